Source: an optimization exercise on an open RTL-to-GDS flow (aim: small area, a short achievable clock period and few clock cycles per item). Production flows keep margins and buffers that such runs may drop. RTL that was checked went through simulation tests only; none was proved equivalent to the original. Order is by start time. A run may have started before the one above it ended, and the first run may already hold edits. Not every run is shown, and edits may drop behaviour that the tests do not exercise. No functional check of the RTL was part of runs 5 to 7 and 13 to 15. Power figures rest on the tool's default switching activity, not on a simulated workload.

==> flow/run.sh <==
#!/bin/bash
# synth_recipe.tcl (not shown) runs the flow's synth.tcl, then flattens the netlist and writes it again
# the make line also repeats each setting of config.mk as NAME=value (left out here)
make -C /OpenROAD-flow-scripts/flow DESIGN_CONFIG=/design/flow/config.mk WORK_HOME=/design/flow/orfs CLKGATE_MAP_FILE= SYNTH_SCRIPT=/design/flow/synth_recipe.tcl finish
==> flow/config.mk <==
export PLATFORM = sky130hd
export DESIGN_NAME = xip_line_cache_ahbl
export DESIGN_NICKNAME = xip_line_cache_ahbl
export VERILOG_FILES = /design/flow/design.v
export SDC_FILE = /design/flow/constraint.sdc
export NUM_CORES = 4
export LEC_CHECK = 0
export CAP_MARGIN = 20
export CORE_MARGIN = 2
export CORE_UTILIZATION = 40
export SLEW_MARGIN = 20
==> flow/constraint.sdc <==
create_clock -name core_clock -period 5.5 [get_ports {HCLK}]
set_input_delay 1.1000 -clock core_clock [delete_from_list [all_inputs] [get_ports {HCLK}]]
set_output_delay 1.1000 -clock core_clock [all_outputs]
set_load 0.01 [all_outputs]
==> flow/design.v <==
package ahbl_pkg;
  localparam logic [1:0] HTRANS_IDLE   = 2'b00;
  localparam logic [1:0] HTRANS_BUSY   = 2'b01;
  localparam logic [1:0] HTRANS_NONSEQ = 2'b10;
  localparam logic [1:0] HTRANS_SEQ    = 2'b11;
  typedef enum logic [1:0] {
    StIdle = 2'd0,
    StFill = 2'd1,
    StResp = 2'd2
  } cache_state_e;
  function automatic logic htrans_active(input logic [1:0] htrans);
    case (htrans)
      HTRANS_NONSEQ, HTRANS_SEQ: htrans_active = 1'b1;
      HTRANS_IDLE, HTRANS_BUSY:  htrans_active = 1'b0;
      default:                   htrans_active = 1'b0;
    endcase
  endfunction
endpackage
module xip_line_cache_store #(
  parameter int unsigned NUM_LINES  = 16,
  parameter int unsigned LINE_WORDS = 4,
  parameter int unsigned TAG_W      = 16
) (
  input  logic                          clk_i,
  input  logic                          rst_ni,
  input  logic                          clear_i,
  input  logic                          we_i,
  input  logic [$clog2(NUM_LINES)-1:0]  widx_i,
  input  logic [$clog2(LINE_WORDS)-1:0] wword_i,
  input  logic [31:0]                   wdata_i,
  input  logic                          tag_we_i,
  input  logic [TAG_W-1:0]              tag_i,
  input  logic                          valid_i,
  input  logic [$clog2(NUM_LINES)-1:0]  ridx_i,
  input  logic [$clog2(LINE_WORDS)-1:0] rword_i,
  output logic [31:0]                   rdata_o,
  output logic [TAG_W-1:0]              rtag_o,
  output logic                          rvalid_o
);
  logic [31:0]      data_q [NUM_LINES][LINE_WORDS];
  logic [TAG_W-1:0] tag_q  [NUM_LINES];
  logic [NUM_LINES-1:0] valid_q;
  always_ff @(posedge clk_i) begin
    if (we_i) begin
      data_q[widx_i][wword_i] <= wdata_i;
    end
    if (tag_we_i) begin
      tag_q[widx_i] <= tag_i;
    end
  end
  always_ff @(posedge clk_i or negedge rst_ni) begin
    if (!rst_ni) begin
      valid_q <= '0;
    end else if (clear_i) begin
      valid_q <= '0;
    end else if (tag_we_i) begin
      valid_q[widx_i] <= valid_i;
    end
  end
  assign rdata_o  = data_q[ridx_i][rword_i];
  assign rtag_o   = tag_q[ridx_i];
  assign rvalid_o = valid_q[ridx_i];
endmodule
module xip_line_cache_ahbl #(
  parameter int unsigned NUM_LINES  = 16,
  parameter int unsigned LINE_WORDS = 4,
  parameter int unsigned ADDR_W     = 24
) (
  input  logic        HCLK,
  input  logic        HRESETn,
  input  logic        HSEL,
  input  logic [31:0] HADDR,
  input  logic [1:0]  HTRANS,
  input  logic        HWRITE,
  input  logic        HREADY,
  output logic        HREADYOUT,
  output logic [31:0] HRDATA,
  output logic        HRESP,
  output logic        M_HSEL,
  output logic [31:0] M_HADDR,
  output logic [1:0]  M_HTRANS,
  input  logic        M_HREADY,
  input  logic [31:0] M_HRDATA,
  input  logic        flush
);
  localparam int unsigned OFF_W = $clog2(LINE_WORDS);
  localparam int unsigned IDX_W = $clog2(NUM_LINES);
  localparam int unsigned TAG_W = ADDR_W - OFF_W - IDX_W - 2;
  localparam int unsigned CNT_W = OFF_W + 1;
  ahbl_pkg::cache_state_e     state_q, state_d;
  logic             rd_pend_q;
  logic [OFF_W-1:0] off_q;
  logic [IDX_W-1:0] idx_q;
  logic [TAG_W-1:0] tag_q;
  logic [CNT_W-1:0] issue_cnt_q, issue_cnt_d;
  logic [OFF_W-1:0] data_cnt_q, data_cnt_d;
  logic             data_pend_q, data_pend_d;
  logic             fill_flush_q, fill_flush_d;
  logic              accept, hit, issuing, capture, last_word;
  logic              st_tag_we, st_valid;
  logic [31:0]       st_rdata;
  logic [TAG_W-1:0]  st_rtag;
  logic              st_rvalid;
  logic [ADDR_W-1:0] fill_addr;
  logic              unused_addr;
  assign unused_addr = ^{HADDR[31:ADDR_W], HADDR[1:0]};
  assign accept    = HSEL & ahbl_pkg::htrans_active(HTRANS) & HREADY;
  assign hit       = st_rvalid & (st_rtag == tag_q);
  assign issuing   = (state_q == ahbl_pkg::StFill) && (issue_cnt_q < CNT_W'(LINE_WORDS));
  assign capture   = (state_q == ahbl_pkg::StFill) && data_pend_q && M_HREADY;
  assign last_word = data_cnt_q == OFF_W'(LINE_WORDS - 1);
  assign fill_addr = {tag_q, idx_q, issue_cnt_q[OFF_W-1:0], 2'b00};
  always_ff @(posedge HCLK or negedge HRESETn) begin
    if (!HRESETn) begin
      rd_pend_q <= 1'b0;
      off_q     <= '0;
      idx_q     <= '0;
      tag_q     <= '0;
    end else if (HREADY) begin
      rd_pend_q <= accept & ~HWRITE;
      if (accept) begin
        {tag_q, idx_q, off_q} <= HADDR[ADDR_W-1:2];
      end
    end
  end
  always_ff @(posedge HCLK or negedge HRESETn) begin
    if (!HRESETn) begin
      state_q      <= ahbl_pkg::StIdle;
      issue_cnt_q  <= '0;
      data_cnt_q   <= '0;
      data_pend_q  <= 1'b0;
      fill_flush_q <= 1'b0;
    end else begin
      state_q      <= state_d;
      issue_cnt_q  <= issue_cnt_d;
      data_cnt_q   <= data_cnt_d;
      data_pend_q  <= data_pend_d;
      fill_flush_q <= fill_flush_d;
    end
  end
  always_comb begin
    state_d      = state_q;
    issue_cnt_d  = issue_cnt_q;
    data_cnt_d   = data_cnt_q;
    data_pend_d  = data_pend_q;
    fill_flush_d = fill_flush_q | flush;
    unique case (state_q)
      ahbl_pkg::StIdle: begin
        if (rd_pend_q && !hit) begin
          state_d      = ahbl_pkg::StFill;
          issue_cnt_d  = '0;
          data_cnt_d   = '0;
          data_pend_d  = 1'b0;
          fill_flush_d = flush;
        end
      end
      ahbl_pkg::StFill: begin
        if (M_HREADY) begin
          data_pend_d = issuing;
          if (issuing) begin
            issue_cnt_d = issue_cnt_q + CNT_W'(1);
          end
        end
        if (capture) begin
          data_cnt_d = data_cnt_q + OFF_W'(1);
          if (last_word) begin
            state_d = ahbl_pkg::StResp;
          end
        end
      end
      ahbl_pkg::StResp:  state_d = ahbl_pkg::StIdle;
      default: state_d = ahbl_pkg::StIdle;
    endcase
  end
  always_comb begin
    HREADYOUT = 1'b1;
    HRDATA    = '0;
    M_HSEL    = 1'b0;
    M_HTRANS  = ahbl_pkg::HTRANS_IDLE;
    M_HADDR   = '0;
    unique case (state_q)
      ahbl_pkg::StIdle: begin
        if (rd_pend_q) begin
          if (hit) begin
            HRDATA = st_rdata;
          end else begin
            HREADYOUT = 1'b0;
          end
        end
      end
      ahbl_pkg::StFill: begin
        HREADYOUT = 1'b0;
        M_HSEL    = issuing | data_pend_q;
        if (issuing) begin
          M_HTRANS = ahbl_pkg::HTRANS_NONSEQ;
          M_HADDR  = 32'(fill_addr);
        end
      end
      ahbl_pkg::StResp:  HRDATA = st_rdata;
      default: ;
    endcase
  end
  assign HRESP     = 1'b0;
  assign st_tag_we = capture & last_word;
  assign st_valid  = ~(fill_flush_q | flush);
  xip_line_cache_store #(
    .NUM_LINES  (NUM_LINES),
    .LINE_WORDS (LINE_WORDS),
    .TAG_W      (TAG_W)
  ) u_store (
    .clk_i    (HCLK),
    .rst_ni   (HRESETn),
    .clear_i  (flush),
    .we_i     (capture),
    .widx_i   (idx_q),
    .wword_i  (data_cnt_q),
    .wdata_i  (M_HRDATA),
    .tag_we_i (st_tag_we),
    .tag_i    (tag_q),
    .valid_i  (st_valid),
    .ridx_i   (idx_q),
    .rword_i  (off_q),
    .rdata_o  (st_rdata),
    .rtag_o   (st_rtag),
    .rvalid_o (st_rvalid)
  );
endmodule
==> notes.md, run 1 <==
critical path required time=~4.4 ns; Sink Count=~2.4k; CTS Buffer Depth=3; sequential power share=between 40% and 50%; vias in the first global route=41.6k; Vias/cell=about 5.6; Starting Density=roughly two fifths; Tcrit/Tclk final=97.9%; Leak=approximately 33 nW; area grow syn2layout=16.2%; Compound-Gate Fraction of Synth Area=0.583%; # nets final=about 4.2k; largest family of logic cells by synthesized area=multiplexers; Die Area=roughly 230000 um^2; count of cell types in the netlist=around 50; outcome=finished clean; share of layout cells above drive strength 1=33.5%; first-pass GRT wire length=roughly 300 mm; NetSw=10.1 mW; Site Rows=roughly 170; fraction of the mapped netlist area in adder cells=less than 1%; worst-margin pin slew=between 1 and 1.5 ns; worst r2r path cells=6; Seq/Total Area, Yosys=77.8%; leading post-synthesis cells by cell area=edfxtp_1, mux4_2, dfrtp_1, clkbuf_1, nor2_1; clock latency (worst-skew pair)=between 0.8 and 0.9 ns; Die Wd=around 480 um; post-synth top area cell=edfxtp_1; clock period minus worst slack=between 5 and 6 ns; TritonRoute pass-1 iters=7; Top Ports=~140; max frequency=around 190 MHz; WL per Instance=29.1 um; Slew Limit Fails=0; detailed-placement wirelength estimate=about 120 mm; Initial DRC Count=about 4.3k; Hold Crit Class=primary input to asynchronous set/reset pin; total wire length=around 210 mm; Switching Share=roughly a quarter; Max-Slew Margin vs Limit=26.7%; Final setup viols=0; placeable core area=~220000 um^2; Yosys warnings=2; crit path launch type=flop; RSZ-0062 raised after global routing=false; kind of critical path=flop to primary output; TNS Setup=0 ns; clock power share=a little over a third; Die H=about 480 um; async set-reset flop share out of synthesis=slightly above 2%; port bufs=about 120; predominant post-synthesis flop cell=edfxtp_1; CP Data Arrival Time=between 4 and 5 ns; Post-synth EDFFs=2304; clock root cell=clkbuf_16; FF-to-FF Start=idx_q[2]; worst-case hold slack=between 0.3 and 0.4 ns; design internal power=roughly 31 mW; GRT overflow=0; ANT nets after route=0; DRC violations left=0; Synth Register Bits=~2.4k; XOR/XNOR share of the synthesized area=0.271%; Placed Cells=between 6k and 7k; Final Skew=between 0.05 and 0.06 ns; pin count of the biggest net entering global routing=87; Placer Congestion=0.763; Post-Syn Area=slightly above 90000 um^2; max-cap violations=0; TritonCTS clock tree=done; multiplexer area fraction after synthesis=around a fifth; total track usage=between 10% and 20%; cell count after synthesis=roughly 3.7k; Setup crit end kind=primary output; share of the synthesized area in the top cell type=76.4%; CTS buffer count=226; P per Cell Area=about 390 nW/um^2; CP max FO=4; initial antenna violation count=30; Filler cells=around 18k; simple-gate share of the synthesized area=around 1.3%; Post-Syn Area per Cell=24.3 um^2; via count=40.9k; slack of the worst reg-to-reg path=approximately 1.5 ns; Gate power share=~15%; # H-tree levels=4; Cell Count, Final, Fillers Out=7340; register clock-pin slew on the reported worst setup and hold paths=~0.060 ns; worst ir drop on vdd=0.280 mV; reg-to-reg critical path endpoint=u_store.data_q[30][1]; final hold viol count=0
## what timing repair did
item                       4_1_cts  5_1_grt
hold buffers                     0        0
setup buffers                   14       24
pin swaps                        3        5
gates cloned                     4        2
gates resized for setup         54       44
setup endpoints to repair       33       32
## power groups by stage
stage | sequential [mW] | clock (mW) | combinational (mW)
2_1_floorplan | 20.5 | 0 | 3.77
3_3_place_gp | 20.6 | 0 | 6.04
3_5_place_dp | 20.6 | 0 | 6.07
4_1_cts | 20.2 | 15.4 | 6.26
5_1_grt | 20.2 | 16.1 | 6.65
6_report | 20.2 | 15.1 | 6.28
## routing by layer
metal	vias to the layer above	GRT usage (%)	part of all wire (%)
met1	22400	25.2	41
met4	4	4.15	1.9
met3	285	4.16	6.9
met2	1322	30.3	50
li1	16900	-	-
met5	-	0	0.013
## logic make-up (layout without fill, tap and decap cells)
group / count (synthesis) / count (layout)
simple gates: 260 / 260
buf+inv: 211 / 808
fa+ha+maj: 7 / 7
mux: 801 / 801
xor+xnor: 28 / 28
flops: 2352 / 2352
compound gates: 72 / 72
other cells: 1 / 20
## worst max-delay path: stages (launching register included)
cell and delay (ns):
dfrtp_4 0.43, buf_4 0.16, mux4_2 0.51, mux4_2 0.55, xnor2_4 0.20, o211ai_1 0.23, a2111oi_4 0.31, buf_4 0.19
a2bb2oi_4 0.13, buf_12 0.19, buf_4 0.13, nor2b_1 0.09, dlygate4sd2_1 0.28
## final cells by class
type                    count  area, um^2  share of cell area, %
diodes                      8        20.0                 0.0190
clock buffers             294        6040                   5.74
clock inverters           127        1140                   1.09
inverters                  11        60.1                 0.0571
multi-input cells        1180       19800                   18.9
flip-flops and latches   2352       70400                   66.9
well taps                2992        3740                   3.56
repair buffers            376        3930                   3.74
## cell usage after synthesis (2+ instances only)
cell type / count
nand2b_1: 3
edfxtp_1: 2304
nand4_1: 2
o21ai_0: 11
a221oi_1: 4
dfrtp_1: 48
nand2_1: 44
xnor2_1: 18
mux2i_1: 44
mux4_2: 727
a21oi_1: 10
a31oi_1: 4
and2_1: 19
mux2_2: 30
o2111ai_1: 2
inv_1: 8
a22o_1: 8
buf_4: 22
a22oi_1: 12
nor3b_1: 2
and3_1: 3
clkbuf_1: 119
o211ai_1: 2
buf_6: 3
nor3_1: 14
nand3_1: 14
nor2b_1: 36
buf_2: 20
a211oi_1: 3
xor2_1: 10
or3_1: 4
o22ai_1: 6
nor2_1: 118
buf_1: 36
inv_2: 2
ha_1: 7
## registers in the layout, summed over array words and instances (netlist names), 2 cells and up
signal	cells
u_store.data_q	2048
idx_q	4
u_store.tag_q	256
u_store.valid_q	16
tag_q	16
data_cnt_q	2
state_q	2
issue_cnt_q	3
off_q	2
## metrics by stage
step | instance area [um^2] | total power [mW] | util, % | worst slack, ns
detailed placement | 97200 | 26.7 | 43.2 | 0.254
global route | 105000 | 42.9 | 46.8 | 0.00699
CTS | 105000 | 41.8 | 46.6 | 0.000281
floorplan | 90600 | 24.2 | - | 1.43
finish | 105000 | 41.5 | 46.8 | 0.117
global placement | 97200 | 26.6 | 43.2 | 0.299
## worst max path at each step
| stage | from | to | slack [ns] | cells past startpoint |
|---|---|---|---|---|
| after detailed placement | idx_q[1] | HRDATA[17] | 0.25 | 11 |
| after global routing | idx_q[1] | HRDATA[5] | 0.007 | 12 |
| final | idx_q[1] | HRDATA[6] | 0.12 | 12 |
| after floorplan | off_q[0] | HRDATA[13] | 1.43 | 7 |
| after CTS | off_q[0] | HRDATA[13] | 0.0003 | 8 |
| after global placement | idx_q[1] | HRDATA[15] | 0.30 | 11 |
## layout by cell type (no fill, tap or decap), drive strengths merged, types with 17 or more instances in the layout
cell           count
dfrtp             48
clkdlybuf4s50     52
mux2              30
nand2             44
clkbuf           308
nor2b             36
and2              19
mux2i             44
buf              286
edfxtp          2304
nor2             118
mux4             727
xnor2             18
inv               17
clkinv           100
Testbench counts, summed over its fixed seeds: cycles 57,272, reads 24,000.
==> inputs of run 2 (changes only) <==
==> flow/design.v (replaced) <==
package ahbl_pkg;
  localparam logic [1:0] HTRANS_IDLE   = 2'b00;
  localparam logic [1:0] HTRANS_BUSY   = 2'b01;
  localparam logic [1:0] HTRANS_NONSEQ = 2'b10;
  localparam logic [1:0] HTRANS_SEQ    = 2'b11;
  typedef enum logic [1:0] {
    StIdle = 2'd0,
    StFill = 2'd1,
    StResp = 2'd2
  } cache_state_e;
  function automatic logic htrans_active(input logic [1:0] htrans);
    case (htrans)
      HTRANS_NONSEQ, HTRANS_SEQ: htrans_active = 1'b1;
      HTRANS_IDLE, HTRANS_BUSY:  htrans_active = 1'b0;
      default:                   htrans_active = 1'b0;
    endcase
  endfunction
endpackage
module xip_line_cache_store #(
  parameter int unsigned NUM_LINES  = 16,
  parameter int unsigned LINE_WORDS = 4
) (
  input  logic                          clk_i,
  input  logic                          we_i,
  input  logic [$clog2(NUM_LINES)-1:0]  widx_i,
  input  logic [$clog2(LINE_WORDS)-1:0] wword_i,
  input  logic [31:0]                   wdata_i,
  input  logic [$clog2(NUM_LINES)-1:0]  ridx_i,
  input  logic [$clog2(LINE_WORDS)-1:0] rword_i,
  output logic [31:0]                   rdata_o
);
  logic [31:0] data_q [NUM_LINES][LINE_WORDS];
  always_ff @(posedge clk_i) begin
    if (we_i) begin
      data_q[widx_i][wword_i] <= wdata_i;
    end
  end
  assign rdata_o = data_q[ridx_i][rword_i];
endmodule
module xip_line_cache_ahbl #(
  parameter int unsigned NUM_LINES  = 16,
  parameter int unsigned LINE_WORDS = 4,
  parameter int unsigned ADDR_W     = 24
) (
  input  logic        HCLK,
  input  logic        HRESETn,
  input  logic        HSEL,
  input  logic [31:0] HADDR,
  input  logic [1:0]  HTRANS,
  input  logic        HWRITE,
  input  logic        HREADY,
  output logic        HREADYOUT,
  output logic [31:0] HRDATA,
  output logic        HRESP,
  output logic        M_HSEL,
  output logic [31:0] M_HADDR,
  output logic [1:0]  M_HTRANS,
  input  logic        M_HREADY,
  input  logic [31:0] M_HRDATA,
  input  logic        flush
);
  localparam int unsigned OFF_W  = $clog2(LINE_WORDS);
  localparam int unsigned IDX_W  = $clog2(NUM_LINES);
  localparam int unsigned TAG_W  = ADDR_W - OFF_W - IDX_W - 2;
  localparam int unsigned LINE_W = TAG_W + IDX_W;
  logic              accept, rd;
  logic [OFF_W-1:0]  a_word;
  logic [IDX_W-1:0]  a_idx;
  logic [TAG_W-1:0]  a_tag;
  logic [LINE_W-1:0] a_line;
  logic              unused_addr;
  assign unused_addr = ^{HADDR[31:ADDR_W], HADDR[1:0]};
  assign accept = HSEL & ahbl_pkg::htrans_active(HTRANS) & HREADY;
  assign rd     = accept & ~HWRITE;
  assign a_word = HADDR[OFF_W+1:2];
  assign a_idx  = HADDR[OFF_W+IDX_W+1:OFF_W+2];
  assign a_tag  = HADDR[ADDR_W-1:OFF_W+IDX_W+2];
  assign a_line = HADDR[ADDR_W-1:OFF_W+2];
  logic [TAG_W-1:0]     tag_q [NUM_LINES];
  logic [NUM_LINES-1:0] valid_q;
  logic                  gen_q;
  logic [IDX_W-1:0]      cur_idx_q;
  logic [LINE_WORDS-1:0] arrived_q;
  logic                  m_act_q;
  logic [LINE_W-1:0]     m_line_q;
  logic [OFF_W-1:0]      m_word_q;
  logic                  m_gen_q;
  logic                  pend_q;      
  logic                  dp_act_q;
  logic [IDX_W-1:0]      dp_idx_q;
  logic [OFF_W-1:0]      dp_word_q;
  logic                  dp_gen_q;
  logic                  ready_q;     
  logic [OFF_W-1:0]      wword_q;     
  logic [LINE_W-1:0]     line_q;      
  logic [31:0]           rdata_q;
  logic        tag_hit, arriving, bypass, word_ok, miss, m_free;
  logic [31:0] st_rdata;
  assign tag_hit  = valid_q[a_idx] & ~flush & (tag_q[a_idx] == a_tag);
  assign arriving = M_HREADY & dp_act_q & (dp_gen_q == gen_q);
  assign bypass   = arriving & (cur_idx_q == a_idx) & (dp_word_q == a_word);
  assign word_ok  = (cur_idx_q != a_idx) | arrived_q[a_word] | bypass;
  assign miss     = rd & ~tag_hit;
  assign m_free   = ~m_act_q | (M_HREADY & (m_word_q == OFF_W'(LINE_WORDS - 1)));
  xip_line_cache_store #(
    .NUM_LINES  (NUM_LINES),
    .LINE_WORDS (LINE_WORDS)
  ) u_store (
    .clk_i   (HCLK),
    .we_i    (M_HREADY & dp_act_q),
    .widx_i  (dp_idx_q),
    .wword_i (dp_word_q),
    .wdata_i (M_HRDATA),
    .ridx_i  (a_idx),
    .rword_i (a_word),
    .rdata_o (st_rdata)
  );
  always_ff @(posedge HCLK) begin
    if (rd) begin
      tag_q[a_idx] <= a_tag;
    end
  end
  always_ff @(posedge HCLK or negedge HRESETn) begin
    if (!HRESETn) begin
      valid_q <= '0;
    end else begin
      if (flush) begin
        valid_q <= '0;
      end
      if (rd) begin
        valid_q[a_idx] <= 1'b1;
      end
    end
  end
  always_ff @(posedge HCLK) begin
    rdata_q <= bypass ? M_HRDATA : st_rdata;
  end
  always_ff @(posedge HCLK or negedge HRESETn) begin
    if (!HRESETn) begin
      ready_q <= 1'b1;
      wword_q <= '0;
      line_q  <= '0;
    end else if (HREADY) begin
      ready_q <= ~rd | (tag_hit & word_ok);
      wword_q <= a_word;
      line_q  <= a_line;
    end
  end
  assign HREADYOUT = ready_q | (~ready_q & arriving & (dp_word_q == wword_q));
  assign HRDATA    = ready_q ? rdata_q : M_HRDATA;
  assign HRESP     = 1'b0;
  always_ff @(posedge HCLK or negedge HRESETn) begin
    if (!HRESETn) begin
      gen_q     <= 1'b0;
      cur_idx_q <= '0;
      arrived_q <= '1;
    end else if (miss) begin
      gen_q     <= ~gen_q;
      cur_idx_q <= a_idx;
      arrived_q <= '0;
    end else if (arriving) begin
      arrived_q[dp_word_q] <= 1'b1;
    end
  end
  always_ff @(posedge HCLK or negedge HRESETn) begin
    if (!HRESETn) begin
      m_act_q  <= 1'b0;
      m_line_q <= '0;
      m_word_q <= '0;
      m_gen_q  <= 1'b0;
      pend_q   <= 1'b0;
    end else begin
      if (m_free) begin
        m_act_q  <= miss | pend_q;
        m_line_q <= pend_q ? line_q : a_line;
        m_word_q <= '0;
        m_gen_q  <= pend_q ? gen_q : ~gen_q;
        pend_q   <= 1'b0;
      end else begin
        if (M_HREADY) begin
          m_word_q <= m_word_q + OFF_W'(1);
        end
        if (miss) begin
          pend_q <= 1'b1;
        end
      end
    end
  end
  always_ff @(posedge HCLK or negedge HRESETn) begin
    if (!HRESETn) begin
      dp_act_q  <= 1'b0;
      dp_idx_q  <= '0;
      dp_word_q <= '0;
      dp_gen_q  <= 1'b0;
    end else if (M_HREADY) begin
      dp_act_q  <= m_act_q;
      dp_idx_q  <= m_line_q[IDX_W-1:0];
      dp_word_q <= m_word_q;
      dp_gen_q  <= m_gen_q;
    end
  end
  assign M_HSEL   = m_act_q;
  assign M_HTRANS = m_act_q ? ahbl_pkg::HTRANS_NONSEQ : ahbl_pkg::HTRANS_IDLE;
  assign M_HADDR  = {{(32 - ADDR_W){1'b0}}, m_line_q, m_word_q, 2'b00};
endmodule
==> notes.md, run 2 <==
CP Data Arrival Time=3.50 ns (-0.78 ns); Final setup viols=0 (unchanged); Tcrit/Tclk final=83.7% (-14 points); clock latency (worst-skew pair)=0.88 ns (+0.03 ns); reg-to-reg critical path endpoint=u_store.data_q[9][31]; pre-CTS WS=0.947 ns (+0.694 ns); clock root cell=clkbuf_16; cell count after synthesis=3971 (+6.4%); TritonCTS clock tree=done; Post-Syn Area=93300 um^2 (+3.1%); worst-margin pin slew=1.01 ns (-0.0848 ns); TritonRoute pass-1 iters=5 (-2); Vias/cell=5.82 (+4.5%); max-cap violations=0 (unchanged); share of layout cells above drive strength 1=32.8% (-0.75 points); FF-to-FF Start=dp_word_q[0]; worst-case hold slack=0.260 ns (-0.118 ns); async set-reset flop share out of synthesis=3.35% (+1.3 points); worst r2r path cells=5 (-1); leading cell type in the layout, fill and taps excluded=edfxtp_1; count of cell types in the netlist=70 (+43%); via count=44.1k (+7.9%); Max-Slew Margin vs Limit=32.4% (+5.7 points); # hold bufs at CTS=0 (unchanged); Site Rows=177 (+1.7%); max frequency=217 MHz (+17%); P per Cell Area=381 nW/um^2 (-3.5%); Yosys warnings=2 (unchanged); DRC violations left=0 (unchanged); # H-tree levels=4 (unchanged); crit path launch type=primary input; CP max FO=13 (+9); initial antenna violation count=10 (-67%); setup bufs post-CTS=0 (-14); kind of critical path=primary input to primary output; final hold viol count=0 (unchanged); Synth top cells by count=edfxtp_1, mux4_2, mux2_2; vias in the first global route=44.3k (+6.3%); final setup margin=0.899 ns (+0.782 ns); Die Wd=487 um (+1.5%); Tot Pwr=41.0 mW (-1.2%); CTS-repair resized insts=0 (-100%); ANT nets after route=0 (unchanged); first-pass GRT wire length=347 mm (+14%); Starting Density=40.2% (-0.078 points); placeable core area=232000 um^2 (+3.3%); most used standard cell by instance count after synthesis=edfxtp_1; register clock-pin slew on the reported worst setup and hold paths=0.06 ns (about the same); Hold Crit Class=primary input to asynchronous set/reset pin; CTS buffer count=236 (+4.4%); leading post-synthesis cells by cell area=edfxtp_1, mux4_2, dfrtp_1, mux2_2, mux2i_1; Post-Syn Area per Cell=23.5 um^2 (-3.1%); post-synth top area cell=edfxtp_1; Seq/Total Area, Yosys=77.0% (-0.76 points); CTS Buffer Depth=3 (unchanged); Top Ports=142 (unchanged); worst ir drop on vdd=0.305 mV (+8.8%); Sink Count=2417 (+2.8%); detailed-placement wirelength estimate=140 mm (+13%); Setup crit end kind=primary output; Final Skew=0.0755 ns (+0.0240 ns); predominant post-synthesis flop cell=edfxtp_1; GRT overflow=0 (unchanged); Die Area=237000 um^2 (+3.1%); critical path required time=4.40 ns (about the same); area grow syn2layout=15.4%; WL per Instance=32.8 um (+13%); most frequent cells in the layout=edfxtp_1, mux4_2, clkbuf_16; Leak=33.7 nW (+3.1%); Biggest register=u_store.data_q; Slew Limit Fails=0 (unchanged); max reg flops=2048 (unchanged); Die H=487 um (+1.5%); total track usage=20.9% (+2.5 points); biggest regs=u_store.data_q: 2048 flops, tag_q: 256 flops, rdata_q: 32 flops; Initial DRC Count=5409 (+27%); pin count of the biggest net entering global routing=98 (+13%); slack of the worst reg-to-reg path=1.48 ns (+0.02 ns); Synth Register Bits=2417 (+2.8%); Post-synth EDFFs=2304 (unchanged); outcome=finished clean; port bufs=118 (unchanged); TNS Setup=0 ns (unchanged); share of the synthesized area in the top cell type=74.1% (-2.3 points); clock period minus worst slack=4.60 ns (-0.782 ns); total wire length=248 mm (+17%); # nets final=4406 (+4.2%); Placer Congestion=0.804 (+5.4%); RSZ-0062 raised after global routing=false
[run 2: changes by cell type after synthesis, moves of 22 or more]
cell,previous run,this run
buf_2,20,49
nor2b_1,36,7
nor2_1,118,96
dfrtp_1,48,76
mux2i_1,44,80
mux2_2,30,98
clkbuf_1,119,92
o21ai_0,11,37
dfxtp_1,0,32
nand2_1,44,70
[run 2: worst max-delay path by stage]
stage	start	end	slack, ns	depth (start not counted)
2_1_floorplan	M_HREADY	u_store.data_q[39][0]	1.71	4
3_3_place_gp	HADDR[4]	m_act_q	0.96	11
3_5_place_dp	HADDR[4]	m_act_q	0.95	11
4_1_cts	ready_q	HRDATA[4]	0.82	3
5_1_grt	M_HREADY	HREADYOUT	0.82	6
6_report	M_HREADY	HREADYOUT	0.90	6
[run 2: per-layer routing]
| layer | GRT usage (%) | wire length, um |
|---|---|---|
| met5 | 0.510 | 188 |
| met4 | 4.66 | 5140 |
| met3 | 3.95 | 18600 |
| met2 | 33.7 | 121000 |
| met1 | 29.6 | 103000 |
[run 2: power breakdown]
part,switching (mW),internal [mW]
clock,7.00,9.10
sequential,0.319,20.9
combinational,2.27,1.45
total,9.59,31.4
[run 2: through the flow]
step | instances | utilization [%] | cell area (um^2)
3_3_place_gp | 7132 | 43.0 | 100000
3_5_place_dp | 7132 | 43.0 | 100000
4_1_cts | 7577 | 46.3 | 108000
5_1_grt | 7577 | 46.3 | 108000
2_1_floorplan | 3982 | - | 93400
6_report | 7578 | 46.3 | 108000
[run 2: area by class of cell]
| type | instances | area [um^2] |
|---|---|---|
| fillers | 18900 | 125000 |
| flip-flops and latches | 2417 | 71900 |
| multi-input cells | 1310 | 20800 |
| clock buffers | 313 | 6300 |
| well taps | 3043 | 3810 |
| repair buffers | 336 | 3430 |
| clock inverters | 132 | 1410 |
| inverters | 26 | 108 |
| diodes | 1 | 2.50 |
[run 2: kinds of logic after synthesis]
group / share of synthesized area, %
compound gates: 0.886
fa+ha+maj: 0.0804
buf+inv: 1.32
other cells: 0.00402
xor+xnor: 0.235
flops: 77.0
simple gates: 1.21
mux: 19.3
[run 2: worst max-delay path, stage by stage]
cell and delay [ns]:
clkdlybuf4s50_1 0.47, buf_4 0.21, nand2_1 0.36, nor2_1 0.50, a31o_2 0.28, clkdlybuf4s50_1 0.57
Testbench counts for the RTL of run 2, summed over its fixed seeds: cycles 41,608, reads 24,000.
==> inputs of run 3 (changes only) <==
--- a/flow/config.mk
+++ b/flow/config.mk
@@ -8,4 +8,5 @@
 export CAP_MARGIN = 20
 export CORE_MARGIN = 2
 export CORE_UTILIZATION = 40
+export SETUP_SLACK_MARGIN = 1.5
 export SLEW_MARGIN = 20
==> notes.md, run 3 <==
register clock-pin slew on the reported worst setup and hold paths=0.06 ns (about the same); Tcrit/Tclk final=72.2% (-12 points); # nets final=4409 (+0.068%); Top Ports=142 (unchanged); cell count after synthesis=3971 (unchanged); CP max FO=22 (+9); Slew Limit Fails=0 (unchanged); clock latency (worst-skew pair)=0.88 ns (about the same); TritonCTS clock tree=done; pin count of the biggest net entering global routing=98 (unchanged); count of cell types in the netlist=70 (unchanged); Seq/Total Area, Yosys=77.0% (unchanged); area grow syn2layout=15.4% (about the same); vias in the first global route=44.3k (+0.056%); Setup crit end kind=flop; Synth top cells by count=edfxtp_1, mux4_2, mux2_2; Leak=33.8 nW (+0.12%); leading cell type in the layout, fill and taps excluded=edfxtp_1; most frequent cells in the layout=edfxtp_1, mux4_2, clkbuf_16; Placed Area=100000 um^2 (unchanged); CTS Buffer Depth=3 (unchanged); initial antenna violation count=9 (-1); Post-Syn Area per Cell=23.5 um^2 (unchanged); reg-to-reg critical path endpoint=u_store.data_q[10][31]; max-cap violations=0 (unchanged); RSZ-0062 raised after global routing=false; final hold viol count=0 (unchanged); FF-to-FF Start=dp_word_q[1]; first-pass GRT wire length=348 mm (about the same); WL per Instance=32.8 um (+0.17%); worst ir drop on vdd=0.304 mV (-0.22%); TritonRoute pass-1 iters=6 (+1); total wire length=249 mm (+0.22%); Hold Crit Class=primary input to asynchronous set/reset pin; DRC violations left=0 (unchanged); max reg flops=2048 (unchanged); GRT overflow=0 (unchanged); detailed-placement wirelength estimate=140 mm (unchanged); Post-synth EDFFs=2304 (unchanged); crit path launch type=flop; Max-Slew Margin vs Limit=30.3% (-2.0 points); Vias/cell=5.82 (-0.11%); predominant post-synthesis flop cell=edfxtp_1; Tot Pwr=41.1 mW (about the same); Site Rows=177 (unchanged); clock period minus worst slack=3.97 ns (-0.633 ns); async set-reset flop share out of synthesis=3.35% (unchanged); ANT nets after route=0 (unchanged); clock root cell=clkbuf_16; Yosys warnings=2 (unchanged); Post-Syn Area=93300 um^2 (unchanged); Die H=487 um (unchanged); kind of critical path=flop to flop; biggest regs=u_store.data_q: 2048 flops, tag_q: 256 flops, rdata_q: 32 flops; max frequency=252 MHz (+16%); Die Area=237000 um^2 (unchanged); critical path required time=6.00 ns (+1.60 ns); outcome=finished clean; TNS Setup=0 ns (unchanged); Final Skew=0.0759 ns (+0.000484 ns); total track usage=20.9% (about the same); CP Data Arrival Time=4.47 ns (+0.97 ns); share of the synthesized area in the top cell type=74.1% (unchanged); Placer Congestion=0.804 (unchanged); Final setup viols=0 (unchanged); placeable core area=232000 um^2 (unchanged); Synth Register Bits=2417 (unchanged); Biggest register=u_store.data_q; leading post-synthesis cells by cell area=edfxtp_1, mux4_2, dfrtp_1, mux2_2, mux2i_1; post-synth top area cell=edfxtp_1; P per Cell Area=381 nW/um^2 (about the same); Starting Density=40.2% (unchanged); # H-tree levels=4 (unchanged); worst r2r path cells=5 (unchanged); via count=44.1k (-0.059%); Initial DRC Count=5268 (-2.6%); worst-case hold slack=0.258 ns (-0.00197 ns); most used standard cell by instance count after synthesis=edfxtp_1; worst-margin pin slew=1.04 ns (+0.0307 ns); fin area=108000 um^2 (about the same); Die Wd=487 um (unchanged); Sink Count=2417 (unchanged); slack of the worst reg-to-reg path=1.53 ns (+0.05 ns); share of layout cells above drive strength 1=32.8% (+0.089 points); start point of the critical path=dp_word_q[1]; Worst Setup EP=u_store.data_q[10][31]; port bufs=118 (unchanged); CTS buffer count=236 (unchanged)
run 3: stage by stage:
step | std cells | utilization (%) | worst slack [ns]
final | 7582 | 46.4 | 1.53
after global routing | 7580 | 46.4 | 1.50
after CTS | 7580 | 46.4 | 1.50
after detailed placement | 7132 | 43.0 | 0.947
after global placement | 7132 | 43.0 | 0.959
after floorplan | 3982 | - | 1.71
run 3: how the worst min path moves through the flow:
stage / from / to / slack (ns) / cells past startpoint
floorplan: valid_q[8] / valid_q[8] / 0.45 / 2
global placement: m_line_q[11] / m_line_q[11] / 0.47 / 2
detailed placement: m_line_q[5] / m_line_q[5] / 0.47 / 2
CTS: HRESETn / valid_q[0] / 0.40 / 1
global route: HRESETn / line_q[16] / 0.30 / 1
finish: HRESETn / m_line_q[10] / 0.26 / 1
run 3: what timing repair did:
item / 4_1_cts / 5_1_grt
hold buffers: 0 / 0
setup endpoints to repair: 33 / 5
pin swaps: 1 / 1
resized for setup: 11 / 1
setup buffers: 3 / 0
cloned: 0 / 0
run 3: cell families (layout without fill, tap and decap cells):
family	Yosys count	count (layout)	synth area share, %
buffers and inverters	255	810	1.32
AO/OA/AOI/OAI	127	127	0.886
flip-flops	2417	2417	77.0
AND/OR/NAND/NOR	245	245	1.21
multiplexers	895	895	19.3
XOR/XNOR	25	25	0.235
other	1	14	0.00402
adder cells (fa/ha/maj)	6	6	0.0804
run 3: layer usage:
metal / GRT usage [%] / wire length, um
met4: 4.64 / 5100
met5: 0 / 18
met2: 33.8 / 122000
met1: 29.6 / 104000
met3: 3.96 / 18100
run 3: area by class of cell:
cell class                      count  area, um^2
Antenna cell                        2        5.00
Clock buffer                      313        6300
Clock inverter                    132        1410
Fill cell                       18900      125000
Inverter                           26         108
Multi-Input combinational cell   1310       20800
Sequential cell                  2417       71900
Tap cell                         3043        3810
Timing Repair Buffer              339        3460
run 3: worst max-delay path, stage by stage, from the launching register on:
cell	delay, ns
dfrtp_1	0.68
nor2b_1	0.71
nand2b_1	0.51
or2_2	0.55
nor2_4	0.76
buf_12	0.34
run 3: where the power goes:
part | internal [mW] | switching [mW] | leakage [nW]
Sequential | 20.9 | 0.319 | 22.0
Combinational | 1.46 | 2.28 | 8.04
Clock | 9.10 | 7.00 | 3.75
==> inputs of run 4 (changes only) <==
--- a/flow/config.mk
+++ b/flow/config.mk
@@ -5,8 +5,9 @@
 export SDC_FILE = /design/flow/constraint.sdc
 export NUM_CORES = 4
 export LEC_CHECK = 0
+export ABC_CLOCK_PERIOD_IN_PS = 3200
 export CAP_MARGIN = 20
 export CORE_MARGIN = 2
 export CORE_UTILIZATION = 40
-export SETUP_SLACK_MARGIN = 1.5
+export SETUP_SLACK_MARGIN = 2.3
 export SLEW_MARGIN = 20
==> notes.md, run 4 <==
worst-case hold slack=0.267 ns (+0.00845 ns); CP max FO=6 (-73%); max reg flops=2048 (unchanged); critical path's slowest cell=dfstp_4; leading cell type in the layout, fill and taps excluded=edfxtp_1; Die Wd=487 um (unchanged); cell family with most CP delay=flip-flops; Die Area=237000 um^2 (unchanged); # hold bufs at CTS=0 (unchanged); RSZ-0062 raised after global routing=true; WL per Instance=32.0 um (-2.5%); most used standard cell by instance count after synthesis=edfxtp_1; clock period minus worst slack=3.63 ns (-0.334 ns); most frequent cells in the layout=edfxtp_1, mux4_2, clkbuf_16; Starting Density=40.2% (unchanged); Top Ports=142 (unchanged); max frequency=275 MHz (+9.2%); final setup margin=1.87 ns (+0.334 ns); CP Data Arrival Time=2.53 ns (-1.94 ns); Biggest register=u_store.data_q; pin count of the biggest net entering global routing=82 (-16%); Sink Count=2417 (unchanged); TritonRoute pass-1 iters=8 (+2); placeable core area=232000 um^2 (unchanged); Placer Congestion=0.814 (+1.3%); detailed-placement wirelength estimate=140 mm (+0.29%); count of cell types in the netlist=70 (unchanged); Buf/Inv on CP=3 (+2); predominant post-synthesis flop cell=edfxtp_1; Yosys warnings=2 (unchanged); Post-synth EDFFs=2304 (unchanged); kind of critical path=flop to primary output; total track usage=20.5% (-0.37 points); Post-Syn Area=93300 um^2 (unchanged); worst-margin pin slew=1.05 ns (+0.00490 ns); biggest regs=u_store.data_q: 2048 flops, tag_q: 256 flops, rdata_q: 32 flops; Slew Limit Fails=0 (unchanged); port bufs=118 (unchanged); Die H=487 um (unchanged); Leak=34.4 nW (+1.9%); Post-Syn Area per Cell=23.5 um^2 (unchanged); Initial DRC Count=5291 (+0.44%); cell count after synthesis=3971 (unchanged); post-synth top area cell=edfxtp_1; TritonCTS clock tree=done; clock latency (worst-skew pair)=0.89 ns (about the same); critical path's largest stage delay=0.75 ns (about the same); async set-reset flop share out of synthesis=3.35% (unchanged); CP Cell Sequence=buf_12 > buf_16 > mux2_4 > buf_6; share of the synthesized area in the top cell type=74.1% (unchanged); Setup crit end kind=primary output; critical path required time=4.40 ns (-1.60 ns); Layout Utilization=46.8% (+0.42 points); # nets final=4462 (+1.2%); # H-tree levels=4 (unchanged); Synth top cells by count=edfxtp_1, mux4_2, mux2_2; TNS Setup=0 ns (unchanged); Cell Count, Final, Fillers Out=7630 (+0.63%); P per Cell Area=379 nW/um^2 (-0.62%); Seq/Total Area, Yosys=77.0% (unchanged); clock root cell=clkbuf_16; Final setup viols=0 (unchanged); Synth Register Bits=2417 (unchanged); via count=43.9k (-0.50%); max-cap violations=0 (unchanged); vias in the first global route=44.5k (+0.42%); GRT overflow=0 (unchanged); final hold viol count=0 (unchanged); Vias/cell=5.75 (-1.1%); initial antenna violation count=12 (+3); CTS buffer count=239 (+1.3%); crit path launch type=flop; register clock-pin slew on the reported worst setup and hold paths=0.06 ns (about the same); share of layout cells above drive strength 1=34.8% (+2.0 points); DRC violations left=0 (unchanged); outcome=finished clean; Tcrit/Tclk final=66.1% (-6.1 points); Hold Crit Class=primary input to asynchronous set/reset pin; Filler cells=18.9k (+0.12%); Max-Slew Margin vs Limit=30.1% (-0.16 points); Site Rows=177 (unchanged); CTS Buffer Depth=3 (unchanged); total wire length=244 mm (-1.9%); ANT nets after route=0 (unchanged); Reg area=71900 um^2 (about the same); area grow syn2layout=16.5%; leading post-synthesis cells by cell area=edfxtp_1, mux4_2, dfrtp_1, mux2_2, mux2i_1; Final Skew=0.0581 ns (-0.0179 ns); area of the multi-input gates=21000 um^2 (+1.1%); first-pass GRT wire length=342 mm (-1.6%); pre-CTS WS=0.781 ns (-0.167 ns); Placed Cells=7138 (+0.084%); worst ir drop on vdd=0.313 mV (+2.8%)
-- run 4: cell type report --
type / instances / area share (%)
flip-flops and latches: 2417 / 66.1
multi-input cells: 1310 / 19.3
clock buffers: 312 / 5.83
repair buffers: 389 / 3.84
well taps: 3043 / 3.50
clock inverters: 130 / 1.29
inverters: 26 / 0.104
diodes: 3 / 0.00690
-- run 4: timing repair --
action,CTS,global route
setup endpoints to repair,716,363
pin swaps,14,9
gates resized for setup,256,33
cloned,4,1
setup buffers,29,13
-- run 4: cell families (layout without fill, tap and decap cells) --
logic type	Yosys count	in the layout	synth area share [%]
mux	895	895	19.3
fa+ha+maj	6	6	0.0804
buf+inv	255	857	1.32
flops	2417	2417	77.0
other cells	1	15	0.00402
xor+xnor	25	25	0.235
simple gates	245	245	1.21
compound gates	127	127	0.886
-- run 4: per-layer routing --
layer,up-vias,wire length (um),global-route usage [%]
met2,1765,121000,33.6
li1,17800,-,-
met5,-,10,0
met4,2,6440,5.59
met3,319,17400,3.86
met1,24000,99800,28.3
-- run 4: path summary, 6_finish.rpt --
kind                             startpoint                     to  slack (ns)  depth (start not counted)
worst max-delay path                ready_q             HRDATA[27]        1.87                          4
worst min-delay path                HRESETn           m_line_q[14]        0.27                          1
worst max register to register  dp_idx_q[0]  u_store.data_q[16][8]        2.39                          4
worst min register to register  m_line_q[6]            m_line_q[6]        0.48                          2
max in group asynchronous           HRESETn           dp_word_q[0]        4.69                          1
min in group core_clock         m_line_q[6]            m_line_q[6]        0.48                          2
-- run 4: where the power goes --
group / switching [mW] / internal [mW]
sequential: 0.305 / 20.9
combinational: 2.28 / 1.55
clock: 6.92 / 9.22
total: 9.50 / 31.7
-- run 4: stage by stage --
| step | cell area, um^2 | total power [mW] |
|---|---|---|
| global placement | 99900 | 25.2 |
| detailed placement | 99900 | 25.3 |
| finish | 109000 | 41.2 |
| floorplan | 94300 | 23.5 |
| global route | 109000 | 42.4 |
| CTS | 108000 | 41.5 |
==> inputs of run 5 (changes only) <==
--- a/flow/design.v
+++ b/flow/design.v
@@ -22,20 +22,32 @@
 ) (
   input  logic                          clk_i,
   input  logic                          we_i,
-  input  logic [$clog2(NUM_LINES)-1:0]  widx_i,
-  input  logic [$clog2(LINE_WORDS)-1:0] wword_i,
+  input  logic [NUM_LINES-1:0]          widx_i,    
+  input  logic [LINE_WORDS-1:0]         wword_i,   
   input  logic [31:0]                   wdata_i,
   input  logic [$clog2(NUM_LINES)-1:0]  ridx_i,
   input  logic [$clog2(LINE_WORDS)-1:0] rword_i,
   output logic [31:0]                   rdata_o
 );
-  logic [31:0] data_q [NUM_LINES][LINE_WORDS];
-  always_ff @(posedge clk_i) begin
-    if (we_i) begin
-      data_q[widx_i][wword_i] <= wdata_i;
-    end
-  end
-  assign rdata_o = data_q[ridx_i][rword_i];
+  localparam int unsigned N = NUM_LINES * LINE_WORDS;
+  logic [31:0] data_q [N];
+  logic [N-1:0] rsel;
+  for (genvar l = 0; l < NUM_LINES; l++) begin : g_line
+    for (genvar w = 0; w < LINE_WORDS; w++) begin : g_word
+      always_ff @(posedge clk_i) begin
+        if (we_i & widx_i[l] & wword_i[w]) begin
+          data_q[l * LINE_WORDS + w] <= wdata_i;
+        end
+      end
+    end
+  end
+  assign rsel = N'(1) << {ridx_i, rword_i};
+  always_comb begin
+    rdata_o = '0;
+    for (int k = 0; k < N; k++) begin
+      rdata_o = rdata_o | (data_q[k] & {32{rsel[k]}});
+    end
+  end
 endmodule
 module xip_line_cache_ahbl #(
   parameter int unsigned NUM_LINES  = 16,
@@ -89,8 +101,10 @@
   logic                  dp_act_q;
   logic [IDX_W-1:0]      dp_idx_q;
   logic [OFF_W-1:0]      dp_word_q;
+  logic [NUM_LINES-1:0]  dp_idx_oh_q;    
+  logic [LINE_WORDS-1:0] dp_word_oh_q;
   logic                  dp_gen_q;
-  logic                  ready_q;     
+  logic                  wait_q;      
   logic [OFF_W-1:0]      wword_q;     
   logic [LINE_W-1:0]     line_q;      
   logic [31:0]           rdata_q;
@@ -108,8 +122,8 @@
   ) u_store (
     .clk_i   (HCLK),
     .we_i    (M_HREADY & dp_act_q),
-    .widx_i  (dp_idx_q),
-    .wword_i (dp_word_q),
+    .widx_i  (dp_idx_oh_q),
+    .wword_i (dp_word_oh_q),
     .wdata_i (M_HRDATA),
     .ridx_i  (a_idx),
     .rword_i (a_word),
@@ -137,17 +151,17 @@
   end
   always_ff @(posedge HCLK or negedge HRESETn) begin
     if (!HRESETn) begin
-      ready_q <= 1'b1;
+      wait_q  <= 1'b0;
       wword_q <= '0;
       line_q  <= '0;
     end else if (HREADY) begin
-      ready_q <= ~rd | (tag_hit & word_ok);
+      wait_q  <= rd & ~(tag_hit & word_ok);
       wword_q <= a_word;
       line_q  <= a_line;
     end
   end
-  assign HREADYOUT = ready_q | (~ready_q & arriving & (dp_word_q == wword_q));
-  assign HRDATA    = ready_q ? rdata_q : M_HRDATA;
+  assign HREADYOUT = ~wait_q | (arriving & (dp_word_q == wword_q));
+  assign HRDATA    = wait_q ? M_HRDATA : rdata_q;
   assign HRESP     = 1'b0;
   always_ff @(posedge HCLK or negedge HRESETn) begin
     if (!HRESETn) begin
@@ -192,11 +206,15 @@
       dp_idx_q  <= '0;
       dp_word_q <= '0;
       dp_gen_q  <= 1'b0;
+      dp_idx_oh_q  <= '0;
+      dp_word_oh_q <= '0;
     end else if (M_HREADY) begin
       dp_act_q  <= m_act_q;
       dp_idx_q  <= m_line_q[IDX_W-1:0];
       dp_word_q <= m_word_q;
       dp_gen_q  <= m_gen_q;
+      dp_idx_oh_q  <= NUM_LINES'(1) << m_line_q[IDX_W-1:0];
+      dp_word_oh_q <= LINE_WORDS'(1) << m_word_q;
     end
   end
   assign M_HSEL   = m_act_q;
--- a/flow/config.mk
+++ b/flow/config.mk
@@ -5,9 +5,9 @@
 export SDC_FILE = /design/flow/constraint.sdc
 export NUM_CORES = 4
 export LEC_CHECK = 0
-export ABC_CLOCK_PERIOD_IN_PS = 3200
+export ABC_CLOCK_PERIOD_IN_PS = 2900
 export CAP_MARGIN = 20
 export CORE_MARGIN = 2
 export CORE_UTILIZATION = 40
-export SETUP_SLACK_MARGIN = 2.3
+export SETUP_SLACK_MARGIN = 2.6
 export SLEW_MARGIN = 20
==> notes.md, run 5 <==
TNS Setup=0 ns (unchanged); Final Skew=0.0660 ns (+0.00791 ns); Sink Count=2433 (+0.66%); FF-to-FF Start=tag_q[3][13]; Placer Congestion=0.863 (+5.9%); Max-Slew Margin vs Limit=19.2% (-11 points); Post-synth EDFFs=2304 (unchanged); Post-Syn Area per Cell=17.9 um^2 (-24%); max reg flops=2048 (unchanged); most used standard cell by instance count after synthesis=edfxtp_1; # hold bufs at CTS=0 (unchanged); CP Data Arrival Time=2.28 ns (-0.25 ns); outcome=finished clean; post-synth top area cell=edfxtp_1; predominant post-synthesis flop cell=edfxtp_1; TritonRoute pass-1 iters=9 (+1); Final setup viols=0 (unchanged); crit path launch type=flop; total wire length=358 mm (+46%); async set-reset flop share out of synthesis=3.99% (+0.64 points); critical path required time=4.40 ns (about the same); most frequent cells in the layout=edfxtp_1, a22oi_1, buf_4; pre-CTS WS=0.603 ns (-0.178 ns); share of layout cells above drive strength 1=21.1% (-14 points); final setup margin=2.12 ns (+0.251 ns); Slew Limit Fails=0 (unchanged); WL per Instance=40.8 um (+27%); biggest regs=u_store.data_q: 2048 flops, tag_q: 256 flops, rdata_q: 32 flops; Synth top cells by count=edfxtp_1, a22oi_1, nand2_1; # H-tree levels=4 (unchanged); max frequency=296 MHz (+7.4%); clock latency (worst-skew pair)=0.90 ns (about the same); worst r2r path cells=8 (+4); Placed Cells=8174 (+15%); area grow syn2layout=19.4%; Die Wd=479 um (-1.7%); Setup crit end kind=primary output; via count=57.9k (+32%); clock root cell=clkbuf_16; worst ir drop on vdd=0.357 mV (+14%); max-cap violations=0 (unchanged); Seq/Total Area, Yosys=80.2% (+3.2 points); Yosys warnings=3 (+1); Site Rows=174 (-1.7%); final hold viol count=0 (unchanged); Starting Density=40.2% (about the same); Biggest register=u_store.data_q; slack of the worst reg-to-reg path=2.81 ns (+0.42 ns); GRT overflow=0 (unchanged); initial antenna violation count=21 (+9); Synth Register Bits=2433 (+0.66%); Die H=479 um (-1.7%); cell count after synthesis=5032 (+27%); ANT nets after route=0 (unchanged); kind of critical path=flop to primary output; clock period minus worst slack=3.38 ns (-0.251 ns); detailed-placement wirelength estimate=193 mm (+38%); Hold Crit Class=primary input to asynchronous set/reset pin; first-pass GRT wire length=469 mm (+37%); leading cell type in the layout, fill and taps excluded=edfxtp_1; vias in the first global route=53.1k (+19%); Die Area=229000 um^2 (-3.4%); Cell Count, Final, Fillers Out=8770 (+15%); placeable core area=224000 um^2 (-3.4%); P per Cell Area=376 nW/um^2 (-0.66%); # nets final=5637 (+26%); CP max FO=6 (unchanged); Post-Syn Area=90100 um^2 (-3.4%); DRC violations left=0 (unchanged); Initial DRC Count=12.9k (+140%); worst-margin pin slew=1.21 ns (+0.164 ns); register clock-pin slew on the reported worst setup and hold paths=0.06 ns (about the same); CTS Buffer Depth=3 (unchanged); CTS buffer count=232 (-2.9%); RSZ-0062 raised after global routing=true; share of the synthesized area in the top cell type=76.8% (+2.6 points); count of cell types in the netlist=81 (+16%); Tcrit/Tclk final=61.5% (-4.6 points); Leak=35.6 nW (+3.4%); Top Ports=142 (unchanged); Vias/cell=6.61 (+15%); total track usage=30.3% (+9.7 points); leading post-synthesis cells by cell area=edfxtp_1, a22oi_1, dfrtp_1, nand2_1, mux4_2; port bufs=118 (unchanged); pin count of the biggest net entering global routing=69 (-16%); TritonCTS clock tree=done; reg-to-reg critical path endpoint=cur_idx_q[0]
run 5: cell types whose count changed after synthesis, moves of 21 or more:
cell      change
a22o_1       +21
a22oi_1     +987
and2_1       +76
buf_1        -22
buf_2        -26
clkbuf_1    +122
mux2_2       -26
mux4_2      -664
nand2_1     +230
nand3_1      +41
nand4_1     +121
nor2_1       +22
nor3_1       +33
nor4_1       +49
run 5: per-layer routing:
| layer | share of wire (%) | vias to the layer above | GRT usage [%] |
|---|---|---|---|
| li1 | - | 21700 | - |
| met5 | 0.027 | - | 0 |
| met1 | 35 | 29600 | 40.4 |
| met3 | 15 | 1077 | 9.22 |
| met2 | 44 | 5545 | 45.3 |
| met4 | 5.8 | 12 | 14.2 |
run 5: kinds of logic (layout without fill, tap and decap cells):
kind of cell / Yosys count / count (layout) / synth area share [%]
AOI/OAI and AO/OA: 1181 / 1181 / 9.91
xor gates and xnor gates: 27 / 27 / 0.271
adders and majority gates: 9 / 9 / 0.125
buffers and inverters: 328 / 1047 / 1.64
DFF: 2433 / 2433 / 80.2
muxes: 194 / 194 / 3.06
other: 1 / 26 / 0.00416
and+or+nand+nor: 859 / 861 / 4.82
run 5: power breakdown:
part           internal [mW]  switching, mW  leakage, nW  total (mW)
Combinational          0.930           2.01         9.60        2.94
Clock                   9.09           7.18         3.77        16.3
Sequential              21.0          0.286         22.2        21.3
Total                   31.0           9.48         35.6        40.5
run 5: stage by stage:
stage | power [mW] | utilization, % | hold WS, ns | area, um^2
floorplan | 22.7 | - | 0.444 | 90600
global placement | 24.3 | 43.5 | 0.461 | 97600
CTS | 40.3 | 47.6 | 0.332 | 107000
global route | 41.3 | 47.9 | 0.387 | 108000
finish | 40.5 | 47.9 | 0.321 | 108000
detailed placement | 24.4 | 43.5 | 0.472 | 97600
run 5: area by class of cell:
cell class / instances / area, um^2
fill: 18500 / 117000
sequential: 2433 / 72300
multi-input combinational: 2284 / 17500
clock buffer: 316 / 6330
timing repair buffer: 575 / 6200
tap: 2992 / 3740
clock inverter: 127 / 1390
inverter: 29 / 113
antenna: 14 / 35.0
run 5: timing repair:
action                                  4_1_cts  5_1_grt
setup buffers                                95       33
resized for setup                           331       67
pin swaps                                    30       13
cloned                                        7        3
endpoints found under the setup margin     1693       88
run 5: how the worst max path moves through the flow:
| stage | startpoint | end | slack [ns] | depth (start not counted) |
|---|---|---|---|---|
| detailed placement | HADDR[3] | rdata_q[22] | 0.60 | 8 |
| CTS | wait_q | HRDATA[3] | 2.08 | 5 |
| floorplan | HADDR[4] | arrived_q[2] | 2.08 | 11 |
| global route | wait_q | HRDATA[18] | 2.09 | 5 |
| finish | wait_q | HRDATA[5] | 2.12 | 5 |
| global placement | HADDR[2] | rdata_q[7] | 0.64 | 11 |
run 5: critical path, cell delays in order (launching register included):
cell     delay, ns
dfrtp_4       0.48
buf_12        0.17
buf_12        0.17
buf_8         0.13
mux2_4        0.32
buf_6         0.13
==> inputs of run 6 (changes only) <==
--- a/flow/design.v
+++ b/flow/design.v
@@ -108,7 +108,7 @@
   logic [OFF_W-1:0]      wword_q;     
   logic [LINE_W-1:0]     line_q;      
   logic [31:0]           rdata_q;
-  logic        tag_hit, arriving, bypass, word_ok, miss, m_free;
+  logic        tag_hit, arriving, bypass, word_ok, miss, m_free, fwd;
   logic [31:0] st_rdata;
   assign tag_hit  = valid_q[a_idx] & ~flush & (tag_q[a_idx] == a_tag);
   assign arriving = M_HREADY & dp_act_q & (dp_gen_q == gen_q);
@@ -146,8 +146,9 @@
       end
     end
   end
+  assign fwd = wait_q & arriving & (dp_word_q == wword_q);
   always_ff @(posedge HCLK) begin
-    rdata_q <= bypass ? M_HRDATA : st_rdata;
+    rdata_q <= (wait_q | bypass) ? M_HRDATA : st_rdata;
   end
   always_ff @(posedge HCLK or negedge HRESETn) begin
     if (!HRESETn) begin
@@ -158,10 +159,12 @@
       wait_q  <= rd & ~(tag_hit & word_ok);
       wword_q <= a_word;
       line_q  <= a_line;
-    end
-  end
-  assign HREADYOUT = ~wait_q | (arriving & (dp_word_q == wword_q));
-  assign HRDATA    = wait_q ? M_HRDATA : rdata_q;
+    end else if (fwd) begin
+      wait_q  <= 1'b0;
+    end
+  end
+  assign HREADYOUT = ~wait_q;
+  assign HRDATA    = rdata_q;
   assign HRESP     = 1'b0;
   always_ff @(posedge HCLK or negedge HRESETn) begin
     if (!HRESETn) begin
--- a/flow/config.mk
+++ b/flow/config.mk
@@ -5,9 +5,9 @@
 export SDC_FILE = /design/flow/constraint.sdc
 export NUM_CORES = 4
 export LEC_CHECK = 0
-export ABC_CLOCK_PERIOD_IN_PS = 2900
+export ABC_CLOCK_PERIOD_IN_PS = 2600
 export CAP_MARGIN = 20
 export CORE_MARGIN = 2
 export CORE_UTILIZATION = 40
-export SETUP_SLACK_MARGIN = 2.6
+export SETUP_SLACK_MARGIN = 2.9
 export SLEW_MARGIN = 20
==> notes.md, run 6 <==
max frequency=328 MHz (+11%); Switching Share=24.0% (+0.62 points); register clock-pin slew on the reported worst setup and hold paths=0.06 ns (about the same); Die H=476 um (-0.58%); Post-Syn Area per Cell=18.3 um^2 (+1.9%); Placer Congestion=0.871 (+0.94%); Seq/Total Area, Yosys=81.1% (+0.95 points); max-cap violations=0 (unchanged); total track usage=32.3% (+2.0 points); NetSw=9.67 mW (+2.0%); worst ir drop on vdd=0.354 mV (-0.89%); # nets final=5788 (+2.7%); kind of critical path=primary input to flop; Sink Count=2433 (unchanged); Hold Crit Class=primary input to asynchronous set/reset pin; biggest regs=u_store.data_q: 2048 flops, tag_q: 256 flops, rdata_q: 32 flops; leading cell type in the layout, fill and taps excluded=edfxtp_1; Synth top cells by count=edfxtp_1, a22oi_1, nand2_1; total wire length=379 mm (+6.0%); Site Rows=173 (-0.57%); async set-reset flop share out of synthesis=3.99% (unchanged); design internal power=30.6 mW (-1.4%); Post-Syn Area=89100 um^2 (-1.2%); Starting Density=40.1% (about the same); sequential power share=53.2% (+0.7 points); pre-CTS WS=0.543 ns (-0.0599 ns); ANT nets after route=0 (unchanged); WL per Instance=42.6 um (+4.5%); P per Cell Area=361 nW/um^2 (-3.9%); CTS Buffer Depth=3 (unchanged); CP max FO=8 (+2); Final Skew=0.105 ns (+0.0388 ns); worst-case hold slack=0.350 ns (+0.0291 ns); via count=59.7k (+3.0%); critical path required time=6.20 ns (+1.80 ns); share of the synthesized area in the top cell type=77.7% (+0.91 points); CTS buffer count=227 (-2.2%); Top Ports=142 (unchanged); final setup margin=2.45 ns (+0.336 ns); post-synth top area cell=edfxtp_1; Slew Limit Fails=0 (unchanged); TritonRoute pass-1 iters=8 (-1); cell count after synthesis=4880 (-3.0%); worst r2r path cells=7 (-1); Max-Slew Margin vs Limit=9.84% (-9.4 points); TNS Setup=0 ns (unchanged); CP Data Arrival Time=3.75 ns (+1.47 ns); Biggest register=u_store.data_q; clock latency (worst-skew pair)=0.92 ns (+0.02 ns); detailed-placement wirelength estimate=196 mm (+1.3%); Gate power share=7.7% (+0.4 points); Leak=36.7 nW (+3.2%); outcome=finished clean; # H-tree levels=4 (unchanged); clock period minus worst slack=3.05 ns (-0.336 ns); predominant post-synthesis flop cell=edfxtp_1; final hold viol count=0 (unchanged); Synth Register Bits=2433 (unchanged); max reg flops=2048 (unchanged); Initial DRC Count=12.7k (-2.1%); Setup crit end kind=flop; Vias/cell=6.70 (+1.5%); DRC violations left=0 (unchanged); first-pass GRT wire length=487 mm (+3.8%); Yosys warnings=3 (unchanged); Tcrit/Tclk final=55.4% (-6.1 points); count of cell types in the netlist=71 (-12%); crit path launch type=primary input; initial antenna violation count=27 (+29%); # hold bufs at CTS=0 (unchanged); Layout Utilization=50.2% (+2.2 points); port bufs=118 (unchanged); vias in the first global route=54.3k (+2.3%); worst-margin pin slew=1.35 ns (+0.141 ns); most used standard cell by instance count after synthesis=edfxtp_1; pin count of the biggest net entering global routing=70 (+1.4%); clock root cell=clkbuf_16; RSZ-0062 raised after global routing=true; GRT overflow=0 (unchanged); slack of the worst reg-to-reg path=2.49 ns (-0.32 ns); share of layout cells above drive strength 1=28.4% (+7.3 points); TritonCTS clock tree=done; most frequent cells in the layout=edfxtp_1, a22oi_1, buf_4; Post-synth EDFFs=2304 (unchanged); Die Area=226000 um^2 (-1.2%); area grow syn2layout=25.0%; Final setup viols=0 (unchanged); clock power share=39.2% (-1.0 points); leading post-synthesis cells by cell area=edfxtp_1, a22oi_1, dfrtp_1, nand4_1, mux4_2; Die Wd=476 um (-0.58%); placeable core area=222000 um^2 (-1.2%)
## run 6: cell types whose count changed in the layout (fill, tap and decap cells not counted), sizes merged, moves of 16 or more
cell and change:
nand2 -75, clkdlybuf4s15 +17, nand3 -33, nand4 +50, a22oi -24, mux2 -26, dlygate4sd2 -16, buf +263
## run 6: final timing paths
| path | endpoint | from |
|---|---|---|
| setup / recovery | cur_idx_q[1] | HADDR[4] |
| hold / removal | m_line_q[13] | HRESETn |
| setup reg to reg | cur_idx_q[1] | tag_q[15][6] |
| hold reg to reg | m_line_q[19] | m_line_q[19] |
| max in group asynchronous | arrived_q[0] | HRESETn |
| min in group core_clock | m_line_q[19] | m_line_q[19] |
## run 6: repair_timing
item | in CTS | in global routing
setup buffers | 321 | 73
setup endpoints to repair | 2403 | 285
gates resized for setup | 630 | 178
pin swaps | 173 | 149
gates cloned | 24 | 14
## run 6: cells by family (layout without fill, tap and decap cells)
group | count (synthesis) | after routing | synth area share (%)
and+or+nand+nor | 780 | 798 | 4.52
AOI/OAI and AO/OA | 1151 | 1151 | 9.65
muxes | 162 | 162 | 2.65
DFF | 2433 | 2433 | 81.1
other | 1 | 30 | 0.00421
xor gates and xnor gates | 36 | 36 | 0.354
buffers and inverters | 308 | 1303 | 1.57
adders and majority gates | 9 | 9 | 0.126
## run 6: metrics by stage
stage                     cell area (um^2)  total power [mW]  std cells
after floorplan                      89700              22.7       4891
after global placement               96400              24.2       8012
after detailed placement             96500              24.3       8018
after CTS                           109000              39.9       8790
after global routing                111000              41.0       8884
final                               111000              40.2       8897
## run 6: area by class of cell
type	count	area [um^2]
flip-flops and latches	2433	72300
multi-input cells	2168	17900
inverters	32	129
clock buffers	299	6130
repair buffers	844	9740
well taps	2975	3720
diodes	18	45.0
clock inverters	128	1290
fillers	17700	111000
## run 6: power by group through the flow
stage / logic [mW] / clock network (mW) / registers, mW
final: 3.08 / 15.8 / 21.4
after global routing: 3.14 / 16.4 / 21.4
after CTS: 2.88 / 15.7 / 21.4
after detailed placement: 2.57 / 0 / 21.7
after global placement: 2.53 / 0 / 21.7
after floorplan: 1.02 / 0 / 21.6
## run 6: critical path, cell delays in order
cell     delay, ns
buf_16        0.14
mux4_2        0.52
mux4_2        0.47
xor2_1        0.16
or4_4         0.58
o31ai_4       0.30
buf_12        0.17
mux2_4        0.30
## run 6: per-layer routing
layer	vias up	track usage, %	share of wire, %
met3	1555	11.7	17
li1	21800	-	-
met5	-	0	0.099
met4	24	21.2	8.3
met2	6173	46.6	42
met1	30100	40.8	33
==> inputs of run 7 (changes only) <==
--- a/flow/design.v
+++ b/flow/design.v
@@ -108,9 +108,13 @@
   logic [OFF_W-1:0]      wword_q;     
   logic [LINE_W-1:0]     line_q;      
   logic [31:0]           rdata_q;
-  logic        tag_hit, arriving, bypass, word_ok, miss, m_free, fwd;
+  logic        tag_hit, arriving, bypass, word_ok, miss, m_free;
   logic [31:0] st_rdata;
-  assign tag_hit  = valid_q[a_idx] & ~flush & (tag_q[a_idx] == a_tag);
+  logic [NUM_LINES-1:0] line_match;
+  for (genvar i = 0; i < NUM_LINES; i++) begin : g_match
+    assign line_match[i] = valid_q[i] & (tag_q[i] == a_tag) & (a_idx == IDX_W'(i));
+  end
+  assign tag_hit  = (|line_match) & ~flush;
   assign arriving = M_HREADY & dp_act_q & (dp_gen_q == gen_q);
   assign bypass   = arriving & (cur_idx_q == a_idx) & (dp_word_q == a_word);
   assign word_ok  = (cur_idx_q != a_idx) | arrived_q[a_word] | bypass;
@@ -146,9 +150,8 @@
       end
     end
   end
-  assign fwd = wait_q & arriving & (dp_word_q == wword_q);
   always_ff @(posedge HCLK) begin
-    rdata_q <= (wait_q | bypass) ? M_HRDATA : st_rdata;
+    rdata_q <= bypass ? M_HRDATA : st_rdata;
   end
   always_ff @(posedge HCLK or negedge HRESETn) begin
     if (!HRESETn) begin
@@ -159,12 +162,10 @@
       wait_q  <= rd & ~(tag_hit & word_ok);
       wword_q <= a_word;
       line_q  <= a_line;
-    end else if (fwd) begin
-      wait_q  <= 1'b0;
-    end
-  end
-  assign HREADYOUT = ~wait_q;
-  assign HRDATA    = rdata_q;
+    end
+  end
+  assign HREADYOUT = ~wait_q | (arriving & (dp_word_q == wword_q));
+  assign HRDATA    = wait_q ? M_HRDATA : rdata_q;
   assign HRESP     = 1'b0;
   always_ff @(posedge HCLK or negedge HRESETn) begin
     if (!HRESETn) begin
--- a/flow/config.mk
+++ b/flow/config.mk
@@ -5,9 +5,9 @@
 export SDC_FILE = /design/flow/constraint.sdc
 export NUM_CORES = 4
 export LEC_CHECK = 0
-export ABC_CLOCK_PERIOD_IN_PS = 2600
+export ABC_CLOCK_PERIOD_IN_PS = 2800
 export CAP_MARGIN = 20
 export CORE_MARGIN = 2
 export CORE_UTILIZATION = 40
-export SETUP_SLACK_MARGIN = 2.9
+export SETUP_SLACK_MARGIN = 2.6
 export SLEW_MARGIN = 20
==> notes.md, run 7 <==
simple-gate share of the synthesized area=5.25% (+0.74 points); Post-Syn Area=90500 um^2 (+1.6%); most used standard cell by instance count after synthesis=edfxtp_1; critical path required time=4.40 ns (-1.80 ns); Placed Cells=8344 (+4.1%); Reg area=72300 um^2 (about the same); multiplexer area fraction after synthesis=1.13% (-1.5 points); Buf/Inv on CP=4 (+2); Synth top cells by count=edfxtp_1, a22oi_1, nand2_1; clock root cell=clkbuf_16; total wire length=360 mm (-5.1%); Setup crit end kind=primary output; Tcrit/Tclk final=62.8% (+7.4 points); post-synth top area cell=edfxtp_1; vias in the first global route=53.6k (-1.4%); final setup margin=2.04 ns (-0.408 ns); TritonRoute pass-1 iters=7 (-1); share of layout cells above drive strength 1=20.2% (-8.3 points); leading cell type in the layout, fill and taps excluded=edfxtp_1; GRT overflow=0 (unchanged); worst ir drop on vdd=0.288 mV (-19%); predominant post-synthesis flop cell=edfxtp_1; Filler cells=18.5k (+4.4%); max reg flops=2048 (unchanged); largest family of logic cells by synthesized area=compound AO/OA/AOI/OAI gates; critical path's largest stage delay=0.52 ns (-0.06 ns); Starting Density=40.2% (+0.078 points); ANT nets after route=0 (unchanged); Slew Limit Fails=0 (unchanged); P per Cell Area=383 nW/um^2 (+5.9%); CP max FO=6 (-2); area of the multi-input gates=17800 um^2 (-0.74%); Initial DRC Count=12.3k (-2.7%); via count=58.1k (-2.6%); biggest regs=u_store.data_q: 2048 flops, tag_q: 256 flops, rdata_q: 32 flops; TritonCTS clock tree=done; outcome=finished clean; WL per Instance=40.3 um (-5.4%); Post-Syn Area per Cell=17.4 um^2 (-4.5%); DRC violations left=0 (unchanged); Die Area=230000 um^2 (+1.5%); worst-case hold slack=0.313 ns (-0.0369 ns); Leak=35.6 nW (-3.1%); area grow syn2layout=19.2%; Site Rows=174 (+0.58%); pin count of the biggest net entering global routing=67 (-4.3%); max frequency=289 MHz (-12%); # H-tree levels=4 (unchanged); pre-CTS WS=0.643 ns (+0.0995 ns); # nets final=5788 (unchanged); Die H=480 um (+0.77%); Synth Register Bits=2433 (unchanged); Tot Pwr=41.3 mW (+2.6%); Vias/cell=6.51 (-2.9%); XOR/XNOR share of the synthesized area=2.59% (+2.2 points); Seq/Total Area, Yosys=79.9% (-1.2 points); final hold viol count=0 (unchanged); placeable core area=225000 um^2 (+1.4%); CTS Buffer Depth=3 (unchanged); Cell Count, Final, Fillers Out=8925 (+0.31%); register clock-pin slew on the reported worst setup and hold paths=0.06 ns (about the same); share of the synthesized area in the top cell type=76.5% (-1.2 points); most frequent cells in the layout=edfxtp_1, a22oi_1, buf_4; Placed Area=97800 um^2 (+1.3%); detailed-placement wirelength estimate=194 mm (-0.75%); clock power share=41.5% (+2.3 points); cell count after synthesis=5192 (+6.4%); Gate power share=6.9% (-0.8 points); first-pass GRT wire length=475 mm (-2.5%); port bufs=118 (unchanged); async set-reset flop share out of synthesis=3.99% (unchanged); sequential power share=51.6% (-1.6 points); worst-margin pin slew=1.26 ns (-0.0942 ns); Die Wd=480 um (+0.77%); max-cap violations=0 (unchanged); Placer Congestion=0.856 (-1.7%); CP Data Arrival Time=2.36 ns (-1.39 ns); clock period minus worst slack=3.46 ns (+0.408 ns); Hold Crit Class=primary input to asynchronous set/reset pin; crit path launch type=flop; clock latency (worst-skew pair)=0.94 ns (+0.02 ns); design internal power=31.6 mW (+3.6%); Sink Count=2433 (unchanged); critical path's slowest cell=dfrtp_4; kind of critical path=flop to primary output; Max-Slew Margin vs Limit=16.1% (+6.3 points); TNS Setup=0 ns (unchanged); Switching Share=23.3% (-0.74 points); count of cell types in the netlist=63 (-11%); CP Cell Sequence=buf_12 > buf_16 > buf_8 > mux2_4 > buf_6; Top Ports=142 (unchanged); Yosys warnings=3 (unchanged); Compound-Gate Fraction of Synth Area=9.36% (-0.29 points); Post-synth EDFFs=2304 (unchanged); Final Skew=0.0908 ns (-0.0140 ns); fin area=108000 um^2 (-3.2%); initial antenna violation count=23 (-15%); Final setup viols=0 (unchanged); CTS buffer count=237 (+4.4%); RSZ-0062 raised after global routing=true; fraction of the mapped netlist area in adder cells=0.124% (-0.0019 points); NetSw=9.61 mW (-0.61%); total track usage=30.5% (-1.7 points); Biggest register=u_store.data_q; leading post-synthesis cells by cell area=edfxtp_1, a22oi_1, dfrtp_1, xor2_1, nand2_1; cell family with most CP delay=buffers and inverters; Layout Utilization=47.9% (-2.2 points)
[run 7: cell count changes after synthesis, moves of 26 or more]
| cell | previous run | this run |
|---|---|---|
| mux4_2 | 45 | 1 |
| xnor2_1 | 20 | 52 |
| xor2_1 | 16 | 216 |
| nand3_1 | 21 | 47 |
| nor4_1 | 43 | 99 |
| mux2i_1 | 64 | 21 |
| nand2_1 | 225 | 299 |
| buf_1 | 48 | 5 |
| clkbuf_1 | 128 | 190 |
| mux2_2 | 44 | 70 |
[run 7: worst paths after layout]
kind	startpoint	to	slack [ns]	cells after the start
worst max register to register	dp_act_q	u_store.data_q[31][8]	2.70	3
max in group asynchronous	HRESETn	m_line_q[1]	4.13	2
worst min-delay path	HRESETn	m_line_q[9]	0.31	1
worst max-delay path	wait_q	HRDATA[6]	2.04	5
worst min register to register	m_line_q[19]	m_line_q[19]	0.47	2
min in group core_clock	M_HRDATA[3]	u_store.data_q[1][3]	0.40	1
[run 7: area by class of cell]
class | count | share of cell area, %
clock inverters | 142 | 1.67
flip-flops and latches | 2433 | 67.0
repair buffers | 565 | 5.19
diodes | 10 | 0.0232
inverters | 26 | 0.0998
clock buffers | 314 | 5.97
well taps | 2992 | 3.47
multi-input cells | 2443 | 16.5
[run 7: logic make-up (layout without fill, tap and decap cells)]
| family | Yosys count | count (layout) |
|---|---|---|
| AND/OR/NAND/NOR | 925 | 925 |
| AO/OA/AOI/OAI | 1137 | 1137 |
| other | 1 | 22 |
| multiplexers | 92 | 92 |
| XOR/XNOR | 268 | 268 |
| buffers and inverters | 327 | 1047 |
| adder cells (fa/ha/maj) | 9 | 9 |
| flip-flops | 2433 | 2433 |
[run 7: routing by layer]
layer	global-route usage (%)	vias to the layer above	wire length, um
met5	0	-	207
met4	17.4	29	24500
met3	9.84	1201	53500
met2	45.2	5299	156000
li1	-	22000	-
met1	39.7	29600	126000
[run 7: timing repair]
item | in CTS | in global routing
setup buffers | 93 | 19
gates resized for setup | 296 | 27
gates cloned | 2 | 0
hold buffers | 0 | 0
pin swaps | 26 | 12
setup endpoints to repair | 755 | 215
[run 7: power by group through the flow]
stage | clock, mW | combinational [mW] | sequential [mW]
4_1_cts | 17.1 | 2.74 | 21.3
3_3_place_gp | 0 | 2.60 | 21.7
2_1_floorplan | 0 | 1.08 | 21.6
6_report | 17.1 | 2.84 | 21.3
5_1_grt | 17.8 | 2.93 | 21.4
3_5_place_dp | 0 | 2.63 | 21.7
==> inputs of run 8 (changes only) <==
--- a/flow/design.v
+++ b/flow/design.v
@@ -108,7 +108,7 @@
   logic [OFF_W-1:0]      wword_q;     
   logic [LINE_W-1:0]     line_q;      
   logic [31:0]           rdata_q;
-  logic        tag_hit, arriving, bypass, word_ok, miss, m_free;
+  logic        tag_hit, arriving, bypass, word_ok, miss, m_free, fwd;
   logic [31:0] st_rdata;
   logic [NUM_LINES-1:0] line_match;
   for (genvar i = 0; i < NUM_LINES; i++) begin : g_match
@@ -150,8 +150,9 @@
       end
     end
   end
+  assign fwd = wait_q & arriving & (dp_word_q == wword_q);
   always_ff @(posedge HCLK) begin
-    rdata_q <= bypass ? M_HRDATA : st_rdata;
+    rdata_q <= (wait_q | bypass) ? M_HRDATA : st_rdata;
   end
   always_ff @(posedge HCLK or negedge HRESETn) begin
     if (!HRESETn) begin
@@ -162,10 +163,12 @@
       wait_q  <= rd & ~(tag_hit & word_ok);
       wword_q <= a_word;
       line_q  <= a_line;
-    end
-  end
-  assign HREADYOUT = ~wait_q | (arriving & (dp_word_q == wword_q));
-  assign HRDATA    = wait_q ? M_HRDATA : rdata_q;
+    end else if (fwd) begin
+      wait_q  <= 1'b0;
+    end
+  end
+  assign HREADYOUT = ~wait_q;
+  assign HRDATA    = rdata_q;
   assign HRESP     = 1'b0;
   always_ff @(posedge HCLK or negedge HRESETn) begin
     if (!HRESETn) begin
--- a/flow/config.mk
+++ b/flow/config.mk
@@ -5,9 +5,9 @@
 export SDC_FILE = /design/flow/constraint.sdc
 export NUM_CORES = 4
 export LEC_CHECK = 0
-export ABC_CLOCK_PERIOD_IN_PS = 2800
+export ABC_CLOCK_PERIOD_IN_PS = 2500
 export CAP_MARGIN = 20
 export CORE_MARGIN = 2
 export CORE_UTILIZATION = 40
-export SETUP_SLACK_MARGIN = 2.6
+export SETUP_SLACK_MARGIN = 3.0
 export SLEW_MARGIN = 20
==> notes.md, run 8 <==
Die Area=229000 um^2 (-0.28%); Vias/cell=6.79 (+4.3%); RSZ-0062 raised after global routing=true; final hold viol count=0 (unchanged); via count=61.0k (+5.0%); vias in the first global route=54.6k (+1.9%); critical path's largest stage delay=0.45 ns (-0.07 ns); Biggest register=u_store.data_q; CP max FO=29 (+23); ANT nets after route=0 (unchanged); pin count of the biggest net entering global routing=66 (-1.5%); Max-Slew Margin vs Limit=21.3% (+5.2 points); Sink Count=2433 (unchanged); leading cell type in the layout, fill and taps excluded=edfxtp_1; max frequency=358 MHz (+24%); worst-margin pin slew=1.18 ns (-0.0782 ns); Tcrit/Tclk final=50.8% (-12 points); Setup crit end kind=flop; share of the synthesized area in the top cell type=76.7% (+0.22 points); biggest regs=u_store.data_q: 2048 flops, tag_q: 256 flops, rdata_q: 32 flops; TritonCTS clock tree=done; detailed-placement wirelength estimate=182 mm (-6.6%); Top Ports=142 (unchanged); FF-to-FF Start=dp_act_q; worst ir drop on vdd=0.348 mV (+21%); cell mode on critical path=buf_12; Final Skew=0.110 ns (+0.0191 ns); total wire length=382 mm (+6.1%); Final setup viols=0 (unchanged); Die H=479 um (-0.14%); placeable core area=224000 um^2 (-0.19%); fin area=110000 um^2 (+2.1%); first-pass GRT wire length=492 mm (+3.7%); clock period minus worst slack=2.79 ns (-0.663 ns); Synth top cells by count=edfxtp_1, a22oi_1, nand2_1, xor2_1, nand4_1; Placer Congestion=0.841 (-1.8%); post-synth top area cell=edfxtp_1; cell count after synthesis=5096 (-1.8%); TNS Setup=0 ns (unchanged); count of cell types in the netlist=67 (+6.3%); most frequent cells in the layout=edfxtp_1, a22oi_1, buf_4; crit path launch type=primary input; # H-tree levels=4 (unchanged); most used standard cell by instance count after synthesis=edfxtp_1; cell family with most CP delay=simple AND/OR/NAND/NOR gates; slack of the worst reg-to-reg path=2.84 ns (+0.14 ns); Tot Pwr=40.9 mW (-0.82%); Hold Crit Class=primary input to asynchronous set/reset pin; DRC violations left=0 (unchanged); Leak=36.2 nW (+1.7%); Initial DRC Count=13.9k (+13%); critical path required time=6.23 ns (+1.83 ns); total track usage=32.1% (+1.5 points); Post-Syn Area=90200 um^2 (-0.28%); Yosys warnings=3 (unchanged); P per Cell Area=372 nW/um^2 (-2.8%); async set-reset flop share out of synthesis=3.99% (unchanged); Placed Area=96900 um^2 (-0.88%); worst r2r path cells=3 (unchanged); TritonRoute pass-1 iters=9 (+2); critical path's slowest cell=nand4_1; Die Wd=479 um (-0.14%); # nets final=5837 (+0.85%); CTS Buffer Depth=3 (unchanged); Post-Syn Area per Cell=17.7 um^2 (+1.6%); Post-synth EDFFs=2304 (unchanged); port bufs=118 (unchanged); # hold bufs at CTS=0 (unchanged); register clock-pin slew on the reported worst setup and hold paths=0.06 ns (about the same); CTS buffer count=237 (unchanged); outcome=finished clean; reg-to-reg critical path endpoint=u_store.data_q[43][10]; Synth Register Bits=2433 (unchanged); initial antenna violation count=41 (+78%); Seq/Total Area, Yosys=80.1% (+0.23 points); max-cap violations=0 (unchanged); WL per Instance=42.5 um (+5.4%); kind of critical path=primary input to flop; CP Cell Sequence=buf_16 > buf_12 > nand2b_4 > nor2_4 > buf_12 > a22oi_2 > nand2_1 > nor4_4 > nand4_1 > mux2_4; predominant post-synthesis flop cell=edfxtp_1; Slew Limit Fails=0 (unchanged); GRT overflow=0 (unchanged); Starting Density=40.2% (about the same); CP Data Arrival Time=3.52 ns (+1.16 ns); share of layout cells above drive strength 1=23.6% (+3.5 points); max reg flops=2048 (unchanged); Buf/Inv on CP=3 (-1); clock latency (worst-skew pair)=0.95 ns (about the same); clock root cell=clkbuf_16; area grow syn2layout=22.0%; leading post-synthesis cells by cell area=edfxtp_1, a22oi_1, dfrtp_1, xor2_1, nand4_1; Site Rows=174 (unchanged)
==> run 8: changes by cell type after synthesis, moves of 21 or more <==
cell	previous run	this run
a221oi_1	13	34
buf_2	63	116
nand2_1	299	219
mux2_2	70	40
a22o_1	23	51
clkbuf_1	190	97
nor4_1	99	78
a22oi_1	997	928
==> run 8: worst max-delay path by stage <==
stage               startpoint          end  slack, ns  cells after the start
floorplan             HADDR[6]   rdata_q[4]       2.44                     11
finish                HADDR[6]   rdata_q[6]       2.71                     10
global route          HADDR[3]   rdata_q[4]       2.75                     12
detailed placement    HADDR[3]   rdata_q[7]       0.45                     10
CTS                    m_act_q  M_HTRANS[1]       2.77                      2
global placement      HADDR[3]   rdata_q[7]       0.45                     10
==> run 8: power breakdown <==
group / total, mW / switching [mW] / internal (mW)
Clock: 16.2 / 7.24 / 8.97
Sequential: 21.5 / 0.486 / 21.0
Combinational: 3.21 / 2.24 / 0.968
Total: 40.9 / 9.97 / 31.0
==> run 8: worst register-to-register path, stage by stage, from the launching register on <==
cell and delay (ns):
dfrtp_1 0.70, and3_4 0.52, and2_4 0.50, buf_4 0.53
==> run 8: through the flow <==
step	hold WS, ns	std cells	setup slack (ns)	util [%]
floorplan	0.444	5107	2.44	-
global placement	0.463	8168	0.451	43.1
detailed placement	0.473	8172	0.449	43.2
CTS	0.247	8872	2.77	48.2
global route	0.297	8957	2.75	49.0
finish	0.270	8979	2.71	49.0
==> run 8: routing by layer <==
metal | track usage (%) | wire length (um) | vias up
li1 | - | - | 22100
met1 | 41.7 | 127000 | 30700
met2 | 44.9 | 156000 | 6596
met3 | 13.7 | 70100 | 1575
met4 | 17.9 | 27500 | 38
met5 | 0.539 | 862 | -
==> run 8: cells by family after synthesis <==
kind of cell,share of synthesized area (%)
other,0.00416
AOI/OAI and AO/OA,9.48
DFF,80.1
muxes,0.768
and+or+nand+nor,5.08
buffers and inverters,1.83
adders and majority gates,0.125
xor gates and xnor gates,2.60
==> run 8: layout make-up <==
| class | instances | area [um^2] |
|---|---|---|
| antenna | 32 | 80.1 |
| tap | 2992 | 3740 |
| clock inverter | 127 | 1270 |
| timing repair buffer | 664 | 7680 |
| fill | 18200 | 114000 |
| multi-input combinational | 2394 | 18400 |
| clock buffer | 312 | 6420 |
| inverter | 25 | 98.8 |
| sequential | 2433 | 72300 |
==> run 8: timing repair <==
item,4_1_cts,5_1_grt
pin swaps,99,121
hold endpoints to repair,0,0
gates resized for setup,533,153
gates cloned,43,11
endpoints found under the setup margin,2421,377
setup buffers,218,63
Testbench counts for the RTL of run 8, summed over its fixed seeds: cycles 44,339, reads 24,000.
==> inputs of run 9 (changes only) <==
--- a/flow/design.v
+++ b/flow/design.v
@@ -99,7 +99,6 @@
   logic                  m_gen_q;
   logic                  pend_q;      
   logic                  dp_act_q;
-  logic [IDX_W-1:0]      dp_idx_q;
   logic [OFF_W-1:0]      dp_word_q;
   logic [NUM_LINES-1:0]  dp_idx_oh_q;    
   logic [LINE_WORDS-1:0] dp_word_oh_q;
@@ -125,7 +124,7 @@
     .LINE_WORDS (LINE_WORDS)
   ) u_store (
     .clk_i   (HCLK),
-    .we_i    (M_HREADY & dp_act_q),
+    .we_i    (M_HREADY),
     .widx_i  (dp_idx_oh_q),
     .wword_i (dp_word_oh_q),
     .wdata_i (M_HRDATA),
@@ -153,16 +152,17 @@
   assign fwd = wait_q & arriving & (dp_word_q == wword_q);
   always_ff @(posedge HCLK) begin
     rdata_q <= (wait_q | bypass) ? M_HRDATA : st_rdata;
+    if (HREADY) begin
+      line_q <= a_line;
+    end
   end
   always_ff @(posedge HCLK or negedge HRESETn) begin
     if (!HRESETn) begin
       wait_q  <= 1'b0;
       wword_q <= '0;
-      line_q  <= '0;
     end else if (HREADY) begin
       wait_q  <= rd & ~(tag_hit & word_ok);
       wword_q <= a_word;
-      line_q  <= a_line;
     end else if (fwd) begin
       wait_q  <= 1'b0;
     end
@@ -186,14 +186,12 @@
   always_ff @(posedge HCLK or negedge HRESETn) begin
     if (!HRESETn) begin
       m_act_q  <= 1'b0;
-      m_line_q <= '0;
       m_word_q <= '0;
       m_gen_q  <= 1'b0;
       pend_q   <= 1'b0;
     end else begin
       if (m_free) begin
         m_act_q  <= miss | pend_q;
-        m_line_q <= pend_q ? line_q : a_line;
         m_word_q <= '0;
         m_gen_q  <= pend_q ? gen_q : ~gen_q;
         pend_q   <= 1'b0;
@@ -207,20 +205,23 @@
       end
     end
   end
+  always_ff @(posedge HCLK) begin
+    if (m_free) begin
+      m_line_q <= pend_q ? line_q : a_line;
+    end
+  end
   always_ff @(posedge HCLK or negedge HRESETn) begin
     if (!HRESETn) begin
       dp_act_q  <= 1'b0;
-      dp_idx_q  <= '0;
       dp_word_q <= '0;
       dp_gen_q  <= 1'b0;
       dp_idx_oh_q  <= '0;
       dp_word_oh_q <= '0;
     end else if (M_HREADY) begin
       dp_act_q  <= m_act_q;
-      dp_idx_q  <= m_line_q[IDX_W-1:0];
       dp_word_q <= m_word_q;
       dp_gen_q  <= m_gen_q;
-      dp_idx_oh_q  <= NUM_LINES'(1) << m_line_q[IDX_W-1:0];
+      dp_idx_oh_q  <= m_act_q ? NUM_LINES'(1) << m_line_q[IDX_W-1:0] : '0;
       dp_word_oh_q <= LINE_WORDS'(1) << m_word_q;
     end
   end
--- a/flow/config.mk
+++ b/flow/config.mk
@@ -8,6 +8,8 @@
 export ABC_CLOCK_PERIOD_IN_PS = 2500
 export CAP_MARGIN = 20
 export CORE_MARGIN = 2
-export CORE_UTILIZATION = 40
+export CORE_UTILIZATION = 30
+export CTS_CLUSTER_DIAMETER = 80
+export CTS_CLUSTER_SIZE = 30
 export SETUP_SLACK_MARGIN = 3.0
 export SLEW_MARGIN = 20
==> notes.md, run 9 <==
register clock-pin slew on the reported worst setup and hold paths=0.11 ns (+0.05 ns); Hold Crit Class=primary input to asynchronous set/reset pin; Sink Count=2433 (unchanged); placeable core area=297000 um^2 (+32%); via count=59.2k (-3.0%); Final Skew=0.112 ns (+0.00174 ns); Post-Syn Area per Cell=18.0 um^2 (+1.9%); total wire length=374 mm (-2.1%); outcome=finished clean; worst-margin pin slew=1.30 ns (+0.120 ns); Leak=33.9 nW (-6.3%); ANT nets after route=0 (unchanged); async set-reset flop share out of synthesis=2.34% (-1.6 points); Synth top cells by count=edfxtp_1, a22oi_1, xor2_1; biggest regs=u_store.data_q: 2048 flops, tag_q: 256 flops, rdata_q: 32 flops; Starting Density=30.2% (-10 points); TritonCTS clock tree=done; RSZ-0062 raised after global routing=true; kind of critical path=primary input to flop; Post-synth EDFFs=2344 (+1.7%); crit path launch type=primary input; Tot Pwr=34.1 mW (-17%); Die Wd=551 um (+15%); max frequency=349 MHz (-2.6%); most used standard cell by instance count after synthesis=edfxtp_1; Seq/Total Area, Yosys=80.8% (+0.69 points); detailed-placement wirelength estimate=188 mm (+3.6%); pin count of the biggest net entering global routing=66 (unchanged); CTS Buffer Depth=3 (unchanged); vias in the first global route=52.9k (-3.1%); critical path required time=6.19 ns (-0.04 ns); Initial DRC Count=12.9k (-7.6%); initial antenna violation count=36 (-12%); CP max FO=7 (-76%); Placer Congestion=0.840 (-0.12%); port bufs=118 (unchanged); Post-Syn Area=89700 um^2 (-0.58%); CP Data Arrival Time=3.56 ns (+0.04 ns); DRC violations left=0 (unchanged); Vias/cell=6.15 (-9.5%); XOR/XNOR share of the synthesized area=2.62% (+0.015 points); post-synth top area cell=edfxtp_1; total track usage=23.4% (-8.7 points); cell count after synthesis=4970 (-2.5%); Compound-Gate Fraction of Synth Area=9.40% (-0.075 points); first-pass GRT wire length=479 mm (-2.8%); final setup margin=2.63 ns (-0.0754 ns); fraction of the mapped netlist area in adder cells=0.126% (+0.00072 points); Biggest register=u_store.data_q; count of cell types in the netlist=68 (+1.5%); Slew Limit Fails=0 (unchanged); simple-gate share of the synthesized area=4.80% (-0.29 points); worst ir drop on vdd=0.288 mV (-17%); Final setup viols=0 (unchanged); share of the synthesized area in the top cell type=78.5% (+1.8 points); # hold bufs at CTS=0 (unchanged); multiplexer area fraction after synthesis=0.552% (-0.22 points); predominant post-synthesis flop cell=edfxtp_1; Synth Register Bits=2433 (unchanged); Max-Slew Margin vs Limit=13.4% (-8.0 points); Die Area=303000 um^2 (+32%); share of layout cells above drive strength 1=24.2% (+0.59 points); largest family of logic cells by synthesized area=compound AO/OA/AOI/OAI gates; Tcrit/Tclk final=52.1% (+1.4 points); Top Ports=142 (unchanged); GRT overflow=0 (unchanged); clock period minus worst slack=2.87 ns (+0.0754 ns); # nets final=5650 (-3.2%); clock latency (worst-skew pair)=0.84 ns (-0.11 ns); P per Cell Area=316 nW/um^2 (-15%); TritonRoute pass-1 iters=8 (-1); leading post-synthesis cells by cell area=edfxtp_1, a22oi_1, xor2_1, dfrtp_1, nand4_1; Site Rows=200 (+15%); max-cap violations=0 (unchanged); pre-CTS WS=0.344 ns (-0.105 ns); Yosys warnings=3 (unchanged); CTS buffer count=103 (-57%); TNS Setup=0 ns (unchanged); # H-tree levels=3 (-1); Setup crit end kind=flop; leading cell type in the layout, fill and taps excluded=edfxtp_1; max reg flops=2048 (unchanged); clock root cell=clkbuf_16; Die H=551 um (+15%); WL per Instance=38.9 um (-8.6%); area grow syn2layout=20.2%; final hold viol count=0 (unchanged); most frequent cells in the layout=edfxtp_1, a22oi_1, buf_4; Filler cells=27.0k (+48%)
-- run 9: cells by family (layout without fill, tap and decap cells) --
logic type / count (synthesis) / count (layout)
other: 1 / 37
muxes: 37 / 37
xor gates and xnor gates: 268 / 268
adders and majority gates: 9 / 9
DFF: 2433 / 2433
AOI/OAI and AO/OA: 1115 / 1115
buffers and inverters: 312 / 963
and+or+nand+nor: 795 / 817
-- run 9: final timing paths --
check	startpoint	end	slack [ns]	depth (start not counted)
worst max-delay path	HADDR[6]	rdata_q[3]	2.63	10
min in group core_clock	valid_q[13]	valid_q[13]	0.51	1
worst max register to register	dp_word_oh_q[0]	u_store.data_q[56][22]	2.91	2
max in group asynchronous	HRESETn	dp_word_oh_q[1]	4.41	2
worst min register to register	valid_q[13]	valid_q[13]	0.51	1
worst min-delay path	HRESETn	valid_q[9]	0.44	2
-- run 9: layout make-up --
cell class / instances / area (um^2) / area share [%]
Clock inverter: 48 / 768 / 0.712
Multi-Input combinational cell: 2258 / 18300 / 17.0
Tap cell: 3939 / 4930 / 4.57
Timing Repair Buffer: 747 / 8340 / 7.73
Antenna cell: 25 / 62.6 / 0.0580
Inverter: 25 / 106 / 0.0986
Sequential cell: 2433 / 72500 / 67.3
Clock buffer: 143 / 2800 / 2.59
-- run 9: repair_timing --
item / in CTS / in global routing
pin swaps: 168 / 135
gates resized for setup: 617 / 242
gates cloned: 25 / 10
setup buffers: 272 / 100
setup endpoints to repair: 1625 / 264
-- run 9: per-stage QoR --
step | util (%) | std cells | instance area, um^2 | hold WS [ns]
floorplan | - | 4981 | 90400 | 0.455
global placement | 32.7 | 8982 | 97100 | 0.472
detailed placement | 32.8 | 8993 | 97400 | 0.478
CTS | 35.5 | 9481 | 105000 | 0.424
global route | 36.3 | 9596 | 108000 | 0.481
finish | 36.3 | 9618 | 108000 | 0.444
-- run 9: critical path, cell delays in order --
cell,delay [ns]
buf_12,0.12
or2b_4,0.29
buf_12,0.17
nor2_4,0.08
buf_6,0.13
a22oi_2,0.20
nand2_1,0.15
nor4_4,0.33
or4b_4,0.57
o32a_1,0.38
-- run 9: per-layer routing --
| metal | global-route usage, % | up-vias | routed length [um] |
|---|---|---|---|
| li1 | - | 21500 | - |
| met1 | 29.8 | 29800 | 124000 |
| met4 | 13.5 | 28 | 28800 |
| met5 | 0.719 | - | 566 |
| met2 | 34.3 | 6290 | 157000 |
| met3 | 8.23 | 1526 | 63800 |
-- run 9: report_power, final --
| group | switching [mW] | internal [mW] | total [mW] | leakage (nW) |
|---|---|---|---|---|
| Combinational | 1.79 | 0.761 | 2.55 | 10.1 |
| Sequential | 0.439 | 20.9 | 21.4 | 22.1 |
| Clock | 6.08 | 4.11 | 10.2 | 1.69 |
Testbench counts for the RTL of run 9, summed over its fixed seeds: cycles 44,339, reads 24,000.
==> inputs of run 10 (changes only) <==
--- a/flow/config.mk
+++ b/flow/config.mk
@@ -8,8 +8,8 @@
 export ABC_CLOCK_PERIOD_IN_PS = 2500
 export CAP_MARGIN = 20
 export CORE_MARGIN = 2
-export CORE_UTILIZATION = 30
-export CTS_CLUSTER_DIAMETER = 80
-export CTS_CLUSTER_SIZE = 30
-export SETUP_SLACK_MARGIN = 3.0
+export CORE_UTILIZATION = 40
+export CTS_CLUSTER_DIAMETER = 60
+export CTS_CLUSTER_SIZE = 24
+export SETUP_SLACK_MARGIN = 2.7
 export SLEW_MARGIN = 20
==> notes.md, run 10 <==
outcome=finished clean; clock power share=35.4% (+5.5 points); max reg flops=2048 (unchanged); slack of the worst reg-to-reg path=2.72 ns (-0.19 ns); start point of the critical path=HADDR[5]; max-cap violations=0 (unchanged); clock period minus worst slack=2.95 ns (+0.0867 ns); ANT nets after route=0 (unchanged); P per Cell Area=350 nW/um^2 (+11%); Post-synth EDFFs=2344 (unchanged); count of cell types in the netlist=68 (unchanged); first-pass GRT wire length=459 mm (-4.2%); Biggest register=u_store.data_q; Slew Limit Fails=0 (unchanged); register clock-pin slew on the reported worst setup and hold paths=0.08 ns (-0.03 ns); Hold Crit Class=primary input to asynchronous set/reset pin; TritonRoute pass-1 iters=6 (-2); Initial DRC Count=12.0k (-6.8%); Setup crit end kind=flop; reg-to-reg critical path endpoint=u_store.data_q[43][22]; Placed Cells=8094 (-10%); Post-Syn Area per Cell=18.0 um^2 (unchanged); Vias/cell=6.64 (+7.9%); total track usage=29.7% (+6.3 points); most used standard cell by instance count after synthesis=edfxtp_1; Top Ports=142 (unchanged); CP Data Arrival Time=3.72 ns (+0.16 ns); Placer Congestion=0.867 (+3.2%); fin area=104000 um^2 (-3.3%); WL per Instance=41.0 um (+5.6%); Synth top cells by count=edfxtp_1, a22oi_1, xor2_1; Sink Count=2433 (unchanged); pin count of the biggest net entering global routing=66 (unchanged); biggest regs=u_store.data_q: 2048 flops, tag_q: 256 flops, rdata_q: 32 flops; Leak=33.4 nW (-1.6%); Placed Area=96600 um^2 (-0.79%); Die H=478 um (-13%); CP max FO=16 (+9); crit path launch type=primary input; FF-to-FF Start=dp_word_oh_q[3]; final hold viol count=0 (unchanged); Gate power share=6.5% (-1.0 points); share of the synthesized area in the top cell type=78.5% (unchanged); leading cell type in the layout, fill and taps excluded=edfxtp_1; Site Rows=173 (-14%); worst-margin pin slew=1.26 ns (-0.0399 ns); # nets final=5513 (-2.4%); vias in the first global route=51.7k (-2.1%); Worst Setup EP=rdata_q[14]; via count=56.7k (-4.2%); max frequency=338 MHz (-2.9%); Die Wd=478 um (-13%); critical path required time=6.27 ns (+0.08 ns); placeable core area=223000 um^2 (-25%); Layout Utilization=46.9% (+11 points); worst ir drop on vdd=0.312 mV (+8.5%); async set-reset flop share out of synthesis=2.34% (unchanged); post-synth top area cell=edfxtp_1; kind of critical path=primary input to flop; Seq/Total Area, Yosys=80.8% (unchanged); Final setup viols=0 (unchanged); GRT overflow=0 (unchanged); total wire length=350 mm (-6.3%); share of layout cells above drive strength 1=18.8% (-5.4 points); Max-Slew Margin vs Limit=16.0% (+2.7 points); NetSw=8.91 mW (+7.3%); DRC violations left=0 (unchanged); most frequent cells in the layout=edfxtp_1, a22oi_1, buf_4; Yosys warnings=3 (unchanged); Starting Density=40.3% (+10 points); Filler cells=18.7k (-31%); RSZ-0062 raised after global routing=true; clock latency (worst-skew pair)=0.88 ns (+0.04 ns); area grow syn2layout=16.3%; sequential power share=58.0% (-4.7 points); design internal power=27.6 mW (+6.9%); # H-tree levels=4 (+1); TritonCTS clock tree=done; final setup margin=2.55 ns (-0.0867 ns); Final Skew=0.0547 ns (-0.0569 ns); Cell Count, Final, Fillers Out=8538 (-11%); predominant post-synthesis flop cell=edfxtp_1; clock root cell=clkbuf_16; Switching Share=24.4% (+0.073 points); Synth Register Bits=2433 (unchanged); leading post-synthesis cells by cell area=edfxtp_1, a22oi_1, xor2_1, dfrtp_1, nand4_1; CTS buffer count=154 (+50%); detailed-placement wirelength estimate=197 mm (+4.6%); initial antenna violation count=19 (-47%); TNS Setup=0 ns (unchanged); Die Area=228000 um^2 (-25%); cell count after synthesis=4970 (unchanged); Tcrit/Tclk final=53.7% (+1.6 points); Post-Syn Area=89700 um^2 (unchanged); port bufs=118 (unchanged); pre-CTS WS=0.369 ns (+0.0247 ns); worst r2r path cells=2 (unchanged); CTS Buffer Depth=3 (unchanged)
## run 10: cell count changes in the layout (fill, tap and decap cells not counted), sizes merged, moves of 2 or more
cell           change
buf              -220
dlygate4sd2       +54
inv               +38
clkinv            +22
clkbuf            +20
and3              -18
diode             -15
clkinvlp           +6
bufinv             +3
clkdlybuf4s15      -3
nor2               -2
## run 10: kinds of logic after synthesis
family	synth area share [%]
multiplexers	0.552
other	0.00418
buffers and inverters	1.71
AND/OR/NAND/NOR	4.80
XOR/XNOR	2.62
flip-flops	80.8
AO/OA/AOI/OAI	9.40
adder cells (fa/ha/maj)	0.126
## run 10: power by group through the flow
stage | combinational, mW | sequential (mW) | clock, mW
floorplan | 0.881 | 21.5 | 0
global placement | 2.21 | 21.6 | 0
detailed placement | 2.25 | 21.6 | 0
CTS | 2.29 | 21.2 | 12.9
global route | 2.45 | 21.2 | 13.6
finish | 2.38 | 21.2 | 12.9
## run 10: per-stage QoR
step                      hold slack, ns  power, mW
after detailed placement           0.474       23.9
after global placement             0.471       23.8
after CTS                          0.378       36.4
after floorplan                    0.455       22.4
final                              0.399       36.5
after global routing               0.445       37.2
## run 10: repair_timing
action                     in CTS  in global routing
setup buffers                 112                 35
gates cloned                    3                  3
hold buffers                    0                  0
gates resized for setup       198                 56
pin swaps                      47                 15
setup endpoints to repair     663                323
## run 10: worst max-delay path, cell delays in order
cell	delay, ns
buf_6	0.19
buf_4	0.16
nand4_1	0.07
buf_4	0.19
nor2_4	0.62
buf_4	0.48
a22oi_1	0.12
and4_1	0.23
nand4_1	0.21
nor4_1	0.08
a21oi_1	0.20
## run 10: per-layer routing
layer | share of wire, % | up-vias | track usage (%)
li1 | - | 21300 | -
met1 | 35 | 28900 | 39.8
met3 | 16 | 1084 | 9.05
met2 | 43 | 5351 | 44.1
met5 | 0.041 | - | 0.0420
met4 | 6.0 | 20 | 14.1
## run 10: final cells by class
type	instances	area [um^2]	share of cell area, %
clock inverters	117	1500	1.44
clock buffers	161	3910	3.75
well taps	2975	3720	3.57
multi-input cells	2238	16900	16.2
repair buffers	579	5640	5.41
inverters	25	104	0.0996
diodes	10	25.0	0.0240
flip-flops and latches	2433	72500	69.5
## run 10: worst min-delay path by stage
stage	start	end	slack, ns	cells past startpoint
floorplan	valid_q[14]	valid_q[14]	0.45	1
global placement	valid_q[14]	valid_q[14]	0.47	1
detailed placement	valid_q[14]	valid_q[14]	0.47	1
CTS	HRESETn	cur_idx_q[3]	0.38	2
global route	HRESETn	cur_idx_q[3]	0.44	2
finish	HRESETn	cur_idx_q[3]	0.40	2
==> inputs of run 11 (changes only) <==
--- a/flow/config.mk
+++ b/flow/config.mk
@@ -9,7 +9,7 @@
 export CAP_MARGIN = 20
 export CORE_MARGIN = 2
 export CORE_UTILIZATION = 40
-export CTS_CLUSTER_DIAMETER = 60
-export CTS_CLUSTER_SIZE = 24
-export SETUP_SLACK_MARGIN = 2.7
+export CTS_CLUSTER_DIAMETER = 80
+export CTS_CLUSTER_SIZE = 30
+export SETUP_SLACK_MARGIN = 3.0
 export SLEW_MARGIN = 20
==> notes.md, run 11 <==
outcome=finished clean; kind of critical path=flop to primary output; most frequent cells in the layout=edfxtp_1, a22oi_1, buf_4; Cell Count, Final, Fillers Out=8667 (+1.5%); post-synth top area cell=edfxtp_1; Layout Utilization=47.9% (+1.1 points); Filler cells=18.5k (-1.0%); TritonCTS clock tree=done; Slew Limit Fails=0 (unchanged); Placer Congestion=0.847 (-2.3%); CP Data Arrival Time=1.61 ns (-2.11 ns); total wire length=374 mm (+6.9%); Die H=478 um (unchanged); max reg flops=2048 (unchanged); DRC violations left=0 (unchanged); max frequency=368 MHz (+8.9%); TritonRoute pass-1 iters=9 (+3); Final setup viols=0 (unchanged); Synth top cells by count=edfxtp_1, a22oi_1, xor2_1; vias in the first global route=52.3k (+1.2%); Biggest register=u_store.data_q; Starting Density=40.3% (unchanged); final setup margin=2.79 ns (+0.241 ns); FF-to-FF Start=gen_q; Tcrit/Tclk final=49.3% (-4.4 points); first-pass GRT wire length=478 mm (+4.3%); reg-to-reg critical path endpoint=rdata_q[20]; crit path launch type=flop; Seq/Total Area, Yosys=80.8% (unchanged); Leak=34.1 nW (+2.2%); P per Cell Area=326 nW/um^2 (-6.9%); CP max FO=2 (-14); async set-reset flop share out of synthesis=2.34% (unchanged); Die Area=228000 um^2 (unchanged); final hold viol count=0 (unchanged); Post-synth EDFFs=2344 (unchanged); Sink Count=2433 (unchanged); clock root cell=clkbuf_16; GRT overflow=0 (unchanged); max-cap violations=0 (unchanged); Max-Slew Margin vs Limit=13.1% (-3.0 points); port bufs=118 (unchanged); area of the multi-input gates=18100 um^2 (+7.2%); # nets final=5658 (+2.6%); critical path required time=4.40 ns (-1.87 ns); worst-margin pin slew=1.30 ns (+0.0443 ns); register clock-pin slew on the reported worst setup and hold paths=0.11 ns (+0.03 ns); RSZ-0062 raised after global routing=true; Site Rows=173 (unchanged); placeable core area=223000 um^2 (unchanged); CTS Buffer Depth=3 (unchanged); predominant post-synthesis flop cell=edfxtp_1; Top Ports=142 (unchanged); slack of the worst reg-to-reg path=2.94 ns (+0.22 ns); Synth Register Bits=2433 (unchanged); clock period minus worst slack=2.71 ns (-0.241 ns); pin count of the biggest net entering global routing=121 (+83%); WL per Instance=43.2 um (+5.3%); via count=58.9k (+3.9%); Final Skew=0.104 ns (+0.0492 ns); Initial DRC Count=13.0k (+8.1%); worst ir drop on vdd=0.329 mV (+5.4%); Placed Cells=8016 (-0.96%); Vias/cell=6.79 (+2.4%); CTS buffer count=110 (-29%); cell count after synthesis=4970 (unchanged); Hold Crit Class=primary input to asynchronous set/reset pin; TNS Setup=0 ns (unchanged); # H-tree levels=3 (-1); worst r2r path cells=7 (+5); most used standard cell by instance count after synthesis=edfxtp_1; clock latency (worst-skew pair)=0.87 ns (about the same); Yosys warnings=3 (unchanged); pre-CTS WS=0.493 ns (+0.125 ns); count of cell types in the netlist=68 (unchanged); Placed Area=96000 um^2 (-0.63%); ANT nets after route=0 (unchanged); biggest regs=u_store.data_q: 2048 flops, tag_q: 256 flops, rdata_q: 32 flops; share of the synthesized area in the top cell type=78.5% (unchanged); Post-Syn Area per Cell=18.0 um^2 (unchanged); share of layout cells above drive strength 1=23.9% (+5.1 points); Die Wd=478 um (unchanged); Post-Syn Area=89700 um^2 (unchanged); Reg area=72500 um^2 (about the same); initial antenna violation count=37 (+18); leading post-synthesis cells by cell area=edfxtp_1, a22oi_1, xor2_1, dfrtp_1, nand4_1; total track usage=31.2% (+1.5 points); area grow syn2layout=18.9%; fin area=107000 um^2 (+2.2%); Setup crit end kind=primary output; leading cell type in the layout, fill and taps excluded=edfxtp_1; detailed-placement wirelength estimate=183 mm (-6.8%)
-- run 11: final cells by class --
| class | instances | share of cell area [%] |
|---|---|---|
| repair buffers | 741 | 7.68 |
| diodes | 21 | 0.0493 |
| well taps | 2975 | 3.49 |
| clock buffers | 143 | 2.80 |
| clock inverters | 64 | 0.861 |
| flip-flops and latches | 2433 | 68.0 |
| multi-input cells | 2265 | 17.0 |
| inverters | 25 | 0.107 |
-- run 11: power by group --
part | leakage [nW] | switching (mW) | total, mW | internal [mW]
Combinational | 10.1 | 1.79 | 2.59 | 0.792
Clock | 1.86 | 6.39 | 10.8 | 4.36
Sequential | 22.1 | 0.473 | 21.4 | 20.9
-- run 11: stage by stage --
stage	hold slack (ns)	power, mW
after floorplan	0.455	22.4
after global placement	0.469	23.8
after detailed placement	0.481	23.8
after CTS	0.408	34.4
after global routing	0.491	35.3
final	0.424	34.7
-- run 11: how the worst max path moves through the flow --
stage / start / to / slack (ns) / depth (start not counted)
finish: m_act_q / M_HTRANS[1] / 2.79 / 3
global route: m_act_q / M_HTRANS[1] / 2.76 / 3
CTS: m_act_q / M_HTRANS[1] / 2.74 / 3
detailed placement: HADDR[4] / rdata_q[25] / 0.49 / 8
global placement: HADDR[4] / rdata_q[25] / 0.48 / 8
floorplan: HADDR[6] / rdata_q[25] / 2.42 / 11
-- run 11: routing by layer --
metal	up-vias	global-route usage, %	part of all wire [%]
li1	21600	-	-
met4	42	16.4	7.0
met3	1452	11.8	17
met1	29700	41.0	34
met2	6070	44.9	42
met5	-	0	0.15
-- run 11: critical path, cell delays in order, from the launching register on --
cell and delay, ns:
dfrtp_2 0.44, buf_6 0.12, buf_6 0.12, buf_6 0.11
-- run 11: cell families (layout without fill, tap and decap cells) --
| kind of cell | count (synthesis) | after routing | synth area share [%] |
|---|---|---|---|
| flops | 2433 | 2433 | 80.8 |
| mux | 37 | 37 | 0.552 |
| simple gates | 795 | 824 | 4.80 |
| xor+xnor | 268 | 268 | 2.62 |
| compound gates | 1115 | 1115 | 9.40 |
| fa+ha+maj | 9 | 9 | 0.126 |
| buf+inv | 312 | 973 | 1.71 |
| other cells | 1 | 33 | 0.00418 |
-- run 11: what timing repair did --
action | 4_1_cts | 5_1_grt
endpoints found under the setup margin | 1558 | 638
setup buffers | 255 | 124
resized for setup | 570 | 267
cloned | 32 | 12
hold buffers | 0 | 0
endpoints found under the hold margin | 0 | 0
pin swaps | 156 | 165
==> inputs of run 12 (changes only) <==
==> flow/config.mk (replaced) <==
export PLATFORM = sky130hd
export DESIGN_NAME = xip_line_cache_ahbl
export DESIGN_NICKNAME = xip_line_cache_ahbl
export VERILOG_FILES = /design/flow/design.v
export SDC_FILE = /design/flow/constraint.sdc
export NUM_CORES = 4
export LEC_CHECK = 0
export ABC_AREA = 1
export CAP_MARGIN = 20
export CORE_MARGIN = 2
export CORE_UTILIZATION = 40
export CTS_CLUSTER_DIAMETER = 60
export CTS_CLUSTER_SIZE = 24
export SETUP_SLACK_MARGIN = 3.0
export SLEW_MARGIN = 20
==> notes.md, run 12 <==
Synth top cells by count=edfxtp_1, nand2_1, nor2_1; total track usage=31.8% (+0.62 points); slack of the worst reg-to-reg path=3.29 ns (+0.35 ns); critical path required time=6.27 ns (+1.87 ns); Site Rows=177 (+2.3%); clock period minus worst slack=2.61 ns (-0.0994 ns); Post-Syn Area per Cell=13.4 um^2 (-26%); NetSw=9.50 mW (+9.8%); Hold Crit Class=primary input to asynchronous set/reset pin; final setup margin=2.89 ns (+0.0994 ns); Slew Limit Fails=0 (unchanged); most frequent cells in the layout=edfxtp_1, nand2_1, nor2_1; first-pass GRT wire length=508 mm (+6.2%); TNS Setup=0 ns (unchanged); CTS Buffer Depth=3 (unchanged); leading post-synthesis cells by cell area=edfxtp_1, nand2_1, nor2_1, dfrtp_1, inv_1; port bufs=118 (unchanged); Placer Congestion=0.904 (+6.8%); biggest regs=u_store.data_q: 2048 flops, tag_q: 256 flops, rdata_q: 32 flops; predominant post-synthesis flop cell=edfxtp_1; Biggest register=u_store.data_q; worst ir drop on vdd=0.316 mV (-4.1%); RSZ-0062 raised after global routing=true; Die Wd=488 um (+2.1%); fin area=113000 um^2 (+6.0%); via count=66.3k (+13%); share of the synthesized area in the top cell type=75.2% (-3.2 points); # hold bufs at CTS=0 (unchanged); max frequency=382 MHz (+3.8%); Setup crit end kind=flop; Vias/cell=6.13 (-9.7%); Final Skew=0.0734 ns (-0.0305 ns); Final setup viols=0 (unchanged); Buf/Inv on CP=6 (+3); pre-CTS WS=0.638 ns (+0.145 ns); Die Area=238000 um^2 (+4.3%); P per Cell Area=330 nW/um^2 (+1.4%); pin count of the biggest net entering global routing=66 (-45%); Tot Pwr=37.3 mW (+7.5%); FF-to-FF Start=cur_idx_q[2]; vias in the first global route=58.1k (+11%); Switching Share=25.4% (+0.54 points); Seq/Total Area, Yosys=77.5% (-3.3 points); cell family with most CP delay=simple AND/OR/NAND/NOR gates; clock power share=35.3% (+4.4 points); outcome=finished clean; Post-synth EDFFs=2344 (unchanged); Top Ports=142 (unchanged); clock latency (worst-skew pair)=0.91 ns (+0.04 ns); crit path launch type=primary input; placeable core area=233000 um^2 (+4.5%); worst r2r path cells=10 (+3); total wire length=392 mm (+4.6%); Starting Density=40.2% (-0.073 points); CP Cell Sequence=buf_12 > buf_8 > nor2_4 > buf_4 > nand3_4 > nor2_4 > buf_12 > clkbuf_16 > buf_16 > nand2_1 > nand2_1 > a211oi_2 > nand2_2 > nor2_1 > nand3_1 > nor2_2 > nor2_1; post-synth top area cell=edfxtp_1; worst-margin pin slew=1.14 ns (-0.168 ns); most used standard cell by instance count after synthesis=edfxtp_1; max-cap violations=0 (unchanged); WL per Instance=36.2 um (-16%); kind of critical path=primary input to flop; clock root cell=clkbuf_16; count of cell types in the netlist=53 (-22%); sequential power share=56.6% (-5.0 points); TritonRoute pass-1 iters=6 (-3); share of layout cells above drive strength 1=19.2% (-4.7 points); critical path's slowest cell=a211oi_2; critical path's largest stage delay=0.33 ns (-0.11 ns); max reg flops=2048 (unchanged); GRT overflow=0 (unchanged); # H-tree levels=4 (+1); area grow syn2layout=20.8%; Sink Count=2433 (unchanged); cell count after synthesis=6962 (+40%); Tcrit/Tclk final=47.5% (-1.8 points); CTS buffer count=157 (+43%); Filler cells=19.7k (+6.3%); final hold viol count=0 (unchanged); Max-Slew Margin vs Limit=24.3% (+11 points); CP max FO=8 (+6); Yosys warnings=3 (unchanged); Leak=40.0 nW (+17%); register clock-pin slew on the reported worst setup and hold paths=0.09 ns (-0.02 ns); DRC violations left=0 (unchanged); Post-Syn Area=93500 um^2 (+4.3%); TritonCTS clock tree=done; Gate power share=8.1% (+0.7 points); Initial DRC Count=12.3k (-5.4%); initial antenna violation count=36 (-2.7%); Placed Area=102000 um^2 (+5.9%); detailed-placement wirelength estimate=214 mm (+17%); Die H=488 um (+2.1%); ANT nets after route=0 (unchanged); async set-reset flop share out of synthesis=2.34% (unchanged); CP Data Arrival Time=3.39 ns (+1.78 ns); worst-case hold slack=0.405 ns (-0.0189 ns); # nets final=7692 (+36%); leading cell type in the layout, fill and taps excluded=edfxtp_1; design internal power=27.8 mW (+6.7%); reg-to-reg critical path endpoint=rdata_q[2]; Synth Register Bits=2433 (unchanged)
[run 12: metrics by stage]
stage | utilization [%] | instances
after floorplan | - | 6973
after global placement | 43.7 | 10200
after detailed placement | 43.7 | 10200
after CTS | 47.7 | 10700
after global routing | 48.6 | 10800
final | 48.6 | 10800
[run 12: power groups by stage]
stage / clock (mW) / sequential, mW / combinational, mW
2_1_floorplan: 0 / 21.5 / 0.964
3_3_place_gp: 0 / 21.5 / 2.56
3_5_place_dp: 0 / 21.6 / 2.59
4_1_cts: 13.2 / 21.1 / 2.79
5_1_grt: 13.8 / 21.2 / 3.10
6_report: 13.2 / 21.1 / 3.03
[run 12: layout make-up]
cell class / instances / area [um^2] / area share (%)
tap: 3043 / 3810 / 3.37
timing repair buffer: 736 / 8500 / 7.52
antenna: 36 / 90.1 / 0.0797
clock inverter: 117 / 1480 / 1.31
sequential: 2433 / 72500 / 64.2
timing repair inverter: 3 / 22.5 / 0.0199
inverter: 385 / 1830 / 1.62
clock buffer: 169 / 4050 / 3.58
multi-input combinational: 3894 / 20700 / 18.3
[run 12: what timing repair did]
item	4_1_cts	5_1_grt
cloned	10	6
setup buffers	217	91
setup endpoints to repair	2195	346
pin swaps	88	94
resized for setup	630	261
[run 12: worst max-delay path by stage]
| stage | start | endpoint | slack, ns | cells past startpoint |
|---|---|---|---|---|
| after floorplan | M_HREADY | u_store.data_q[32][0] | 2.68 | 3 |
| after global placement | HADDR[3] | rdata_q[30] | 0.67 | 13 |
| after detailed placement | HADDR[3] | rdata_q[30] | 0.64 | 13 |
| after CTS | m_act_q | M_HSEL | 2.65 | 2 |
| after global routing | m_act_q | M_HSEL | 2.84 | 2 |
| final | HADDR[2] | rdata_q[8] | 2.89 | 17 |
[run 12: cell families after synthesis]
kind of cell               Yosys count  synth area share (%)
AOI/OAI and AO/OA                  680                  5.25
xor gates and xnor gates            85                 0.796
adders and majority gates            9                 0.120
buffers and inverters              648                  2.99
DFF                               2433                  77.5
muxes                                1                0.0120
other                                1               0.00401
and+or+nand+nor                   3105                  13.4
[run 12: worst register-to-register path, delay by kind of cell (launching register included)]
| family | cells | cell delay [ns] |
|---|---|---|
| buffers and inverters | 2 | 0.46 |
| and+or+nand+nor | 7 | 1.12 |
| DFF | 1 | 0.41 |
| xor gates and xnor gates | 1 | 0.17 |
[run 12: per-layer routing]
layer  GRT usage [%]  part of all wire (%)
met1            41.1                    35
met2            46.6                    43
met3            10.6                    15
met4            19.0                   7.1
met5               0                  0.12
==> inputs of run 13 (changes only) <==
--- a/flow/design.v
+++ b/flow/design.v
@@ -75,7 +75,7 @@
   localparam int unsigned IDX_W  = $clog2(NUM_LINES);
   localparam int unsigned TAG_W  = ADDR_W - OFF_W - IDX_W - 2;
   localparam int unsigned LINE_W = TAG_W + IDX_W;
-  logic              accept, rd;
+  logic              accept, rd_raw, rd;
   logic [OFF_W-1:0]  a_word;
   logic [IDX_W-1:0]  a_idx;
   logic [TAG_W-1:0]  a_tag;
@@ -83,7 +83,8 @@
   logic              unused_addr;
   assign unused_addr = ^{HADDR[31:ADDR_W], HADDR[1:0]};
   assign accept = HSEL & ahbl_pkg::htrans_active(HTRANS) & HREADY;
-  assign rd     = accept & ~HWRITE;
+  assign rd_raw = HSEL & ahbl_pkg::htrans_active(HTRANS) & ~HWRITE;
+  assign rd     = rd_raw & HREADY;
   assign a_word = HADDR[OFF_W+1:2];
   assign a_idx  = HADDR[OFF_W+IDX_W+1:OFF_W+2];
   assign a_tag  = HADDR[ADDR_W-1:OFF_W+IDX_W+2];
@@ -98,6 +99,7 @@
   logic [OFF_W-1:0]      m_word_q;
   logic                  m_gen_q;
   logic                  pend_q;      
+  logic                  early_q;     
   logic                  dp_act_q;
   logic [OFF_W-1:0]      dp_word_q;
   logic [NUM_LINES-1:0]  dp_idx_oh_q;    
@@ -107,7 +109,7 @@
   logic [OFF_W-1:0]      wword_q;     
   logic [LINE_W-1:0]     line_q;      
   logic [31:0]           rdata_q;
-  logic        tag_hit, arriving, bypass, word_ok, miss, m_free, fwd;
+  logic        tag_hit, arriving, bypass, word_ok, miss, m_free, fwd, early;
   logic [31:0] st_rdata;
   logic [NUM_LINES-1:0] line_match;
   for (genvar i = 0; i < NUM_LINES; i++) begin : g_match
@@ -119,6 +121,7 @@
   assign word_ok  = (cur_idx_q != a_idx) | arrived_q[a_word] | bypass;
   assign miss     = rd & ~tag_hit;
   assign m_free   = ~m_act_q | (M_HREADY & (m_word_q == OFF_W'(LINE_WORDS - 1)));
+  assign early    = fwd & rd_raw & ~tag_hit & m_free & ~pend_q;
   xip_line_cache_store #(
     .NUM_LINES  (NUM_LINES),
     .LINE_WORDS (LINE_WORDS)
@@ -189,9 +192,11 @@
       m_word_q <= '0;
       m_gen_q  <= 1'b0;
       pend_q   <= 1'b0;
+      early_q  <= 1'b0;
     end else begin
+      early_q <= early;
       if (m_free) begin
-        m_act_q  <= miss | pend_q;
+        m_act_q  <= miss | pend_q | early;
         m_word_q <= '0;
         m_gen_q  <= pend_q ? gen_q : ~gen_q;
         pend_q   <= 1'b0;
@@ -199,7 +204,7 @@
         if (M_HREADY) begin
           m_word_q <= m_word_q + OFF_W'(1);
         end
-        if (miss) begin
+        if (miss & ~early_q) begin
           pend_q <= 1'b1;
         end
       end
--- a/flow/config.mk
+++ b/flow/config.mk
@@ -5,7 +5,6 @@
 export SDC_FILE = /design/flow/constraint.sdc
 export NUM_CORES = 4
 export LEC_CHECK = 0
-export ABC_AREA = 1
 export CAP_MARGIN = 20
 export CORE_MARGIN = 2
 export CORE_UTILIZATION = 40
==> notes.md, run 13 <==
Placer Congestion=0.849 (-6.1%); largest family of logic cells by synthesized area=compound AO/OA/AOI/OAI gates; Initial DRC Count=13.5k (+9.9%); initial antenna violation count=43 (+19%); Hold Crit Class=primary input to asynchronous set/reset pin; NetSw=9.23 mW (-2.8%); worst ir drop on vdd=0.332 mV (+5.0%); share of the synthesized area in the top cell type=78.0% (+2.8 points); slack of the worst reg-to-reg path=2.97 ns (-0.32 ns); vias in the first global route=54.1k (-6.9%); Post-Syn Area=90200 um^2 (-3.5%); worst-case hold slack=0.375 ns (-0.0300 ns); sequential power share=57.7% (+1.1 points); crit path launch type=primary input; Layout Utilization=49.4% (+0.84 points); Post-synth EDFFs=2344 (unchanged); pin count of the biggest net entering global routing=66 (unchanged); port bufs=118 (unchanged); async set-reset flop share out of synthesis=2.38% (+0.040 points); Site Rows=174 (-1.7%); clock latency (worst-skew pair)=0.89 ns (-0.02 ns); DRC violations left=0 (unchanged); fin area=111000 um^2 (-1.8%); critical path required time=6.22 ns (-0.05 ns); CP Cell Sequence=buf_16 > buf_12 > buf_16 > nand4b_1 > buf_4 > nor2_4 > buf_6 > a22oi_1 > nand4_1 > nor4_2 > a21oi_2; first-pass GRT wire length=488 mm (-3.9%); Final setup viols=0 (unchanged); # H-tree levels=4 (unchanged); final setup margin=2.70 ns (-0.187 ns); worst r2r path cells=8 (-2); Sink Count=2434 (+0.041%); Reg area=72500 um^2 (about the same); cell mode on critical path=buf_16; critical path's slowest cell=nor2_4; clock power share=35.0% (-0.3 points); design internal power=27.9 mW (+0.14%); Die Area=229000 um^2 (-3.5%); area of the multi-input gates=19400 um^2 (-6.6%); Vias/cell=6.86 (+12%); Yosys warnings=3 (unchanged); register clock-pin slew on the reported worst setup and hold paths=0.09 ns (about the same); max frequency=357 MHz (-6.7%); RSZ-0062 raised after global routing=true; CP max FO=10 (+2); XOR/XNOR share of the synthesized area=2.63% (+1.8 points); Synth Register Bits=2434 (+0.041%); # nets final=5807 (-25%); kind of critical path=primary input to flop; Post-Syn Area per Cell=18.1 um^2 (+35%); area grow syn2layout=23.0%; Starting Density=40.2% (about the same); critical path's largest stage delay=0.49 ns (+0.16 ns); most frequent cells in the layout=edfxtp_1, a22oi_1, buf_4; Switching Share=24.9% (-0.57 points); Die H=479 um (-1.8%); Synth top cells by count=edfxtp_1, a22oi_1, nand4_1; P per Cell Area=334 nW/um^2 (+1.2%); clock root cell=clkbuf_16; Compound-Gate Fraction of Synth Area=9.55% (+4.3 points); predominant post-synthesis flop cell=edfxtp_1; Seq/Total Area, Yosys=80.3% (+2.9 points); Tcrit/Tclk final=50.9% (+3.4 points); placeable core area=224000 um^2 (-3.5%); WL per Instance=43.4 um (+20%); reg-to-reg critical path endpoint=cur_idx_q[1]; Placed Cells=8100 (-20%); Leak=35.7 nW (-11%); Top Ports=142 (unchanged); Slew Limit Fails=0 (unchanged); FF-to-FF Start=valid_q[15]; GRT overflow=0 (unchanged); biggest regs=u_store.data_q: 2048 flops, tag_q: 256 flops, rdata_q: 32 flops; clock period minus worst slack=2.80 ns (+0.187 ns); most used standard cell by instance count after synthesis=edfxtp_1; leading cell type in the layout, fill and taps excluded=edfxtp_1; CTS buffer count=154 (-1.9%); CTS Buffer Depth=3 (unchanged); TNS Setup=0 ns (unchanged); Final Skew=0.0504 ns (-0.0230 ns); TritonCTS clock tree=done; count of cell types in the netlist=74 (+40%); share of layout cells above drive strength 1=27.3% (+8.1 points); Tot Pwr=37.1 mW (-0.62%); detailed-placement wirelength estimate=186 mm (-13%); post-synth top area cell=edfxtp_1; # hold bufs at CTS=0 (unchanged); via count=60.7k (-8.4%); Max-Slew Margin vs Limit=14.4% (-9.9 points); worst-margin pin slew=1.28 ns (+0.148 ns); Cell Count, Final, Fillers Out=8857 (-18%); Setup crit end kind=flop; max reg flops=2048 (unchanged); leading post-synthesis cells by cell area=edfxtp_1, a22oi_1, xor2_1, dfrtp_1, a221oi_1; total track usage=31.6% (-0.18 points); CP Data Arrival Time=3.53 ns (+0.14 ns); ANT nets after route=0 (unchanged); outcome=finished clean; Filler cells=18.1k (-8.0%); max-cap violations=0 (unchanged); cell count after synthesis=4991 (-28%); Die Wd=479 um (-1.8%); pre-CTS WS=0.493 ns (-0.145 ns); multiplexer area fraction after synthesis=0.523% (+0.51 points); TritonRoute pass-1 iters=8 (+2); Biggest register=u_store.data_q; fraction of the mapped netlist area in adder cells=0.125% (+0.0044 points); total wire length=385 mm (-1.8%); simple-gate share of the synthesized area=5.13% (-8.2 points); Placed Area=97400 um^2 (-4.2%); Gate power share=7.3% (-0.8 points); final hold viol count=0 (unchanged)
run 13: cell count changes after synthesis, moves of 125 or more:
cell / change
inv_1: -304
o21ai_0: -152
xor2_1: +125
a22oi_1: +518
nand2_1: -1964
nor2_1: -498
run 13: how the worst max path moves through the flow:
stage,slack (ns),cells after the start,to,start
final,2.70,11,rdata_q[20],HADDR[5]
after global routing,2.73,13,rdata_q[4],HADDR[4]
after CTS,2.76,4,u_store.data_q[61][11],M_HREADY
after detailed placement,0.49,12,rdata_q[12],HADDR[7]
after global placement,0.51,12,rdata_q[12],HADDR[7]
after floorplan,2.32,11,cur_idx_q[0],HADDR[5]
run 13: repair_timing:
action,4_1_cts,5_1_grt
cloned,31,21
pin swaps,189,193
setup buffers,264,143
setup endpoints to repair,675,1241
gates resized for setup,678,233
hold endpoints to repair,0,0
run 13: power by group through the flow:
stage | combinational (mW) | clock [mW] | sequential, mW
after floorplan | 0.962 | 0 | 21.6
after global placement | 2.20 | 0 | 21.7
after detailed placement | 2.22 | 0 | 21.7
after CTS | 2.48 | 12.9 | 21.3
after global routing | 2.76 | 13.6 | 21.4
final | 2.72 | 13.0 | 21.4
run 13: kinds of logic after synthesis:
| group | count (synthesis) |
|---|---|
| adder cells (fa/ha/maj) | 9 |
| multiplexers | 37 |
| AND/OR/NAND/NOR | 805 |
| XOR/XNOR | 271 |
| AO/OA/AOI/OAI | 1106 |
| other | 1 |
| flip-flops | 2434 |
| buffers and inverters | 328 |
run 13: final cells by class:
class                      instances  area share, %
sequential                      2434           65.4
multi-input combinational       2262           17.4
timing repair buffer             830           8.83
clock buffer                     164           3.53
tap                             2992           3.37
clock inverter                   112           1.28
inverter                          43          0.157
antenna                           20         0.0451
run 13: worst max-delay path, delay by kind of cell:
family | cells | cell delay [ns]
buffers and inverters | 5 | 0.97
AO/OA/AOI/OAI | 2 | 0.47
AND/OR/NAND/NOR | 4 | 0.96
run 13: layer usage:
metal	up-vias	track usage, %	share of wire, %
li1	22200	-	-
met2	6213	44.9	41
met1	30700	41.4	33
met5	-	0.476	0.30
met3	1548	12.1	17
met4	45	18.2	7.9
==> inputs of run 14 (changes only) <==
--- a/flow/config.mk
+++ b/flow/config.mk
@@ -5,10 +5,11 @@
 export SDC_FILE = /design/flow/constraint.sdc
 export NUM_CORES = 4
 export LEC_CHECK = 0
+export ABC_CLOCK_PERIOD_IN_PS = 2500
 export CAP_MARGIN = 20
 export CORE_MARGIN = 2
 export CORE_UTILIZATION = 40
-export CTS_CLUSTER_DIAMETER = 60
-export CTS_CLUSTER_SIZE = 24
+export CTS_CLUSTER_DIAMETER = 80
+export CTS_CLUSTER_SIZE = 30
 export SETUP_SLACK_MARGIN = 3.0
 export SLEW_MARGIN = 20
==> notes.md, run 14 <==
outcome=finished clean; Placer Congestion=0.849 (unchanged); ANT nets after route=0 (unchanged); leading post-synthesis cells by cell area=edfxtp_1, a22oi_1, xor2_1, dfrtp_1, a221oi_1; Compound-Gate Fraction of Synth Area=9.55% (unchanged); Tcrit/Tclk final=51.4% (+0.51 points); Synth top cells by count=edfxtp_1, a22oi_1, nand4_1; share of the synthesized area in the top cell type=78.0% (unchanged); critical path required time=6.18 ns (-0.04 ns); Initial DRC Count=14.0k (+4.0%); fraction of the mapped netlist area in adder cells=0.125% (unchanged); area of the multi-input gates=19400 um^2 (+0.24%); clock root cell=clkbuf_16; Cell Count, Final, Fillers Out=8781 (-0.86%); Biggest register=u_store.data_q; detailed-placement wirelength estimate=186 mm (unchanged); most used standard cell by instance count after synthesis=edfxtp_1; vias in the first global route=53.6k (-1.1%); Slew Limit Fails=0 (unchanged); post-synth top area cell=edfxtp_1; Synth Register Bits=2434 (unchanged); XOR/XNOR share of the synthesized area=2.63% (unchanged); TritonCTS clock tree=done; CP max FO=7 (-3); via count=60.9k (+0.27%); Die Wd=479 um (unchanged); leading cell type in the layout, fill and taps excluded=edfxtp_1; Starting Density=40.2% (unchanged); worst-margin pin slew=1.25 ns (-0.0307 ns); pin count of the biggest net entering global routing=66 (unchanged); Hold Crit Class=primary input to asynchronous set/reset pin; total wire length=389 mm (+1.2%); Placed Cells=8100 (unchanged); count of cell types in the netlist=74 (unchanged); WL per Instance=44.3 um (+2.1%); area grow syn2layout=21.1%; max frequency=353 MHz (-0.98%); Post-Syn Area=90200 um^2 (unchanged); Post-synth EDFFs=2344 (unchanged); Filler cells=18.3k (+1.3%); simple-gate share of the synthesized area=5.13% (unchanged); # nets final=5757 (-0.86%); TNS Setup=0 ns (unchanged); P per Cell Area=318 nW/um^2 (-4.7%); Sink Count=2434 (unchanged); Max-Slew Margin vs Limit=16.5% (+2.0 points); Post-Syn Area per Cell=18.1 um^2 (unchanged); share of layout cells above drive strength 1=25.8% (-1.5 points); kind of critical path=primary input to flop; async set-reset flop share out of synthesis=2.38% (unchanged); multiplexer area fraction after synthesis=0.523% (unchanged); Placed Area=97400 um^2 (unchanged); Leak=34.7 nW (-2.5%); TritonRoute pass-1 iters=9 (+1); biggest regs=u_store.data_q: 2048 flops, tag_q: 256 flops, rdata_q: 32 flops; largest family of logic cells by synthesized area=compound AO/OA/AOI/OAI gates; clock latency (worst-skew pair)=0.88 ns (about the same); worst ir drop on vdd=0.281 mV (-15%); Layout Utilization=48.7% (-0.78 points); CTS Buffer Depth=3 (unchanged); DRC violations left=0 (unchanged); RSZ-0062 raised after global routing=true; Die Area=229000 um^2 (unchanged); cell count after synthesis=4991 (unchanged); placeable core area=224000 um^2 (unchanged); total track usage=31.1% (-0.59 points); initial antenna violation count=38 (-12%); max-cap violations=0 (unchanged); crit path launch type=primary input; Setup crit end kind=flop; max reg flops=2048 (unchanged); Top Ports=142 (unchanged); # H-tree levels=3 (-1); first-pass GRT wire length=481 mm (-1.5%); Final setup viols=0 (unchanged); port bufs=118 (unchanged); Die H=479 um (unchanged); CTS buffer count=109 (-29%); GRT overflow=0 (unchanged); Vias/cell=6.93 (+1.1%); register clock-pin slew on the reported worst setup and hold paths=0.11 ns (+0.02 ns); predominant post-synthesis flop cell=edfxtp_1; Final Skew=0.0873 ns (+0.0370 ns); Site Rows=174 (unchanged); clock period minus worst slack=2.83 ns (+0.0278 ns); CP Data Arrival Time=3.51 ns (-0.02 ns); most frequent cells in the layout=edfxtp_1, a22oi_1, buf_4; Reg area=72500 um^2 (about the same); fin area=109000 um^2 (-1.6%); Yosys warnings=3 (unchanged); Seq/Total Area, Yosys=80.3% (unchanged); final hold viol count=0 (unchanged)
==> run 14: changes by cell type in the layout (fill, tap and decap cells not counted), moves of 13 or more <==
cell	change
a22oi_2	-13
inv_6	-17
buf_8	-18
and3_4	+21
a22oi_1	+13
clkbuf_1	+16
clkbuf_16	-42
==> run 14: through the flow <==
step                      worst slack [ns]  power, mW  hold slack [ns]
final                                 2.67       34.8            0.400
after global routing                  2.66       35.4            0.444
after CTS                             2.72       34.2            0.397
after detailed placement             0.493       23.9            0.418
after global placement               0.507       23.9            0.400
after floorplan                       2.32       22.5            0.396
==> run 14: worst max-delay path, cell delays in order <==
cell      delay, ns
buf_16         0.14
buf_16         0.14
buf_12         0.10
nand4b_1       0.19
buf_6          0.16
nor2_4         0.06
buf_4          0.17
a22oi_1        0.28
nand3_2        0.22
nor4_4         0.40
nand4_1        0.14
o32a_1         0.38
==> run 14: area by class of cell <==
| class | count | share of cell area (%) |
|---|---|---|
| inverter | 43 | 0.159 |
| antenna | 26 | 0.0596 |
| tap | 2992 | 3.43 |
| multi-input combinational | 2280 | 17.8 |
| clock buffer | 139 | 2.66 |
| timing repair buffer | 807 | 8.74 |
| sequential | 2434 | 66.4 |
| clock inverter | 60 | 0.800 |
==> run 14: where the power goes <==
| part | switching (mW) | internal (mW) | leakage, nW |
|---|---|---|---|
| Clock | 6.37 | 4.17 | 1.79 |
| Combinational | 1.90 | 0.884 | 10.8 |
| Sequential | 0.524 | 20.9 | 22.1 |
| Total | 8.79 | 26.0 | 34.7 |
==> run 14: cell families (layout without fill, tap and decap cells) <==
logic type | count (synthesis) | in the layout
DFF | 2434 | 2434
AOI/OAI and AO/OA | 1106 | 1106
and+or+nand+nor | 805 | 845
buffers and inverters | 328 | 1049
xor gates and xnor gates | 271 | 271
muxes | 37 | 37
adders and majority gates | 9 | 9
other | 1 | 38
==> run 14: repair_timing <==
item                                   CTS  global route
setup buffers                          248           140
setup endpoints to repair              784          1407
gates cloned                            25            41
pin swaps                              195           175
resized for setup                      640           219
hold buffers                             0             0
endpoints found under the hold margin    0             0
==> run 14: path summary, 6_finish.rpt <==
path                                       from  cells after the start  slack (ns)               endpoint
min in group core_clock                 early_q                      1        0.43                 pend_q
worst max-delay path                   HADDR[5]                     12        2.67             rdata_q[4]
max in group asynchronous               HRESETn                      2        4.51        dp_word_oh_q[3]
worst min-delay path                    HRESETn                      2        0.40                early_q
worst min register to register          early_q                      1        0.43                 pend_q
worst max register to register  dp_word_oh_q[0]                      2        2.87  u_store.data_q[0][16]
==> run 14: metal layers <==
layer / vias up / GRT usage (%) / part of all wire [%]
met5: - / 0 / 0.23
met4: 51 / 17.0 / 8.0
met3: 1590 / 10.4 / 18
met2: 6356 / 44.6 / 40
met1: 30800 / 41.6 / 33
li1: 22100 / - / -
==> inputs of run 15 (changes only) <==
==> flow/config.mk (replaced) <==
export PLATFORM = sky130hd
export DESIGN_NAME = xip_line_cache_ahbl
export DESIGN_NICKNAME = xip_line_cache_ahbl
export VERILOG_FILES = /design/flow/design.v
export SDC_FILE = /design/flow/constraint.sdc
export NUM_CORES = 4
export LEC_CHECK = 0
export CAP_MARGIN = 20
export CORE_MARGIN = 2
export CORE_UTILIZATION = 45
export CTS_CLUSTER_DIAMETER = 70
export CTS_CLUSTER_SIZE = 28
export SETUP_SLACK_MARGIN = 2.9
export SLEW_MARGIN = 20
==> notes.md, run 15 <==
area of the multi-input gates=19000 um^2 (-2.2%); final hold viol count=0 (unchanged); # H-tree levels=3 (unchanged); critical path required time=6.03 ns (-0.15 ns); register clock-pin slew on the reported worst setup and hold paths=0.10 ns (about the same); predominant post-synthesis flop cell=edfxtp_1; share of the synthesized area in the top cell type=78.0% (unchanged); worst ir drop on vdd=0.285 mV (+1.5%); Synth Register Bits=2434 (unchanged); GRT overflow=0 (unchanged); kind of critical path=flop to flop; met2 usage in global routing=49.7% (+5.1 points); port bufs=118 (unchanged); async set-reset flop share out of synthesis=2.38% (unchanged); most used standard cell by instance count after synthesis=edfxtp_1; crit path launch type=flop; leading cell type in the layout, fill and taps excluded=edfxtp_1; post-synth top area cell=edfxtp_1; Reg area=72500 um^2 (about the same); Filler cells=15.3k (-17%); Sink Count=2434 (unchanged); worst-margin pin slew=1.28 ns (+0.0226 ns); placeable core area=199000 um^2 (-11%); Post-Syn Area per Cell=18.1 um^2 (unchanged); TNS Setup=0 ns (unchanged); Final setup viols=0 (unchanged); Cell Count, Final, Fillers Out=8458 (-3.7%); Initial DRC Count=12.9k (-8.0%); Post-synth EDFFs=2344 (unchanged); Synth top cells by count=edfxtp_1, a22oi_1, nand4_1; count of cell types in the netlist=74 (unchanged); Die Area=204000 um^2 (-11%); grt met3 use=11.2% (+0.85 points); vias in the first global route=52.8k (-1.4%); clock root cell=clkbuf_16; Site Rows=164 (-5.7%); Top Ports=142 (unchanged); share of layout cells above drive strength 1=25.1% (-0.76 points); Die Wd=452 um (-5.7%); CP Data Arrival Time=3.62 ns (+0.11 ns); first-pass GRT wire length=473 mm (-1.6%); Biggest register=u_store.data_q; max-cap violations=0 (unchanged); Placed Cells=7760 (-4.2%); Placer Congestion=0.842 (-0.79%); total wire length=376 mm (-3.4%); outcome=finished clean; Final Skew=0.0808 ns (-0.00653 ns); Yosys warnings=3 (unchanged); biggest regs=u_store.data_q: 2048 flops, tag_q: 256 flops, rdata_q: 32 flops; TritonCTS clock tree=done; initial antenna violation count=37 (-2.6%); Slew Limit Fails=0 (unchanged); most frequent cells in the layout=edfxtp_1, a22oi_1, buf_4; P per Cell Area=319 nW/um^2 (+0.29%); GR Util met1=47.2% (+5.6 points); cell count after synthesis=4991 (unchanged); ANT nets after route=0 (unchanged); leading post-synthesis cells by cell area=edfxtp_1, a22oi_1, xor2_1, dfrtp_1, a221oi_1; area grow syn2layout=20.9%; via count=59.6k (-2.1%); pin count of the biggest net entering global routing=66 (unchanged); Tot Pwr=34.8 mW (+0.13%); Leak=34.9 nW (+0.35%); CTS buffer count=118 (+8.3%); detailed-placement wirelength estimate=187 mm (+0.53%); TritonRoute pass-1 iters=9 (unchanged); # nets final=5763 (+0.10%); max frequency=324 MHz (-8.2%); Starting Density=45.2% (+5.0 points); clock period minus worst slack=3.08 ns (+0.253 ns); busiest grt layer=met2; clock latency (worst-skew pair)=0.86 ns (-0.02 ns); CTS Buffer Depth=3 (unchanged); Hold Crit Class=primary input to asynchronous set/reset pin; Setup crit end kind=flop; Die H=452 um (-5.7%); Max-Slew Margin vs Limit=14.9% (-1.5 points); DRC violations left=0 (unchanged); Vias/cell=7.04 (+1.6%); total track usage=34.5% (+3.4 points); RSZ-0062 raised after global routing=true; Tcrit/Tclk final=56.1% (+4.6 points); WL per Instance=44.5 um (+0.32%); Seq/Total Area, Yosys=80.3% (unchanged); Post-Syn Area=90200 um^2 (unchanged); max reg flops=2048 (unchanged); CP max FO=20 (+13)
## run 15: power breakdown
part	switching (mW)	leakage (nW)	internal [mW]
Sequential	0.408	22.1	20.9
Clock	6.38	1.91	4.39
Combinational	1.85	10.8	0.871
## run 15: timing repair
action,in CTS,in global routing
setup buffers,274,143
endpoints found under the setup margin,1012,363
resized for setup,432,287
pin swaps,147,223
gates cloned,13,24
hold buffers,0,0
## run 15: worst paths after layout
kind | from | to | slack [ns] | cells past startpoint
min in group core_clock | early_q | pend_q | 0.47 | 1
max in group asynchronous | HRESETn | m_act_q | 4.48 | 2
setup reg to reg | dp_word_oh_q[3] | u_store.data_q[59][25] | 2.42 | 2
hold / removal | HRESETn | m_word_q[0] | 0.46 | 2
hold reg to reg | early_q | pend_q | 0.47 | 1
setup / recovery | dp_word_oh_q[3] | u_store.data_q[59][25] | 2.42 | 2
## run 15: worst max-delay path, cell delays in order (launching register included)
cell     delay, ns
dfrtp_1       1.15
and3_2        1.18
buf_4         0.46
## run 15: cell type report
cell class	count	area share, %
antenna	21	0.0482
clock buffer	152	2.91
clock inverter	68	0.747
inverter	43	0.165
multi-input combinational	2249	17.4
sequential	2434	66.5
tap	2656	3.05
timing repair buffer	834	9.18
timing repair inverter	1	0.00459
## run 15: logic make-up after synthesis
family / count (synthesis) / share of synthesized area [%]
muxes: 37 / 0.523
AOI/OAI and AO/OA: 1106 / 9.55
adders and majority gates: 9 / 0.125
xor gates and xnor gates: 271 / 2.63
buffers and inverters: 328 / 1.71
other: 1 / 0.00416
and+or+nand+nor: 805 / 5.13
DFF: 2434 / 80.3
## run 15: per-layer routing
layer,up-vias,share of wire [%],routed length [um]
li1,22100,-,-
met1,30100,34,128000
met2,6020,42,157000
met3,1368,17,65300
met4,34,7.0,26500
met5,-,0.061,231
## run 15: per-stage QoR
stage	setup WS [ns]	instance area, um^2	utilization (%)	hold slack [ns]
global route	2.51	109000	54.7	0.479
global placement	0.459	96900	48.6	0.402
CTS	2.53	106000	53.0	0.421
detailed placement	0.498	96900	48.6	0.417
floorplan	2.32	91700	-	0.396
finish	2.42	109000	54.7	0.456
==> inputs of run 16 (changes only) <==
--- a/flow/design.v
+++ b/flow/design.v
@@ -127,7 +127,7 @@
     .LINE_WORDS (LINE_WORDS)
   ) u_store (
     .clk_i   (HCLK),
-    .we_i    (M_HREADY),
+    .we_i    (1'b1),
     .widx_i  (dp_idx_oh_q),
     .wword_i (dp_word_oh_q),
     .wdata_i (M_HRDATA),
--- a/flow/config.mk
+++ b/flow/config.mk
@@ -7,8 +7,8 @@
 export LEC_CHECK = 0
 export CAP_MARGIN = 20
 export CORE_MARGIN = 2
-export CORE_UTILIZATION = 45
-export CTS_CLUSTER_DIAMETER = 70
-export CTS_CLUSTER_SIZE = 28
-export SETUP_SLACK_MARGIN = 2.9
+export CORE_UTILIZATION = 40
+export CTS_CLUSTER_DIAMETER = 80
+export CTS_CLUSTER_SIZE = 30
+export SETUP_SLACK_MARGIN = 2.8
 export SLEW_MARGIN = 20
==> notes.md, run 16 <==
Vias/cell=6.62 (-6.0%); total track usage=29.8% (-4.7 points); Biggest register=u_store.data_q; clock period minus worst slack=2.87 ns (-0.209 ns); CP max FO=7 (-65%); Die Area=230000 um^2 (+13%); Placed Cells=8357 (+7.7%); vias in the first global route=52.6k (-0.35%); Leak=34.0 nW (-2.5%); Yosys warnings=3 (unchanged); # nets final=5822 (+1.0%); Layout Utilization=47.0% (-7.7 points); predominant post-synthesis flop cell=edfxtp_1; max reg flops=2048 (unchanged); clock root cell=clkbuf_16; GRT overflow=0 (unchanged); critical path's slowest cell=or4_4; Sink Count=2434 (unchanged); Starting Density=40.3% (-5.0 points); initial antenna violation count=30 (-19%); Top Ports=142 (unchanged); register clock-pin slew on the reported worst setup and hold paths=0.11 ns (about the same); TritonCTS clock tree=done; biggest regs=u_store.data_q: 2048 flops, tag_q: 256 flops, rdata_q: 32 flops; cell mode on critical path=buf_4; Post-Syn Area per Cell=17.4 um^2 (-3.9%); worst-margin pin slew=1.29 ns (+0.0170 ns); Site Rows=174 (+6.1%); first-pass GRT wire length=465 mm (-1.8%); Tcrit/Tclk final=52.3% (-3.8 points); worst-case hold slack=0.423 ns (-0.0328 ns); Post-synth EDFFs=2344 (unchanged); post-synth top area cell=edfxtp_1; crit path launch type=primary input; Setup crit end kind=flop; cell count after synthesis=5216 (+4.5%); final setup margin=2.63 ns (+0.209 ns); outcome=finished clean; async set-reset flop share out of synthesis=2.38% (unchanged); most used standard cell by instance count after synthesis=edfxtp_1; final hold viol count=0 (unchanged); leading cell type in the layout, fill and taps excluded=edfxtp_1; Slew Limit Fails=0 (unchanged); Max-Slew Margin vs Limit=13.8% (-1.1 points); slack of the worst reg-to-reg path=2.68 ns (+0.26 ns); RSZ-0062 raised after global routing=true; P per Cell Area=334 nW/um^2 (+4.4%); critical path's largest stage delay=0.62 ns (-0.56 ns); kind of critical path=primary input to flop; Die H=480 um (+6.3%); share of layout cells above drive strength 1=19.2% (-5.9 points); WL per Instance=40.7 um (-8.4%); Hold Crit Class=primary input to asynchronous set/reset pin; Placed Area=97700 um^2 (+0.81%); share of the synthesized area in the top cell type=77.6% (-0.37 points); port bufs=118 (unchanged); Tot Pwr=35.3 mW (+1.3%); max frequency=348 MHz (+7.3%); Post-Syn Area=90700 um^2 (+0.48%); ANT nets after route=0 (unchanged); CP Data Arrival Time=3.58 ns (-0.04 ns); count of cell types in the netlist=72 (-2.7%); Die Wd=480 um (+6.3%); TNS Setup=0 ns (unchanged); Synth top cells by count=edfxtp_1, a22oi_1, nand2_1; most frequent cells in the layout=edfxtp_1, a22oi_1, buf_4; Placer Congestion=0.859 (+2.0%); max-cap violations=0 (unchanged); detailed-placement wirelength estimate=193 mm (+3.3%); total wire length=360 mm (-4.4%); Final setup viols=0 (unchanged); via count=58.5k (-1.8%); placeable core area=225000 um^2 (+13%); Final Skew=0.107 ns (+0.0261 ns); critical path required time=6.20 ns (+0.17 ns); clock latency (worst-skew pair)=0.85 ns (about the same); leading post-synthesis cells by cell area=edfxtp_1, a22oi_1, xor2_1, dfrtp_1, nand4_1; pin count of the biggest net entering global routing=66 (unchanged); TritonRoute pass-1 iters=9 (unchanged); CTS Buffer Depth=3 (unchanged); DRC violations left=0 (unchanged); CP Cell Sequence=buf_16 > buf_12 > nand4b_1 > buf_4 > nor2_4 > buf_4 > a22oi_1 > nand4_1 > or4_4 > nor4_4 > buf_4 > a31oi_1; Cell Count, Final, Fillers Out=8832 (+4.4%); Initial DRC Count=11.9k (-7.4%); Synth Register Bits=2434 (unchanged); # H-tree levels=3 (unchanged); worst ir drop on vdd=0.297 mV (+4.3%); Seq/Total Area, Yosys=79.9% (-0.38 points); CTS buffer count=109 (-7.6%); area grow syn2layout=16.7%; pre-CTS WS=0.588 ns (+0.0894 ns); fin area=106000 um^2 (-2.9%)
[run 16: cell types whose count changed after synthesis, moves of 17 or more]
cell	previous run	this run
a221oi_1	147	14
a22o_1	146	9
a22oi_1	681	972
and2_1	2	51
and3_1	76	7
buf_4	37	54
clkbuf_1	119	92
nand2_1	67	287
nand3_1	94	33
nor2_1	141	203
nor3_1	36	77
[run 16: kinds of logic after synthesis]
group | share of synthesized area (%)
flip-flops | 79.9
adder cells (fa/ha/maj) | 0.124
AO/OA/AOI/OAI | 9.07
XOR/XNOR | 2.61
AND/OR/NAND/NOR | 5.91
buffers and inverters | 1.78
other | 0.00414
multiplexers | 0.555
[run 16: path summary, 6_finish.rpt]
kind                            startpoint                    end  depth (start not counted)
max                               HADDR[4]             rdata_q[1]                         12
min                                HRESETn             wword_q[1]                          2
max reg2reg                dp_word_oh_q[0]  u_store.data_q[20][8]                          2
min reg2reg                        early_q                 pend_q                          1
max in group asynchronous          HRESETn            m_word_q[1]                          2
min in group core_clock            early_q                 pend_q                          1
[run 16: routing by layer]
metal / part of all wire (%) / wire length (um) / vias to the layer above / global-route usage [%]
met3: 15 / 54400 / 1283 / 8.11
met5: 0.015 / 54 / - / 0
met4: 7.3 / 26400 / 8 / 16.4
met1: 34 / 123000 / 29600 / 39.0
met2: 43 / 156000 / 5529 / 45.0
li1: - / - / 22000 / -
[run 16: power by group]
group | total [mW] | internal, mW | switching [mW]
sequential | 21.7 | 21.4 | 0.345
clock | 10.4 | 4.18 | 6.24
combinational | 3.18 | 0.785 | 2.39
[run 16: final cells by class]
type / instances / area (um^2)
Inverter: 42 / 171
Sequential cell: 2434 / 72500
Fill cell: 18900 / 119000
Antenna cell: 16 / 40.0
Multi-Input combinational cell: 2469 / 18200
Clock inverter: 58 / 841
Timing Repair inverter: 1 / 7.51
Tap cell: 2992 / 3740
Timing Repair Buffer: 683 / 7430
Clock buffer: 137 / 2880
[run 16: what timing repair did]
| item | 4_1_cts | 5_1_grt |
|---|---|---|
| cloned | 6 | 11 |
| pin swaps | 81 | 76 |
| hold buffers | 0 | 0 |
| setup endpoints to repair | 288 | 190 |
| setup buffers | 153 | 92 |
| resized for setup | 255 | 142 |
[run 16: worst max-delay path: cells and delay by family]
family	cells	cell delay, ns
AOI/OAI and AO/OA	2	0.26
buffers and inverters	5	0.86
and+or+nand+nor	5	1.33
Testbench counts for the RTL of run 16, summed over its fixed seeds: cycles 42,421, reads 24,000.
==> inputs of run 17 (changes only) <==
--- a/flow/config.mk
+++ b/flow/config.mk
@@ -5,10 +5,11 @@
 export SDC_FILE = /design/flow/constraint.sdc
 export NUM_CORES = 4
 export LEC_CHECK = 0
+export ABC_CLOCK_PERIOD_IN_PS = 2500
 export CAP_MARGIN = 20
 export CORE_MARGIN = 2
 export CORE_UTILIZATION = 40
 export CTS_CLUSTER_DIAMETER = 80
 export CTS_CLUSTER_SIZE = 30
-export SETUP_SLACK_MARGIN = 2.8
+export SETUP_SLACK_MARGIN = 3.0
 export SLEW_MARGIN = 20
==> notes.md, run 17 <==
TNS Setup=0 ns (unchanged); CP Data Arrival Time=3.61 ns (+0.03 ns); met2 usage in global routing=44.3% (-0.71 points); Synth Register Bits=2434 (unchanged); Worst path depth=15 (+3); TritonRoute pass-1 iters=8 (-1); max reg flops=2048 (unchanged); leading cell type in the layout, fill and taps excluded=edfxtp_1; outcome=finished clean; Yosys warnings=3 (unchanged); Die Area=230000 um^2 (unchanged); most used standard cell by instance count after synthesis=edfxtp_1; P per Cell Area=330 nW/um^2 (-1.0%); Leak=34.5 nW (+1.6%); via count=59.3k (+1.3%); post-synth top area cell=edfxtp_1; share of layout cells above drive strength 1=22.3% (+3.1 points); most frequent cells in the layout=edfxtp_1, a22oi_1, buf_4; Hold Crit Class=primary input to asynchronous set/reset pin; pin count of the biggest net entering global routing=66 (unchanged); Die Wd=480 um (unchanged); count of cell types in the netlist=72 (unchanged); detailed-placement wirelength estimate=190 mm (-1.7%); critical path's slowest cell=or4_4; worst-margin pin slew=1.26 ns (-0.0349 ns); DRC violations left=0 (unchanged); cell count after synthesis=5216 (unchanged); async set-reset flop share out of synthesis=2.38% (unchanged); clock latency (worst-skew pair)=0.87 ns (+0.02 ns); slack of the worst reg-to-reg path=2.83 ns (+0.15 ns); ANT nets after route=0 (unchanged); Tot Pwr=35.4 mW (+0.24%); worst r2r path cells=8 (+6); area grow syn2layout=18.2%; # H-tree levels=3 (unchanged); Starting Density=40.3% (unchanged); port bufs=118 (unchanged); CP Cell Sequence=buf_16 > buf_12 > buf_12 > buf_6 > or4_4 > buf_6 > nor2_4 > buf_6 > buf_12 > buf_16 > buf_12 > a22oi_1 > nand4_1 > nor4_1 > a31oi_1; WL per Instance=41.0 um (+0.50%); Setup crit end kind=flop; cell family with most CP delay=buffers and inverters; Die H=480 um (unchanged); Sink Count=2434 (unchanged); total wire length=364 mm (+1.2%); clock root cell=clkbuf_16; worst-case hold slack=0.420 ns (-0.00381 ns); vias in the first global route=53.5k (+1.7%); initial antenna violation count=23 (-23%); Cell Count, Final, Fillers Out=8895 (+0.71%); leading post-synthesis cells by cell area=edfxtp_1, a22oi_1, xor2_1, dfrtp_1, nand4_1; CTS buffer count=104 (-4.6%); TritonCTS clock tree=done; RSZ-0062 raised after global routing=true; Seq/Total Area, Yosys=79.9% (unchanged); CP max FO=7 (unchanged); GR Util met1=40.9% (+1.9 points); kind of critical path=primary input to flop; worst ir drop on vdd=0.324 mV (+9.0%); CTS Buffer Depth=3 (unchanged); clock period minus worst slack=2.82 ns (-0.0520 ns); share of the synthesized area in the top cell type=77.6% (unchanged); Max-Slew Margin vs Limit=16.1% (+2.3 points); predominant post-synthesis flop cell=edfxtp_1; Biggest register=u_store.data_q; critical path required time=6.29 ns (+0.09 ns); max frequency=354 MHz (+1.8%); final hold viol count=0 (unchanged); Site Rows=174 (unchanged); Vias/cell=6.66 (+0.58%); Slew Limit Fails=0 (unchanged); # nets final=5881 (+1.0%); Post-Syn Area per Cell=17.4 um^2 (unchanged); Synth top cells by count=edfxtp_1, a22oi_1, nand2_1; cell mode on critical path=buf_12; Layout Utilization=47.6% (+0.59 points); max-cap violations=0 (unchanged); Post-synth EDFFs=2344 (unchanged); crit path launch type=primary input; Buf/Inv on CP=9 (+4); Tcrit/Tclk final=51.3% (-0.95 points); register clock-pin slew on the reported worst setup and hold paths=0.11 ns (about the same); Initial DRC Count=12.1k (+1.3%); Placed Cells=8338 (-0.23%); Final Skew=0.0952 ns (-0.0117 ns); Placer Congestion=0.851 (-0.90%); critical path's largest stage delay=0.51 ns (-0.11 ns); Final setup viols=0 (unchanged); GRT overflow=0 (unchanged); Top Ports=142 (unchanged); placeable core area=225000 um^2 (unchanged); busiest grt layer=met2; Post-Syn Area=90700 um^2 (unchanged); grt met3 use=9.22% (+1.1 points); total track usage=30.2% (+0.46 points); biggest regs=u_store.data_q: 2048 flops, tag_q: 256 flops, rdata_q: 32 flops; first-pass GRT wire length=472 mm (+1.5%)
## run 17: cell counts after synthesis
Identical to the previous run, type by type.
## run 17: logic make-up (layout without fill, tap and decap cells)
| kind of cell | after synthesis | after routing | share of synthesized area [%] |
|---|---|---|---|
| AO/OA/AOI/OAI | 1100 | 1100 | 9.07 |
| XOR/XNOR | 270 | 270 | 2.61 |
| adder cells (fa/ha/maj) | 9 | 9 | 0.124 |
| buffers and inverters | 324 | 984 | 1.78 |
| flip-flops | 2434 | 2434 | 79.9 |
| multiplexers | 42 | 42 | 0.555 |
| other | 1 | 27 | 0.00414 |
| AND/OR/NAND/NOR | 1036 | 1037 | 5.91 |
## run 17: layout make-up
cell class / instances / area (um^2)
multi-input combinational: 2470 / 18800
inverter: 42 / 183
fill: 18700 / 118000
clock inverter: 53 / 860
sequential: 2434 / 72500
antenna: 15 / 37.5
clock buffer: 142 / 2820
tap: 2992 / 3740
timing repair inverter: 1 / 7.51
timing repair buffer: 746 / 8250
## run 17: worst register-to-register path, cell delays in order, from the launching register on
cell	delay [ns]
edfxtp_1	0.39
xor2_1	0.16
or4_1	0.52
nor4_1	0.43
a2bb2o_1	0.21
and4b_4	0.20
a21oi_4	0.19
nor2_4	0.12
mux2_4	0.32
## run 17: final timing paths
path / startpoint / end
max in group asynchronous: HRESETn / m_act_q
min reg2reg: early_q / pend_q
max reg2reg: tag_q[15][6] / cur_idx_q[1]
min in group core_clock: early_q / pend_q
min: HRESETn / valid_q[1]
max: HADDR[4] / rdata_q[7]
## run 17: per-layer routing
layer | wire length [um] | up-vias
met5 | 189 | -
met4 | 22200 | 20
met3 | 58800 | 1088
met2 | 156000 | 5719
met1 | 127000 | 30300
li1 | - | 22100
## run 17: through the flow
step	setup slack, ns	area [um^2]
final	2.68	107000
after CTS	2.61	105000
after detailed placement	0.671	97400
after global placement	0.641	97400
after floorplan	2.17	91300
after global routing	2.65	107000
## run 17: power breakdown
part           switching (mW)  total [mW]  leakage (nW)  internal [mW]
Clock                    6.17        10.4          1.75           4.22
Combinational            2.38        3.23          10.6          0.850
Sequential              0.397        21.8          22.1           21.4
## run 17: repair_timing
action                                  CTS  global route
cloned                                   13            10
endpoints found under the setup margin  953           339
pin swaps                               119           115
hold buffers                              0             0
setup buffers                           227            95
resized for setup                       600           189
==> inputs of run 18 (changes only) <==
--- a/flow/config.mk
+++ b/flow/config.mk
@@ -5,11 +5,10 @@
 export SDC_FILE = /design/flow/constraint.sdc
 export NUM_CORES = 4
 export LEC_CHECK = 0
-export ABC_CLOCK_PERIOD_IN_PS = 2500
-export CAP_MARGIN = 20
+export CAP_MARGIN = 5
 export CORE_MARGIN = 2
 export CORE_UTILIZATION = 40
 export CTS_CLUSTER_DIAMETER = 80
 export CTS_CLUSTER_SIZE = 30
 export SETUP_SLACK_MARGIN = 3.0
-export SLEW_MARGIN = 20
+export SLEW_MARGIN = 5
==> notes.md, run 18 <==
outcome=finished clean; Synth Register Bits=2434 (unchanged); Initial DRC Count=12.0k (-0.59%); Seq/Total Area, Yosys=79.9% (unchanged); area grow syn2layout=17.5%; Top Ports=142 (unchanged); port bufs=118 (unchanged); Die H=480 um (unchanged); register clock-pin slew on the reported worst setup and hold paths=0.10 ns (about the same); leading cell type in the layout, fill and taps excluded=edfxtp_1; Die Wd=480 um (unchanged); most frequent cells in the layout=edfxtp_1, a22oi_1, buf_4; vias in the first global route=53.4k (-0.21%); TritonCTS clock tree=done; critical path's slowest cell=nor4bb_2; max-cap violations=0 (unchanged); first-pass GRT wire length=474 mm (+0.48%); critical path required time=6.19 ns (-0.10 ns); Sink Count=2434 (unchanged); Final setup viols=0 (unchanged); max reg flops=2048 (unchanged); ANT nets after route=0 (unchanged); # H-tree levels=3 (unchanged); Slew Limit Fails=0 (unchanged); CP Data Arrival Time=3.50 ns (-0.11 ns); Hold Crit Class=flop to flop; most used standard cell by instance count after synthesis=edfxtp_1; Tcrit/Tclk final=51.0% (-0.28 points); Post-Syn Area=90700 um^2 (unchanged); clock period minus worst slack=2.81 ns (-0.0156 ns); final hold viol count=0 (unchanged); Vias/cell=6.69 (+0.47%); Post-synth EDFFs=2344 (unchanged); async set-reset flop share out of synthesis=2.38% (unchanged); Placed Area=97400 um^2 (about the same); initial antenna violation count=24 (+4.3%); Setup crit end kind=flop; Placed Cells=8338 (unchanged); DRC violations left=0 (unchanged); leading post-synthesis cells by cell area=edfxtp_1, a22oi_1, xor2_1, dfrtp_1, nand4_1; crit path launch type=primary input; CTS buffer count=104 (unchanged); Synth top cells by count=edfxtp_1, a22oi_1, nand2_1; reg-to-reg critical path endpoint=cur_idx_q[1]; Post-Syn Area per Cell=17.4 um^2 (unchanged); WHS Endpoint=pend_q; Starting Density=40.3% (unchanged); Leak=34.2 nW (-0.86%); placeable core area=225000 um^2 (unchanged); total track usage=30.4% (+0.18 points); Placer Congestion=0.851 (unchanged); Biggest register=u_store.data_q; max frequency=356 MHz (+0.55%); clock latency (worst-skew pair)=0.87 ns (about the same); cell count after synthesis=5216 (unchanged); detailed-placement wirelength estimate=190 mm (about the same); kind of critical path=primary input to flop; total wire length=361 mm (-0.90%); P per Cell Area=332 nW/um^2 (+0.58%); Filler cells=18.7k (+0.18%); fin area=107000 um^2 (-0.59%); worst-case hold slack=0.421 ns (+0.00116 ns); predominant post-synthesis flop cell=edfxtp_1; critical path's largest stage delay=0.41 ns (-0.10 ns); RSZ-0062 raised after global routing=true; Site Rows=174 (unchanged); biggest regs=u_store.data_q: 2048 flops, tag_q: 256 flops, rdata_q: 32 flops; Die Area=230000 um^2 (unchanged); FF-to-FF Start=tag_q[15][6]; share of layout cells above drive strength 1=21.5% (-0.80 points); clock root cell=clkbuf_16; area of the multi-input gates=18600 um^2 (-0.69%); CP max FO=13 (+6); TNS Setup=0 ns (unchanged); slack of the worst reg-to-reg path=2.85 ns (+0.02 ns); CP Cell Sequence=buf_12 > bufbuf_16 > nor4bb_2 > nand4b_1 > nor4_1 > o2bb2a_1 > and4b_4 > a21oi_4 > nor2_4 > mux2_4; Max-Slew Margin vs Limit=12.3% (-3.8 points); Hold Crit Start=early_q; worst r2r path cells=8 (unchanged); pin count of the biggest net entering global routing=66 (unchanged); worst-margin pin slew=1.31 ns (+0.0569 ns); count of cell types in the netlist=72 (unchanged); via count=59.3k (+0.030%); Reg area=72500 um^2 (unchanged); TritonRoute pass-1 iters=9 (+1); # nets final=5840 (-0.70%); Cell Count, Final, Fillers Out=8856 (-0.44%); Yosys warnings=3 (unchanged); # hold bufs at CTS=0 (unchanged); share of the synthesized area in the top cell type=77.6% (unchanged); WL per Instance=40.8 um (-0.46%); Final Skew=0.0965 ns (+0.00130 ns); GRT overflow=0 (unchanged); worst ir drop on vdd=0.323 mV (-0.39%); Worst Hold Depth=1; CTS Buffer Depth=3 (unchanged); post-synth top area cell=edfxtp_1
[run 18: cells by family (layout without fill, tap and decap cells)]
kind of cell	after synthesis	in the layout	share of synthesized area (%)
flip-flops	2434	2434	79.9
adder cells (fa/ha/maj)	9	9	0.124
other	1	29	0.00414
AND/OR/NAND/NOR	1036	1037	5.91
multiplexers	42	42	0.555
AO/OA/AOI/OAI	1100	1100	9.07
buffers and inverters	324	943	1.78
XOR/XNOR	270	270	2.61
[run 18: per-stage QoR]
stage | utilization, % | setup WS, ns | power (mW)
CTS | 46.8 | 2.61 | 35.1
detailed placement | 43.3 | 0.676 | 25.0
finish | 47.3 | 2.69 | 35.4
global placement | 43.3 | 0.641 | 24.9
global route | 47.3 | 2.65 | 36.0
floorplan | - | 2.17 | 23.2
[run 18: layer usage]
layer	vias up	GRT usage [%]	share of wire [%]
li1	22100	-	-
met1	30400	40.9	35
met2	5719	44.5	43
met3	1072	9.60	16
met4	16	15.1	6.0
met5	-	0	0.028
[run 18: cell type report]
class | instances | area share [%]
flip-flops and latches | 2434 | 68.1
multi-input cells | 2470 | 17.5
repair buffers | 705 | 7.27
well taps | 2992 | 3.51
clock buffers | 142 | 2.64
clock inverters | 53 | 0.807
inverters | 42 | 0.169
diodes | 17 | 0.0399
repair inverters | 1 | 0.00705
[run 18: power by group]
part	leakage, nW	total (mW)	internal (mW)	switching [mW]
clock network	1.75	10.4	4.23	6.19
registers	22.1	21.8	21.4	0.396
logic	10.3	3.20	0.833	2.37
[run 18: what timing repair did]
item                                    in CTS  in global routing
pin swaps                                  128                104
cloned                                      16                  1
gates resized for setup                    613                158
endpoints found under the hold margin        0                  0
endpoints found under the setup margin     984                321
setup buffers                              240                 49
[run 18: worst max path at each step]
| stage | from | end | slack (ns) | cells past startpoint |
|---|---|---|---|---|
| 5_1_grt | HADDR[4] | cur_idx_q[1] | 2.65 | 11 |
| 3_5_place_dp | HADDR[4] | rdata_q[16] | 0.68 | 9 |
| 3_3_place_gp | HADDR[4] | rdata_q[16] | 0.64 | 9 |
| 2_1_floorplan | HADDR[5] | cur_idx_q[0] | 2.17 | 12 |
| 4_1_cts | M_HREADY | rdata_q[16] | 2.61 | 8 |
| 6_report | HADDR[6] | cur_idx_q[1] | 2.69 | 10 |
[run 18: critical path, delay by kind of cell]
family	cells	cell delay, ns
buf+inv	2	0.42
compound gates	2	0.48
mux	1	0.31
simple gates	5	1.18
==> inputs of run 19 (changes only) <==
--- a/flow/config.mk
+++ b/flow/config.mk
@@ -5,10 +5,11 @@
 export SDC_FILE = /design/flow/constraint.sdc
 export NUM_CORES = 4
 export LEC_CHECK = 0
-export CAP_MARGIN = 5
+export CAP_MARGIN = 20
 export CORE_MARGIN = 2
 export CORE_UTILIZATION = 40
 export CTS_CLUSTER_DIAMETER = 80
 export CTS_CLUSTER_SIZE = 30
+export PLACE_DENSITY = 0.72
 export SETUP_SLACK_MARGIN = 3.0
-export SLEW_MARGIN = 5
+export SLEW_MARGIN = 20
==> notes.md, run 19 <==
first-pass GRT wire length=473 mm (-0.27%); GRT overflow=0 (unchanged); pin count of the biggest net entering global routing=66 (unchanged); share of the synthesized area in the top cell type=77.6% (unchanged); Synth top cells by count=edfxtp_1, a22oi_1, nand2_1; final hold viol count=0 (unchanged); reg-to-reg critical path endpoint=u_store.data_q[13][2]; cell family with most CP delay=buffers and inverters; clock period minus worst slack=3.03 ns (+0.224 ns); worst-margin pin slew=1.30 ns (-0.0120 ns); Worst Hold Depth=1 (unchanged); initial antenna violation count=42 (+75%); port bufs=118 (unchanged); crit path launch type=primary input; Tcrit/Tclk final=55.1% (+4.1 points); CP Cell Sequence=buf_12 > buf_12 > buf_12 > buf_8 > buf_6 > nand4b_1 > buf_6 > nor2_4 > buf_12 > a22oi_1 > nand4_1 > nor4_4 > a41oi_2 > buf_6; Placer Congestion=0.888 (+4.3%); ANT nets after route=0 (unchanged); Post-Syn Area per Cell=17.4 um^2 (unchanged); Setup crit end kind=flop; Hold Crit Start=early_q; Site Rows=174 (unchanged); worst-case hold slack=0.411 ns (-0.00955 ns); most frequent cells in the layout=edfxtp_1, a22oi_1, buf_4; # H-tree levels=3 (unchanged); worst ir drop on vdd=0.244 mV (-24%); post-synth top area cell=edfxtp_1; critical path required time=6.22 ns (+0.03 ns); biggest regs=u_store.data_q: 2048 flops, tag_q: 256 flops, rdata_q: 32 flops; Initial DRC Count=15.2k (+26%); vias in the first global route=54.9k (+2.7%); Max-Slew Margin vs Limit=13.1% (+0.80 points); max frequency=330 MHz (-7.4%); # nets final=5854 (+0.24%); total wire length=363 mm (+0.54%); Die Area=230000 um^2 (unchanged); critical path's largest stage delay=0.48 ns (+0.07 ns); via count=61.7k (+4.1%); register clock-pin slew on the reported worst setup and hold paths=0.10 ns (about the same); cell mode on critical path=buf_12; Die H=480 um (unchanged); Reg area=72500 um^2 (about the same); count of cell types in the netlist=72 (unchanged); Synth Register Bits=2434 (unchanged); Post-Syn Area=90700 um^2 (unchanged); CP max FO=6 (-7); clock latency (worst-skew pair)=0.82 ns (-0.05 ns); CP Data Arrival Time=3.75 ns (+0.25 ns); clock root cell=clkbuf_16; final setup margin=2.47 ns (-0.224 ns); Filler cells=18.1k (-3.2%); DRC violations left=0 (unchanged); most used standard cell by instance count after synthesis=edfxtp_1; Yosys warnings=3 (unchanged); max reg flops=2048 (unchanged); # hold bufs at CTS=0 (unchanged); placeable core area=225000 um^2 (unchanged); CTS Buffer Depth=3 (unchanged); pre-CTS WS=0.510 ns (-0.166 ns); share of layout cells above drive strength 1=22.2% (+0.72 points); Sink Count=2434 (unchanged); Post-synth EDFFs=2344 (unchanged); RSZ-0062 raised after global routing=true; leading post-synthesis cells by cell area=edfxtp_1, a22oi_1, xor2_1, dfrtp_1, nand4_1; leading cell type in the layout, fill and taps excluded=edfxtp_1; Starting Density=40.3% (unchanged); area of the multi-input gates=19000 um^2 (+1.8%); TritonCTS clock tree=done; kind of critical path=primary input to flop; worst r2r path cells=2 (-6); Biggest register=u_store.data_q; max-cap violations=0 (unchanged); WL per Instance=40.9 um (+0.25%); async set-reset flop share out of synthesis=2.38% (unchanged); outcome=finished clean; TNS Setup=0 ns (unchanged); WHS Endpoint=pend_q; Seq/Total Area, Yosys=79.9% (unchanged); FF-to-FF Start=dp_word_oh_q[1]; Final setup viols=0 (unchanged); slack of the worst reg-to-reg path=2.89 ns (+0.04 ns); predominant post-synthesis flop cell=edfxtp_1; cell count after synthesis=5216 (unchanged); Vias/cell=6.95 (+3.8%); detailed-placement wirelength estimate=182 mm (-4.3%); Buf/Inv on CP=8 (+6); CTS buffer count=101 (-2.9%); total track usage=30.2% (-0.24 points); Die Wd=480 um (unchanged); Final Skew=0.0546 ns (-0.0419 ns); Slew Limit Fails=0 (unchanged); P per Cell Area=323 nW/um^2 (-2.8%); area grow syn2layout=18.2%; Top Ports=142 (unchanged); critical path's slowest cell=nor4_4; TritonRoute pass-1 iters=13 (+4); Leak=34.3 nW (+0.29%); Hold Crit Class=flop to flop
[run 19: cell counts after synthesis]
Identical to the previous run, type by type.
[run 19: per-layer routing]
layer  share of wire, %  vias up  track usage [%]
met4                9.3       48             20.0
met1                 30    29800             37.0
met5               0.24        -            0.601
met2                 39     7558             40.9
li1                   -    22100                -
met3                 21     2122             16.0
[run 19: metrics by stage]
| step | area, um^2 | std cells | utilization (%) | total power, mW |
|---|---|---|---|---|
| floorplan | 91300 | 5227 | - | 23.2 |
| global placement | 97400 | 8323 | 43.3 | 24.9 |
| detailed placement | 97400 | 8324 | 43.3 | 24.9 |
| CTS | 105000 | 8786 | 46.8 | 34.1 |
| global route | 107000 | 8857 | 47.6 | 35.1 |
| finish | 107000 | 8882 | 47.6 | 34.6 |
[run 19: logic make-up (layout without fill, tap and decap cells)]
family	Yosys count	count (layout)	synth area share [%]
other	1	47	0.00414
adder cells (fa/ha/maj)	9	9	0.124
XOR/XNOR	270	270	2.61
buffers and inverters	324	950	1.78
multiplexers	42	42	0.555
flip-flops	2434	2434	79.9
AO/OA/AOI/OAI	1100	1100	9.07
AND/OR/NAND/NOR	1036	1038	5.91
[run 19: where the power goes]
group,internal [mW],leakage (nW),switching [mW]
sequential,21.4,22.1,0.415
clock,3.70,1.52,5.85
combinational,0.836,10.7,2.44
total,25.9,34.3,8.70
[run 19: cell type report]
class                           instances  area share [%]
Clock inverter                         34           0.399
Clock buffer                          152            2.56
Inverter                               42           0.174
Sequential cell                      2434            67.6
Multi-Input combinational cell       2471            17.7
Timing Repair Buffer                  722            7.96
Tap cell                             2992            3.49
Antenna cell                           35          0.0817
[run 19: worst max-delay path by stage]
stage / start / endpoint / cells after the start
after floorplan: HADDR[5] / cur_idx_q[0] / 12
after global placement: HADDR[5] / rdata_q[25] / 9
after detailed placement: HADDR[5] / rdata_q[25] / 9
after CTS: HADDR[4] / cur_idx_q[1] / 12
after global routing: HADDR[4] / rdata_q[1] / 14
final: HADDR[4] / rdata_q[11] / 14
[run 19: timing repair]
item,in CTS,in global routing
pin swaps,154,170
setup endpoints to repair,656,408
setup buffers,246,54
gates cloned,30,4
resized for setup,604,214
==> inputs of run 20 (changes only) <==
--- a/flow/config.mk
+++ b/flow/config.mk
@@ -5,11 +5,10 @@
 export SDC_FILE = /design/flow/constraint.sdc
 export NUM_CORES = 4
 export LEC_CHECK = 0
-export CAP_MARGIN = 20
+export CAP_MARGIN = 0
 export CORE_MARGIN = 2
 export CORE_UTILIZATION = 40
 export CTS_CLUSTER_DIAMETER = 80
 export CTS_CLUSTER_SIZE = 30
-export PLACE_DENSITY = 0.72
 export SETUP_SLACK_MARGIN = 3.0
-export SLEW_MARGIN = 20
+export SLEW_MARGIN = 0
==> notes.md, run 20 <==
critical path's slowest cell=nor4bb_2; # H-tree levels=3 (unchanged); Switching Share=25.3% (+0.15 points); Yosys warnings=3 (unchanged); clock power share=29.4% (+1.8 points); Placed Area=97400 um^2 (about the same); Seq/Total Area, Yosys=79.9% (unchanged); predominant post-synthesis flop cell=edfxtp_1; Die H=480 um (unchanged); critical path required time=6.19 ns (-0.03 ns); Starting Density=40.3% (unchanged); Final setup viols=0 (unchanged); Synth Register Bits=2434 (unchanged); register clock-pin slew on the reported worst setup and hold paths=0.10 ns (about the same); CP Cell Sequence=buf_12 > bufbuf_16 > nor4bb_2 > nand4b_1 > nor4_1 > o2bb2a_1 > and4b_4 > a21oi_4 > nor2_4 > mux2_4; Post-synth EDFFs=2344 (unchanged); Layout Utilization=47.3% (-0.29 points); share of layout cells above drive strength 1=21.5% (-0.72 points); Buf/Inv on CP=2 (-6); # nets final=5840 (-0.24%); clock latency (worst-skew pair)=0.87 ns (+0.05 ns); ANT nets after route=0 (unchanged); most frequent cells in the layout=edfxtp_1, a22oi_1, buf_4; port bufs=118 (unchanged); CP max FO=13 (+7); TNS Setup=0 ns (unchanged); Setup crit end kind=flop; TritonRoute pass-1 iters=9 (-4); count of cell types in the netlist=72 (unchanged); worst ir drop on vdd=0.323 mV (+32%); Initial DRC Count=12.0k (-21%); total track usage=30.4% (+0.24 points); worst-margin pin slew=1.31 ns (+0.0120 ns); Site Rows=174 (unchanged); P per Cell Area=332 nW/um^2 (+2.9%); Leak=34.2 nW (-0.29%); most used standard cell by instance count after synthesis=edfxtp_1; total wire length=361 mm (-0.54%); critical path's largest stage delay=0.41 ns (-0.07 ns); Top Ports=142 (unchanged); Placer Congestion=0.851 (-4.1%); worst r2r path cells=8 (+6); Final Skew=0.0965 ns (+0.0419 ns); sequential power share=61.5% (-1.5 points); TritonCTS clock tree=done; Die Area=230000 um^2 (unchanged); Synth top cells by count=edfxtp_1, a22oi_1, nand2_1; cell family with most CP delay=simple AND/OR/NAND/NOR gates; post-synth top area cell=edfxtp_1; leading cell type in the layout, fill and taps excluded=edfxtp_1; Hold Crit Class=flop to flop; Die Wd=480 um (unchanged); DRC violations left=0 (unchanged); max frequency=356 MHz (+8.0%); max reg flops=2048 (unchanged); Filler cells=18.7k (+3.3%); async set-reset flop share out of synthesis=2.38% (unchanged); crit path launch type=primary input; RSZ-0062 raised after global routing=true; final hold viol count=0 (unchanged); Worst Hold Depth=1 (unchanged); Tcrit/Tclk final=51.0% (-4.1 points); kind of critical path=primary input to flop; via count=59.3k (-3.9%); CTS Buffer Depth=3 (unchanged); Slew Limit Fails=0 (unchanged); fin area=107000 um^2 (-0.60%); Post-Syn Area=90700 um^2 (unchanged); GRT overflow=0 (unchanged); Worst path depth=10 (-4); cell count after synthesis=5216 (unchanged); Vias/cell=6.69 (-3.7%); max-cap violations=0 (unchanged); area grow syn2layout=17.5%; Max-Slew Margin vs Limit=12.3% (-0.80 points); share of the synthesized area in the top cell type=77.6% (unchanged); Gate power share=9.0% (-0.5 points); CTS buffer count=104 (+3.0%); leading post-synthesis cells by cell area=edfxtp_1, a22oi_1, xor2_1, dfrtp_1, nand4_1; Sink Count=2434 (unchanged); design internal power=26.4 mW (+2.0%); clock root cell=clkbuf_16; NetSw=8.95 mW (+2.9%); first-pass GRT wire length=474 mm (+0.27%); placeable core area=225000 um^2 (unchanged); initial antenna violation count=24 (-43%); Post-Syn Area per Cell=17.4 um^2 (unchanged); WL per Instance=40.8 um (-0.25%); CP Data Arrival Time=3.50 ns (-0.25 ns); pin count of the biggest net entering global routing=66 (unchanged); biggest regs=u_store.data_q: 2048 flops, tag_q: 256 flops, rdata_q: 32 flops; outcome=finished clean; clock period minus worst slack=2.81 ns (-0.224 ns); Biggest register=u_store.data_q; detailed-placement wirelength estimate=190 mm (+4.5%); vias in the first global route=53.4k (-2.7%)
run 20: repair_timing:
item	CTS	global route
setup buffers	240	49
gates cloned	16	1
pin swaps	128	104
hold buffers	0	0
setup endpoints to repair	984	321
gates resized for setup	613	158
run 20: final cells by class:
type / instances / area [um^2] / area share, %
Timing Repair Buffer: 705 / 7750 / 7.27
Clock inverter: 53 / 860 / 0.807
Multi-Input combinational cell: 2470 / 18600 / 17.5
Tap cell: 2992 / 3740 / 3.51
Timing Repair inverter: 1 / 7.51 / 0.00705
Antenna cell: 17 / 42.5 / 0.0399
Clock buffer: 142 / 2820 / 2.64
Inverter: 42 / 180 / 0.169
Sequential cell: 2434 / 72500 / 68.1
run 20: kinds of logic after synthesis:
kind of cell	count (synthesis)	share of synthesized area [%]
AO/OA/AOI/OAI	1100	9.07
buffers and inverters	324	1.78
other	1	0.00414
adder cells (fa/ha/maj)	9	0.124
flip-flops	2434	79.9
AND/OR/NAND/NOR	1036	5.91
multiplexers	42	0.555
XOR/XNOR	270	2.61
run 20: path summary, 6_finish.rpt:
path                       slack [ns]    startpoint      endpoint
min                              0.42       early_q        pend_q
max                              2.69      HADDR[6]  cur_idx_q[1]
min reg2reg                      0.42       early_q        pend_q
min in group asynchronous        0.45       HRESETn    valid_q[1]
max in group asynchronous        4.46       HRESETn   m_word_q[0]
max reg2reg                      2.85  tag_q[15][6]  cur_idx_q[1]
run 20: metal layers:
layer	wire length, um	GRT usage, %	vias up
met3	57100	9.60	1072
met5	102	0	-
li1	-	-	22100
met1	127000	40.9	30400
met2	155000	44.5	5719
met4	21700	15.1	16
run 20: per-stage QoR:
stage	hold slack, ns	worst slack, ns	power (mW)	std cells
floorplan	0.396	2.17	23.2	5227
global placement	0.407	0.641	24.9	8338
detailed placement	0.412	0.676	25.0	8338
CTS	0.426	2.61	35.1	8789
global route	0.449	2.65	36.0	8842
finish	0.421	2.69	35.4	8856
run 20: worst register-to-register path: stages, from the launching register on:
cell and delay [ns]:
edfxtp_1 0.39, xor2_1 0.16, or4_1 0.52, nor4_1 0.42
a2bb2o_1 0.21, and4b_4 0.20, a21oi_4 0.19, nor2_4 0.12
mux2_4 0.31
run 20: power groups by stage:
stage	logic (mW)	registers (mW)	clock network [mW]
after CTS	2.99	21.7	10.4
after global routing	3.23	21.8	10.9
after global placement	2.78	22.1	0
final	3.20	21.8	10.4
after detailed placement	2.81	22.2	0
after floorplan	1.11	22.0	0
==> inputs of run 21 (changes only) <==
--- a/flow/config.mk
+++ b/flow/config.mk
@@ -5,10 +5,10 @@
 export SDC_FILE = /design/flow/constraint.sdc
 export NUM_CORES = 4
 export LEC_CHECK = 0
-export CAP_MARGIN = 0
+export CAP_MARGIN = 5
 export CORE_MARGIN = 2
 export CORE_UTILIZATION = 40
 export CTS_CLUSTER_DIAMETER = 80
 export CTS_CLUSTER_SIZE = 30
-export SETUP_SLACK_MARGIN = 3.0
-export SLEW_MARGIN = 0
+export SETUP_SLACK_MARGIN = 3.2
+export SLEW_MARGIN = 5
==> notes.md, run 21 <==
port bufs=118 (unchanged); # hold bufs at CTS=0 (unchanged); Final setup viols=0 (unchanged); TritonRoute pass-1 iters=6 (-3); post-synth top area cell=edfxtp_1; CTS buffer count=109 (+4.8%); TNS Setup=0 ns (unchanged); ANT nets after route=0 (unchanged); Post-Syn Area=90700 um^2 (unchanged); Synth top cells by count=edfxtp_1, a22oi_1, nand2_1; design internal power=26.7 mW (+0.90%); # nets final=5878 (+0.65%); Sink Count=2434 (unchanged); most frequent cells in the layout=edfxtp_1, a22oi_1, buf_4; share of layout cells above drive strength 1=22.5% (+1.1 points); crit path launch type=primary input; most used standard cell by instance count after synthesis=edfxtp_1; outcome=finished clean; share of the synthesized area in the top cell type=77.6% (unchanged); WL per Instance=40.7 um (-0.12%); predominant post-synthesis flop cell=edfxtp_1; pin count of the biggest net entering global routing=66 (unchanged); cell count after synthesis=5216 (unchanged); area grow syn2layout=18.1%; max-cap violations=0 (unchanged); Gate power share=9.3% (+0.3 points); Site Rows=174 (unchanged); max frequency=330 MHz (-7.3%); Vias/cell=6.63 (-0.94%); kind of critical path=primary input to flop; first-pass GRT wire length=475 mm (+0.11%); sequential power share=60.9% (-0.6 points); Post-Syn Area per Cell=17.4 um^2 (unchanged); Post-synth EDFFs=2344 (unchanged); vias in the first global route=53.2k (-0.37%); Die H=480 um (unchanged); Synth Register Bits=2434 (unchanged); clock period minus worst slack=3.03 ns (+0.223 ns); fin area=107000 um^2 (+0.52%); Die Area=230000 um^2 (unchanged); Max-Slew Margin vs Limit=11.8% (-0.53 points); Switching Share=25.4% (+0.14 points); Placed Area=97600 um^2 (+0.15%); grt met3 use=8.82% (-0.79 points); placeable core area=225000 um^2 (unchanged); initial antenna violation count=33 (+38%); Setup crit end kind=flop; busiest grt layer=met2; Slew Limit Fails=0 (unchanged); clock power share=29.8% (+0.4 points); clock latency (worst-skew pair)=0.86 ns (about the same); # H-tree levels=3 (unchanged); clock root cell=clkbuf_16; worst-margin pin slew=1.32 ns (+0.00798 ns); P per Cell Area=334 nW/um^2 (+0.58%); CP Data Arrival Time=3.81 ns (+0.31 ns); GR Util met1=39.3% (-1.6 points); Biggest register=u_store.data_q; Placer Congestion=0.859 (+0.87%); Tcrit/Tclk final=55.1% (+4.0 points); Leak=34.5 nW (+0.78%); via count=59.0k (-0.44%); GRT overflow=0 (unchanged); leading cell type in the layout, fill and taps excluded=edfxtp_1; TritonCTS clock tree=done; CTS Buffer Depth=3 (unchanged); async set-reset flop share out of synthesis=2.38% (unchanged); total track usage=30.4% (+0.041 points); worst ir drop on vdd=0.353 mV (+9.5%); detailed-placement wirelength estimate=189 mm (-0.26%); Die Wd=480 um (unchanged); Top Ports=142 (unchanged); Filler cells=18.8k (+0.27%); Yosys warnings=3 (unchanged); Final Skew=0.0837 ns (-0.0129 ns); max reg flops=2048 (unchanged); CP max FO=6 (-7); critical path required time=6.28 ns (+0.09 ns); RSZ-0062 raised after global routing=true; final hold viol count=0 (unchanged); total wire length=362 mm (+0.37%); Seq/Total Area, Yosys=79.9% (unchanged); DRC violations left=0 (unchanged); Hold Crit Class=primary input to asynchronous set/reset pin; Initial DRC Count=11.4k (-5.0%); NetSw=9.10 mW (+1.7%); met2 usage in global routing=46.0% (+1.5 points); register clock-pin slew on the reported worst setup and hold paths=0.11 ns (about the same); count of cell types in the netlist=72 (unchanged); Starting Density=40.3% (unchanged); biggest regs=u_store.data_q: 2048 flops, tag_q: 256 flops, rdata_q: 32 flops; leading post-synthesis cells by cell area=edfxtp_1, a22oi_1, xor2_1, dfrtp_1, nand4_1
-- run 21: changes by cell type in the layout (fill, tap and decap cells not counted), moves of 4 or more --
cell,previous run,this run
buf_4,358,391
buf_6,85,109
dfxtp_2,9,25
buf_2,71,58
dfxtp_1,17,4
inv_8,2,11
clkbuf_16,106,113
clkinv_8,7,12
and2_4,36,40
buf_12,131,127
nor2_4,93,97
-- run 21: metrics by stage --
step                      hold WS (ns)  util [%]  setup WS (ns)  power (mW)  cells
after floorplan                  0.396         -           2.17        23.2   5227
after global placement           0.402      43.3          0.505        25.0   8348
after detailed placement         0.408      43.3          0.426        25.0   8348
after CTS                        0.404      47.0           2.52        35.5   8828
after global routing             0.448      47.6           2.47        36.4   8886
final                            0.411      47.6           2.47        35.8   8900
-- run 21: worst paths after layout --
kind | from | end | slack [ns] | cells after the start
worst max-delay path | HADDR[5] | rdata_q[3] | 2.47 | 19
worst min-delay path | HRESETn | cur_idx_q[2] | 0.41 | 2
worst max register to register | gen_q | rdata_q[28] | 2.92 | 8
worst min register to register | early_q | pend_q | 0.46 | 1
max in group asynchronous | HRESETn | dp_word_oh_q[2] | 4.51 | 2
min in group core_clock | early_q | pend_q | 0.46 | 1
-- run 21: logic make-up (layout without fill, tap and decap cells) --
logic type | Yosys count | after routing | share of synthesized area (%)
XOR/XNOR | 270 | 270 | 2.61
AO/OA/AOI/OAI | 1100 | 1100 | 9.07
multiplexers | 42 | 42 | 0.555
buffers and inverters | 324 | 984 | 1.78
other | 1 | 31 | 0.00414
adder cells (fa/ha/maj) | 9 | 9 | 0.124
AND/OR/NAND/NOR | 1036 | 1038 | 5.91
flip-flops | 2434 | 2434 | 79.9
-- run 21: repair_timing --
| action | in CTS | in global routing |
|---|---|---|
| pin swaps | 169 | 130 |
| setup buffers | 262 | 51 |
| setup endpoints to repair | 945 | 241 |
| gates resized for setup | 674 | 142 |
| gates cloned | 14 | 2 |
| endpoints found under the hold margin | 0 | 0 |
-- run 21: routing by layer --
layer,routed length [um],vias to the layer above
met3,53200,1275
met2,159000,5485
li1,-,22200
met5,161,-
met1,123000,30100
met4,26400,24
-- run 21: critical path: stages --
cell	delay (ns)
buf_12	0.11
buf_12	0.13
buf_4	0.13
buf_6	0.11
buf_8	0.12
or4b_4	0.63
buf_6	0.16
nor2_4	0.10
buf_6	0.15
buf_12	0.10
buf_12	0.16
buf_12	0.13
buf_8	0.11
a22oi_2	0.05
nand2_1	0.10
nor3_2	0.05
nand4_1	0.19
nor2_1	0.07
nor2_1	0.09
-- run 21: final cells by class --
class | instances | area, um^2 | share of cell area, %
Tap cell | 2992 | 3740 | 3.50
Clock buffer | 143 | 2930 | 2.73
Clock inverter | 61 | 960 | 0.896
Antenna cell | 19 | 47.5 | 0.0444
Multi-Input combinational cell | 2471 | 18700 | 17.5
Timing Repair Buffer | 737 | 7980 | 7.45
Inverter | 42 | 174 | 0.162
Sequential cell | 2434 | 72500 | 67.7
Timing Repair inverter | 1 | 7.51 | 0.00701
-- run 21: power by group through the flow --
stage | Clock [mW] | Combinational, mW | Sequential [mW]
finish | 10.7 | 3.33 | 21.8
global route | 11.3 | 3.35 | 21.8
CTS | 10.7 | 3.12 | 21.8
detailed placement | 0 | 2.83 | 22.2
global placement | 0 | 2.81 | 22.1
floorplan | 0 | 1.11 | 22.0
==> inputs of run 22 (changes only) <==
--- a/flow/config.mk
+++ b/flow/config.mk
@@ -10,5 +10,6 @@
 export CORE_UTILIZATION = 40
 export CTS_CLUSTER_DIAMETER = 80
 export CTS_CLUSTER_SIZE = 30
-export SETUP_SLACK_MARGIN = 3.2
+export SETUP_SLACK_MARGIN = 3.0
 export SLEW_MARGIN = 5
+export TNS_END_PERCENT = 30
==> notes.md, run 22 <==
share of layout cells above drive strength 1=23.5% (+0.96 points); Synth top cells by count=edfxtp_1, a22oi_1, nand2_1; Setup crit end kind=flop; Max-Slew Margin vs Limit=14.6% (+2.8 points); pin count of the biggest net entering global routing=66 (unchanged); kind of critical path=primary input to flop; most frequent cells in the layout=edfxtp_1, a22oi_1, buf_4; leading cell type in the layout, fill and taps excluded=edfxtp_1; placeable core area=225000 um^2 (unchanged); Site Rows=174 (unchanged); first-pass GRT wire length=478 mm (+0.72%); area grow syn2layout=19.2%; TNS Setup=0 ns (unchanged); Post-Syn Area=90700 um^2 (unchanged); Filler cells=18.6k (-0.94%); Die Area=230000 um^2 (unchanged); most used standard cell by instance count after synthesis=edfxtp_1; TritonRoute pass-1 iters=7 (+1); vias in the first global route=53.3k (+0.14%); Reg area=72500 um^2 (about the same); leading post-synthesis cells by cell area=edfxtp_1, a22oi_1, xor2_1, dfrtp_1, nand4_1; # H-tree levels=3 (unchanged); cell count after synthesis=5216 (unchanged); Starting Density=40.3% (unchanged); Top Ports=142 (unchanged); outcome=finished clean; CTS Buffer Depth=3 (unchanged); Final Skew=0.0884 ns (+0.00473 ns); clock root cell=clkbuf_16; CTS buffer count=108 (-0.92%); WL per Instance=41.5 um (+2.0%); Layout Utilization=48.0% (+0.45 points); via count=60.2k (+2.0%); Post-synth EDFFs=2344 (unchanged); TritonCTS clock tree=done; final hold viol count=0 (unchanged); total wire length=372 mm (+2.7%); DRC violations left=0 (unchanged); Placer Congestion=0.867 (+1.0%); crit path launch type=primary input; CP max FO=8 (+2); port bufs=118 (unchanged); Leak=35.0 nW (+1.4%); # hold bufs at CTS=0 (unchanged); CP Data Arrival Time=3.57 ns (-0.24 ns); Hold Crit Class=flop to flop; max-cap violations=0 (unchanged); Vias/cell=6.72 (+1.3%); critical path required time=6.26 ns (-0.02 ns); Final setup viols=0 (unchanged); Slew Limit Fails=0 (unchanged); clock period minus worst slack=2.81 ns (-0.215 ns); Initial DRC Count=13.3k (+17%); max frequency=355 MHz (+7.6%); predominant post-synthesis flop cell=edfxtp_1; Die Wd=480 um (unchanged); # nets final=5933 (+0.94%); P per Cell Area=329 nW/um^2 (-1.4%); detailed-placement wirelength estimate=195 mm (+3.3%); max reg flops=2048 (unchanged); biggest regs=u_store.data_q: 2048 flops, tag_q: 256 flops, rdata_q: 32 flops; Synth Register Bits=2434 (unchanged); async set-reset flop share out of synthesis=2.38% (unchanged); GRT overflow=0 (unchanged); Sink Count=2434 (unchanged); Yosys warnings=3 (unchanged); clock latency (worst-skew pair)=0.86 ns (about the same); Biggest register=u_store.data_q; Seq/Total Area, Yosys=79.9% (unchanged); register clock-pin slew on the reported worst setup and hold paths=0.11 ns (about the same); ANT nets after route=0 (unchanged); Die H=480 um (unchanged); RSZ-0062 raised after global routing=true; count of cell types in the netlist=72 (unchanged); worst ir drop on vdd=0.323 mV (-8.6%); Tcrit/Tclk final=51.2% (-3.9 points); initial antenna violation count=33 (unchanged); post-synth top area cell=edfxtp_1; area of the multi-input gates=18800 um^2 (+0.20%); share of the synthesized area in the top cell type=77.6% (unchanged); total track usage=30.7% (+0.30 points); worst-margin pin slew=1.28 ns (-0.0419 ns); Post-Syn Area per Cell=17.4 um^2 (unchanged)
run 22: changes by cell type in the layout (fill, tap and decap cells not counted), moves of 13 or more:
cell / change
a22oi_1: -27
dfxtp_2: -16
dfxtp_1: +15
buf_2: +13
a22oi_2: +27
buf_12: +29
run 22: what timing repair did:
item                                   in CTS  in global routing
endpoints found under the hold margin       0                  0
setup endpoints to repair                 497                694
cloned                                     15                 10
setup buffers                             240                103
gates resized for setup                   622                271
pin swaps                                 132                167
run 22: cell type report:
type                       count  share of cell area (%)
tap                         2992                    3.46
timing repair buffer         795                    8.40
multi-input combinational   2470                    17.4
clock inverter                61                   0.797
clock buffer                 141                    2.69
antenna                       23                  0.0532
inverter                      42                   0.161
sequential                  2434                    67.1
run 22: power by group:
| part | total (mW) | leakage (nW) | internal (mW) | switching, mW |
|---|---|---|---|---|
| clock network | 10.5 | 1.80 | 4.27 | 6.22 |
| registers | 21.7 | 22.1 | 21.4 | 0.352 |
| logic | 3.38 | 11.0 | 0.896 | 2.49 |
| total | 35.6 | 35.0 | 26.5 | 9.06 |
run 22: worst paths after layout:
| path | start | end | slack [ns] | cells after the start |
|---|---|---|---|---|
| worst max-delay path | HADDR[6] | rdata_q[1] | 2.69 | 13 |
| worst min-delay path | early_q | pend_q | 0.44 | 1 |
| worst max register to register | dp_word_oh_q[2] | u_store.data_q[58][17] | 2.80 | 2 |
| worst min register to register | early_q | pend_q | 0.44 | 1 |
| max in group asynchronous | HRESETn | m_word_q[1] | 4.42 | 2 |
| min in group asynchronous | HRESETn | valid_q[0] | 0.46 | 2 |
run 22: cell families (layout without fill, tap and decap cells):
kind of cell,Yosys count,after routing,share of synthesized area [%]
AO/OA/AOI/OAI,1100,1100,9.07
buffers and inverters,324,1039,1.78
other,1,35,0.00414
adder cells (fa/ha/maj),9,9,0.124
flip-flops,2434,2434,79.9
AND/OR/NAND/NOR,1036,1037,5.91
multiplexers,42,42,0.555
XOR/XNOR,270,270,2.61
run 22: worst max-delay path, cell delays in order:
cell	delay [ns]
buf_16	0.13
buf_12	0.15
nand2_8	0.07
buf_12	0.12
buf_12	0.11
nor4_4	0.06
clkbuf_16	0.21
a222oi_1	0.35
nand3_1	0.12
or4_4	0.62
nor4_4	0.25
buf_4	0.17
a31oi_1	0.07
run 22: routing by layer:
metal  GRT usage (%)  wire length [um]
met5               0               141
met2            44.1            156000
met4            16.0             24600
met1            41.2            129000
met3            10.6             62300
run 22: through the flow:
stage	area, um^2	total power, mW	setup WS, ns	std cells	hold WS, ns
floorplan	91200	23.1	2.17	5227	0.396
global placement	97400	25.0	0.155	8364	0.403
detailed placement	97500	25.0	0.535	8365	0.425
CTS	106000	35.2	2.71	8822	0.446
global route	108000	36.2	2.65	8939	0.461
finish	108000	35.6	2.69	8958	0.444
==> inputs of run 23 (changes only) <==
--- a/flow/config.mk
+++ b/flow/config.mk
@@ -7,9 +7,8 @@
 export LEC_CHECK = 0
 export CAP_MARGIN = 5
 export CORE_MARGIN = 2
-export CORE_UTILIZATION = 40
+export CORE_UTILIZATION = 43
 export CTS_CLUSTER_DIAMETER = 80
 export CTS_CLUSTER_SIZE = 30
 export SETUP_SLACK_MARGIN = 3.0
 export SLEW_MARGIN = 5
-export TNS_END_PERCENT = 30
==> notes.md, run 23 <==
Die Area=215000 um^2 (-6.9%); TritonCTS clock tree=done; clock latency (worst-skew pair)=0.84 ns (-0.02 ns); kind of critical path=primary input to flop; Placed Area=97000 um^2 (-0.52%); Hold Crit Class=primary input to asynchronous set/reset pin; final setup margin=2.70 ns (+0.0111 ns); Top Ports=142 (unchanged); placeable core area=210000 um^2 (-6.9%); cell count after synthesis=5216 (unchanged); CP max FO=17 (+9); vias in the first global route=53.0k (-0.53%); CTS buffer count=110 (+1.9%); worst-margin pin slew=1.35 ns (+0.0700 ns); via count=59.2k (-1.7%); Leak=34.6 nW (-1.1%); outcome=finished clean; crit path launch type=primary input; pre-CTS WS=0.534 ns (-0.00149 ns); Sink Count=2434 (unchanged); WL per Instance=42.0 um (+1.1%); Die Wd=463 um (-3.5%); clock period minus worst slack=2.80 ns (-0.0111 ns); max-cap violations=0 (unchanged); Yosys warnings=3 (unchanged); # nets final=5875 (-0.98%); max reg flops=2048 (unchanged); # H-tree levels=3 (unchanged); leading cell type in the layout, fill and taps excluded=edfxtp_1; RSZ-0062 raised after global routing=true; port bufs=118 (unchanged); worst-case hold slack=0.428 ns (-0.0167 ns); async set-reset flop share out of synthesis=2.38% (unchanged); Initial DRC Count=13.2k (-1.0%); Die H=463 um (-3.5%); P per Cell Area=334 nW/um^2 (+1.4%); Vias/cell=6.80 (+1.2%); Placer Congestion=0.865 (-0.24%); biggest regs=u_store.data_q: 2048 flops, tag_q: 256 flops, rdata_q: 32 flops; most frequent cells in the layout=edfxtp_1, a22oi_1, buf_4; ANT nets after route=0 (unchanged); total wire length=365 mm (-1.8%); Post-Syn Area per Cell=17.4 um^2 (unchanged); Starting Density=43.3% (+3.0 points); GRT overflow=0 (unchanged); critical path required time=6.24 ns (-0.02 ns); detailed-placement wirelength estimate=192 mm (-1.6%); area grow syn2layout=18.3%; Tcrit/Tclk final=51.0% (-0.20 points); Synth top cells by count=edfxtp_1, a22oi_1, nand2_1; Post-Syn Area=90700 um^2 (unchanged); Biggest register=u_store.data_q; critical path's largest stage delay=0.34 ns (-0.28 ns); initial antenna violation count=24 (-27%); leading post-synthesis cells by cell area=edfxtp_1, a22oi_1, xor2_1, dfrtp_1, nand4_1; total track usage=32.6% (+1.9 points); worst ir drop on vdd=0.256 mV (-21%); CTS Buffer Depth=3 (unchanged); FF-to-FF Start=dp_word_oh_q[3]; Setup crit end kind=flop; max frequency=357 MHz (+0.39%); critical path's slowest cell=a22oi_2; clock root cell=clkbuf_16; TritonRoute pass-1 iters=9 (+2); first-pass GRT wire length=475 mm (-0.72%); DRC violations left=0 (unchanged); CP Data Arrival Time=3.54 ns (-0.03 ns); Final Skew=0.0578 ns (-0.0306 ns); Slew Limit Fails=0 (unchanged); fin area=107000 um^2 (-0.74%); Max-Slew Margin vs Limit=9.94% (-4.7 points); share of the synthesized area in the top cell type=77.6% (unchanged); Site Rows=168 (-3.4%); CP Cell Sequence=buf_12 > buf_12 > buf_8 > buf_4 > nand4bb_4 > buf_6 > nor2_4 > buf_6 > a22oi_2 > nand2_1 > nor4_2 > nand4_1 > nor2_2 > nor2_1; Synth Register Bits=2434 (unchanged); # hold bufs at CTS=0 (unchanged); predominant post-synthesis flop cell=edfxtp_1; post-synth top area cell=edfxtp_1; Seq/Total Area, Yosys=79.9% (unchanged); Final setup viols=0 (unchanged); count of cell types in the netlist=72 (unchanged); start point of the critical path=HADDR[4]; final hold viol count=0 (unchanged); TNS Setup=0 ns (unchanged); share of layout cells above drive strength 1=22.9% (-0.60 points); Filler cells=16.8k (-9.5%); register clock-pin slew on the reported worst setup and hold paths=0.12 ns (about the same); pin count of the biggest net entering global routing=66 (unchanged); Post-synth EDFFs=2344 (unchanged); most used standard cell by instance count after synthesis=edfxtp_1; Layout Utilization=51.2% (+3.2 points)
-- run 23: timing repair --
item	CTS	global route
pin swaps	131	175
endpoints found under the setup margin	738	202
resized for setup	689	219
gates cloned	8	8
setup buffers	228	96
endpoints found under the hold margin	0	0
-- run 23: area by class of cell --
| class | count | area, um^2 | area share (%) |
|---|---|---|---|
| flip-flops and latches | 2434 | 72500 | 67.6 |
| inverters | 42 | 174 | 0.162 |
| repair buffers | 735 | 8270 | 7.70 |
| clock inverters | 71 | 975 | 0.908 |
| clock buffers | 137 | 2940 | 2.74 |
| multi-input cells | 2470 | 18900 | 17.6 |
| well taps | 2805 | 3510 | 3.27 |
| diodes | 9 | 22.5 | 0.0210 |
-- run 23: final timing paths --
check	endpoint	slack [ns]	cells past startpoint
max	rdata_q[22]	2.70	14
min	dp_idx_oh_q[0]	0.43	2
max reg2reg	u_store.data_q[15][14]	2.91	4
min reg2reg	pend_q	0.43	1
max in group asynchronous	m_act_q	4.50	2
min in group core_clock	pend_q	0.43	1
-- run 23: kinds of logic after synthesis --
family / share of synthesized area [%]
and+or+nand+nor: 5.91
adders and majority gates: 0.124
xor gates and xnor gates: 2.61
other: 0.00414
buffers and inverters: 1.78
DFF: 79.9
AOI/OAI and AO/OA: 9.07
muxes: 0.555
-- run 23: stage by stage --
stage	power, mW	cells
3_3_place_gp	25.0	8146
4_1_cts	35.5	8590
3_5_place_dp	25.0	8146
5_1_grt	36.5	8698
2_1_floorplan	23.2	5227
6_report	35.8	8703
-- run 23: per-layer routing --
metal	global-route usage, %	share of wire, %	vias up
li1	-	-	22100
met2	46.9	42	5774
met4	15.8	6.2	19
met3	10.6	17	1167
met5	0	0.12	-
met1	44.7	35	30100
-- run 23: critical path: cells and delay by family --
family	cells	cell delay, ns
buf+inv	6	0.84
compound gates	1	0.34
simple gates	7	1.22
-- run 23: report_power, final --
group / switching [mW] / internal [mW] / leakage [nW]
Combinational: 2.48 / 0.870 / 10.6
Clock: 6.26 / 4.51 / 1.87
Sequential: 0.348 / 21.4 / 22.1

==> afterwards: timing with drivers on the ports <==
No port has a modelled driver above. Below, the same layouts with a new extraction and two added sets of constraints. Step 1 (the two cells are an assumption about what drives the block):
set clk [get_ports {HCLK}]
set_driving_cell -lib_cell sky130_fd_sc_hd__clkbuf_16 $clk
set_driving_cell -lib_cell sky130_fd_sc_hd__buf_2 [delete_from_list [all_inputs] $clk]
Step 2 adds t to the input delays and takes it off the output delays; t is the mean of the earliest and latest rising clock arrival at the registers after step 1. Input paths then give back, and output paths get back, about the clock's delay inside the block. Slacks: no drivers / after step 1 / after step 2; pairs: no drivers / after step 1.
run | t, ns | setup WS [ns] | clock arrival spread, ns
run 1 | 0.927 | 0.117 / 0.024 / 0.738 | 0.070 / 0.069
run 2 | 0.936 | 0.899 / 0.854 / 0.872 | 0.096 / 0.096
run 3 | 0.937 | 1.531 / 1.478 / 0.974 | 0.098 / 0.098
run 4 | 0.941 | 1.865 / 1.782 / 1.319 | 0.067 / 0.067
run 5 | 0.974 | 2.117 / 2.019 / 1.369 | 0.094 / 0.094
run 6 | 0.971 | 2.453 / 2.227 / 1.256 | 0.108 / 0.108
run 7 | 0.995 | 2.044 / 1.948 / 1.481 | 0.095 / 0.095
run 8 | 0.993 | 2.707 / 2.650 / 1.657 | 0.115 / 0.114
run 9 | 0.875 | 2.632 / 2.502 / 1.627 | 0.118 / 0.119
run 10 | 0.941 | 2.545 / 2.578 / 1.637 | 0.068 / 0.068
run 11 | 0.920 | 2.786 / 2.670 / 1.749 | 0.108 / 0.107
run 12 | 0.977 | 2.885 / 2.779 / 1.889 | 0.081 / 0.080
run 13 | 0.935 | 2.698 / 2.721 / 1.786 | 0.076 / 0.075
run 14 | 0.925 | 2.670 / 2.643 / 1.718 | 0.099 / 0.099
run 15 | 0.907 | 2.417 / 2.417 / 1.663 | 0.084 / 0.085
run 16 | 0.897 | 2.626 / 2.605 / 1.707 | 0.108 / 0.107
run 17 | 0.926 | 2.678 / 2.700 / 1.773 | 0.099 / 0.099
run 18 | 0.941 | 2.693 / 2.704 / 1.764 | 0.109 / 0.109
run 19 | 0.887 | 2.469 / 2.520 / 1.633 | 0.069 / 0.069
run 20 | 0.941 | 2.693 / 2.704 / 1.764 | 0.109 / 0.109
run 21 | 0.920 | 2.471 / 2.522 / 1.602 | 0.090 / 0.090
run 22 | 0.907 | 2.686 / 2.612 / 1.705 | 0.108 / 0.108
run 23 | 0.901 | 2.697 / 2.702 / 1.801 | 0.073 / 0.073
After both steps every run listed still meets setup and hold. For run 6, which loses most, drivers alone change the setup slack by -0.226 ns; drivers and shift together by -1.197 ns.
